Context: an optimization exercise on an open-source flow, tuned for small area. The choices shown serve that exercise and are no tape-out recipe. RTL that was checked went through simulation tests only; none was proved equivalent to the original. The runs stand in the order in which they began. Some may have run side by side, so a run need not build on the results above it, and the first need not be the original design. Some runs may be left out. An edit can pass the tests and still lose a function that they never use. For runs 3, 4, 10 to 12 and 19, only the layout was checked, not whether the RTL still works. No driver is modelled on the clock port, so clocking that relies on it looks cheaper here than on a real chip.

$ cat config.mk
export PLATFORM = sky130hd
export DESIGN_NAME = ofdm_payload_rx
export DESIGN_NICKNAME = ofdm_payload_rx
export VERILOG_FILES = /design/flow/design.v
export SDC_FILE = /design/flow/constraint.sdc
export NUM_CORES = 4
export LEC_CHECK = 0
export CAP_MARGIN = 20
export CORE_MARGIN = 2
export CORE_UTILIZATION = 40
export PLACE_DENSITY = 0.6
export SLEW_MARGIN = 20
$ cat constraint.sdc
create_clock -name core_clock -period 6.0 [get_ports {clk}]
set_input_delay 1.2000 -clock core_clock [delete_from_list [all_inputs] [get_ports {clk}]]
set_output_delay 1.2000 -clock core_clock [all_outputs]
set_load 0.01 [all_outputs]
$ cat design.v
`timescale 1ns/1ps
module subcarrier_selector
(
    input  logic        clk,
    input  logic        reset,
    input  logic        accept_i,
    input  logic [2:0]  modulation_i,
    output logic        is_data_o,
    output logic        last_o,
    output logic        mod_qpsk_o,
    output logic        mod_qam16_o,
    output logic [2:0]  data_cnt_o
);
    localparam logic [255:0] USED_SUBCARRIER_MASK =
        ({256{1'b1}} << 156) | (((256'd1 << 101) - 256'd1) & ~256'd1);
    localparam logic [255:0] PILOT_MASK =
        (256'd1 << 13)  | (256'd1 << 38)  | (256'd1 << 63)  | (256'd1 << 88) |
        (256'd1 << 168) | (256'd1 << 193) | (256'd1 << 218) | (256'd1 << 243);
    localparam logic [255:0] DATA_SUBCARRIER_MASK =
        USED_SUBCARRIER_MASK & ~PILOT_MASK;
    logic [7:0] sc_cnt_q;
    assign is_data_o = DATA_SUBCARRIER_MASK[sc_cnt_q];
    assign last_o    = accept_i && (sc_cnt_q == 8'd255);
    always_ff @(posedge clk)
    begin
        if (reset)
        begin
            sc_cnt_q    <= '0;
            data_cnt_o  <= '0;
            mod_qpsk_o  <= 1'b0;
            mod_qam16_o <= 1'b0;
        end
        else if (accept_i)
        begin
            sc_cnt_q <= sc_cnt_q + 1'b1;
            if (sc_cnt_q == '0)
            begin
                mod_qpsk_o  <= (modulation_i == 3'd1);
                mod_qam16_o <= (modulation_i == 3'd2);
            end
            if (is_data_o)
                data_cnt_o <= data_cnt_o + 1'b1;
        end
    end
endmodule
`timescale 1ns/1ps
module constellation_demapper
(
    input  logic [31:0] sample_i,
    output logic        sign_i_o,
    output logic        inner_i_o,
    output logic        sign_q_o,
    output logic        inner_q_o
);
    localparam logic signed [15:0] QAM16_THRESHOLD = 16'sd8192;
    logic signed [15:0] s_i;
    logic signed [15:0] s_q;
    assign s_i       = sample_i[31:16];
    assign s_q       = sample_i[15:0];
    assign sign_i_o  = s_i[15];
    assign sign_q_o  = s_q[15];
    assign inner_i_o = (s_i < QAM16_THRESHOLD) && (s_i > -QAM16_THRESHOLD);
    assign inner_q_o = (s_q < QAM16_THRESHOLD) && (s_q > -QAM16_THRESHOLD);
endmodule
`timescale 1ns/1ps
module payload_assembler
(
    input  logic        clk,
    input  logic        reset,
    input  logic        write_i,
    input  logic        last_i,
    input  logic        mod_qpsk_i,
    input  logic        mod_qam16_i,
    input  logic [2:0]  data_cnt_i,
    input  logic        sign_i_i,
    input  logic        inner_i_i,
    input  logic        sign_q_i,
    input  logic        inner_q_i,
    input  logic        byte_ready_i,
    output logic [7:0]  byte_o,
    output logic        byte_valid_o,
    output logic        sending_o
);
    localparam int BUFFER_BYTES = 96;
    logic [7:0]  acc_q;
    logic        acc_full_q;
    logic        byte_done;
    logic [2:0]  pend_q;
    logic        sym_qpsk_q;
    logic        sym_qam16_q;
    logic [6:0]  rd_cnt_q;
    logic        rd_last;
    logic        shift;
    logic [7:0]  buf_q [BUFFER_BYTES];
    always_comb
    begin
        if (mod_qam16_i)
            byte_done = data_cnt_i[0];
        else if (mod_qpsk_i)
            byte_done = (data_cnt_i[1:0] == 2'd3);
        else
            byte_done = (data_cnt_i == 3'd7);
    end
    always_ff @(posedge clk)
    begin
        if (write_i)
        begin
            if (mod_qam16_i)
                acc_q[4*data_cnt_i[0] +: 4] <= {inner_q_i, sign_q_i, inner_i_i, sign_i_i};
            else if (mod_qpsk_i)
                acc_q[2*data_cnt_i[1:0] +: 2] <= {sign_q_i, sign_i_i};
            else
                acc_q[data_cnt_i] <= sign_i_i;
        end
    end
    always_ff @(posedge clk)
    begin
        if (reset)
            acc_full_q <= 1'b0;
        else if (write_i && byte_done)
            acc_full_q <= 1'b1;
        else if (!sending_o)
            acc_full_q <= 1'b0;
    end
    assign shift = byte_valid_o || (acc_full_q && !sending_o);
    always_ff @(posedge clk)
    begin
        if (shift)
        begin
            buf_q[0] <= acc_q;
            for (int i = 1; i < BUFFER_BYTES; i++)
                buf_q[i] <= buf_q[i-1];
        end
    end
    always_comb
    begin
        if (sym_qam16_q)
            byte_o = buf_q[95];
        else if (sym_qpsk_q)
            byte_o = buf_q[47];
        else
            byte_o = buf_q[23];
    end
    always_ff @(posedge clk)
    begin
        if (last_i)
        begin
            sym_qpsk_q  <= mod_qpsk_i;
            sym_qam16_q <= mod_qam16_i;
        end
    end
    always_comb
    begin
        if (sym_qam16_q)
            rd_last = (rd_cnt_q == 7'd95);
        else if (sym_qpsk_q)
            rd_last = (rd_cnt_q == 7'd47);
        else
            rd_last = (rd_cnt_q == 7'd23);
    end
    always_ff @(posedge clk)
    begin
        if (reset)
        begin
            pend_q       <= '0;
            sending_o    <= 1'b0;
            rd_cnt_q     <= '0;
            byte_valid_o <= 1'b0;
        end
        else
        begin
            pend_q       <= {pend_q[1:0], last_i};
            byte_valid_o <= sending_o && byte_ready_i;
            if (pend_q[2])
                sending_o <= 1'b1;
            else if (sending_o && byte_ready_i)
            begin
                if (rd_last)
                begin
                    sending_o <= 1'b0;
                    rd_cnt_q  <= '0;
                end
                else
                begin
                    rd_cnt_q <= rd_cnt_q + 1'b1;
                end
            end
        end
    end
endmodule
`timescale 1ns/1ps
module ofdm_payload_rx
(
    input  logic        clk,
    input  logic        reset,
    input  logic        sample_valid_i,
    input  logic [31:0] sample_i,
    input  logic [2:0]  modulation_i,
    input  logic        byte_ready_i,
    output logic        byte_valid_o,
    output logic [7:0]  byte_o,
    output logic        busy_o
);
    logic       accept;
    logic       is_data;
    logic       last;
    logic       mod_qpsk;
    logic       mod_qam16;
    logic [2:0] data_cnt;
    logic       sign_i;
    logic       inner_i;
    logic       sign_q;
    logic       inner_q;
    logic       sending;
    assign accept = sample_valid_i && !sending;
    subcarrier_selector u_selector (
        .clk          (clk),
        .reset        (reset),
        .accept_i     (accept),
        .modulation_i (modulation_i),
        .is_data_o    (is_data),
        .last_o       (last),
        .mod_qpsk_o   (mod_qpsk),
        .mod_qam16_o  (mod_qam16),
        .data_cnt_o   (data_cnt)
    );
    constellation_demapper u_demapper (
        .sample_i  (sample_i),
        .sign_i_o  (sign_i),
        .inner_i_o (inner_i),
        .sign_q_o  (sign_q),
        .inner_q_o (inner_q)
    );
    payload_assembler u_assembler (
        .clk          (clk),
        .reset        (reset),
        .write_i      (accept && is_data),
        .last_i       (last),
        .mod_qpsk_i   (mod_qpsk),
        .mod_qam16_i  (mod_qam16),
        .data_cnt_i   (data_cnt),
        .sign_i_i     (sign_i),
        .inner_i_i    (inner_i),
        .sign_q_i     (sign_q),
        .inner_q_i    (inner_q),
        .byte_ready_i (byte_ready_i),
        .byte_o       (byte_o),
        .byte_valid_o (byte_valid_o),
        .sending_o    (sending)
    );
    assign busy_o = sending;
endmodule
$ cat run.sh
#!/bin/bash
# synth_recipe.tcl (not shown) runs the flow's synth.tcl, then flattens the netlist and writes it again
# the make line also repeats each setting of config.mk as NAME=value (left out here)
make -C /OpenROAD-flow-scripts/flow DESIGN_CONFIG=/design/flow/config.mk WORK_HOME=/design/flow/orfs CLKGATE_MAP_FILE= SYNTH_SCRIPT=/design/flow/synth_recipe.tcl finish
==> results of run 1 <==
## state kept, by name (all words and copies together), names as in the netlist, named ones only
name / flops
u_assembler.rd_cnt_q: 7
u_assembler.byte_valid_o: 1
u_selector.mod_qam16_o: 1
u_assembler.sym_qam16_q: 1
u_assembler.sym_qpsk_q: 1
u_selector.data_cnt_o: 3
u_selector.mod_qpsk_o: 1
u_assembler.buf_q: 768
u_assembler.acc_full_q: 1
u_assembler.pend_q: 3
u_selector.sc_cnt_q: 8
u_assembler.sending_o: 1
## metrics by stage
step,instances,utilization [%]
2_1_floorplan,1064,-
3_3_place_gp,1944,42.9
3_5_place_dp,1944,42.9
4_1_cts,2083,46.8
5_1_grt,2083,46.8
6_report,2083,46.8
## Yosys cell counts (all sizes together) (7+ instances only)
library cell,instances
nor2,35
xor2,8
a21oi,14
mux2i,13
clkbuf,14
nor2b,8
edfxtp,778
nand2b,7
nand2,22
o21ai,20
dfxtp,26
ha,14
nand4,9
nor4,7
inv,12
## area by class of cell
type | instances | share of cell area [%]
clock buffer | 92 | 6.86
clock inverter | 47 | 1.45
inverter | 12 | 0.153
multi-input combinational | 228 | 5.10
sequential | 804 | 80.9
tap | 846 | 3.58
timing repair buffer | 54 | 1.96
## per-layer routing
layer / vias to the layer above / share of wire (%) / global-route usage (%)
met5: - / 0 / 0
met4: 0 / 2.9 / 4.25
met3: 77 / 4.7 / 2.69
li1: 4453 / - / -
met1: 4879 / 53 / 14.9
met2: 210 / 40 / 12.0
## logic make-up (layout without fill, tap and decap cells)
logic type | Yosys count | after routing | share of synthesized area, %
AO/OA/AOI/OAI | 65 | 65 | 1.68
adder cells (fa/ha/maj) | 14 | 14 | 0.686
XOR/XNOR | 13 | 13 | 0.446
flip-flops | 804 | 804 | 93.6
buffers and inverters | 32 | 205 | 0.554
multiplexers | 14 | 14 | 0.554
AND/OR/NAND/NOR | 122 | 122 | 2.51
## final timing paths
path                                  from                       end  slack [ns]
setup / recovery   u_assembler.sym_qam16_q                 byte_o[6]        2.25
hold / removal    u_assembler.buf_q[59][4]  u_assembler.buf_q[60][4]        0.40
setup reg to reg  u_selector.data_cnt_o[0]                      flop        3.25
hold reg to reg   u_assembler.buf_q[59][4]  u_assembler.buf_q[60][4]        0.40
## cells in the final DEF (no fill, tap or decap), drive strengths merged, types with 4 or more instances in the layout
cell	synthesis	final
a211oi	5	5
a21oi	14	14
a31oi	5	5
and3	4	4
buf	6	6
bufinv	0	7
clkbuf	14	92
clkdlybuf4s50	0	48
clkinv	0	35
dfxtp	26	26
edfxtp	778	778
ha	14	14
inv	12	16
mux2i	13	13
nand2	22	22
nand2b	7	7
nand3	6	6
nand4	9	9
nor2	35	35
nor2b	8	8
nor3	4	4
nor4	7	7
o21ai	20	20
o32ai	4	4
or3	4	4
xnor2	5	5
xor2	8	8
==> summary.txt, run 1 <==
status: timing/DRC/antenna clean
post_cts resized: 0
die footprint: 0.0658 mm^2
# setup viols final: 0
worst hold margin: 0.403 ns
clock buffer depth: 3
cells after synthesis: 1064
global-route wire length before repair: 49900 um
Tot GR Track Use: 9.44%
Synth Register Bits: 804
largest net degree at the start of global routing: 175
Worst Max-Slew Pin Slew: 0.982 ns
setup slack at placement: 2.68 ns
hold-fix buffer count after cts: 0
1st-pass router iterations: 5
Max Fclk: 267 MHz
Die Y: 257 um
global route overflow: 0
Fin. Hold Viols: 0
clock sinks: 804
leading area contributor after synthesis: edfxtp_1
H-tree Lvls: 3
CP startpoint kind: flop
Vias: 9619
final WL: 31600 um
Worst setup EP type: output pin
Final HPWL DP: 14500 um
iteration-0 DRC count of the detailed router: 1085
Final Wtd Congestion: 0.724
num rows: 92
Starting Density: 40.5%
share of layout cells above drive strength 1: 10.1%
initial antenna violation count: 0
Core ar.: 0.0631 mm^2
ANT nets after route: 0
IO Count: 49
Clk Latency, worst-skew pair: 0.60 ns
hold path depth: 0
max-cap violations: 0
syn_nets: 1117
WL per Instance: 15.2 um
CP bufs+invs: 1
EDFF count, synth: 778
Filler cells: 5198
Synth warnings: 3
Crit. path cell count: 3
critical path cell sequence: nand2_1, o21ai_0, clkdlybuf4s50_1
Slowest-stage cell, CP: edfxtp_1
DIE WIDTH: 257 um
Synth Cell Area: 0.0255 mm^2
post-route clock period utilization: 62.5%
CP top delay family: flip-flops
Setup CP Type: flop to output pin
Seq/Total Area, Yosys: 93.6%
Max Slew Vio Count: 0
number of library cell types mapped by synthesis: 54
Largest stage delay, worst path: 0.99 ns
FF-to-FF path depth: 7
Ant. Diodes: 0
port bufs: 48
footprint of the multi-input gates: 0.00151 mm^2
CTS tree: done
Remaining DRCs: 0
asr flop ratio synth: 0%
Post-synth top flop: edfxtp_1
worst min path class: flop to flop
Final WS setup: 2.25 ns
Synth Area per Inst: 24.0 um^2
fin crit period: 3.75 ns
mean number of vias per cell: 4.62
clock skew: 0.0150 ns
CTS clk-pin slew, worst paths: 0.06 ns
top post-synthesis cells by area: edfxtp_1 (92%), dfxtp_1 (2.0%), ha_1 (0.69%), nor2_1 (0.51%), mux2i_1 (0.51%)
setup bufs post-CTS: 0
nets@finish: 1229
Critical Path RT: 4.80 ns
Slew headroom: 34.5%
placed instance area: 0.0271 mm^2
Crit path arrival time: 2.55 ns
vias in the first global route: 9241
CTS buffer count: 76
Layout Area Growth over Synthesis: 15.7%
TNS Setup: 0 ns
RSZ-0062 raised after global routing: false
CP Max Fanout: 18
post-synth top area share: 91.5%
total area of sequential cells: 0.0239 mm^2
Root Driver: clkbuf_16
Post-Layout Inst Area: 0.0295 mm^2
Power of run 1 is not shown: the default activity estimate is doubtful for this run.
==> run 2: changes to the inputs <==
--- a/config.mk
+++ b/config.mk
@@ -8,5 +8,7 @@
 export CAP_MARGIN = 20
 export CORE_MARGIN = 2
-export CORE_UTILIZATION = 40
-export PLACE_DENSITY = 0.6
+export CORE_UTILIZATION = 60
+export CTS_CLUSTER_DIAMETER = 100
+export CTS_CLUSTER_SIZE = 30
+export PLACE_DENSITY = 0.7
 export SLEW_MARGIN = 20
==> run 2 against run 1 <==
Effect of this change: area after synthesis did not move; largest cell class unchanged; design area fell by 6.9%; sequential share of layout area rose by 6.0 points; global-route usage rose by 3.5 points; routed wire length fell by 7.7%.
==> summary.txt, run 2 <==
Largest regs: u_assembler.buf_q x768, u_selector.sc_cnt_q x8, u_assembler.rd_cnt_q x7
Critical Path RT: 4.80 ns (about the same)
placed instance area: 0.0267 mm^2 (-1.5%)
most common cell in the netlist: edfxtp_1
RSZ-0062 raised after global routing: false
Tot GR Track Use: 13.0% (+3.5 points)
clock sinks: 804 (unchanged)
# setup viols final: 0 (unchanged)
1st-pass router iterations: 5 (unchanged)
WL per Instance: 17.4 um (+15%)
non-filler instance count after layout: 1679 (-19%)
Layout Area Growth over Synthesis: 7.74%
post-route clock period utilization: 60.0% (-2.5 points)
Worst Max-Slew Pin Slew: 1.01 ns (+0.0271 ns)
Max Slew Vio Count: 0 (unchanged)
placed cells: 1635 (-16%)
status: timing/DRC/antenna clean
setup bufs post-CTS: 0 (unchanged)
global route overflow: 0 (unchanged)
Synth warnings: 3 (unchanged)
CP startpoint kind: flop
Synth Register Bits: 804 (unchanged)
final WL: 29200 um (-7.7%)
clock skew: 0.0257 ns (+0.0108 ns)
Root Driver: clkbuf_16
Starting Density: 60.8% (+20 points)
hold-fix buffer count after cts: 0 (unchanged)
routing usage on met2: 17.0% (+5.0 points)
top post-synthesis cells by area: edfxtp_1 (92%), dfxtp_1 (2.0%), ha_1 (0.69%), nor2_1 (0.51%), mux2i_1 (0.51%)
initial antenna violation count: 3 (+3)
worst min path class: flop to flop
Synth Area per Inst: 24.0 um^2 (unchanged)
Max Fclk: 278 MHz (+4.1%)
fin crit period: 3.60 ns (-0.148 ns)
vias in the first global route: 8334 (-9.8%)
Post-synth top flop: edfxtp_1
Vias: 9156 (-4.8%)
Most Crowded Layer GR: met1
max-cap violations: 0 (unchanged)
largest net degree at the start of global routing: 208 (+19%)
Remaining DRCs: 0 (unchanged)
GR Util met3: 2.10% (-0.59 points)
Worst setup EP type: output pin
CTS buffer count: 30 (-61%)
number of library cell types mapped by synthesis: 54 (unchanged)
syn_nets: 1117 (unchanged)
CP top delay family: flip-flops
Top reg by flops: u_assembler.buf_q
Fin. Hold Viols: 0 (unchanged)
asr flop ratio synth: 0% (unchanged)
CP bufs+invs: 1 (unchanged)
max FFs per register: 768 (unchanged)
Seq/Total Area, Yosys: 93.6% (unchanged)
Setup CP Type: flop to output pin
Slew headroom: 32.7% (-1.8 points)
Final HPWL DP: 14600 um (+1.2%)
Largest stage delay, worst path: 0.84 ns (-0.15 ns)
Die Y: 210 um (-18%)
top cells by count, synth: edfxtp_1 (778), nor2_1 (35), dfxtp_1 (26)
Slowest-stage cell, CP: edfxtp_1
global-route wire length before repair: 45100 um (-9.7%)
met1 Track Usage GR: 22.5% (+7.7 points)
port bufs: 48 (unchanged)
nets@finish: 1181 (-3.9%)
critical path cell sequence: mux2i_1, o21ai_0, clkdlybuf4s50_1
num rows: 75 (-18%)
CP Max Fanout: 10 (-8)
post-synth top area share: 91.5% (unchanged)
CTS tree: done
Core ar.: 0.0419 mm^2 (-34%)
clock buffer depth: 3 (unchanged)
Final Wtd Congestion: 0.811 (+12%)
Post-Layout Inst Area: 0.0275 mm^2 (-6.9%)
EDFF count, synth: 778 (unchanged)
die footprint: 0.0442 mm^2 (-33%)
H-tree Lvls: 1 (-2)
cells after synthesis: 1064 (unchanged)
Crit path arrival time: 2.40 ns (-0.15 ns)
DIE WIDTH: 210 um (-18%)
commonest non-fill, non-tap cell in the layout: edfxtp_1
TNS Setup: 0 ns (unchanged)
Filler cells: 2587 (-50%)
ANT nets after route: 0 (unchanged)
iteration-0 DRC count of the detailed router: 910 (-16%)
CTS clk-pin slew, worst paths: 0.10 ns (+0.04 ns)
IO Count: 49 (unchanged)
post_cts resized: 0 (unchanged)
share of layout cells above drive strength 1: 3.86% (-6.2 points)
Clk Latency, worst-skew pair: 0.62 ns (+0.02 ns)
mean number of vias per cell: 5.45 (+18%)
Synth Cell Area: 0.0255 mm^2 (unchanged)
most frequent cells in the layout: edfxtp_1 (778), clkdlybuf4s50_1 (48), nor2_1 (35)
leading area contributor after synthesis: edfxtp_1
-- run 2: cell types whose count changed in the layout (fill, tap and decap cells not counted), moves of 2 or more --
cell	change
clkbuf_16	-48
clkinv_2	-18
clkinv_1	-15
bufinv_16	-7
inv_6	-3
clkbuf_1	-2
clkinv_8	-2
-- run 2: layout make-up --
type	instances	area (um^2)	area share (%)
Inverter	12	45.0	0.164
Timing Repair Buffer	52	561	2.04
Clock buffer	42	817	2.97
Tap cell	539	674	2.45
Antenna cell	1	2.50	0.00910
Clock inverter	1	8.76	0.0319
Multi-Input combinational cell	228	1510	5.48
Sequential cell	804	23900	86.9
-- run 2: cells by family (layout without fill, tap and decap cells) --
family	Yosys count	count (layout)	share of synthesized area, %
DFF	804	804	93.6
and+or+nand+nor	122	122	2.51
AOI/OAI and AO/OA	65	65	1.68
buffers and inverters	32	107	0.554
adders and majority gates	14	14	0.686
muxes	14	14	0.554
xor gates and xnor gates	13	13	0.446
other	0	1	0
-- run 2: through the flow --
stage / utilization, % / hold slack (ns) / worst slack (ns)
final: 65.6 / 0.415 / 2.40
after detailed placement: 63.6 / 0.405 / 2.72
after floorplan: - / 0.400 / 0.0755
after global routing: 65.5 / 0.420 / 2.26
after CTS: 65.5 / 0.410 / 2.31
after global placement: 63.6 / 0.400 / 2.70
-- run 2: metal layers --
layer	wire length [um]	vias to the layer above
met5	0	-
met4	804	0
met3	1350	63
met2	11900	192
met1	15200	4599
li1	-	4302
-- run 2: worst paths after layout --
check                                                end                     start  depth (start not counted)  slack, ns
worst max-delay path                           byte_o[3]    u_assembler.sym_qpsk_q                          3       2.40
worst min-delay path            u_assembler.buf_q[73][0]  u_assembler.buf_q[72][0]                          0       0.41
worst max register to register                      flop  u_selector.data_cnt_o[0]                          6       3.25
worst min register to register  u_assembler.buf_q[73][0]  u_assembler.buf_q[72][0]                          0       0.41
-- run 2: worst register-to-register path, cell delays in order, from the launching register on --
cell,delay [ns]
dfxtp_1,0.71
inv_1,0.25
ha_1,0.39
xor2_1,0.46
a21oi_1,0.14
a211oi_1,0.36
o32ai_1,0.17
Power of run 2 is not shown: the default activity estimate is doubtful for this run.
==> run 3: changes to the inputs <==
--- a/design.v
+++ b/design.v
@@ -91,5 +91,11 @@
     logic [6:0]  rd_cnt_q;
     logic        rd_last;
-    logic        shift;
+    logic        shift_d;
+    logic        shift_q;
+    logic        shift_n_q;
+    logic        acc_full_d;
+    logic        byte_valid_d;
+    logic        sending_d;
+    logic [6:0]  rd_cnt_d;
     logic [7:0]  buf_q [BUFFER_BYTES];
     always_comb
@@ -114,22 +120,24 @@
         end
     end
-    always_ff @(posedge clk)
-    begin
-        if (reset)
-            acc_full_q <= 1'b0;
-        else if (write_i && byte_done)
-            acc_full_q <= 1'b1;
+    always_comb
+    begin
+        if (write_i && byte_done)
+            acc_full_d = 1'b1;
         else if (!sending_o)
-            acc_full_q <= 1'b0;
-    end
-    assign shift = byte_valid_o || (acc_full_q && !sending_o);
-    always_ff @(posedge clk)
-    begin
-        if (shift)
-        begin
-            buf_q[0] <= acc_q;
-            for (int i = 1; i < BUFFER_BYTES; i++)
-                buf_q[i] <= buf_q[i-1];
-        end
+            acc_full_d = 1'b0;
+        else
+            acc_full_d = acc_full_q;
+    end
+    assign shift_d = byte_valid_d || (acc_full_d && !sending_d);
+    always_ff @(posedge clk)
+    begin
+        shift_q   <= !reset && shift_d;
+        shift_n_q <= reset || !shift_d;
+    end
+    always_ff @(posedge clk)
+    begin
+        buf_q[0] <= ({8{shift_q}} & acc_q) | ({8{shift_n_q}} & buf_q[0]);
+        for (int i = 1; i < BUFFER_BYTES; i++)
+            buf_q[i] <= ({8{shift_q}} & buf_q[i-1]) | ({8{shift_n_q}} & buf_q[i]);
     end
     always_comb
@@ -159,4 +167,24 @@
             rd_last = (rd_cnt_q == 7'd23);
     end
+    always_comb
+    begin
+        byte_valid_d = sending_o && byte_ready_i;
+        sending_d    = sending_o;
+        rd_cnt_d     = rd_cnt_q;
+        if (pend_q[2])
+            sending_d = 1'b1;
+        else if (sending_o && byte_ready_i)
+        begin
+            if (rd_last)
+            begin
+                sending_d = 1'b0;
+                rd_cnt_d  = '0;
+            end
+            else
+            begin
+                rd_cnt_d = rd_cnt_q + 1'b1;
+            end
+        end
+    end
     always_ff @(posedge clk)
     begin
@@ -167,23 +195,13 @@
             rd_cnt_q     <= '0;
             byte_valid_o <= 1'b0;
+            acc_full_q   <= 1'b0;
         end
         else
         begin
             pend_q       <= {pend_q[1:0], last_i};
-            byte_valid_o <= sending_o && byte_ready_i;
-            if (pend_q[2])
-                sending_o <= 1'b1;
-            else if (sending_o && byte_ready_i)
-            begin
-                if (rd_last)
-                begin
-                    sending_o <= 1'b0;
-                    rd_cnt_q  <= '0;
-                end
-                else
-                begin
-                    rd_cnt_q <= rd_cnt_q + 1'b1;
-                end
-            end
+            sending_o    <= sending_d;
+            rd_cnt_q     <= rd_cnt_d;
+            byte_valid_o <= byte_valid_d;
+            acc_full_q   <= acc_full_d;
         end
     end
--- a/config.mk
+++ b/config.mk
@@ -9,6 +9,7 @@
 export CORE_MARGIN = 2
 export CORE_UTILIZATION = 60
-export CTS_CLUSTER_DIAMETER = 100
-export CTS_CLUSTER_SIZE = 30
+export CTS_BUF_LIST = sky130_fd_sc_hd__clkbuf_8
+export CTS_CLUSTER_DIAMETER = 60
+export CTS_CLUSTER_SIZE = 18
 export PLACE_DENSITY = 0.7
 export SLEW_MARGIN = 20
==> run 3 against run 2 <==
Effect of this change: via count rose by 65%; flip-flop and latch count rose by 1; global-route usage rose by 4.7 points; utilization fell by 1.7 points; maximum frequency fell by 2.2%; area after synthesis fell by 0.98%; cell count rose by 48%; clock skew rose by 0.0049 ns; setup slack got worse by 0.080 ns; design area fell by 3.1%; synthesized cell count rose by 89%.
==> summary.txt, run 3 <==
reg2reg start: u_selector.data_cnt_o[0]
Critical Path RT: 4.80 ns (about the same)
Tot GR Track Use: 17.7% (+4.7 points)
Post-Layout Inst Area: 0.0267 mm^2 (-3.1%)
Final HPWL DP: 21400 um (+46%)
total area of sequential cells: 0.0162 mm^2 (-32%)
Die Y: 209 um (-0.48%)
Worst setup EP type: output pin
most common cell in the netlist: dfxtp_1
initial antenna violation count: 0 (-3)
max-cap violations: 0 (unchanged)
Post-synth top flop: dfxtp_1
global route overflow: 0 (unchanged)
TNS Setup: 0 ns (unchanged)
post-synthesis simple-gate area fraction: 2.65% (+0.14 points)
CTS buffer count: 52 (+73%)
complex-gate fraction of the synthesized area: 28.3% (+27 points)
clock skew: 0.0307 ns (+0.00494 ns)
Vias: 15100 (+65%)
footprint of the multi-input gates: 0.00827 mm^2 (+450%)
CTS clk-pin slew, worst paths: 0.11 ns (about the same)
EDFF count, synth: 10 (-99%)
CP startpoint kind: flop
setup bufs post-CTS: 0 (unchanged)
clock sinks: 805 (+0.12%)
WL per Instance: 15.9 um (-8.5%)
iteration-0 DRC count of the detailed router: 1141 (+25%)
mean number of vias per cell: 6.11 (+12%)
top cells by count, synth: dfxtp_1 (795), a22o_1 (768), clkbuf_1 (159)
Setup CP Type: flop to output pin
die footprint: 0.0438 mm^2 (-0.96%)
CTS tree: done
Synth Cell Area: 0.0253 mm^2 (-0.98%)
vias in the first global route: 14100 (+69%)
Slew headroom: 33.5% (+0.80 points)
Seq/Total Area, Yosys: 64.2% (-29 points)
IO Count: 49 (unchanged)
DIE WIDTH: 209 um (-0.48%)
cells after synthesis: 2007 (+89%)
Worst Max-Slew Pin Slew: 0.997 ns (-0.0120 ns)
nets@finish: 1982 (+68%)
Filler cells: 3201 (+24%)
hold-fix buffer count after cts: 0 (unchanged)
Ant. Diodes: 0 (-1)
num rows: 75 (unchanged)
commonest non-fill, non-tap cell in the layout: dfxtp_1
Fin. Hold Viols: 0 (unchanged)
Max Fclk: 272 MHz (-2.2%)
port bufs: 48 (unchanged)
Slowest-stage cell, CP: edfxtp_1
Crit path arrival time: 2.48 ns (+0.08 ns)
main combinational cell family by area after synthesis: compound AO/OA/AOI/OAI gates
syn_nets: 2060 (+84%)
leading area contributor after synthesis: dfxtp_1
Root Driver: clkbuf_8
area share of xor/xnor cells in the synthesized design: 0.451% (+0.0044 points)
clock buffer depth: 3 (unchanged)
fin crit period: 3.68 ns (+0.0799 ns)
hold_sp: u_assembler.pend_q[1]
H-tree Lvls: 2 (+1)
# setup viols final: 0 (unchanged)
final WL: 39400 um (+35%)
number of library cell types mapped by synthesis: 54 (unchanged)
Adder-Cell Fraction of Synth Area: 0.693% (+0.0068 points)
top post-synthesis cells by area: dfxtp_1 (63%), a22o_1 (27%), clkbuf_1 (2.4%), edfxtp_1 (1.2%), ha_1 (0.69%)
placed instance area: 0.0258 mm^2 (-3.1%)
CP Launch Point: u_assembler.sym_qpsk_q
Largest stage delay, worst path: 0.87 ns (+0.03 ns)
largest net degree at the start of global routing: 222 (+6.7%)
CP Max Fanout: 10 (unchanged)
Core ar.: 0.0418 mm^2 (-0.45%)
Starting Density: 60.5% (-0.33 points)
Remaining DRCs: 0 (unchanged)
Max Slew Vio Count: 0 (unchanged)
share of layout cells above drive strength 1: 4.23% (+0.37 points)
asr flop ratio synth: 0% (unchanged)
Layout Area Growth over Synthesis: 5.47%
Final Wtd Congestion: 0.770 (-5.0%)
placed cells: 2413 (+48%)
post-route clock period utilization: 61.3% (+1.3 points)
Top reg by flops: u_assembler.buf_q
status: timing/DRC/antenna clean
post-synth top area share: 63.0% (-29 points)
worst min path class: flop to flop
ANT nets after route: 0 (unchanged)
critical path cell sequence: mux2i_1, o21ai_0, clkdlybuf4s50_1
Synth warnings: 3 (unchanged)
most frequent cells in the layout: dfxtp_1 (793), a22o_1 (768), clkbuf_8 (54)
Largest regs: u_assembler.buf_q x768, u_selector.sc_cnt_q x8, u_assembler.rd_cnt_q x7
Synth Register Bits: 805 (+0.12%)
RSZ-0062 raised after global routing: false
non-filler instance count after layout: 2478 (+48%)
post_cts resized: 0 (unchanged)
Clk Latency, worst-skew pair: 0.65 ns (+0.03 ns)
Synth Area per Inst: 12.6 um^2 (-48%)
global-route wire length before repair: 67400 um (+50%)
1st-pass router iterations: 5 (unchanged)
max FFs per register: 768 (unchanged)
post-synthesis mux area share: 0.629% (+0.075 points)
==> run 3: through the flow <==
step / hold WS, ns / worst slack (ns) / utilization (%)
floorplan: 0.406 / 3.53 / -
global placement: 0.436 / 2.66 / 61.9
detailed placement: 0.435 / 2.61 / 61.9
CTS: 0.462 / 2.25 / 63.8
global route: 0.476 / 2.17 / 63.8
finish: 0.460 / 2.32 / 63.8
==> run 3: final cells by class <==
class,count,share of cell area (%)
flip-flops and latches,805,60.9
clock inverters,10,0.235
clock buffers,54,2.79
repair buffers,59,2.39
well taps,539,2.53
multi-input cells,1000,31.0
inverters,11,0.155
==> run 3: path summary, 6_finish.rpt <==
kind         cells past startpoint  slack (ns)                    end
min                              1        0.46  u_assembler.pend_q[2]
max                              3        2.32              byte_o[5]
min reg2reg                      1        0.46  u_assembler.pend_q[2]
max reg2reg                      7        3.12                   flop
==> run 3: cells by family after synthesis <==
logic type               count (synthesis)
XOR/XNOR                                13
AND/OR/NAND/NOR                        125
buffers and inverters                  202
adder cells (fa/ha/maj)                 14
multiplexers                            15
AO/OA/AOI/OAI                          833
flip-flops                             805
==> run 3: routing by layer <==
layer / track usage (%) / vias to the layer above / part of all wire [%]
met5: 0 / - / 0
met4: 5.42 / 0 / 1.8
met3: 2.84 / 56 / 3.2
li1: - / 7487 / -
met2: 27.3 / 197 / 43
met1: 25.7 / 7391 / 52
==> run 3: worst max-delay path, delay by kind of cell (launching register included) <==
kind                   cells  cell delay [ns]
flip-flops                 1             0.87
buffers and inverters      1             0.57
AO/OA/AOI/OAI              1             0.20
multiplexers               1             0.18
Power of run 3 is not shown: the default activity estimate is doubtful for this run.
==> run 4: changes to the inputs <==
--- a/config.mk
+++ b/config.mk
@@ -9,7 +9,6 @@
 export CORE_MARGIN = 2
 export CORE_UTILIZATION = 60
-export CTS_BUF_LIST = sky130_fd_sc_hd__clkbuf_8
-export CTS_CLUSTER_DIAMETER = 60
-export CTS_CLUSTER_SIZE = 18
+export CTS_CLUSTER_DIAMETER = 100
+export CTS_CLUSTER_SIZE = 30
 export PLACE_DENSITY = 0.7
 export SLEW_MARGIN = 20
==> run 4 against run 3 <==
Effect of this change: still clean; critical path depth unchanged; hold slack better by 0.0011 ns; maximum frequency increased by 0.92%; non-clock buffer count did not move; die area did not move; area after synthesis did not move; largest cell class unchanged; highest routed layer unchanged.
==> summary.txt, run 4 <==
CP Launch Point: u_assembler.sym_qpsk_q
ANT nets after route: 0 (unchanged)
post-synthesis mux area share: 0.629% (unchanged)
CTS tree: done
Clk Latency, worst-skew pair: 0.62 ns (-0.03 ns)
Critical Path RT: 4.80 ns (about the same)
Vias: 15000 (-0.91%)
Top reg by flops: u_assembler.buf_q
top cells by count, synth: dfxtp_1 (795), a22o_1 (768), clkbuf_1 (159)
share of layout cells above drive strength 1: 2.83% (-1.4 points)
Largest regs: u_assembler.buf_q x768, u_selector.sc_cnt_q x8, u_assembler.rd_cnt_q x7
RSZ-0062 raised after global routing: false
complex-gate fraction of the synthesized area: 28.3% (unchanged)
hold_sp: u_assembler.pend_q[1]
Setup CP Type: flop to output pin
Synth Area per Inst: 12.6 um^2 (unchanged)
TNS Setup: 0 ns (unchanged)
largest net degree at the start of global routing: 222 (unchanged)
max FFs per register: 768 (unchanged)
num rows: 75 (unchanged)
iteration-0 DRC count of the detailed router: 1248 (+9.4%)
Adder-Cell Fraction of Synth Area: 0.693% (unchanged)
global route overflow: 0 (unchanged)
post-route clock period utilization: 60.8% (-0.56 points)
Worst setup EP type: output pin
hold-fix buffer count after cts: 0 (unchanged)
Final HPWL DP: 21400 um (unchanged)
Max Fclk: 274 MHz (+0.92%)
most common cell in the netlist: dfxtp_1
Starting Density: 60.5% (unchanged)
Layout Area Growth over Synthesis: 5.41% (about the same)
most frequent cells in the layout: dfxtp_1 (793), a22o_1 (768), clkdlybuf4s50_1 (48)
cells after synthesis: 2007 (unchanged)
vias in the first global route: 14000 (-1.2%)
status: timing/DRC/antenna clean
critical path cell sequence: mux2i_1, o21ai_0, clkdlybuf4s50_1
Ant. Diodes: 0 (unchanged)
final WL: 39000 um (-1.1%)
die footprint: 0.0438 mm^2 (unchanged)
CTS buffer count: 30 (-42%)
DIE WIDTH: 209 um (unchanged)
setup bufs post-CTS: 0 (unchanged)
leading area contributor after synthesis: dfxtp_1
H-tree Lvls: 1 (-1)
Max Slew Vio Count: 0 (unchanged)
Post-synth top flop: dfxtp_1
1st-pass router iterations: 5 (unchanged)
Tot GR Track Use: 17.4% (-0.32 points)
initial antenna violation count: 0 (unchanged)
max-cap violations: 0 (unchanged)
Slew headroom: 33.3% (-0.22 points)
clock sinks: 805 (unchanged)
post-synth top area share: 63.0% (unchanged)
Slowest-stage cell, CP: edfxtp_1
post-synthesis simple-gate area fraction: 2.65% (unchanged)
Root Driver: clkbuf_16
# setup viols final: 0 (unchanged)
Worst Max-Slew Pin Slew: 1.00 ns (+0.00324 ns)
port bufs: 48 (unchanged)
Fin. Hold Viols: 0 (unchanged)
number of library cell types mapped by synthesis: 54 (unchanged)
CP Max Fanout: 10 (unchanged)
area share of xor/xnor cells in the synthesized design: 0.451% (unchanged)
CP bufs+invs: 1 (unchanged)
Synth Register Bits: 805 (unchanged)
Seq/Total Area, Yosys: 64.2% (unchanged)
Remaining DRCs: 0 (unchanged)
WL per Instance: 15.9 um (+0.11%)
Final Wtd Congestion: 0.770 (unchanged)
CP top delay family: flip-flops
commonest non-fill, non-tap cell in the layout: dfxtp_1
asr flop ratio synth: 0% (unchanged)
worst min path class: flop to flop
nets@finish: 1960 (-1.1%)
Largest stage delay, worst path: 0.87 ns (about the same)
Crit path arrival time: 2.45 ns (-0.03 ns)
post_cts resized: 0 (unchanged)
IO Count: 49 (unchanged)
main combinational cell family by area after synthesis: compound AO/OA/AOI/OAI gates
reg2reg start: u_selector.data_cnt_o[0]
fin crit period: 3.65 ns (-0.0336 ns)
mean number of vias per cell: 6.12 (+0.30%)
Die Y: 209 um (unchanged)
syn_nets: 2060 (unchanged)
clock buffer depth: 3 (unchanged)
CTS clk-pin slew, worst paths: 0.12 ns (about the same)
top post-synthesis cells by area: dfxtp_1 (63%), a22o_1 (27%), clkbuf_1 (2.4%), edfxtp_1 (1.2%), ha_1 (0.69%)
global-route wire length before repair: 66700 um (-1.0%)
Core ar.: 0.0418 mm^2 (unchanged)
Synth warnings: 3 (unchanged)
CP startpoint kind: flop
EDFF count, synth: 10 (unchanged)
clock skew: 0.0218 ns (-0.00886 ns)
Synth Cell Area: 0.0253 mm^2 (unchanged)
run 4: final timing paths:
path | end | slack [ns] | cells past startpoint
worst max-delay path | byte_o[5] | 2.35 | 3
worst min-delay path | u_assembler.pend_q[2] | 0.46 | 1
worst min register to register | u_assembler.pend_q[2] | 0.46 | 1
worst max register to register | flop | 3.16 | 7
run 4: worst register-to-register path, cell delays in order, from the launching register on:
cell and delay, ns:
dfxtp_1 0.71, inv_1 0.30, ha_1 0.42, xnor2_1 0.25, nor3_1 0.28, mux2_2 0.36
o21ai_0 0.17, o21ai_0 0.10
run 4: layout make-up:
cell class	instances	area, um^2
tap	539	674
timing repair buffer	59	638
sequential	805	16200
inverter	11	41.3
fill	3183	15100
clock inverter	1	7.51
multi-input combinational	1000	8270
clock buffer	33	783
run 4: metrics by stage:
| stage | setup WS (ns) | std cells | hold slack, ns | util (%) | instance area [um^2] |
|---|---|---|---|---|---|
| 2_1_floorplan | 3.53 | 2007 | 0.406 | - | 25300 |
| 3_5_place_dp | 2.61 | 2413 | 0.435 | 61.9 | 25800 |
| 3_3_place_gp | 2.66 | 2413 | 0.436 | 61.9 | 25800 |
| 6_report | 2.35 | 2448 | 0.461 | 63.8 | 26600 |
| 5_1_grt | 2.22 | 2448 | 0.478 | 63.8 | 26600 |
| 4_1_cts | 2.30 | 2447 | 0.461 | 63.7 | 26600 |
run 4: cells by family (layout without fill, tap and decap cells):
| group | Yosys count | after routing |
|---|---|---|
| compound gates | 833 | 833 |
| simple gates | 125 | 125 |
| mux | 15 | 15 |
| xor+xnor | 13 | 13 |
| buf+inv | 202 | 104 |
| fa+ha+maj | 14 | 14 |
| flops | 805 | 805 |
run 4: metal layers:
layer / global-route usage [%] / routed length (um) / share of wire (%) / up-vias
met5: 0 / 0 / 0 / -
met4: 4.09 / 545 / 1.4 / 0
met3: 2.04 / 1100 / 2.8 / 38
met2: 27.6 / 16800 / 43 / 165
met1: 25.4 / 20600 / 53 / 7332
li1: - / - / - / 7458
Power of run 4 is not shown: the default activity estimate is doubtful for this run.
==> run 5: changes to the inputs <==
--- a/design.v
+++ b/design.v
@@ -98,5 +98,11 @@
     logic        sending_d;
     logic [6:0]  rd_cnt_d;
-    logic [7:0]  buf_q [BUFFER_BYTES];
+    logic        phase_q;
+    logic [3:0]  in_a;
+    logic [3:0]  in_b;
+    logic [3:0]  rd_a;
+    logic [3:0]  rd_b;
+    logic [3:0]  buf_a_q [BUFFER_BYTES];
+    logic [3:0]  buf_b_q [BUFFER_BYTES];
     always_comb
     begin
@@ -137,16 +143,49 @@
     always_ff @(posedge clk)
     begin
-        buf_q[0] <= ({8{shift_q}} & acc_q) | ({8{shift_n_q}} & buf_q[0]);
+        if (reset)
+            phase_q <= 1'b0;
+        else
+            phase_q <= !phase_q;
+    end
+    always_comb
+    begin
+        for (int k = 0; k < 4; k++)
+        begin
+            in_a[k] = (phase_q ? acc_q[2*k+1] : acc_q[2*k]) ^ phase_q;
+            in_b[k] = (phase_q ? acc_q[2*k] : acc_q[2*k+1]) ^ phase_q;
+        end
+    end
+    always_ff @(posedge clk)
+    begin
+        buf_a_q[0] <= ~(({4{shift_q}} & in_b) | ({4{shift_n_q}} & buf_b_q[0]));
+        buf_b_q[0] <= ~(({4{shift_q}} & in_a) | ({4{shift_n_q}} & buf_a_q[0]));
         for (int i = 1; i < BUFFER_BYTES; i++)
-            buf_q[i] <= ({8{shift_q}} & buf_q[i-1]) | ({8{shift_n_q}} & buf_q[i]);
+        begin
+            buf_a_q[i] <= ~(({4{shift_q}} & buf_b_q[i-1]) | ({4{shift_n_q}} & buf_b_q[i]));
+            buf_b_q[i] <= ~(({4{shift_q}} & buf_a_q[i-1]) | ({4{shift_n_q}} & buf_a_q[i]));
+        end
     end
     always_comb
     begin
         if (sym_qam16_q)
-            byte_o = buf_q[95];
+        begin
+            rd_a = buf_a_q[95];
+            rd_b = buf_b_q[95];
+        end
         else if (sym_qpsk_q)
-            byte_o = buf_q[47];
-        else
-            byte_o = buf_q[23];
+        begin
+            rd_a = buf_a_q[47];
+            rd_b = buf_b_q[47];
+        end
+        else
+        begin
+            rd_a = buf_a_q[23];
+            rd_b = buf_b_q[23];
+        end
+        for (int k = 0; k < 4; k++)
+        begin
+            byte_o[2*k]   = (phase_q ? rd_b[k] : rd_a[k]) ^ phase_q;
+            byte_o[2*k+1] = (phase_q ? rd_a[k] : rd_b[k]) ^ phase_q;
+        end
     end
     always_ff @(posedge clk)
--- a/config.mk
+++ b/config.mk
@@ -9,6 +9,7 @@
 export CORE_MARGIN = 2
 export CORE_UTILIZATION = 60
-export CTS_CLUSTER_DIAMETER = 100
-export CTS_CLUSTER_SIZE = 30
+export CTS_BUF_LIST = sky130_fd_sc_hd__clkbuf_8
+export CTS_CLUSTER_DIAMETER = 60
+export CTS_CLUSTER_SIZE = 18
 export PLACE_DENSITY = 0.7
 export SLEW_MARGIN = 20
==> run 5 against run 4 <==
Effect of this change: still clean on timing, DRC and antenna; via count is 2.7% higher; die area decreased by 3.3%; area after synthesis fell by 3.4%; setup slack got worse by 0.18 ns; flip-flop and latch count grew 1; register-to-register slack better by 0.13 ns.
==> summary.txt, run 5 <==
setup bufs post-CTS: 0 (unchanged)
iteration-0 DRC count of the detailed router: 1317 (+5.5%)
Max Fclk: 262 MHz (-4.6%)
Slew headroom: 27.7% (-5.6 points)
worst min path class: flop to flop
Worst Max-Slew Pin Slew: 1.08 ns (+0.0841 ns)
DIE WIDTH: 206 um (-1.7%)
Die Y: 206 um (-1.7%)
status: timing/DRC/antenna clean
asr flop ratio synth: 0% (unchanged)
Root Driver: clkbuf_8
Slowest-stage cell, CP: edfxtp_1
clock skew: 0.0173 ns (-0.00454 ns)
port bufs: 48 (unchanged)
Vias: 15400 (+2.7%)
most common cell in the netlist: dfxtp_1
CTS clk-pin slew, worst paths: 0.11 ns (about the same)
leading area contributor after synthesis: dfxtp_1
Largest regs: u_assembler.buf_a_q x384, u_assembler.buf_b_q x384, u_selector.sc_cnt_q x8
reg2reg start: u_selector.data_cnt_o[0]
CP Launch Point: u_assembler.sym_qpsk_q
Crit path arrival time: 2.62 ns (+0.17 ns)
Starting Density: 61.2% (+0.67 points)
Critical Path RT: 4.80 ns (about the same)
cells after synthesis: 2031 (+1.2%)
clock buffer depth: 3 (unchanged)
RSZ-0062 raised after global routing: false
Max Slew Vio Count: 0 (unchanged)
Synth warnings: 4 (+1)
# setup viols final: 0 (unchanged)
area share of xor/xnor cells in the synthesized design: 0.466% (+0.016 points)
Fin. Hold Viols: 0 (unchanged)
complex-gate fraction of the synthesized area: 25.7% (-2.6 points)
Final HPWL DP: 23500 um (+9.8%)
top post-synthesis cells by area: dfxtp_1 (65%), a22oi_1 (24%), clkbuf_1 (2.7%), edfxtp_1 (1.2%), ha_1 (0.72%)
critical path cell sequence: mux2i_1, nor2_1, a21oi_1, nand2_1, o21ai_0, clkdlybuf4s50_1
hold-fix buffer count after cts: 0 (unchanged)
Synth Register Bits: 806 (+0.12%)
Worst setup EP type: output pin
Largest stage delay, worst path: 0.72 ns (-0.15 ns)
post-route clock period utilization: 63.7% (+2.9 points)
post-synthesis simple-gate area fraction: 2.60% (-0.051 points)
num rows: 73 (-2.7%)
most frequent cells in the layout: dfxtp_1 (793), a22oi_1 (770), clkbuf_8 (56)
final WL: 41200 um (+5.8%)
EDFF count, synth: 10 (unchanged)
ANT nets after route: 0 (unchanged)
Final Wtd Congestion: 0.806 (+4.7%)
CTS buffer count: 52 (+73%)
Seq/Total Area, Yosys: 66.5% (+2.3 points)
Setup CP Type: flop to output pin
Ant. Diodes: 0 (unchanged)
max-cap violations: 0 (unchanged)
syn_nets: 2084 (+1.2%)
global-route wire length before repair: 69100 um (+3.7%)
Tot GR Track Use: 19.1% (+1.7 points)
post-synth top area share: 65.2% (+2.3 points)
IO Count: 49 (unchanged)
nets@finish: 2002 (+2.1%)
global route overflow: 0 (unchanged)
top cells by count, synth: dfxtp_1 (796), a22oi_1 (770), clkbuf_1 (173)
Remaining DRCs: 0 (unchanged)
mean number of vias per cell: 6.20 (+1.2%)
hold_sp: u_assembler.buf_b_q[31][2]
Layout Area Growth over Synthesis: 5.89%
post_cts resized: 0 (unchanged)
commonest non-fill, non-tap cell in the layout: dfxtp_1
TNS Setup: 0 ns (unchanged)
1st-pass router iterations: 5 (unchanged)
initial antenna violation count: 0 (unchanged)
Synth Area per Inst: 12.0 um^2 (-4.5%)
vias in the first global route: 14400 (+3.4%)
CTS tree: done
share of layout cells above drive strength 1: 4.08% (+1.3 points)
number of library cell types mapped by synthesis: 58 (+7.4%)
WL per Instance: 16.6 um (+4.2%)
H-tree Lvls: 2 (+1)
Post-synth top flop: dfxtp_1
post-synthesis mux area share: 0.815% (+0.19 points)
clock sinks: 806 (+0.12%)
die footprint: 0.0423 mm^2 (-3.3%)
CP startpoint kind: flop
fin crit period: 3.82 ns (+0.176 ns)
Clk Latency, worst-skew pair: 0.66 ns (+0.04 ns)
Synth Cell Area: 0.0244 mm^2 (-3.4%)
Adder-Cell Fraction of Synth Area: 0.717% (+0.024 points)
largest net degree at the start of global routing: 306 (+38%)
CP Max Fanout: 10 (unchanged)
main combinational cell family by area after synthesis: compound AO/OA/AOI/OAI gates
Core ar.: 0.0399 mm^2 (-4.4%)
-- run 5: area by class of cell --
type | count | area [um^2]
Fill cell | 3060 | 14100
Clock inverter | 9 | 113
Clock buffer | 56 | 771
Inverter | 13 | 48.8
Sequential cell | 806 | 16200
Tap cell | 525 | 657
Timing Repair Buffer | 56 | 627
Multi-Input combinational cell | 1020 | 7400
-- run 5: cells by family (layout without fill, tap and decap cells) --
family          after synthesis  after routing
xor+xnor                     13             13
buf+inv                     205            134
mux                          19             19
flops                       806            806
compound gates              848            848
fa+ha+maj                    14             14
simple gates                126            126
-- run 5: critical path, delay by kind of cell, from the launching register on --
family	cells	cell delay (ns)
DFF	1	0.72
buffers and inverters	1	0.57
AOI/OAI and AO/OA	2	0.29
muxes	1	0.25
and+or+nand+nor	2	0.12
-- run 5: path summary, 6_finish.rpt --
check | endpoint | slack (ns) | cells past startpoint
setup / recovery | byte_o[4] | 2.18 | 6
hold / removal | u_assembler.buf_a_q[31][2] | 0.43 | 1
setup reg to reg | flop | 3.29 | 7
hold reg to reg | u_assembler.buf_a_q[31][2] | 0.43 | 1
-- run 5: per-stage QoR --
step,instances,worst slack [ns],util [%],area (um^2),hold WS (ns)
2_1_floorplan,2031,3.39,-,24400,0.406
3_3_place_gp,2419,2.57,62.5,24900,0.425
3_5_place_dp,2419,2.57,62.5,24900,0.426
4_1_cts,2484,2.06,64.7,25800,0.437
5_1_grt,2485,1.92,64.8,25900,0.444
6_report,2485,2.18,64.8,25900,0.429
-- run 5: routing by layer --
| metal | GRT usage (%) | part of all wire [%] | vias up | wire, um |
|---|---|---|---|---|
| met3 | 3.50 | 3.0 | 43 | 1250 |
| met5 | 0 | 0 | - | 0 |
| li1 | - | - | 7585 | - |
| met4 | 4.88 | 1.4 | 0 | 588 |
| met1 | 26.4 | 47 | 7587 | 19500 |
| met2 | 31.0 | 48 | 186 | 19800 |
Power of run 5 is not shown: the default activity estimate is doubtful for this run.
==> run 6: changes to the inputs <==
--- a/config.mk
+++ b/config.mk
@@ -9,7 +9,6 @@
 export CORE_MARGIN = 2
 export CORE_UTILIZATION = 60
-export CTS_BUF_LIST = sky130_fd_sc_hd__clkbuf_8
-export CTS_CLUSTER_DIAMETER = 60
-export CTS_CLUSTER_SIZE = 18
+export CTS_CLUSTER_DIAMETER = 100
+export CTS_CLUSTER_SIZE = 30
 export PLACE_DENSITY = 0.7
 export SLEW_MARGIN = 20
==> run 6 against run 5 <==
Effect of this change: still clean on timing, DRC and antenna; die area did not move; flip-flop and latch count is the same; sequential share of layout area is 0.15 points higher; clock skew is 0.0058 ns lower; maximum frequency increased by 1.3%; cell count down 1.2%; critical path type unchanged; critical endpoint unchanged; largest cell class unchanged; highest routed layer unchanged.
==> summary.txt, run 6 <==
mean number of vias per cell: 6.21 (+0.20%)
CTS clk-pin slew, worst paths: 0.11 ns (about the same)
clock sinks: 806 (unchanged)
Synth warnings: 4 (unchanged)
leading area contributor after synthesis: dfxtp_1
Synth Cell Area: 0.0244 mm^2 (unchanged)
CP Max Fanout: 10 (unchanged)
global-route wire length before repair: 68400 um (-1.0%)
iteration-0 DRC count of the detailed router: 1429 (+8.5%)
Filler cells: 3066 (+0.20%)
global route overflow: 0 (unchanged)
H-tree Lvls: 1 (-1)
Worst Max-Slew Pin Slew: 1.10 ns (+0.0108 ns)
cells after synthesis: 2031 (unchanged)
Clk Latency, worst-skew pair: 0.61 ns (-0.05 ns)
final WL: 40800 um (-1.1%)
Tot GR Track Use: 18.7% (-0.42 points)
vias in the first global route: 14200 (-1.7%)
status: timing/DRC/antenna clean
Ant. Diodes: 0 (unchanged)
number of library cell types mapped by synthesis: 58 (unchanged)
RSZ-0062 raised after global routing: false
Max Slew Vio Count: 0 (unchanged)
nets@finish: 1980 (-1.1%)
port bufs: 48 (unchanged)
Setup CP Type: flop to output pin
Remaining DRCs: 0 (unchanged)
# setup viols final: 0 (unchanged)
WL per Instance: 16.6 um (+0.11%)
die footprint: 0.0423 mm^2 (unchanged)
commonest non-fill, non-tap cell in the layout: dfxtp_1
initial antenna violation count: 0 (unchanged)
Synth Register Bits: 806 (unchanged)
Final Util: 64.6% (-0.16 points)
asr flop ratio synth: 0% (unchanged)
Critical Path RT: 4.80 ns (about the same)
EDFF count, synth: 10 (unchanged)
CTS buffer count: 30 (-42%)
post_cts resized: 0 (unchanged)
Die Y: 206 um (unchanged)
Slew headroom: 27.0% (-0.72 points)
num rows: 73 (unchanged)
clock buffer depth: 3 (unchanged)
1st-pass router iterations: 5 (unchanged)
most frequent cells in the layout: dfxtp_1 (793), a22oi_1 (770), clkdlybuf4s50_1 (48)
most common cell in the netlist: dfxtp_1
CTS tree: done
footprint of the multi-input gates: 0.00740 mm^2 (unchanged)
total area of sequential cells: 0.0162 mm^2 (unchanged)
Root Driver: clkbuf_16
syn_nets: 2084 (unchanged)
TNS Setup: 0 ns (unchanged)
Starting Density: 61.2% (unchanged)
hold-fix buffer count after cts: 0 (unchanged)
Synth Area per Inst: 12.0 um^2 (unchanged)
CP startpoint kind: flop
Final Wtd Congestion: 0.806 (unchanged)
IO Count: 49 (unchanged)
Fin. Hold Viols: 0 (unchanged)
DIE WIDTH: 206 um (unchanged)
setup bufs post-CTS: 0 (unchanged)
top cells by count, synth: dfxtp_1 (796), a22oi_1 (770), clkbuf_1 (173)
top post-synthesis cells by area: dfxtp_1 (65%), a22oi_1 (24%), clkbuf_1 (2.7%), edfxtp_1 (1.2%), ha_1 (0.72%)
Seq/Total Area, Yosys: 66.5% (unchanged)
Final HPWL DP: 23500 um (unchanged)
fin crit period: 3.77 ns (-0.0479 ns)
Post-Layout Inst Area: 0.0258 mm^2 (-0.24%)
share of layout cells above drive strength 1: 2.59% (-1.5 points)
worst min path class: flop to flop
Vias: 15300 (-0.97%)
Core ar.: 0.0399 mm^2 (unchanged)
post-route clock period utilization: 62.9% (-0.80 points)
Largest regs: u_assembler.buf_a_q x384, u_assembler.buf_b_q x384, u_selector.sc_cnt_q x8
Max Fclk: 265 MHz (+1.3%)
largest net degree at the start of global routing: 306 (unchanged)
Post-synth top flop: dfxtp_1
clock skew: 0.0115 ns (-0.00580 ns)
Crit path arrival time: 2.57 ns (-0.05 ns)
post-synth top area share: 65.2% (unchanged)
max-cap violations: 0 (unchanged)
ANT nets after route: 0 (unchanged)
Layout Area Growth over Synthesis: 5.64%
Worst setup EP type: output pin
placed instance area: 0.0249 mm^2 (unchanged)
[run 6: per-stage QoR]
| stage | hold slack, ns | setup slack [ns] | std cells |
|---|---|---|---|
| floorplan | 0.406 | 3.39 | 2031 |
| detailed placement | 0.426 | 2.57 | 2419 |
| CTS | 0.443 | 2.13 | 2455 |
| global route | 0.451 | 1.97 | 2456 |
| global placement | 0.425 | 2.57 | 2419 |
| finish | 0.441 | 2.23 | 2456 |
[run 6: worst paths after layout]
kind / startpoint / end / slack, ns / depth (start not counted)
max: u_assembler.sym_qpsk_q / byte_o[4] / 2.23 / 6
min reg2reg: u_assembler.buf_b_q[31][2] / u_assembler.buf_a_q[31][2] / 0.44 / 1
max reg2reg: u_selector.data_cnt_o[0] / flop / 3.31 / 7
min: u_assembler.buf_b_q[31][2] / u_assembler.buf_a_q[31][2] / 0.44 / 1
[run 6: metal layers]
metal | wire length, um | GRT usage (%) | vias to the layer above
met4 | 635 | 3.70 | 0
met5 | 0 | 0 | -
met1 | 19400 | 26.5 | 7535
li1 | - | - | 7525
met2 | 19800 | 30.9 | 149
met3 | 938 | 2.20 | 42
[run 6: area by class of cell]
type | count | area share (%)
Sequential cell | 806 | 63.0
Multi-Input combinational cell | 1020 | 28.7
Clock buffer | 35 | 3.06
Tap cell | 525 | 2.55
Timing Repair Buffer | 56 | 2.43
Inverter | 13 | 0.189
Clock inverter | 1 | 0.116
[run 6: cell families (layout without fill, tap and decap cells)]
| group | Yosys count | in the layout | synth area share (%) |
|---|---|---|---|
| flip-flops | 806 | 806 | 66.5 |
| buffers and inverters | 205 | 105 | 3.22 |
| adder cells (fa/ha/maj) | 14 | 14 | 0.717 |
| XOR/XNOR | 13 | 13 | 0.466 |
| AO/OA/AOI/OAI | 848 | 848 | 25.7 |
| multiplexers | 19 | 19 | 0.815 |
| AND/OR/NAND/NOR | 126 | 126 | 2.60 |
[run 6: worst max-delay path, stage by stage (launching register included)]
cell and delay, ns:
edfxtp_1 0.73, mux2i_1 0.25, nor2_1 0.05, a21oi_1 0.17
nand2_1 0.07, o21ai_0 0.11, clkdlybuf4s50_1 0.57
Power of run 6 is not shown: the default activity estimate is doubtful for this run.
==> run 7: changes to the inputs <==
==> flow/run.sh (new file) <==
#!/bin/bash
# Standard ORFS layout, with single-strength port buffers and a clock tree
# built from larger sink clusters without dummy loads.
set -euo pipefail
export BUFFER_PORTS_ARGS="-buffer_cell sky130_fd_sc_hd__buf_1"
export CTS_ARGS="-sink_clustering_enable -repair_clock_nets -sink_clustering_size 30 -sink_clustering_max_diameter 100 -dont_use_dummy_load"
bash standard.sh > standard.log 2>&1
==> standard.sh (new file) <==
#!/bin/bash
# synth_recipe.tcl (not shown) runs the flow's synth.tcl, then flattens the netlist and writes it again
# the make line also repeats each setting of config.mk as NAME=value (left out here)
make -C /OpenROAD-flow-scripts/flow DESIGN_CONFIG=/design/flow/config.mk WORK_HOME=/design/flow/orfs CLKGATE_MAP_FILE= SYNTH_SCRIPT=/design/flow/synth_recipe.tcl "${@:-finish}"
--- a/config.mk
+++ b/config.mk
@@ -9,6 +9,4 @@
 export CORE_MARGIN = 2
 export CORE_UTILIZATION = 60
-export CTS_CLUSTER_DIAMETER = 100
-export CTS_CLUSTER_SIZE = 30
 export PLACE_DENSITY = 0.7
 export SLEW_MARGIN = 20
removed: run.sh
==> run 7 against run 6 <==
Effect of this change: setup slack improved by 0.34 ns; via count is 0.39% higher; maximum frequency increased by 9.9%; global-route usage fell by 0.20 points; flip-flop and latch count did not move; critical path depth unchanged; clock skew increased by 0.031 ns; register-to-register slack gained 0.02 ns; die area unchanged.
==> summary.txt, run 7 <==
leading area contributor after synthesis: dfxtp_1
Reg2Reg Setup Slack: 3.33 ns (+0.02 ns)
top post-synthesis cells by area: dfxtp_1 (65%), a22oi_1 (24%), clkbuf_1 (2.7%), edfxtp_1 (1.2%), ha_1 (0.72%)
Starting Density: 61.2% (unchanged)
Synth Cell Area: 0.0244 mm^2 (unchanged)
Synth Register Bits: 806 (unchanged)
die footprint: 0.0423 mm^2 (unchanged)
ANT nets after route: 0 (unchanged)
final WL: 40300 um (-1.1%)
Filler cells: 3051 (-0.49%)
Tot GR Track Use: 18.5% (-0.20 points)
Slew headroom: 30.0% (+3.0 points)
number of library cell types mapped by synthesis: 58 (unchanged)
commonest non-fill, non-tap cell in the layout: dfxtp_1
Worst setup EP type: output pin
fin crit period: 3.43 ns (-0.340 ns)
Setup CP Type: flop to output pin
Vias: 15300 (+0.39%)
Layout Area Growth over Synthesis: 4.22%
footprint of the multi-input gates: 0.00740 mm^2 (unchanged)
clock skew: 0.0426 ns (+0.0311 ns)
nets@finish: 1982 (+0.10%)
Largest stage delay, worst path: 0.74 ns (about the same)
Final HPWL DP: 23600 um (+0.70%)
clock buffer depth: 3 (unchanged)
hold-fix buffer count after cts: 0 (unchanged)
most common cell in the netlist: dfxtp_1
Slowest-stage cell, CP: edfxtp_1
status: timing/DRC/antenna clean
1st-pass router iterations: 5 (unchanged)
CTS tree: done
Core ar.: 0.0399 mm^2 (unchanged)
Critical Path RT: 4.80 ns (about the same)
post-route clock period utilization: 57.2% (-5.7 points)
WL per Instance: 16.4 um (-0.94%)
worst min path class: flop to flop
RSZ-0062 raised after global routing: false
H-tree Lvls: 1 (unchanged)
cells after synthesis: 2031 (unchanged)
port bufs: 48 (unchanged)
CTS buffer count: 30 (unchanged)
post_cts resized: 0 (unchanged)
Ant. Diodes: 0 (unchanged)
initial antenna violation count: 0 (unchanged)
Synth warnings: 4 (unchanged)
Clk Latency, worst-skew pair: 0.62 ns (about the same)
IO Count: 49 (unchanged)
Fin. Hold Viols: 0 (unchanged)
CP Max Fanout: 10 (unchanged)
top cells by count, synth: dfxtp_1 (796), a22oi_1 (770), clkbuf_1 (173)
global-route wire length before repair: 67500 um (-1.4%)
vias in the first global route: 14100 (-0.78%)
Max Fclk: 291 MHz (+9.9%)
iteration-0 DRC count of the detailed router: 1248 (-13%)
Max Slew Vio Count: 0 (unchanged)
asr flop ratio synth: 0% (unchanged)
Post-synth top flop: dfxtp_1
CP top delay family: flip-flops
TNS Setup: 0 ns (unchanged)
CTS clk-pin slew, worst paths: 0.10 ns (about the same)
Worst Max-Slew Pin Slew: 1.05 ns (-0.0451 ns)
critical path cell sequence: mux2i_1, nor2_1, a21oi_1, nand2_1, o21ai_0, buf_1
Synth Area per Inst: 12.0 um^2 (unchanged)
most frequent cells in the layout: dfxtp_1 (793), a22oi_1 (770), buf_1 (48)
Remaining DRCs: 0 (unchanged)
post-synth top area share: 65.2% (unchanged)
largest net degree at the start of global routing: 273 (-11%)
share of layout cells above drive strength 1: 2.59% (+0.0054 points)
DIE WIDTH: 206 um (unchanged)
Crit path arrival time: 2.23 ns (-0.34 ns)
EDFF count, synth: 10 (unchanged)
Root Driver: clkbuf_16
syn_nets: 2084 (unchanged)
# setup viols final: 0 (unchanged)
setup bufs post-CTS: 0 (unchanged)
global route overflow: 0 (unchanged)
CP bufs+invs: 1 (unchanged)
mean number of vias per cell: 6.24 (+0.55%)
clock sinks: 806 (unchanged)
Largest regs: u_assembler.buf_a_q x384, u_assembler.buf_b_q x384, u_selector.sc_cnt_q x8
Final Wtd Congestion: 0.769 (-4.6%)
CP startpoint kind: flop
Seq/Total Area, Yosys: 66.5% (unchanged)
num rows: 73 (unchanged)
Die Y: 206 um (unchanged)
max-cap violations: 0 (unchanged)
total area of sequential cells: 0.0162 mm^2 (unchanged)
run 7: per-stage QoR:
stage                     std cells  setup WS [ns]  hold WS, ns  utilization, %  cell area, um^2
after floorplan                2031           3.39        0.406               -            24400
after global placement         2421           2.96        0.426            61.8            24700
after detailed placement       2421           2.93        0.425            61.8            24700
after CTS                      2451           2.50        0.416            63.7            25400
after global routing           2452           2.39        0.426            63.8            25500
final                          2452           2.57        0.414            63.8            25500
run 7: worst paths after layout:
path         cells after the start                       start                         end
min                              1  u_assembler.buf_a_q[79][2]  u_assembler.buf_b_q[79][2]
max                              6      u_assembler.sym_qpsk_q                   byte_o[5]
min reg2reg                      1  u_assembler.buf_a_q[79][2]  u_assembler.buf_b_q[79][2]
max reg2reg                      7    u_selector.data_cnt_o[0]                        flop
run 7: cells by family after synthesis:
group / synth area share [%]
AND/OR/NAND/NOR: 2.60
adder cells (fa/ha/maj): 0.717
multiplexers: 0.815
buffers and inverters: 3.22
flip-flops: 66.5
AO/OA/AOI/OAI: 25.7
XOR/XNOR: 0.466
run 7: cell type report:
cell class	count	area share (%)
Sequential cell	806	63.8
Multi-Input combinational cell	1020	29.1
Clock buffer	30	2.95
Tap cell	525	2.58
Timing Repair Buffer	58	1.38
Inverter	13	0.192
run 7: metal layers:
metal | track usage (%) | wire, um
met5 | 0 | 0
met4 | 4.09 | 576
met3 | 2.19 | 1090
met1 | 26.1 | 19200
met2 | 30.5 | 19500
Power of run 7 is not shown: the default activity estimate is doubtful for this run.
==> run 8: changes to the inputs <==
--- a/design.v
+++ b/design.v
@@ -82,8 +82,12 @@
     output logic        sending_o
 );
-    localparam int BUFFER_BYTES = 96;
+    localparam int RINGS = 48;
     logic [7:0]  acc_q;
+    logic [3:0]  acc_lo_q;
     logic        acc_full_q;
+    logic        acc_wait_q;
     logic        byte_done;
+    logic        push;
+    logic [7:0]  push_byte;
     logic [2:0]  pend_q;
     logic        sym_qpsk_q;
@@ -91,18 +95,23 @@
     logic [6:0]  rd_cnt_q;
     logic        rd_last;
-    logic        shift_d;
+    logic        rd;
+    logic        phase_q;
+    logic        slot_q;
+    logic        rd_slot_q;
+    logic [1:0]  rd_pend_q;
     logic        shift_q;
     logic        shift_n_q;
     logic        acc_full_d;
+    logic        acc_wait_d;
     logic        byte_valid_d;
     logic        sending_d;
     logic [6:0]  rd_cnt_d;
-    logic        phase_q;
-    logic [3:0]  in_a;
-    logic [3:0]  in_b;
-    logic [3:0]  rd_a;
-    logic [3:0]  rd_b;
-    logic [3:0]  buf_a_q [BUFFER_BYTES];
-    logic [3:0]  buf_b_q [BUFFER_BYTES];
+    logic        slot_d;
+    logic [1:0]  rd_pend_d;
+    logic        shift_d;
+    logic [7:0]  head_x;
+    logic [7:0]  head_y;
+    logic [7:0]  ring_x_q [RINGS];
+    logic [7:0]  ring_y_q [RINGS];
     always_comb
     begin
@@ -126,66 +135,15 @@
         end
     end
-    always_comb
-    begin
-        if (write_i && byte_done)
-            acc_full_d = 1'b1;
-        else if (!sending_o)
-            acc_full_d = 1'b0;
-        else
-            acc_full_d = acc_full_q;
-    end
-    assign shift_d = byte_valid_d || (acc_full_d && !sending_d);
     always_ff @(posedge clk)
     begin
-        shift_q   <= !reset && shift_d;
-        shift_n_q <= reset || !shift_d;
-    end
-    always_ff @(posedge clk)
-    begin
-        if (reset)
-            phase_q <= 1'b0;
-        else
-            phase_q <= !phase_q;
+        if (acc_full_q)
+            acc_lo_q <= acc_q[3:0];
     end
+    assign push      = (acc_full_q || acc_wait_q) && !sending_o && (phase_q == slot_q);
+    assign push_byte = acc_wait_q ? {acc_q[7:4], acc_lo_q} : acc_q;
     always_comb
     begin
-        for (int k = 0; k < 4; k++)
-        begin
-            in_a[k] = (phase_q ? acc_q[2*k+1] : acc_q[2*k]) ^ phase_q;
-            in_b[k] = (phase_q ? acc_q[2*k] : acc_q[2*k+1]) ^ phase_q;
-        end
-    end
-    always_ff @(posedge clk)
-    begin
-        buf_a_q[0] <= ~(({4{shift_q}} & in_b) | ({4{shift_n_q}} & buf_b_q[0]));
-        buf_b_q[0] <= ~(({4{shift_q}} & in_a) | ({4{shift_n_q}} & buf_a_q[0]));
-        for (int i = 1; i < BUFFER_BYTES; i++)
-        begin
-            buf_a_q[i] <= ~(({4{shift_q}} & buf_b_q[i-1]) | ({4{shift_n_q}} & buf_b_q[i]));
-            buf_b_q[i] <= ~(({4{shift_q}} & buf_a_q[i-1]) | ({4{shift_n_q}} & buf_a_q[i]));
-        end
-    end
-    always_comb
-    begin
-        if (sym_qam16_q)
-        begin
-            rd_a = buf_a_q[95];
-            rd_b = buf_b_q[95];
-        end
-        else if (sym_qpsk_q)
-        begin
-            rd_a = buf_a_q[47];
-            rd_b = buf_b_q[47];
-        end
-        else
-        begin
-            rd_a = buf_a_q[23];
-            rd_b = buf_b_q[23];
-        end
-        for (int k = 0; k < 4; k++)
-        begin
-            byte_o[2*k]   = (phase_q ? rd_b[k] : rd_a[k]) ^ phase_q;
-            byte_o[2*k+1] = (phase_q ? rd_a[k] : rd_b[k]) ^ phase_q;
-        end
+        acc_full_d = (write_i && byte_done) || (acc_full_q && sending_o);
+        acc_wait_d = acc_full_q && !sending_o && !push;
     end
     always_ff @(posedge clk)
@@ -206,12 +164,16 @@
             rd_last = (rd_cnt_q == 7'd23);
     end
+    assign rd = sending_o && byte_ready_i;
     always_comb
     begin
-        byte_valid_d = sending_o && byte_ready_i;
+        byte_valid_d = rd;
         sending_d    = sending_o;
         rd_cnt_d     = rd_cnt_q;
+        slot_d       = slot_q;
         if (pend_q[2])
             sending_d = 1'b1;
-        else if (sending_o && byte_ready_i)
+        if (push)
+            slot_d = !slot_q;
+        if (rd)
         begin
             if (rd_last)
@@ -219,10 +181,14 @@
                 sending_d = 1'b0;
                 rd_cnt_d  = '0;
+                slot_d    = !phase_q;
             end
             else
             begin
                 rd_cnt_d = rd_cnt_q + 1'b1;
+                slot_d   = !slot_q;
             end
         end
+        for (int s = 0; s < 2; s++)
+            rd_pend_d[s] = (rd && slot_q == 1'(s)) || (rd_pend_q[s] && phase_q != 1'(s));
     end
     always_ff @(posedge clk)
@@ -235,4 +201,8 @@
             byte_valid_o <= 1'b0;
             acc_full_q   <= 1'b0;
+            acc_wait_q   <= 1'b0;
+            phase_q      <= 1'b0;
+            slot_q       <= 1'b0;
+            rd_pend_q    <= '0;
         end
         else
@@ -243,5 +213,48 @@
             byte_valid_o <= byte_valid_d;
             acc_full_q   <= acc_full_d;
+            acc_wait_q   <= acc_wait_d;
+            phase_q      <= !phase_q;
+            slot_q       <= slot_d;
+            rd_pend_q    <= rd_pend_d;
+        end
+    end
+    always_ff @(posedge clk)
+    begin
+        if (rd)
+            rd_slot_q <= slot_q;
+    end
+    assign shift_d = ((acc_full_d || acc_wait_d) && !sending_d && (!phase_q == slot_d))
+                   || rd_pend_d[!phase_q];
+    always_ff @(posedge clk)
+    begin
+        shift_q   <= !reset && shift_d;
+        shift_n_q <= reset || !shift_d;
+    end
+    always_ff @(posedge clk)
+    begin
+        ring_y_q[0] <= ({8{shift_q}} & push_byte) | ({8{shift_n_q}} & ring_x_q[0]);
+        for (int r = 1; r < RINGS; r++)
+            ring_y_q[r] <= ({8{shift_q}} & ring_x_q[r-1]) | ({8{shift_n_q}} & ring_x_q[r]);
+        for (int r = 0; r < RINGS; r++)
+            ring_x_q[r] <= ring_y_q[r];
+    end
+    always_comb
+    begin
+        if (sym_qam16_q)
+        begin
+            head_x = ring_x_q[47];
+            head_y = ring_y_q[47];
+        end
+        else if (sym_qpsk_q)
+        begin
+            head_x = ring_x_q[23];
+            head_y = ring_y_q[23];
+        end
+        else
+        begin
+            head_x = ring_x_q[11];
+            head_y = ring_y_q[11];
         end
+        byte_o = (rd_slot_q == phase_q) ? head_x : head_y;
     end
 endmodule
==> run 8 against run 7 <==
Effect of this change: cell count fell by 16%; critical path type unchanged; non-clock buffer count shrank 4; still clean; routed wire length fell by 18%.
==> summary.txt, run 8 <==
Vias: 11600 (-24%)
Synth Register Bits: 816 (+1.2%)
Die Y: 197 um (-4.5%)
vias in the first global route: 11000 (-21%)
Max Fclk: 280 MHz (-3.8%)
area share of xor/xnor cells in the synthesized design: 0.590% (+0.12 points)
Slew headroom: 29.0% (-1.0 points)
Ant. Diodes: 0 (unchanged)
Final Util: 64.0% (+0.28 points)
share of layout cells above drive strength 1: 3.42% (+0.82 points)
hold-fix buffer count after cts: 0 (unchanged)
Final Wtd Congestion: 0.841 (+9.4%)
nets@finish: 1636 (-17%)
final WL: 33000 um (-18%)
Final WS setup: 2.43 ns (-0.137 ns)
post-route clock period utilization: 59.5% (+2.3 points)
WL per Instance: 16.1 um (-2.1%)
port bufs: 48 (unchanged)
setup bufs post-CTS: 0 (unchanged)
RSZ-0062 raised after global routing: false
EDFF count, synth: 15 (+5)
Largest stage delay, worst path: 0.83 ns (+0.09 ns)
clock skew: 0.0529 ns (+0.0102 ns)
largest net degree at the start of global routing: 250 (-8.4%)
Post-synth top flop: dfxtp_1
initial antenna violation count: 0 (unchanged)
clock sinks: 816 (+1.2%)
Critical Path RT: 4.80 ns (about the same)
Final HPWL DP: 18700 um (-21%)
CP startpoint kind: flop
Core ar.: 0.0366 mm^2 (-8.3%)
post-synth top area share: 72.1% (+6.8 points)
Crit path arrival time: 2.37 ns (+0.14 ns)
Max Slew Vio Count: 0 (unchanged)
CTS tree: done
number of library cell types mapped by synthesis: 63 (+8.6%)
Worst setup EP type: output pin
Synth Area per Inst: 13.9 um^2 (+15%)
Synth warnings: 4 (unchanged)
DIE WIDTH: 197 um (-4.5%)
Starting Density: 60.8% (-0.40 points)
mean number of vias per cell: 5.65 (-9.4%)
most frequent cells in the layout: dfxtp_1 (799), a22o_1 (384), nor2_1 (48), buf_1 (48)
syn_nets: 1659 (-20%)
max-cap violations: 0 (unchanged)
CTS buffer count: 31 (+3.3%)
setup slack at placement: 3.04 ns (+0.116 ns)
Seq/Total Area, Yosys: 74.1% (+7.6 points)
num rows: 70 (-4.1%)
CTS clk-pin slew, worst paths: 0.10 ns (about the same)
met1 Track Usage GR: 24.9% (-1.2 points)
clock buffer depth: 3 (unchanged)
Synth Cell Area: 0.0223 mm^2 (-8.9%)
critical path cell sequence: mux4_2, nor2_1, a21oi_1, buf_1
top cells by count, synth: dfxtp_1 (801), a22o_1 (384), clkbuf_1 (93)
Worst Max-Slew Pin Slew: 1.07 ns (+0.0153 ns)
Slowest-stage cell, CP: edfxtp_1
top post-synthesis cells by area: dfxtp_1 (72%), a22o_1 (15%), edfxtp_1 (2.0%), clkbuf_1 (1.6%), mux4_2 (0.81%)
1st-pass router iterations: 5 (unchanged)
complex-gate fraction of the synthesized area: 17.6% (-8.1 points)
ANT nets after route: 0 (unchanged)
IO Count: 49 (unchanged)
CP Max Fanout: 12 (+2)
Layout Area Growth over Synthesis: 5.36%
global-route wire length before repair: 55500 um (-18%)
TNS Setup: 0 ns (unchanged)
fin crit period: 3.57 ns (+0.137 ns)
Largest regs: u_assembler.ring_x_q x384, u_assembler.ring_y_q x384, u_selector.sc_cnt_q x8
Setup CP Type: flop to output pin
asr flop ratio synth: 0% (unchanged)
# setup viols final: 0 (unchanged)
cells after synthesis: 1606 (-21%)
Adder-Cell Fraction of Synth Area: 0.787% (+0.070 points)
worst hold margin: 0.300 ns (-0.114 ns)
Clk Latency, worst-skew pair: 0.61 ns (about the same)
die footprint: 0.0386 mm^2 (-8.7%)
Root Driver: clkbuf_16
H-tree Lvls: 1 (unchanged)
main combinational cell family by area after synthesis: compound AO/OA/AOI/OAI gates
Most Crowded Layer GR: met2
leading area contributor after synthesis: dfxtp_1
Tot GR Track Use: 17.0% (-1.4 points)
post-synthesis mux area share: 1.41% (+0.60 points)
routing usage on met2: 27.3% (-3.2 points)
GR Util met3: 2.10% (-0.081 points)
commonest non-fill, non-tap cell in the layout: dfxtp_1
post_cts resized: 0 (unchanged)
worst min path class: flop to flop
Fin. Hold Viols: 0 (unchanged)
iteration-0 DRC count of the detailed router: 735 (-41%)
global route overflow: 0 (unchanged)
post-synthesis simple-gate area fraction: 3.26% (+0.65 points)
Remaining DRCs: 0 (unchanged)
most common cell in the netlist: dfxtp_1
status: timing/DRC/antenna clean
run 8: final cells by class:
type                    count  area [um^2]
fillers                  2771        13200
repair buffers             54          250
flip-flops and latches    816        16500
multi-input cells         662         5280
well taps                 468          586
clock buffers              31          776
inverters                  18         67.6
run 8: critical path: cells and delay by family, from the launching register on:
kind                   cells  cell delay, ns
DFF                        1            0.83
and+or+nand+nor            1            0.10
buffers and inverters      1            0.18
AOI/OAI and AO/OA          1            0.08
muxes                      1            0.58
run 8: path summary, 6_finish.rpt:
| path | start | to | slack (ns) | cells past startpoint |
|---|---|---|---|---|
| worst max-delay path | u_assembler.sym_qpsk_q | byte_o[4] | 2.43 | 4 |
| worst min-delay path | u_assembler.ring_y_q[0][7] | u_assembler.ring_x_q[0][7] | 0.30 | 0 |
| worst max register to register | u_selector.data_cnt_o[0] | flop | 3.32 | 7 |
| worst min register to register | u_assembler.ring_y_q[0][7] | u_assembler.ring_x_q[0][7] | 0.30 | 0 |
run 8: cell families (layout without fill, tap and decap cells):
logic type      after synthesis  in the layout
xor+xnor                     15             15
flops                       816            816
compound gates              470            470
fa+ha+maj                    14             14
buf+inv                     128            103
mux                          21             21
simple gates                142            142
run 8: through the flow:
| step | cell area (um^2) | cells |
|---|---|---|
| final | 23400 | 2049 |
| after global routing | 23400 | 2049 |
| after CTS | 23400 | 2049 |
| after detailed placement | 22700 | 2018 |
| after global placement | 22700 | 2018 |
| after floorplan | 22300 | 1606 |
run 8: routing by layer:
metal	up-vias	part of all wire [%]
li1	5742	-
met5	-	0
met2	149	46
met4	0	1.6
met1	5656	50
met3	40	2.9
Power of run 8 is not shown: the default activity estimate is doubtful for this run.
==> run 9: changes to the inputs <==
--- a/design.v
+++ b/design.v
@@ -82,36 +82,41 @@
     output logic        sending_o
 );
-    localparam int RINGS = 48;
-    logic [7:0]  acc_q;
-    logic [3:0]  acc_lo_q;
-    logic        acc_full_q;
-    logic        acc_wait_q;
-    logic        byte_done;
-    logic        push;
-    logic [7:0]  push_byte;
-    logic [2:0]  pend_q;
-    logic        sym_qpsk_q;
-    logic        sym_qam16_q;
-    logic [6:0]  rd_cnt_q;
-    logic        rd_last;
-    logic        rd;
-    logic        phase_q;
-    logic        slot_q;
-    logic        rd_slot_q;
-    logic [1:0]  rd_pend_q;
-    logic        shift_q;
-    logic        shift_n_q;
-    logic        acc_full_d;
-    logic        acc_wait_d;
-    logic        byte_valid_d;
-    logic        sending_d;
-    logic [6:0]  rd_cnt_d;
-    logic        slot_d;
-    logic [1:0]  rd_pend_d;
-    logic        shift_d;
-    logic [7:0]  head_x;
-    logic [7:0]  head_y;
-    logic [7:0]  ring_x_q [RINGS];
-    logic [7:0]  ring_y_q [RINGS];
+    localparam int SLOTS = 3;
+    localparam int RINGS = 96 / SLOTS;
+    localparam int SW    = 2;
+    logic [7:0]    acc_q;
+    logic [7:0]    hold_q;
+    logic          acc_full_q;
+    logic          hold_full_q;
+    logic          byte_done;
+    logic          push;
+    logic [7:0]    push_byte;
+    logic [2:0]    pend_q;
+    logic          sym_qpsk_q;
+    logic          sym_qam16_q;
+    logic [6:0]    rd_cnt_q;
+    logic          rd_last;
+    logic          rd;
+    logic [SW-1:0] phase_q;
+    logic [SW-1:0] phase_d;
+    logic [SW-1:0] slot_q;
+    logic [SW-1:0] slot_d;
+    logic [SW-1:0] rd_slot_q;
+    logic [SLOTS-1:0] rd_pend_q;
+    logic [SLOTS-1:0] rd_pend_d;
+    logic          shift_q;
+    logic          shift_n_q;
+    logic          shift_d;
+    logic          acc_full_d;
+    logic          hold_full_d;
+    logic          hold_load;
+    logic          byte_valid_d;
+    logic          sending_d;
+    logic [6:0]    rd_cnt_d;
+    logic [7:0]    head [SLOTS];
+    logic [7:0]    ring_q [RINGS][SLOTS];
+    function automatic logic [SW-1:0] next_slot(input logic [SW-1:0] s);
+        next_slot = (s == SW'(SLOTS - 1)) ? '0 : s + 1'b1;
+    endfunction
     always_comb
     begin
@@ -135,15 +140,16 @@
         end
     end
-    always_ff @(posedge clk)
+    assign push      = (acc_full_q || hold_full_q) && !sending_o && (phase_q == slot_q);
+    assign push_byte = hold_full_q ? hold_q : acc_q;
+    assign hold_load = acc_full_q && !(push && !hold_full_q) && (!hold_full_q || push);
+    always_comb
     begin
-        if (acc_full_q)
-            acc_lo_q <= acc_q[3:0];
+        hold_full_d = hold_load || (hold_full_q && !push);
+        acc_full_d  = (write_i && byte_done) || (acc_full_q && !(push && !hold_full_q) && !hold_load);
     end
-    assign push      = (acc_full_q || acc_wait_q) && !sending_o && (phase_q == slot_q);
-    assign push_byte = acc_wait_q ? {acc_q[7:4], acc_lo_q} : acc_q;
-    always_comb
+    always_ff @(posedge clk)
     begin
-        acc_full_d = (write_i && byte_done) || (acc_full_q && sending_o);
-        acc_wait_d = acc_full_q && !sending_o && !push;
+        if (hold_load)
+            hold_q <= acc_q;
     end
     always_ff @(posedge clk)
@@ -164,5 +170,6 @@
             rd_last = (rd_cnt_q == 7'd23);
     end
-    assign rd = sending_o && byte_ready_i;
+    assign rd      = sending_o && byte_ready_i;
+    assign phase_d = next_slot(phase_q);
     always_comb
     begin
@@ -174,5 +181,5 @@
             sending_d = 1'b1;
         if (push)
-            slot_d = !slot_q;
+            slot_d = next_slot(slot_q);
         if (rd)
         begin
@@ -181,14 +188,14 @@
                 sending_d = 1'b0;
                 rd_cnt_d  = '0;
-                slot_d    = !phase_q;
+                slot_d    = phase_d;
             end
             else
             begin
                 rd_cnt_d = rd_cnt_q + 1'b1;
-                slot_d   = !slot_q;
+                slot_d   = next_slot(slot_q);
             end
         end
-        for (int s = 0; s < 2; s++)
-            rd_pend_d[s] = (rd && slot_q == 1'(s)) || (rd_pend_q[s] && phase_q != 1'(s));
+        for (int s = 0; s < SLOTS; s++)
+            rd_pend_d[s] = (rd && slot_q == SW'(s)) || (rd_pend_q[s] && phase_q != SW'(s));
     end
     always_ff @(posedge clk)
@@ -201,7 +208,7 @@
             byte_valid_o <= 1'b0;
             acc_full_q   <= 1'b0;
-            acc_wait_q   <= 1'b0;
-            phase_q      <= 1'b0;
-            slot_q       <= 1'b0;
+            hold_full_q  <= 1'b0;
+            phase_q      <= '0;
+            slot_q       <= '0;
             rd_pend_q    <= '0;
         end
@@ -213,6 +220,6 @@
             byte_valid_o <= byte_valid_d;
             acc_full_q   <= acc_full_d;
-            acc_wait_q   <= acc_wait_d;
-            phase_q      <= !phase_q;
+            hold_full_q  <= hold_full_d;
+            phase_q      <= phase_d;
             slot_q       <= slot_d;
             rd_pend_q    <= rd_pend_d;
@@ -224,6 +231,6 @@
             rd_slot_q <= slot_q;
     end
-    assign shift_d = ((acc_full_d || acc_wait_d) && !sending_d && (!phase_q == slot_d))
-                   || rd_pend_d[!phase_q];
+    assign shift_d = ((acc_full_d || hold_full_d) && !sending_d && (phase_d == slot_d))
+                   || rd_pend_d[phase_d];
     always_ff @(posedge clk)
     begin
@@ -233,28 +240,26 @@
     always_ff @(posedge clk)
     begin
-        ring_y_q[0] <= ({8{shift_q}} & push_byte) | ({8{shift_n_q}} & ring_x_q[0]);
+        ring_q[0][SLOTS-1] <= ({8{shift_q}} & push_byte) | ({8{shift_n_q}} & ring_q[0][0]);
         for (int r = 1; r < RINGS; r++)
-            ring_y_q[r] <= ({8{shift_q}} & ring_x_q[r-1]) | ({8{shift_n_q}} & ring_x_q[r]);
+            ring_q[r][SLOTS-1] <= ({8{shift_q}} & ring_q[r-1][0]) | ({8{shift_n_q}} & ring_q[r][0]);
         for (int r = 0; r < RINGS; r++)
-            ring_x_q[r] <= ring_y_q[r];
+            for (int c = 0; c < SLOTS - 1; c++)
+                ring_q[r][c] <= ring_q[r][c+1];
     end
     always_comb
     begin
-        if (sym_qam16_q)
-        begin
-            head_x = ring_x_q[47];
-            head_y = ring_y_q[47];
-        end
-        else if (sym_qpsk_q)
-        begin
-            head_x = ring_x_q[23];
-            head_y = ring_y_q[23];
-        end
-        else
+        for (int c = 0; c < SLOTS; c++)
         begin
-            head_x = ring_x_q[11];
-            head_y = ring_y_q[11];
+            if (sym_qam16_q)
+                head[c] = ring_q[96 / SLOTS - 1][c];
+            else if (sym_qpsk_q)
+                head[c] = ring_q[48 / SLOTS - 1][c];
+            else
+                head[c] = ring_q[24 / SLOTS - 1][c];
         end
-        byte_o = (rd_slot_q == phase_q) ? head_x : head_y;
+        byte_o = head[0];
+        for (int c = 0; c < SLOTS; c++)
+            if (rd_slot_q == SW'((int'(phase_q) + c) % SLOTS))
+                byte_o = head[c];
     end
 endmodule
==> run 9 against run 8 <==
Effect of this change: flip-flop and latch count grew 8; cell count fell by 1.4%; via count decreased by 6.5%; synthesized cell count fell by 2.7%; critical endpoint unchanged.
==> summary.txt, run 9 <==
Synth Area per Inst: 13.9 um^2 (+0.30%)
1st-pass router iterations: 4 (-1)
hold path depth: 0 (unchanged)
post_cts resized: 0 (unchanged)
clock buffer depth: 3 (unchanged)
largest net degree at the start of global routing: 210 (-16%)
TNS Setup: 0 ns (unchanged)
Vias: 10800 (-6.5%)
Worst Max-Slew Pin Slew: 1.23 ns (+0.169 ns)
Clk Latency, worst-skew pair: 0.60 ns (about the same)
final WL: 31500 um (-4.3%)
ANT nets after route: 0 (unchanged)
DIE WIDTH: 194 um (-1.2%)
Post-Layout Inst Area: 0.0230 mm^2 (-2.0%)
CTS clk-pin slew, worst paths: 0.12 ns (+0.02 ns)
max-cap violations: 0 (unchanged)
EDFF count, synth: 20 (+5)
H-tree Lvls: 1 (unchanged)
Synth Register Bits: 824 (+0.98%)
most frequent cells in the layout: dfxtp_1 (802), a22o_1 (256), nor2_1 (68)
asr flop ratio synth: 0% (unchanged)
vias in the first global route: 10500 (-4.9%)
top post-synthesis cells by area: dfxtp_1 (74%), a22o_1 (10%), edfxtp_1 (2.8%), mux2i_1 (1.3%), clkbuf_1 (1.2%)
hold-fix buffer count after cts: 0 (unchanged)
Crit path arrival time: 3.01 ns (+0.64 ns)
clock skew: 0.0599 ns (+0.00709 ns)
initial antenna violation count: 0 (unchanged)
clock sinks: 824 (+0.98%)
setup bufs post-CTS: 0 (unchanged)
num rows: 69 (-1.4%)
Critical Path RT: 4.80 ns (about the same)
syn_nets: 1620 (-2.4%)
number of library cell types mapped by synthesis: 50 (-21%)
Slew headroom: 17.7% (-11 points)
global route overflow: 0 (unchanged)
status: timing/DRC/antenna clean
routing usage on met2: 25.2% (-2.1 points)
most common cell in the netlist: dfxtp_1
post-synth top area share: 74.1% (+2.1 points)
die footprint: 0.0377 mm^2 (-2.4%)
Setup CP Type: flop to output pin
CP Max Fanout: 16 (+4)
share of layout cells above drive strength 1: 2.95% (-0.46 points)
FF-to-FF path depth: 8 (+1)
Fin. Hold Viols: 0 (unchanged)
# setup viols final: 0 (unchanged)
Max Fclk: 237 MHz (-15%)
Final Util: 64.6% (+0.52 points)
RSZ-0062 raised after global routing: false
cells after synthesis: 1562 (-2.7%)
max FFs per register: 768
Core ar.: 0.0356 mm^2 (-2.8%)
worst min path class: flop to flop
Top reg by flops: u_assembler.ring_q
Synth warnings: 4 (unchanged)
Root Driver: clkbuf_16
IO Count: 49 (unchanged)
commonest non-fill, non-tap cell in the layout: dfxtp_1
fin crit period: 4.21 ns (+0.642 ns)
global-route wire length before repair: 52600 um (-5.2%)
Post-synth top flop: dfxtp_1
placed instance area: 0.0222 mm^2 (-2.1%)
Tot GR Track Use: 16.4% (-0.61 points)
iteration-0 DRC count of the detailed router: 674 (-8.3%)
post-route clock period utilization: 70.2% (+11 points)
Remaining DRCs: 0 (unchanged)
top cells by count, synth: dfxtp_1 (804), a22o_1 (256), clkbuf_1 (72)
Filler cells: 2661 (-4.0%)
Final HPWL DP: 17700 um (-5.1%)
port bufs: 48 (unchanged)
CTS buffer count: 31 (unchanged)
Max Slew Vio Count: 0 (unchanged)
Starting Density: 61.0% (+0.25 points)
Synth Cell Area: 0.0217 mm^2 (-2.5%)
Most Crowded Layer GR: met2
Die Y: 194 um (-1.2%)
mean number of vias per cell: 5.37 (-5.1%)
Final Wtd Congestion: 0.823 (-2.2%)
met1 Track Usage GR: 25.1% (+0.23 points)
Ant. Diodes: 0 (unchanged)
Largest regs: u_assembler.ring_q x768, u_assembler.hold_q x8, u_selector.sc_cnt_q x8
Layout Area Growth over Synthesis: 5.80%
CTS tree: done
nets@finish: 1619 (-1.0%)
GR Util met3: 2.19% (+0.087 points)
leading area contributor after synthesis: dfxtp_1
WL per Instance: 15.6 um (-3.0%)
CP startpoint kind: flop
Seq/Total Area, Yosys: 76.9% (+2.8 points)
Worst setup EP type: output pin
run 9: changes by cell type after synthesis, sizes merged, moves of 14 or more:
cell	before	now
clkbuf	93	72
nor2	48	68
a21oi	32	53
mux2i	10	29
nand2	26	40
o21ai	17	37
a22o	384	256
run 9: routing by layer:
| layer | share of wire, % | routed length (um) |
|---|---|---|
| met5 | 0 | 0 |
| met3 | 3.7 | 1170 |
| met4 | 1.4 | 451 |
| met2 | 43 | 13500 |
| met1 | 52 | 16400 |
run 9: final timing paths:
kind	from	to	slack, ns
worst min-delay path	u_assembler.ring_q[2][0]	u_assembler.ring_q[1][0]	0.29
worst min register to register	u_assembler.ring_q[2][0]	u_assembler.ring_q[1][0]	0.29
worst max-delay path	u_assembler.phase_q[1]	byte_o[4]	1.79
worst max register to register	u_selector.data_cnt_o[0]	flop	3.37
run 9: area by class of cell:
type	instances	area (um^2)	share of cell area (%)
sequential	824	16700	72.7
multi-input combinational	631	4590	20.0
clock buffer	31	776	3.38
tap	461	577	2.51
timing repair buffer	53	243	1.06
inverter	20	75.1	0.327
run 9: kinds of logic (layout without fill, tap and decap cells):
logic type | Yosys count | count (layout) | share of synthesized area (%)
flops | 824 | 824 | 76.9
compound gates | 389 | 389 | 14.0
simple gates | 171 | 171 | 3.72
buf+inv | 107 | 104 | 1.93
mux | 33 | 33 | 1.54
fa+ha+maj | 19 | 19 | 1.10
xor+xnor | 19 | 19 | 0.767
run 9: through the flow:
stage               cells  worst slack (ns)  hold WS [ns]
global placement     1989              2.48         0.310
global route         2020              1.60         0.292
detailed placement   1989              2.44         0.312
finish               2020              1.79         0.286
floorplan            1562              3.07         0.310
CTS                  2020              1.78         0.288
run 9: worst max-delay path, cell delays in order, from the launching register on:
cell and delay [ns]:
dfxtp_1 0.49, inv_1 0.13, ha_1 0.34, xor2_1 0.15, nand2_1 0.44, nor2_1 0.26
a21oi_1 0.05, a21oi_1 0.36, buf_1 0.20
Power of run 9 is not shown: the default activity estimate is doubtful for this run.
==> run 10: changes to the inputs <==
--- a/design.v
+++ b/design.v
@@ -115,4 +115,7 @@
     logic [6:0]    rd_cnt_d;
     logic [7:0]    head [SLOTS];
+    logic          round_q;
+    logic [7:0]    push_code;
+    logic [7:0]    rd_code;
     logic [7:0]    ring_q [RINGS][SLOTS];
     function automatic logic [SW-1:0] next_slot(input logic [SW-1:0] s);
@@ -240,7 +243,15 @@
     always_ff @(posedge clk)
     begin
-        ring_q[0][SLOTS-1] <= ({8{shift_q}} & push_byte) | ({8{shift_n_q}} & ring_q[0][0]);
+        if (reset)
+            round_q <= 1'b0;
+        else if (phase_q == SW'(SLOTS - 1))
+            round_q <= !round_q;
+    end
+    assign push_code = push_byte ^ {8{round_q}};
+    always_ff @(posedge clk)
+    begin
+        ring_q[0][SLOTS-1] <= ~(({8{shift_q}} & push_code) | ({8{shift_n_q}} & ring_q[0][0]));
         for (int r = 1; r < RINGS; r++)
-            ring_q[r][SLOTS-1] <= ({8{shift_q}} & ring_q[r-1][0]) | ({8{shift_n_q}} & ring_q[r][0]);
+            ring_q[r][SLOTS-1] <= ~(({8{shift_q}} & ring_q[r-1][0]) | ({8{shift_n_q}} & ring_q[r][0]));
         for (int r = 0; r < RINGS; r++)
             for (int c = 0; c < SLOTS - 1; c++)
@@ -258,8 +269,9 @@
                 head[c] = ring_q[24 / SLOTS - 1][c];
         end
-        byte_o = head[0];
+        rd_code = head[0];
         for (int c = 0; c < SLOTS; c++)
             if (rd_slot_q == SW'((int'(phase_q) + c) % SLOTS))
-                byte_o = head[c];
+                rd_code = head[c];
+        byte_o = rd_code ^ {8{round_q ^ (phase_q > rd_slot_q)}};
     end
 endmodule
==> run 10 against run 9 <==
Effect of this change: setup slack worse by 0.20 ns; global-route usage up 0.19 points; critical path depth unchanged; highest routed layer unchanged; synthesized cell count up 1.5%; area after synthesis up 0.14%; utilization down 0.11 points; first-iteration DRC count up 6.8%; cell count up 1.4%; via count up 3.3%; routed wire length up 0.36%; still clean; maximum frequency down 4.5%; register-to-register slack worse by 0.15 ns.
==> summary.txt, run 10 <==
Starting Density: 61.0% (about the same)
Worst Max-Slew Pin Slew: 1.09 ns (-0.143 ns)
CTS clk-pin slew, worst paths: 0.11 ns (about the same)
CP startpoint kind: flop
Largest regs: u_assembler.ring_q x768, u_assembler.hold_q x8, u_selector.sc_cnt_q x8
iteration-0 DRC count of the detailed router: 720 (+6.8%)
post-route clock period utilization: 73.6% (+3.3 points)
Seq/Total Area, Yosys: 76.9% (about the same)
clock skew: 0.0373 ns (-0.0227 ns)
TNS Setup: 0 ns (unchanged)
# setup viols final: 0 (unchanged)
asr flop ratio synth: 0% (unchanged)
CP Launch Point: u_assembler.phase_q[0]
Tot GR Track Use: 16.6% (+0.19 points)
clock buffer depth: 3 (unchanged)
post_cts resized: 0 (unchanged)
Remaining DRCs: 0 (unchanged)
initial antenna violation count: 0 (unchanged)
number of library cell types mapped by synthesis: 67 (+34%)
cells after synthesis: 1586 (+1.5%)
max FFs per register: 768 (unchanged)
Root Driver: clkbuf_16
Clk Latency, worst-skew pair: 0.59 ns (about the same)
DIE WIDTH: 194 um (about the same)
CTS buffer count: 31 (unchanged)
WL per Instance: 15.5 um (-1.1%)
Final Wtd Congestion: 0.780 (-5.3%)
leading area contributor after synthesis: dfxtp_1
Crit path arrival time: 3.21 ns (+0.20 ns)
most common cell in the netlist: dfxtp_1
num rows: 69 (unchanged)
final WL: 31700 um (+0.36%)
CP Max Fanout: 16 (unchanged)
post-synth top area share: 74.1% (about the same)
Core ar.: 0.0357 mm^2 (+0.24%)
most frequent cells in the layout: dfxtp_1 (803), a22oi_1 (256), nor2_1 (50)
clock sinks: 825 (+0.12%)
reg2reg start: u_selector.data_cnt_o[0]
non-filler instance count after layout: 2049 (+1.4%)
Synth Area per Inst: 13.7 um^2 (-1.4%)
Final Util: 64.5% (-0.11 points)
largest net degree at the start of global routing: 104 (-50%)
Setup CP Type: flop to output pin
Post-synth top flop: dfxtp_1
global-route wire length before repair: 53200 um (+1.0%)
syn_nets: 1646 (+1.6%)
Ant. Diodes: 0 (unchanged)
Vias: 11200 (+3.3%)
fin crit period: 4.41 ns (+0.199 ns)
share of layout cells above drive strength 1: 3.40% (+0.45 points)
worst hold margin: 0.295 ns (+0.00914 ns)
die footprint: 0.0378 mm^2 (+0.14%)
Synth Cell Area: 0.0217 mm^2 (+0.14%)
hold_sp: u_assembler.ring_q[76][2]
H-tree Lvls: 1 (unchanged)
1st-pass router iterations: 7 (+3)
Die Y: 194 um (about the same)
Max Slew Vio Count: 0 (unchanged)
port bufs: 48 (unchanged)
Synth Register Bits: 825 (+0.12%)
setup bufs post-CTS: 0 (unchanged)
Worst setup EP type: output pin
mean number of vias per cell: 5.46 (+1.8%)
Top reg by flops: u_assembler.ring_q
global route overflow: 0 (unchanged)
Slew headroom: 27.3% (+9.5 points)
top cells by count, synth: dfxtp_1 (805), a22oi_1 (256), clkbuf_1 (70)
status: timing/DRC/antenna clean
EDFF count, synth: 20 (unchanged)
Max Fclk: 227 MHz (-4.5%)
Layout Area Growth over Synthesis: 5.71% (about the same)
ANT nets after route: 0 (unchanged)
commonest non-fill, non-tap cell in the layout: dfxtp_1
Final HPWL DP: 18700 um (+5.8%)
nets@finish: 1650 (+1.9%)
RSZ-0062 raised after global routing: false
worst min path class: flop to flop
vias in the first global route: 10800 (+3.0%)
Critical Path RT: 4.80 ns (about the same)
placed cells: 2018 (+1.5%)
CTS tree: done
hold-fix buffer count after cts: 0 (unchanged)
max-cap violations: 0 (unchanged)
Synth warnings: 4 (unchanged)
Fin. Hold Viols: 0 (unchanged)
IO Count: 49 (unchanged)
top post-synthesis cells by area: dfxtp_1 (74%), a22oi_1 (8.8%), edfxtp_1 (2.8%), mux2i_1 (1.8%), clkbuf_1 (1.2%)
Filler cells: 2597 (-2.4%)
run 10: cell families (layout without fill, tap and decap cells):
family	after synthesis	in the layout	synth area share, %
mux	43	43	2.00
compound gates	383	383	12.5
simple gates	172	172	3.93
flops	825	825	76.9
buf+inv	106	108	2.03
xor+xnor	36	36	1.48
fa+ha+maj	21	21	1.21
run 10: worst paths after layout:
check	endpoint	slack, ns	depth (start not counted)
max	byte_o[7]	1.59	8
min	u_assembler.ring_q[75][2]	0.30	0
max reg2reg	flop	3.22	7
min reg2reg	u_assembler.ring_q[75][2]	0.30	0
run 10: final cells by class:
| cell class | count | area [um^2] | share of cell area [%] |
|---|---|---|---|
| Timing Repair Buffer | 57 | 248 | 1.08 |
| Inverter | 20 | 75.1 | 0.327 |
| Tap cell | 461 | 577 | 2.51 |
| Clock buffer | 31 | 776 | 3.38 |
| Multi-Input combinational cell | 655 | 4580 | 19.9 |
| Sequential cell | 825 | 16700 | 72.8 |
run 10: routing by layer:
| metal | vias up | wire length [um] | global-route usage, % |
|---|---|---|---|
| li1 | 5556 | - | - |
| met1 | 5402 | 15800 | 24.3 |
| met2 | 187 | 14000 | 26.3 |
| met3 | 48 | 1190 | 2.46 |
| met4 | 0 | 684 | 4.07 |
| met5 | - | 0 | 0 |
run 10: critical path, cell delays in order, from the launching register on:
cell and delay [ns]:
dfxtp_1 0.50, inv_1 0.17, ha_1 0.37, xor2_1 0.16, nand2_1 0.40, a211oi_1 0.36, a21oi_1 0.08, xnor2_1 0.39
buf_1 0.20
run 10: per-stage QoR:
stage / setup slack [ns] / cell area, um^2
2_1_floorplan: 2.89 / 21700
3_3_place_gp: 2.27 / 22200
3_5_place_dp: 2.23 / 22200
4_1_cts: 1.55 / 23000
5_1_grt: 1.29 / 23000
6_report: 1.59 / 23000
Power of run 10 is not shown: the default activity estimate is doubtful for this run.
==> run 11: changes to the inputs <==
--- a/design.v
+++ b/design.v
@@ -251,7 +251,7 @@
     always_ff @(posedge clk)
     begin
-        ring_q[0][SLOTS-1] <= ~(({8{shift_q}} & push_code) | ({8{shift_n_q}} & ring_q[0][0]));
+        ring_q[0][SLOTS-1] <= ~(({8{shift_q}} | ring_q[0][0]) & ({8{shift_n_q}} | push_code));
         for (int r = 1; r < RINGS; r++)
-            ring_q[r][SLOTS-1] <= ~(({8{shift_q}} & ring_q[r-1][0]) | ({8{shift_n_q}} & ring_q[r][0]));
+            ring_q[r][SLOTS-1] <= ~(({8{shift_q}} | ring_q[r][0]) & ({8{shift_n_q}} | ring_q[r-1][0]));
         for (int r = 0; r < RINGS; r++)
             for (int c = 0; c < SLOTS - 1; c++)
==> run 11 against run 10 <==
Effect of this change: utilization down 0.45 points; design area is 1.4% lower; critical endpoint unchanged; critical path type unchanged; maximum frequency is 0.26% higher; hold slack improved by 0.028 ns.
==> summary.txt, run 11 <==
status: timing/DRC/antenna clean
Setup CP Type: flop to output pin
RSZ-0062 raised after global routing: false
Largest regs: u_assembler.ring_q x768, u_assembler.hold_q x8, u_selector.sc_cnt_q x8
Vias: 11100 (-1.2%)
Slew headroom: 31.8% (+4.5 points)
Worst Hold End: u_assembler.ring_q[28][2]
DIE WIDTH: 193 um (-0.73%)
Seq/Total Area, Yosys: 78.0% (+1.1 points)
Critical Path RT: 4.80 ns (about the same)
final WL: 31700 um (about the same)
Final HPWL DP: 18300 um (-2.1%)
Final WS setup: 1.60 ns (+0.0115 ns)
Synth Cell Area: 0.0214 mm^2 (-1.5%)
Starting Density: 60.5% (-0.46 points)
Ant. Diodes: 0 (unchanged)
fin crit period: 4.40 ns (-0.0115 ns)
CTS tree: done
top post-synthesis cells by area: dfxtp_1 (75%), o22ai_1 (7.5%), edfxtp_1 (2.8%), mux2i_1 (1.9%), ha_1 (1.2%)
Worst setup EP type: output pin
largest net degree at the start of global routing: 102 (-1.9%)
initial antenna violation count: 0 (unchanged)
# setup viols final: 0 (unchanged)
CTS buffer count: 31 (unchanged)
die footprint: 0.0372 mm^2 (-1.4%)
Top reg by flops: u_assembler.ring_q
ANT nets after route: 0 (unchanged)
post-route clock period utilization: 73.4% (-0.19 points)
clock buffer depth: 3 (unchanged)
max-cap violations: 0 (unchanged)
Die Y: 193 um (-0.73%)
setup slack at placement: 2.25 ns (+0.0271 ns)
EDFF count, synth: 20 (unchanged)
asr flop ratio synth: 0% (unchanged)
clock sinks: 825 (unchanged)
Synth warnings: 4 (unchanged)
leading area contributor after synthesis: dfxtp_1
top cells by count, synth: dfxtp_1 (805), o22ai_1 (257), clkbuf_1 (65)
CP startpoint kind: flop
clock skew: 0.0383 ns (+0.00106 ns)
1st-pass router iterations: 5 (-2)
global-route wire length before repair: 51700 um (-2.7%)
Crit path arrival time: 3.20 ns (about the same)
vias in the first global route: 10600 (-1.8%)
placed cells: 2017 (-0.050%)
setup bufs post-CTS: 0 (unchanged)
Post-synth top flop: dfxtp_1
max FFs per register: 768 (unchanged)
TNS Setup: 0 ns (unchanged)
Fin. Hold Viols: 0 (unchanged)
FF-to-FF path depth: 7 (unchanged)
Synth Area per Inst: 13.5 um^2 (-1.5%)
Remaining DRCs: 0 (unchanged)
WL per Instance: 15.5 um (+0.12%)
cells after synthesis: 1586 (unchanged)
syn_nets: 1646 (unchanged)
hold_sp: u_assembler.ring_q[29][2]
Worst Max-Slew Pin Slew: 1.02 ns (-0.0680 ns)
port bufs: 48 (unchanged)
Final Wtd Congestion: 0.879 (+13%)
Tot GR Track Use: 16.8% (+0.17 points)
CTS clk-pin slew, worst paths: 0.12 ns (about the same)
H-tree Lvls: 1 (unchanged)
number of library cell types mapped by synthesis: 66 (-1.5%)
Max Fclk: 227 MHz (+0.26%)
non-filler instance count after layout: 2048 (-0.049%)
post_cts resized: 0 (unchanged)
most frequent cells in the layout: dfxtp_1 (803), o22ai_1 (257), nor2_1 (50)
num rows: 69 (unchanged)
worst min path class: flop to flop
Filler cells: 2656 (+2.3%)
IO Count: 49 (unchanged)
Clk Latency, worst-skew pair: 0.59 ns (about the same)
commonest non-fill, non-tap cell in the layout: dfxtp_1
total area of sequential cells: 0.0167 mm^2 (unchanged)
CP Max Fanout: 16 (unchanged)
post-synth top area share: 75.2% (+1.1 points)
hold-fix buffer count after cts: 0 (unchanged)
Layout Area Growth over Synthesis: 5.77% (about the same)
footprint of the multi-input gates: 0.00426 mm^2 (-7.0%)
most common cell in the netlist: dfxtp_1
Synth Register Bits: 825 (unchanged)
Max Slew Vio Count: 0 (unchanged)
reg2reg start: u_selector.data_cnt_o[0]
Root Driver: clkbuf_16
Reg2Reg Setup Slack: 3.38 ns (+0.16 ns)
iteration-0 DRC count of the detailed router: 585 (-19%)
global route overflow: 0 (unchanged)
hold path depth: 0 (unchanged)
mean number of vias per cell: 5.40 (-1.2%)
share of layout cells above drive strength 1: 3.34% (-0.061 points)
Core ar.: 0.0354 mm^2 (-0.73%)
nets@finish: 1649 (-0.061%)
## run 11: cell types whose count changed after synthesis
cell / before / now
a22oi_1: 256 / 0
buf_1: 4 / 9
clkbuf_1: 70 / 65
o22ai_1: 1 / 257
## run 11: area by class of cell
| type | instances | area share, % |
|---|---|---|
| flip-flops and latches | 825 | 73.8 |
| multi-input cells | 655 | 18.8 |
| clock buffers | 31 | 3.42 |
| well taps | 461 | 2.55 |
| repair buffers | 56 | 1.06 |
| inverters | 20 | 0.331 |
## run 11: how the worst max path moves through the flow
| stage | slack, ns | to | startpoint |
|---|---|---|---|
| floorplan | 2.89 | byte_o[5] | u_assembler.phase_q[0] |
| global placement | 2.29 | byte_o[7] | u_assembler.phase_q[0] |
| detailed placement | 2.25 | byte_o[7] | u_assembler.phase_q[0] |
| CTS | 1.58 | byte_o[7] | u_assembler.phase_q[0] |
| global route | 1.30 | byte_o[2] | u_assembler.phase_q[0] |
| finish | 1.60 | byte_o[7] | u_assembler.phase_q[0] |
## run 11: logic make-up (layout without fill, tap and decap cells)
family / Yosys count / after routing / share of synthesized area [%]
fa+ha+maj: 21 / 21 / 1.23
buf+inv: 106 / 107 / 2.06
flops: 825 / 825 / 78.0
compound gates: 383 / 383 / 11.2
mux: 43 / 43 / 2.03
xor+xnor: 36 / 36 / 1.51
simple gates: 172 / 172 / 3.99
## run 11: per-stage QoR
step	util, %	hold WS (ns)	cell area [um^2]
after global placement	61.8	0.310	21900
after global routing	64.0	0.335	22700
after CTS	64.0	0.331	22700
after detailed placement	61.8	0.312	21900
after floorplan	-	0.310	21400
final	64.0	0.324	22700
## run 11: worst max-delay path, cell delays in order, from the launching register on
cell      delay (ns)
dfxtp_1         0.49
inv_1           0.16
ha_1            0.37
xor2_1          0.16
nand2_1         0.40
a211oi_1        0.36
a21oi_1         0.08
xnor2_1         0.37
buf_1           0.21
## run 11: metal layers
metal,wire (um),share of wire [%],vias to the layer above,global-route usage [%]
li1,-,-,5577,-
met3,1070,3.4,36,2.14
met4,407,1.3,0,3.55
met1,16300,52,5276,24.6
met2,13900,44,167,27.0
met5,0,0,-,0
Power of run 11 is not shown: the default activity estimate is doubtful for this run.
==> run 12: changes to the inputs <==
==> flow/run.sh (replaced) <==
#!/bin/bash
# Standard ORFS layout, with single-strength port buffers and a clock tree
# built from larger sink clusters without dummy loads.
set -euo pipefail
export BUFFER_PORTS_ARGS="-buffer_cell sky130_fd_sc_hd__buf_1"
export CTS_ARGS="-sink_clustering_enable -repair_clock_nets -sink_clustering_size 20 -sink_clustering_max_diameter 60 -buf_list sky130_fd_sc_hd__clkbuf_8 -dont_use_dummy_load"
bash standard.sh > standard.log 2>&1
==> run 12 against run 11 <==
Effect of this change: routed wire length decreased by 0.31%; utilization down 0.29 points; hold slack worse by 0.017 ns.
==> summary.txt, run 12 <==
CP Max Fanout: 9 (-7)
hold-fix buffer count after cts: 0 (unchanged)
asr flop ratio synth: 0% (unchanged)
post-synth top area share: 75.2% (unchanged)
Starting Density: 60.5% (unchanged)
leading area contributor after synthesis: dfxtp_1
critical path cell sequence: inv_1, ha_1, xor2_1, nand2_1, mux2i_1, a21oi_1, xnor2_1, buf_1
global route overflow: 0 (unchanged)
Slowest-stage cell, CP: nand2_1
Worst Max-Slew Pin Slew: 1.03 ns (+0.00281 ns)
DIE WIDTH: 193 um (unchanged)
global-route wire length before repair: 52200 um (+0.85%)
Seq/Total Area, Yosys: 78.0% (unchanged)
# setup viols final: 0 (unchanged)
Largest regs: u_assembler.ring_q x768, u_assembler.hold_q x8, u_selector.sc_cnt_q x8
num rows: 69 (unchanged)
hold_sp: u_assembler.ring_q[11][6]
top post-synthesis cells by area: dfxtp_1 (75%), o22ai_1 (7.5%), edfxtp_1 (2.8%), mux2i_1 (1.9%), ha_1 (1.2%)
Filler cells: 2683 (+1.0%)
final WL: 31600 um (-0.31%)
CTS tree: done
IO Count: 49 (unchanged)
Crit path arrival time: 3.22 ns (+0.02 ns)
most common cell in the netlist: dfxtp_1
WL per Instance: 15.3 um (-1.2%)
Post-synth top flop: dfxtp_1
reg2reg start: u_selector.data_cnt_o[0]
Tot GR Track Use: 17.1% (+0.35 points)
Worst Hold End: u_assembler.ring_q[10][6]
Final Wtd Congestion: 0.879 (unchanged)
CP bufs+invs: 2 (unchanged)
Layout Area Growth over Synthesis: 5.29%
Critical Path RT: 4.80 ns (about the same)
CTS clk-pin slew, worst paths: 0.11 ns (about the same)
worst min path class: flop to flop
Final HPWL DP: 18300 um (unchanged)
Largest stage delay, worst path: 0.48 ns (about the same)
Ant. Diodes: 0 (unchanged)
Worst setup EP type: output pin
most frequent cells in the layout: dfxtp_1 (803), o22ai_1 (257), nor2_1 (50)
RSZ-0062 raised after global routing: false
total area of sequential cells: 0.0167 mm^2 (unchanged)
clock sinks: 825 (unchanged)
EDFF count, synth: 20 (unchanged)
vias in the first global route: 10700 (+1.1%)
Synth Register Bits: 825 (unchanged)
largest net degree at the start of global routing: 102 (unchanged)
iteration-0 DRC count of the detailed router: 538 (-8.0%)
max-cap violations: 0 (unchanged)
post_cts resized: 0 (unchanged)
die footprint: 0.0372 mm^2 (unchanged)
Root Driver: clkbuf_8
Core ar.: 0.0354 mm^2 (unchanged)
H-tree Lvls: 2 (+1)
TNS Setup: 0 ns (unchanged)
Setup CP Type: flop to output pin
Max Slew Vio Count: 0 (unchanged)
Vias: 11100 (+0.70%)
Fin. Hold Viols: 0 (unchanged)
ANT nets after route: 0 (unchanged)
CP top delay family: XOR/XNOR gates
Synth Cell Area: 0.0214 mm^2 (unchanged)
initial antenna violation count: 0 (unchanged)
top cells by count, synth: dfxtp_1 (805), o22ai_1 (257), clkbuf_1 (65)
cells after synthesis: 1586 (unchanged)
clock buffer depth: 3 (unchanged)
FF-to-FF path depth: 7 (unchanged)
Synth warnings: 4 (unchanged)
footprint of the multi-input gates: 0.00426 mm^2 (unchanged)
Remaining DRCs: 0 (unchanged)
Reg2Reg Setup Slack: 3.32 ns (-0.06 ns)
Clk Latency, worst-skew pair: 0.62 ns (+0.03 ns)
nets@finish: 1667 (+1.1%)
hold path depth: 0 (unchanged)
Max Fclk: 226 MHz (-0.36%)
number of library cell types mapped by synthesis: 66 (unchanged)
max FFs per register: 768 (unchanged)
Top reg by flops: u_assembler.ring_q
post-route clock period utilization: 73.6% (+0.26 points)
Synth Area per Inst: 13.5 um^2 (unchanged)
Die Y: 193 um (unchanged)
1st-pass router iterations: 5 (unchanged)
Slew headroom: 31.6% (-0.19 points)
setup bufs post-CTS: 0 (unchanged)
commonest non-fill, non-tap cell in the layout: dfxtp_1
CP startpoint kind: flop
share of layout cells above drive strength 1: 4.42% (+1.1 points)
port bufs: 48 (unchanged)
syn_nets: 1646 (unchanged)
status: timing/DRC/antenna clean
clock skew: 0.0354 ns (-0.00288 ns)
mean number of vias per cell: 5.39 (-0.18%)
fin crit period: 4.42 ns (+0.0158 ns)
CTS buffer count: 49 (+58%)
-- run 12: metal layers --
layer | vias to the layer above | track usage (%) | part of all wire, %
met5 | - | 0 | 0
met4 | 0 | 5.04 | 2.1
met3 | 58 | 2.99 | 3.9
met2 | 198 | 26.5 | 43
met1 | 5282 | 24.9 | 51
li1 | 5595 | - | -
-- run 12: cells by family (layout without fill, tap and decap cells) --
family	after synthesis	in the layout	synth area share [%]
AOI/OAI and AO/OA	383	383	11.2
and+or+nand+nor	172	172	3.99
buffers and inverters	106	125	2.06
muxes	43	43	2.03
xor gates and xnor gates	36	36	1.51
adders and majority gates	21	21	1.23
DFF	825	825	78.0
-- run 12: worst max path at each step --
stage	startpoint	endpoint	slack [ns]	depth (start not counted)
finish	u_assembler.phase_q[0]	byte_o[2]	1.58	8
detailed placement	u_assembler.phase_q[0]	byte_o[7]	2.25	8
floorplan	u_assembler.phase_q[0]	byte_o[5]	2.89	8
global placement	u_assembler.phase_q[0]	byte_o[7]	2.29	8
global route	u_assembler.phase_q[0]	byte_o[2]	1.31	8
CTS	u_assembler.phase_q[0]	byte_o[7]	1.57	8
-- run 12: cell type report --
type                    count  area share (%)
clock buffers              49            2.99
multi-input cells         655            18.9
flip-flops and latches    825            74.1
inverters                  20           0.333
repair buffers             56            1.07
well taps                 461            2.56
-- run 12: metrics by stage --
stage               hold slack [ns]  cell area (um^2)  cells  util [%]  setup WS [ns]
detailed placement            0.312             21900   2017      61.8           2.25
CTS                           0.306             22600   2066      63.7           1.57
global route                  0.317             22600   2066      63.7           1.31
finish                        0.307             22600   2066      63.7           1.58
floorplan                     0.310             21400   1586         -           2.89
global placement              0.310             21900   2017      61.8           2.29
Power of run 12 is not shown: the default activity estimate is doubtful for this run.
==> run 13: changes to the inputs <==
--- a/design.v
+++ b/design.v
@@ -102,5 +102,9 @@
     logic [SW-1:0] slot_q;
     logic [SW-1:0] slot_d;
-    logic [SW-1:0] rd_slot_q;
+    logic [SLOTS-1:0] rd_cell_q;
+    logic          rd_inv_q;
+    logic          wr_qam16;
+    logic          wr_qpsk;
+    logic [7:0]    ring_in [RINGS];
     logic [SLOTS-1:0] rd_pend_q;
     logic [SLOTS-1:0] rd_pend_d;
@@ -114,5 +118,4 @@
     logic          sending_d;
     logic [6:0]    rd_cnt_d;
-    logic [7:0]    head [SLOTS];
     logic          round_q;
     logic [7:0]    push_code;
@@ -231,6 +234,7 @@
     always_ff @(posedge clk)
     begin
-        if (rd)
-            rd_slot_q <= slot_q;
+        for (int c = 0; c < SLOTS; c++)
+            rd_cell_q[c] <= (slot_q == SW'((int'(phase_d) + c) % SLOTS));
+        rd_inv_q <= (round_q ^ (phase_q == SW'(SLOTS - 1))) ^ (phase_d > slot_q);
     end
     assign shift_d = ((acc_full_d || hold_full_d) && !sending_d && (phase_d == slot_d))
@@ -251,27 +255,28 @@
     always_ff @(posedge clk)
     begin
-        ring_q[0][SLOTS-1] <= ~(({8{shift_q}} | ring_q[0][0]) & ({8{shift_n_q}} | push_code));
-        for (int r = 1; r < RINGS; r++)
-            ring_q[r][SLOTS-1] <= ~(({8{shift_q}} | ring_q[r][0]) & ({8{shift_n_q}} | ring_q[r-1][0]));
+        for (int r = 0; r < RINGS; r++)
+            ring_q[r][SLOTS-1] <= ~(({8{shift_q}} | ring_q[r][0]) & ({8{shift_n_q}} | ring_in[r]));
         for (int r = 0; r < RINGS; r++)
             for (int c = 0; c < SLOTS - 1; c++)
                 ring_q[r][c] <= ring_q[r][c+1];
     end
+    assign wr_qam16 = sending_o || ((pend_q != '0) ? sym_qam16_q : mod_qam16_i);
+    assign wr_qpsk  = !sending_o && ((pend_q != '0) ? sym_qpsk_q : mod_qpsk_i);
     always_comb
     begin
+        ring_in[0] = push_code;
+        for (int r = 1; r < RINGS; r++)
+            ring_in[r] = ring_q[r-1][0];
+        if (wr_qpsk)
+            ring_in[RINGS - 48 / SLOTS] = push_code;
+        if (!wr_qpsk && !wr_qam16)
+            ring_in[RINGS - 24 / SLOTS] = push_code;
+    end
+    always_comb
+    begin
+        rd_code = '0;
         for (int c = 0; c < SLOTS; c++)
-        begin
-            if (sym_qam16_q)
-                head[c] = ring_q[96 / SLOTS - 1][c];
-            else if (sym_qpsk_q)
-                head[c] = ring_q[48 / SLOTS - 1][c];
-            else
-                head[c] = ring_q[24 / SLOTS - 1][c];
-        end
-        rd_code = head[0];
-        for (int c = 0; c < SLOTS; c++)
-            if (rd_slot_q == SW'((int'(phase_q) + c) % SLOTS))
-                rd_code = head[c];
-        byte_o = rd_code ^ {8{round_q ^ (phase_q > rd_slot_q)}};
+            rd_code = rd_code | ({8{rd_cell_q[c]}} & ring_q[RINGS-1][c]);
+        byte_o = rd_code ^ {8{rd_inv_q}};
     end
 endmodule
==> run 13 against run 12 <==
Effect of this change: via count is 3.7% lower; synthesized cell count is 4.5% lower; routed wire length is 1.3% lower; non-clock buffer count is 3 lower; maximum frequency is 44% higher; first-iteration DRC count is 3.5% lower; global-route usage is 0.061 points lower; clock skew is 0.057 ns higher; register-to-register slack worse by 0.09 ns; highest routed layer unchanged.
==> summary.txt, run 13 <==
global route overflow: 0 (unchanged)
CTS tree: done
Slew headroom: 31.2% (-0.41 points)
Tot GR Track Use: 17.1% (-0.061 points)
max-cap violations: 0 (unchanged)
num rows: 68 (-1.4%)
leading area contributor after synthesis: dfxtp_1
commonest non-fill, non-tap cell in the layout: dfxtp_1
Ant. Diodes: 0 (unchanged)
CTS buffer count: 50 (+2.0%)
Post-Layout Inst Area: 0.0222 mm^2 (-1.4%)
top post-synthesis cells by area: dfxtp_1 (77%), o22ai_1 (7.7%), edfxtp_1 (2.6%), clkbuf_1 (1.2%), mux2_2 (1.1%)
Final HPWL DP: 17200 um (-6.4%)
clock sinks: 827 (+0.24%)
ANT nets after route: 0 (unchanged)
Top reg by flops: u_assembler.ring_q
WL per Instance: 15.7 um (+2.6%)
Root Driver: clkbuf_8
placed instance area: 0.0215 mm^2 (-1.6%)
Clk Latency, worst-skew pair: 0.62 ns (about the same)
setup bufs post-CTS: 0 (unchanged)
Max Fclk: 325 MHz (+44%)
mean number of vias per cell: 5.40 (+0.17%)
CP bufs+invs: 1 (-1)
iteration-0 DRC count of the detailed router: 519 (-3.5%)
H-tree Lvls: 2 (unchanged)
Core ar.: 0.0345 mm^2 (-2.4%)
TNS Setup: 0 ns (unchanged)
EDFF count, synth: 18 (-10%)
max FFs per register: 768 (unchanged)
Max Slew Vio Count: 0 (unchanged)
port bufs: 48 (unchanged)
IO Count: 49 (unchanged)
Remaining DRCs: 0 (unchanged)
Crit path arrival time: 1.87 ns (-1.35 ns)
Largest regs: u_assembler.ring_q x768, u_assembler.hold_q x8, u_selector.sc_cnt_q x8
Synth Cell Area: 0.0211 mm^2 (-1.7%)
RSZ-0062 raised after global routing: false
clock buffer depth: 3 (unchanged)
Worst Max-Slew Pin Slew: 1.03 ns (+0.00620 ns)
Post-synth top flop: dfxtp_1
die footprint: 0.0366 mm^2 (-1.6%)
most common cell in the netlist: dfxtp_1
initial antenna violation count: 0 (unchanged)
top cells by count, synth: dfxtp_1 (809), o22ai_1 (259), clkbuf_1 (69)
Die Y: 191 um (-0.82%)
critical path cell sequence: a222oi_1, xnor2_1, buf_1
asr flop ratio synth: 0% (unchanged)
vias in the first global route: 10300 (-3.8%)
nets@finish: 1589 (-4.7%)
cells after synthesis: 1514 (-4.5%)
Final Wtd Congestion: 0.807 (-8.2%)
Starting Density: 61.0% (+0.46 points)
Filler cells: 2573 (-4.1%)
CP startpoint kind: flop
# setup viols final: 0 (unchanged)
Seq/Total Area, Yosys: 79.5% (+1.4 points)
global-route wire length before repair: 51700 um (-0.93%)
Worst setup EP type: output pin
post_cts resized: 0 (unchanged)
Setup CP Type: flop to output pin
post-synth top area share: 76.9% (+1.7 points)
number of library cell types mapped by synthesis: 68 (+3.0%)
Slowest-stage cell, CP: a222oi_1
hold-fix buffer count after cts: 0 (unchanged)
worst min path class: flop to flop
syn_nets: 1569 (-4.7%)
largest net degree at the start of global routing: 257 (+150%)
Vias: 10700 (-3.7%)
status: timing/DRC/antenna clean
share of layout cells above drive strength 1: 5.61% (+1.2 points)
post-route clock period utilization: 51.2% (-22 points)
Synth Register Bits: 827 (+0.24%)
fin crit period: 3.07 ns (-1.35 ns)
total area of sequential cells: 0.0167 mm^2 (+0.12%)
1st-pass router iterations: 5 (unchanged)
CP Max Fanout: 8 (-1)
footprint of the multi-input gates: 0.00393 mm^2 (-7.8%)
Largest stage delay, worst path: 0.49 ns (about the same)
Fin. Hold Viols: 0 (unchanged)
clock skew: 0.0923 ns (+0.0569 ns)
CP top delay family: compound AO/OA/AOI/OAI gates
final WL: 31200 um (-1.3%)
Critical Path RT: 4.80 ns (about the same)
Synth Area per Inst: 13.9 um^2 (+3.0%)
DIE WIDTH: 191 um (-0.82%)
Synth warnings: 4 (unchanged)
most frequent cells in the layout: dfxtp_1 (807), o22ai_1 (259), clkbuf_8 (50)
CTS clk-pin slew, worst paths: 0.11 ns (about the same)
Layout Area Growth over Synthesis: 5.61%
run 13: cell types whose count changed after synthesis, sizes merged, moves of 7 or more:
cell / previous run / this run
mux2i: 40 / 14
nand2: 45 / 26
o21ai: 39 / 21
a21oi: 40 / 23
mux2: 3 / 20
a211oi: 15 / 3
a222oi: 0 / 8
nand2b: 1 / 8
nor2: 50 / 43
run 13: routing by layer:
layer	GRT usage [%]	share of wire (%)	vias to the layer above	wire (um)
met5	0	0	-	0
met4	5.12	1.9	0	599
met3	3.03	3.8	57	1190
met2	25.1	42	166	13200
met1	25.8	52	5120	16200
li1	-	-	5383	-
run 13: through the flow:
step	cells	utilization [%]	setup slack, ns	hold slack [ns]
4_1_cts	1986	64.3	2.86	0.286
5_1_grt	1987	64.4	2.83	0.293
2_1_floorplan	1514	-	3.48	0.310
3_5_place_dp	1936	62.3	3.18	0.312
6_report	1987	64.4	2.93	0.285
3_3_place_gp	1936	62.3	3.22	0.310
run 13: cell families after synthesis:
group                      count (synthesis)  synth area share (%)
xor gates and xnor gates                  32                  1.33
DFF                                      827                  79.5
muxes                                     34                  1.73
buffers and inverters                    102                  1.88
AOI/OAI and AO/OA                        357                  11.1
adders and majority gates                 16                 0.950
and+or+nand+nor                          146                  3.59
run 13: cell type report:
cell class                 instances  area share [%]
timing repair buffer              53            1.12
clock buffer                      50            3.09
inverter                          17           0.287
tap                              455            2.56
multi-input combinational        585            17.7
sequential                       827            75.3
run 13: path summary, 6_finish.rpt:
| check | from | to | slack, ns | cells after the start |
|---|---|---|---|---|
| hold / removal | u_assembler.ring_q[61][5] | u_assembler.ring_q[60][5] | 0.28 | 0 |
| hold reg to reg | u_assembler.ring_q[61][5] | u_assembler.ring_q[60][5] | 0.28 | 0 |
| setup reg to reg | u_selector.data_cnt_o[0] | flop | 3.23 | 7 |
| setup / recovery | u_assembler.rd_cell_q[0] | byte_o[1] | 2.93 | 3 |
Power of run 13 is not shown: the default activity estimate is doubtful for this run.
==> run 14: changes to the inputs <==
--- a/design.v
+++ b/design.v
@@ -139,9 +139,9 @@
         begin
             if (mod_qam16_i)
-                acc_q[4*data_cnt_i[0] +: 4] <= {inner_q_i, sign_q_i, inner_i_i, sign_i_i};
+                acc_q <= {inner_q_i, sign_q_i, inner_i_i, sign_i_i, acc_q[7:4]};
             else if (mod_qpsk_i)
-                acc_q[2*data_cnt_i[1:0] +: 2] <= {sign_q_i, sign_i_i};
+                acc_q <= {sign_q_i, sign_i_i, acc_q[7:2]};
             else
-                acc_q[data_cnt_i] <= sign_i_i;
+                acc_q <= {sign_i_i, acc_q[7:1]};
         end
     end
==> flow/run.sh (replaced) <==
#!/bin/bash
# Standard ORFS layout, with single-strength port buffers, a clock tree of
# smaller sink clusters without dummy loads, and clock buffers downsized
# where the clock pin slew allows.
set -euo pipefail
here="$(cd "$(dirname "${BASH_SOURCE[0]}")" && pwd)"
export BUFFER_PORTS_ARGS="-buffer_cell sky130_fd_sc_hd__buf_1"
export CTS_ARGS="-sink_clustering_enable -repair_clock_nets -sink_clustering_size 20 -sink_clustering_max_diameter 60 -buf_list sky130_fd_sc_hd__clkbuf_8 -dont_use_dummy_load"
export POST_CTS_TCL="$here/post_cts.tcl"
bash standard.sh > standard.log 2>&1
==> flow/post_cts.tcl (new file) <==
# Downsize clock buffers one step wherever the flip-flop clock pins keep
# their slew under the limit.
set limit 0.112
proc my_clk_maxslew {} {
  set maxs 0
  foreach pin [get_pins -hierarchical */CLK] {
    foreach p {slew_max_rise slew_max_fall} {
      set s [get_property $pin $p]
      if {$s > $maxs} { set maxs $s }
    }
  }
  return $maxs
}
set smaller [dict create \
  sky130_fd_sc_hd__clkbuf_16 sky130_fd_sc_hd__clkbuf_8 \
  sky130_fd_sc_hd__clkbuf_8 sky130_fd_sc_hd__clkbuf_4 \
  sky130_fd_sc_hd__clkbuf_4 sky130_fd_sc_hd__clkbuf_2]
estimate_parasitics -placement
puts "clock buffer downsizing: max clock pin slew before [my_clk_maxslew]"
set n 0
foreach pass {1 2} {
  foreach inst [get_cells *] {
    set m [get_property $inst ref_name]
    if {![dict exists $smaller $m]} { continue }
    replace_cell $inst [dict get $smaller $m]
    estimate_parasitics -placement
    if {[my_clk_maxslew] > $limit} {
      replace_cell $inst $m
    } else {
      incr n
    }
  }
}
estimate_parasitics -placement
puts "clock buffer downsizing: $n steps, max clock pin slew after [my_clk_maxslew]"
detailed_placement
==> run 14 against run 13 <==
Effect of this change: clock skew is 0.024 ns lower; routed wire length is 4.8% lower; setup slack worse by 0.0056 ns; count of clock-buffer cells in the layout stayed put; sequential share of layout area is 0.89 points higher; flip-flop and latch count stayed put; maximum frequency is 0.18% lower; design area is 1.2% lower; utilization is 0.43 points lower; critical path depth stayed put; largest cell class unchanged; synthesized cell count is 2.8% lower; area after synthesis is 1.3% lower; critical endpoint is now byte_o[7].
==> summary.txt, run 14 <==
status: timing/DRC/antenna clean
worst setup path end: byte_o[7]
largest net degree at the start of global routing: 257 (unchanged)
most common cell in the netlist: dfxtp_1
reg2reg start: u_selector.sc_cnt_q[0]
CTS clk-pin slew, worst paths: 0.11 ns (about the same)
iteration-0 DRC count of the detailed router: 542 (+4.4%)
Worst Max-Slew Pin Slew: 0.963 ns (-0.0690 ns)
global-route wire length before repair: 49700 um (-3.7%)
Die Y: 190 um (-0.62%)
commonest non-fill, non-tap cell in the layout: dfxtp_1
top post-synthesis cells by area: dfxtp_1 (78%), o22ai_1 (7.7%), edfxtp_1 (2.6%), clkbuf_1 (1.1%), mux2i_1 (1.1%)
placed instance area: 0.0213 mm^2 (-1.2%)
Synth Cell Area: 0.0208 mm^2 (-1.3%)
Crit. path cell count: 3 (unchanged)
Setup CP Type: flop to output pin
nets@finish: 1545 (-2.8%)
FF-to-FF path depth: 8 (+1)
Crit path arrival time: 1.88 ns (about the same)
Max Slew Vio Count: 0 (unchanged)
CP bufs+invs: 1 (unchanged)
clock sinks: 827 (unchanged)
Final HPWL DP: 16300 um (-5.4%)
vias in the first global route: 10200 (-1.1%)
die footprint: 0.0362 mm^2 (-1.2%)
syn_nets: 1522 (-3.0%)
setup slack at placement: 3.06 ns (-0.116 ns)
Filler cells: 2620 (+1.8%)
IO Count: 49 (unchanged)
final WL: 29700 um (-4.8%)
Top reg by flops: u_assembler.ring_q
clock skew: 0.0682 ns (-0.0242 ns)
num rows: 68 (unchanged)
CTS tree: done
Largest stage delay, worst path: 0.52 ns (+0.03 ns)
max-cap violations: 0 (unchanged)
share of layout cells above drive strength 1: 5.29% (-0.32 points)
Seq/Total Area, Yosys: 80.5% (+1.0 points)
Layout Area Growth over Synthesis: 5.72%
1st-pass router iterations: 6 (+1)
Slowest-stage cell, CP: a222oi_1
R2R Path End: u_assembler.shift_n_q
Slew headroom: 35.8% (+4.6 points)
Post-synth top flop: dfxtp_1
ANT nets after route: 0 (unchanged)
Synth Register Bits: 827 (unchanged)
worst min path class: flop to flop
Core ar.: 0.0344 mm^2 (-0.49%)
port bufs: 48 (unchanged)
max FFs per register: 768 (unchanged)
Vias: 10400 (-3.4%)
hold_sp: u_assembler.ring_q[19][6]
most frequent cells in the layout: dfxtp_1 (807), o22ai_1 (256), clkbuf_8 (50)
Synth warnings: 4 (unchanged)
CP startpoint kind: flop
Reg2Reg Setup Slack: 3.46 ns (+0.23 ns)
TNS Setup: 0 ns (unchanged)
number of library cell types mapped by synthesis: 63 (-7.4%)
Worst setup EP type: output pin
cells after synthesis: 1472 (-2.8%)
leading area contributor after synthesis: dfxtp_1
top cells by count, synth: dfxtp_1 (809), o22ai_1 (256), clkbuf_1 (62)
Final Util: 64.0% (-0.43 points)
Post-Layout Inst Area: 0.0220 mm^2 (-1.2%)
Final WS setup: 2.92 ns (-0.00558 ns)
CP Launch Point: u_assembler.rd_cell_q[0]
# setup viols final: 0 (unchanged)
Critical Path RT: 4.80 ns (about the same)
fin crit period: 3.08 ns (+0.00558 ns)
Synth Area per Inst: 14.1 um^2 (+1.6%)
post-route clock period utilization: 51.3% (+0.093 points)
initial antenna violation count: 0 (unchanged)
CP Max Fanout: 8 (unchanged)
critical path cell sequence: a222oi_1, xnor2_1, buf_1
Ant. Diodes: 0 (unchanged)
EDFF count, synth: 18 (unchanged)
mean number of vias per cell: 5.32 (-1.5%)
WL per Instance: 15.2 um (-2.8%)
Starting Density: 60.5% (-0.47 points)
CP top delay family: compound AO/OA/AOI/OAI gates
Remaining DRCs: 0 (unchanged)
Final Wtd Congestion: 0.814 (+0.85%)
RSZ-0062 raised after global routing: false
Max Fclk: 325 MHz (-0.18%)
global route overflow: 0 (unchanged)
Fin. Hold Viols: 0 (unchanged)
Tot GR Track Use: 16.5% (-0.53 points)
DIE WIDTH: 190 um (-0.62%)
Clk Latency, worst-skew pair: 0.60 ns (-0.02 ns)
asr flop ratio synth: 0% (unchanged)
post-synth top area share: 77.9% (+0.99 points)
-- run 14: changes by cell type after synthesis, moves of 5 or more --
cell and delta:
nand4_1 -8, nor2_1 -5, clkbuf_1 -7, inv_1 -9
ha_1 -5, mux2i_1 +9
-- run 14: per-stage QoR --
step | std cells | hold slack (ns)
after global placement | 1897 | 0.310
after detailed placement | 1897 | 0.312
final | 1948 | 0.247
after global routing | 1948 | 0.248
after floorplan | 1472 | 0.310
-- run 14: cell families (layout without fill, tap and decap cells) --
group / after synthesis / count (layout) / share of synthesized area [%]
AOI/OAI and AO/OA: 338 / 338 / 10.4
xor gates and xnor gates: 32 / 32 / 1.35
adders and majority gates: 11 / 11 / 0.662
buffers and inverters: 89 / 110 / 1.73
DFF: 827 / 827 / 80.5
muxes: 39 / 39 / 1.97
and+or+nand+nor: 136 / 136 / 3.42
-- run 14: worst min path at each step --
stage | cells past startpoint | to
after floorplan | 0 | u_assembler.ring_q[0][0]
after global placement | 0 | u_assembler.ring_q[24][6]
after detailed placement | 0 | u_assembler.ring_q[39][1]
after global routing | 0 | u_assembler.ring_q[18][6]
final | 0 | u_assembler.ring_q[18][6]
-- run 14: cell type report --
type	instances	area, um^2	area share, %
Inverter	8	30.0	0.137
Sequential cell	827	16700	76.2
Clock buffer	50	688	3.13
Multi-Input combinational cell	556	3700	16.8
Timing Repair Buffer	52	255	1.16
Tap cell	455	569	2.59
-- run 14: per-layer routing --
metal  vias up  global-route usage, %  routed length, um
met5         -                      0                  0
met4         0                   4.95                604
met3        45                   2.71                841
met2       126                   24.8              12500
met1      4995                   24.8              15700
li1       5194                      -                  -
Power of run 14 is not shown: the default activity estimate is doubtful for this run.
==> run 15: changes to the inputs <==
--- a/flow/post_cts.tcl
+++ b/flow/post_cts.tcl
@@ -1,5 +1,5 @@
 # Downsize clock buffers one step wherever the flip-flop clock pins keep
 # their slew under the limit.
-set limit 0.112
+set limit 0.118
 proc my_clk_maxslew {} {
   set maxs 0
==> run 15 against run 14 <==
Effect of this change: still clean; routed wire length decreased by 0.53%; hold slack got worse by 0.00060 ns; via count is essentially flat; maximum frequency fell by 6.2%; count of clock-buffer cells in the layout unchanged; flip-flop and latch count unchanged; die area stayed put; setup slack got worse by 0.20 ns; first-iteration DRC count shrank 0.74%; utilization down 0.19 points; global-route usage about the same; design area shrank 0.29%; critical endpoint unchanged; highest routed layer unchanged.
==> summary.txt, run 15 <==
status: timing/DRC/antenna clean
EDFF count, synth: 18 (unchanged)
# setup viols final: 0 (unchanged)
IO Count: 49 (unchanged)
hold_sp: u_assembler.ring_q[19][6]
RSZ-0062 raised after global routing: false
Synth warnings: 4 (unchanged)
Crit path arrival time: 2.08 ns (+0.20 ns)
CP Max Fanout: 8 (unchanged)
max FFs per register: 768 (unchanged)
Core ar.: 0.0344 mm^2 (unchanged)
Starting Density: 60.5% (unchanged)
Final HPWL DP: 16300 um (unchanged)
top post-synthesis cells by area: dfxtp_1 (78%), o22ai_1 (7.7%), edfxtp_1 (2.6%), clkbuf_1 (1.1%), mux2i_1 (1.1%)
fin crit period: 3.28 ns (+0.204 ns)
CTS clk-pin slew, worst paths: 0.11 ns (about the same)
Largest stage delay, worst path: 0.51 ns (about the same)
1st-pass router iterations: 5 (-1)
num rows: 68 (unchanged)
Setup CP Type: flop to output pin
TNS Setup: 0 ns (unchanged)
largest net degree at the start of global routing: 257 (unchanged)
ANT nets after route: 0 (unchanged)
worst min path class: flop to flop
initial antenna violation count: 1 (+1)
iteration-0 DRC count of the detailed router: 538 (-0.74%)
Synth Register Bits: 827 (unchanged)
global-route wire length before repair: 49700 um (about the same)
placed instance area: 0.0213 mm^2 (unchanged)
top cells by count, synth: dfxtp_1 (809), o22ai_1 (256), clkbuf_1 (62)
Top reg by flops: u_assembler.ring_q
leading area contributor after synthesis: dfxtp_1
setup slack at placement: 3.06 ns (unchanged)
vias in the first global route: 10200 (+0.039%)
Seq/Total Area, Yosys: 80.5% (unchanged)
Clk Latency, worst-skew pair: 0.88 ns (+0.28 ns)
Max Slew Vio Count: 0 (unchanged)
Layout Area Growth over Synthesis: 5.41%
Fin. Hold Viols: 0 (unchanged)
CTS tree: done
Post-Layout Inst Area: 0.0219 mm^2 (-0.29%)
DIE WIDTH: 190 um (unchanged)
Filler cells: 2635 (+0.57%)
asr flop ratio synth: 0% (unchanged)
mean number of vias per cell: 5.31 (-0.13%)
R2R Path End: u_selector.data_cnt_o[1]
post-route clock period utilization: 54.7% (+3.4 points)
syn_nets: 1522 (unchanged)
global route overflow: 0 (unchanged)
CP bufs+invs: 1 (unchanged)
Max Fclk: 305 MHz (-6.2%)
Remaining DRCs: 0 (unchanged)
Worst Max-Slew Pin Slew: 0.954 ns (-0.00875 ns)
commonest non-fill, non-tap cell in the layout: dfxtp_1
Final Wtd Congestion: 0.814 (unchanged)
Vias: 10400 (-0.077%)
Die Y: 190 um (unchanged)
most frequent cells in the layout: dfxtp_1 (807), o22ai_1 (256), buf_1 (48)
FF-to-FF path depth: 8 (unchanged)
nets@finish: 1545 (unchanged)
CP top delay family: compound AO/OA/AOI/OAI gates
die footprint: 0.0362 mm^2 (unchanged)
Post-synth top flop: dfxtp_1
Reg2Reg Setup Slack: 3.46 ns (about the same)
max-cap violations: 0 (unchanged)
reg2reg start: u_selector.sc_cnt_q[0]
critical path cell sequence: a222oi_1, xnor2_1, buf_1
WL per Instance: 15.2 um (-0.58%)
clock sinks: 827 (unchanged)
Critical Path RT: 4.80 ns (about the same)
Synth Cell Area: 0.0208 mm^2 (unchanged)
Worst setup EP type: output pin
Slew headroom: 36.4% (+0.58 points)
Final WS setup: 2.72 ns (-0.204 ns)
number of library cell types mapped by synthesis: 63 (unchanged)
Tot GR Track Use: 16.5% (about the same)
Slowest-stage cell, CP: a222oi_1
Worst Hold End: u_assembler.ring_q[18][6]
post-synth top area share: 77.9% (unchanged)
Synth Area per Inst: 14.1 um^2 (unchanged)
most common cell in the netlist: dfxtp_1
cells after synthesis: 1472 (unchanged)
CP startpoint kind: flop
share of layout cells above drive strength 1: 5.29% (unchanged)
final WL: 29500 um (-0.53%)
clock skew: 0.169 ns (+0.101 ns)
port bufs: 48 (unchanged)
hold path depth: 0 (unchanged)
run 15: changes by cell type in the layout (fill, tap and decap cells not counted), sizes merged:
cell,previous run,this run
diode,0,1
run 15: worst max path at each step:
| stage | slack (ns) | endpoint | depth (start not counted) | from |
|---|---|---|---|---|
| 2_1_floorplan | 3.54 | u_assembler.shift_q | 6 | byte_ready_i |
| 3_3_place_gp | 3.12 | u_selector.data_cnt_o[2] | 5 | sample_valid_i |
| 3_5_place_dp | 3.06 | u_selector.data_cnt_o[1] | 5 | sample_valid_i |
| 5_1_grt | 2.50 | byte_o[7] | 3 | u_assembler.rd_cell_q[0] |
| 6_report | 2.72 | byte_o[7] | 3 | u_assembler.rd_cell_q[1] |
run 15: cells by family (layout without fill, tap and decap cells):
| family | count (synthesis) | after routing | synth area share (%) |
|---|---|---|---|
| adder cells (fa/ha/maj) | 11 | 11 | 0.662 |
| XOR/XNOR | 32 | 32 | 1.35 |
| buffers and inverters | 89 | 110 | 1.73 |
| AND/OR/NAND/NOR | 136 | 136 | 3.42 |
| multiplexers | 39 | 39 | 1.97 |
| flip-flops | 827 | 827 | 80.5 |
| other | 0 | 1 | 0 |
| AO/OA/AOI/OAI | 338 | 338 | 10.4 |
run 15: layout make-up:
class | instances | area [um^2] | area share [%]
timing repair buffer | 52 | 255 | 1.16
tap | 455 | 569 | 2.60
multi-input combinational | 556 | 3700 | 16.9
antenna | 1 | 2.50 | 0.0114
clock buffer | 50 | 622 | 2.84
inverter | 8 | 30.0 | 0.137
sequential | 827 | 16700 | 76.4
run 15: metal layers:
metal / vias up / GRT usage, % / wire length [um]
met5: - / 0 / 0
met4: 0 / 4.80 / 561
met3: 45 / 2.77 / 885
met2: 131 / 24.8 / 12600
met1: 4987 / 24.8 / 15500
li1: 5189 / - / -
run 15: per-stage QoR:
step / hold WS [ns] / util, % / std cells
6_report: 0.247 / 63.8 / 1949
5_1_grt: 0.252 / 63.8 / 1949
3_5_place_dp: 0.312 / 61.9 / 1897
3_3_place_gp: 0.310 / 61.9 / 1897
2_1_floorplan: 0.310 / - / 1472
Power of run 15 is not shown: the default activity estimate is doubtful for this run.
==> run 16: changes to the inputs <==
==> flow/run.sh (replaced) <==
#!/bin/bash
# Standard ORFS layout with three changes:
#  - synthesis maps the logic with an area-oriented ABC script (flow/area.abc)
#    in place of the speed script; everything else in the synthesis, and so
#    every register, is the standard synthesis's;
#  - single-strength port buffers, and a clock tree of smaller sink clusters
#    without dummy loads;
#  - clock buffers downsized where the clock pin slew allows (post_cts.tcl).
set -euo pipefail
here="$(cd "$(dirname "${BASH_SOURCE[0]}")" && pwd)"
work="$(pwd)"
orig="$(grep -o "SYNTH_SCRIPT=[^ ]*" standard.sh | head -n 1 | cut -d= -f2- | tr -d "'")"
cat > "$work/area_synth.tcl" <<EOS
proc abc {args} {
  set i [lsearch -exact \$args -script]
  if {\$i >= 0} {
    set args [lreplace \$args [expr {\$i + 1}] [expr {\$i + 1}] {$here/area.abc}]
  }
  yosys abc {*}\$args
}
source {$orig}
EOS
sed "s|SYNTH_SCRIPT=[^ ]*|SYNTH_SCRIPT=$work/area_synth.tcl|" standard.sh > area_standard.sh
export BUFFER_PORTS_ARGS="-buffer_cell sky130_fd_sc_hd__buf_1"
export CTS_ARGS="-sink_clustering_enable -repair_clock_nets -sink_clustering_size 20 -sink_clustering_max_diameter 60 -buf_list sky130_fd_sc_hd__clkbuf_8 -dont_use_dummy_load"
export POST_CTS_TCL="$here/post_cts.tcl"
bash area_standard.sh > standard.log 2>&1
==> flow/area.abc (new file) <==
strash
dch
amap
topo
dnsize -c
==> run 16 against run 15 <==
Effect of this change: utilization up 1.1 points; die area down 3.1%; count of clock-buffer cells in the layout fell by 1; routed wire length grew 0.16%; cell count grew 0.82%; highest routed layer unchanged.
==> summary.txt, run 16 <==
status: timing/DRC/antenna clean
Clk Latency, worst-skew pair: 0.84 ns (-0.04 ns)
global route overflow: 0 (unchanged)
most common cell in the netlist: dfxtp_1
routing usage on met2: 25.8% (+0.95 points)
clock skew: 0.0636 ns (-0.105 ns)
1st-pass router iterations: 5 (unchanged)
fin crit period: 3.42 ns (+0.135 ns)
Max Slew Vio Count: 0 (unchanged)
FF-to-FF path depth: 13 (+5)
RSZ-0062 raised after global routing: false
worst min path class: flop to flop
IO Count: 49 (unchanged)
final WL: 29600 um (+0.16%)
Worst setup EP type: flop
nets@finish: 1568 (+1.5%)
iteration-0 DRC count of the detailed router: 704 (+31%)
Starting Density: 60.5% (about the same)
leading area contributor after synthesis: dfxtp_1
CP startpoint kind: flop
reg2reg start: u_assembler.slot_q[1]
R2R Path End: u_assembler.shift_q
Synth Area per Inst: 14.2 um^2 (+0.85%)
die footprint: 0.0350 mm^2 (-3.1%)
commonest non-fill, non-tap cell in the layout: dfxtp_1
met1 Track Usage GR: 24.5% (-0.25 points)
placed cells: 1914 (+0.90%)
post-synth top area share: 80.4% (+2.6 points)
clock sinks: 827 (unchanged)
syn_nets: 1463 (-3.9%)
Vias: 10500 (+1.4%)
Synth warnings: 4 (unchanged)
num rows: 67 (-1.5%)
Crit path arrival time: 4.08 ns (+2.00 ns)
asr flop ratio synth: 0% (unchanged)
Setup CP Type: flop to flop
port bufs: 48 (unchanged)
CTS tree: done
Remaining DRCs: 0 (unchanged)
CTS clk-pin slew, worst paths: 0.11 ns (about the same)
total area of sequential cells: 0.0167 mm^2 (unchanged)
hold path depth: 0 (unchanged)
TNS Setup: 0 ns (unchanged)
Synth Cell Area: 0.0201 mm^2 (-3.2%)
Reg2Reg Setup Slack: 2.58 ns (-0.88 ns)
EDFF count, synth: 18 (unchanged)
share of layout cells above drive strength 1: 3.83% (-1.5 points)
largest net degree at the start of global routing: 257 (unchanged)
number of library cell types mapped by synthesis: 32 (-49%)
top cells by count, synth: dfxtp_1 (809), o22ai_1 (271), nor2_1 (78)
mean number of vias per cell: 5.34 (+0.55%)
Synth Register Bits: 827 (unchanged)
initial antenna violation count: 1 (unchanged)
# setup viols final: 0 (unchanged)
Tot GR Track Use: 16.8% (+0.22 points)
cells after synthesis: 1413 (-4.0%)
vias in the first global route: 10400 (+1.5%)
Worst Hold End: u_assembler.ring_q[72][4]
footprint of the multi-input gates: 0.00324 mm^2 (-12%)
Top reg by flops: u_assembler.ring_q
global-route wire length before repair: 49800 um (+0.21%)
WL per Instance: 15.1 um (-0.66%)
Final Wtd Congestion: 0.816 (+0.18%)
Layout Area Growth over Synthesis: 7.27%
CP Max Fanout: 8 (unchanged)
Fin. Hold Viols: 0 (unchanged)
Worst Max-Slew Pin Slew: 1.10 ns (+0.149 ns)
Die Y: 187 um (-1.6%)
Critical Path RT: 6.66 ns (+1.86 ns)
most frequent cells in the layout: dfxtp_1 (807), o22ai_1 (271), nor2_1 (78)
Filler cells: 2505 (-4.9%)
post-route clock period utilization: 56.9% (+2.2 points)
GR Util met3: 3.19% (+0.42 points)
Most Crowded Layer GR: met2
max-cap violations: 0 (unchanged)
Core ar.: 0.0333 mm^2 (-3.2%)
max FFs per register: 768 (unchanged)
DIE WIDTH: 187 um (-1.6%)
top post-synthesis cells by area: dfxtp_1 (80%), o22ai_1 (8.4%), edfxtp_1 (2.7%), nor2_1 (1.5%), clkinv_1 (0.82%)
ANT nets after route: 0 (unchanged)
Final HPWL DP: 16600 um (+2.3%)
Seq/Total Area, Yosys: 83.1% (+2.7 points)
Slew headroom: 24.5% (-12 points)
Post-synth top flop: dfxtp_1
non-filler instance count after layout: 1965 (+0.82%)
Max Fclk: 293 MHz (-3.9%)
hold_sp: u_assembler.ring_q[73][4]
[run 16: stage by stage]
stage               hold slack, ns  setup slack, ns  area, um^2  utilization, %
finish                       0.301             2.58       21600            64.9
global route                 0.308             2.35       21600            64.9
detailed placement           0.312             2.71       21000            63.0
global placement             0.310             2.99       21000            63.0
floorplan                    0.310            0.851       20100               -
[run 16: worst max-delay path by stage]
stage                                startpoint                        end  slack, ns  depth (start not counted)
after floorplan             u_assembler.shift_q  u_assembler.ring_q[74][0]       0.85                          1
after global placement    u_assembler.slot_q[1]        u_assembler.shift_q       2.99                         13
after detailed placement  u_assembler.slot_q[1]        u_assembler.shift_q       2.71                         13
after global routing      u_assembler.slot_q[1]        u_assembler.shift_q       2.35                         13
final                     u_assembler.slot_q[1]        u_assembler.shift_q       2.58                         13
[run 16: cells by family (layout without fill, tap and decap cells)]
logic type / Yosys count / after routing / synth area share (%)
compound gates: 380 / 380 / 12.2
buf+inv: 44 / 147 / 0.820
flops: 827 / 827 / 83.1
simple gates: 151 / 151 / 3.20
other cells: 0 / 1 / 0
fa+ha+maj: 11 / 11 / 0.684
[run 16: area by class of cell]
cell class | instances | share of cell area, %
Tap cell | 448 | 2.60
Multi-Input combinational cell | 542 | 15.0
Antenna cell | 1 | 0.0116
Sequential cell | 827 | 77.5
Timing Repair Buffer | 54 | 1.25
Clock buffer | 49 | 2.86
Inverter | 44 | 0.765
[run 16: critical path: stages, from the launching register on]
cell and delay [ns]:
dfxtp_1 0.40, nor2_1 0.19, a21oi_1 0.07, a21oi_1 0.21, clkinv_1 0.12, a2111oi_0 0.86
clkinv_1 0.31, nand2_1 0.15, a32o_1 0.21, a211oi_1 0.08, a21oi_1 0.13, a211oi_1 0.07
o41ai_1 0.35, clkinv_1 0.11
[run 16: metal layers]
layer  vias up  share of wire [%]
met5         -                  0
met2       185                 44
met4         0                1.7
met3        49                3.9
li1       5287                  -
met1      4973                 51
Power of run 16 is not shown: the default activity estimate is doubtful for this run.
==> run 17: changes to the inputs <==
--- a/design.v
+++ b/design.v
@@ -186,5 +186,5 @@
         if (pend_q[2])
             sending_d = 1'b1;
-        if (push)
+        if (push || rd)
             slot_d = next_slot(slot_q);
         if (rd)
@@ -194,10 +194,8 @@
                 sending_d = 1'b0;
                 rd_cnt_d  = '0;
-                slot_d    = phase_d;
             end
             else
             begin
                 rd_cnt_d = rd_cnt_q + 1'b1;
-                slot_d   = next_slot(slot_q);
             end
         end
==> run 17 against run 16 <==
Effect of this change: still clean; hold slack better by 0.017 ns; first-iteration DRC count down 17%; area after synthesis about the same; sequential share of layout area up 0.072 points; non-clock buffer count down 2; largest cell class unchanged.
==> summary.txt, run 17 <==
Ant. Diodes: 0 (-1)
Synth Register Bits: 827 (unchanged)
IO Count: 49 (unchanged)
max FFs per register: 768 (unchanged)
Synth Area per Inst: 14.2 um^2 (about the same)
Worst Max-Slew Pin Slew: 0.966 ns (-0.138 ns)
CTS tree: done
top cells by count, synth: dfxtp_1 (809), o22ai_1 (271), nor2_1 (79)
1st-pass router iterations: 5 (unchanged)
commonest non-fill, non-tap cell in the layout: dfxtp_1
worst setup path end: byte_o[0]
Slew headroom: 35.6% (+11 points)
leading area contributor after synthesis: dfxtp_1
Starting Density: 60.4% (about the same)
Final HPWL DP: 16800 um (+0.95%)
main combinational cell family by area after synthesis: compound AO/OA/AOI/OAI gates
post-synthesis mux area share: 0% (unchanged)
Crit path arrival time: 1.88 ns (-2.20 ns)
Fin. Hold Viols: 0 (unchanged)
R2R Path End: u_assembler.shift_q
Layout Area Growth over Synthesis: 7.26% (about the same)
share of layout cells above drive strength 1: 3.64% (-0.19 points)
syn_nets: 1463 (unchanged)
Setup CP Type: flop to output pin
number of library cell types mapped by synthesis: 34 (+6.3%)
Seq/Total Area, Yosys: 83.2% (about the same)
Post-synth top flop: dfxtp_1
Synth Cell Area: 0.0201 mm^2 (about the same)
WL per Instance: 14.9 um (-0.90%)
worst min path class: flop to flop
status: timing/DRC/antenna clean
worst hold margin: 0.318 ns (+0.0165 ns)
max-cap violations: 0 (unchanged)
final WL: 29200 um (-1.2%)
Max Fclk: 325 MHz (+11%)
# setup viols final: 0 (unchanged)
mean number of vias per cell: 5.32 (-0.38%)
CP Launch Point: u_assembler.rd_cell_q[0]
post-route clock period utilization: 51.4% (-5.6 points)
Max Slew Vio Count: 0 (unchanged)
complex-gate fraction of the synthesized area: 12.0% (-0.20 points)
top post-synthesis cells by area: dfxtp_1 (81%), o22ai_1 (8.4%), edfxtp_1 (2.7%), nor2_1 (1.5%), clkinv_1 (0.90%)
largest net degree at the start of global routing: 174 (-32%)
Core ar.: 0.0333 mm^2 (unchanged)
nets@finish: 1564 (-0.26%)
Vias: 10400 (-0.63%)
fin crit period: 3.08 ns (-0.335 ns)
Reg2Reg Setup Slack: 2.97 ns (+0.39 ns)
Final Wtd Congestion: 0.802 (-1.7%)
CP Max Fanout: 8 (unchanged)
FF-to-FF path depth: 9 (-4)
port bufs: 48 (unchanged)
vias in the first global route: 10300 (-1.2%)
cells after synthesis: 1413 (unchanged)
global route overflow: 0 (unchanged)
Die Y: 187 um (about the same)
clock skew: 0.0410 ns (-0.0226 ns)
die footprint: 0.0350 mm^2 (about the same)
TNS Setup: 0 ns (unchanged)
Filler cells: 2483 (-0.88%)
Critical Path RT: 4.80 ns (-1.86 ns)
DIE WIDTH: 187 um (about the same)
Adder-Cell Fraction of Synth Area: 0.684% (about the same)
ANT nets after route: 0 (unchanged)
footprint of the multi-input gates: 0.00321 mm^2 (-0.85%)
Synth warnings: 4 (unchanged)
most frequent cells in the layout: dfxtp_1 (807), o22ai_1 (271), nor2_1 (79)
post-synthesis simple-gate area fraction: 3.25% (+0.053 points)
num rows: 67 (unchanged)
Tot GR Track Use: 16.8% (+0.052 points)
CTS clk-pin slew, worst paths: 0.11 ns (about the same)
global-route wire length before repair: 49800 um (about the same)
asr flop ratio synth: 0% (unchanged)
EDFF count, synth: 18 (unchanged)
Top reg by flops: u_assembler.ring_q
initial antenna violation count: 1 (unchanged)
most common cell in the netlist: dfxtp_1
CP startpoint kind: flop
area share of xor/xnor cells in the synthesized design: 0% (unchanged)
Clk Latency, worst-skew pair: 0.59 ns (-0.25 ns)
Remaining DRCs: 0 (unchanged)
iteration-0 DRC count of the detailed router: 584 (-17%)
post-synth top area share: 80.5% (about the same)
clock sinks: 827 (unchanged)
RSZ-0062 raised after global routing: false
Worst setup EP type: output pin
total area of sequential cells: 0.0167 mm^2 (unchanged)
reg2reg start: u_assembler.hold_full_q
[run 17: worst min-delay path by stage]
stage	slack [ns]	cells after the start	start	endpoint
2_1_floorplan	0.31	0	u_assembler.ring_q[1][0]	u_assembler.ring_q[0][0]
3_3_place_gp	0.31	0	u_assembler.ring_q[74][6]	u_assembler.ring_q[73][6]
3_5_place_dp	0.31	0	u_assembler.ring_q[11][7]	u_assembler.ring_q[10][7]
5_1_grt	0.32	0	u_assembler.ring_q[20][6]	u_assembler.ring_q[19][6]
6_report	0.32	0	u_assembler.ring_q[74][6]	u_assembler.ring_q[73][6]
[run 17: through the flow]
stage | setup WS, ns | instances | instance area (um^2) | utilization, %
after floorplan | 0.851 | 1413 | 20100 | -
after global placement | 2.90 | 1913 | 20900 | 62.9
after detailed placement | 2.74 | 1913 | 20900 | 62.9
after global routing | 2.52 | 1960 | 21600 | 64.8
final | 2.92 | 1960 | 21600 | 64.8
[run 17: logic make-up after synthesis]
logic type      after synthesis
compound gates              375
fa+ha+maj                    11
buf+inv                      48
flops                       827
simple gates                152
[run 17: worst max-delay path, stage by stage (launching register included)]
cell	delay, ns
dfxtp_1	0.42
a222oi_1	0.45
nor2_1	0.08
a21oi_1	0.18
buf_1	0.19
[run 17: layout make-up]
type | count | area share, %
sequential | 827 | 77.6
tap | 448 | 2.60
timing repair buffer | 52 | 1.09
multi-input combinational | 538 | 14.9
clock buffer | 47 | 3.00
inverter | 48 | 0.835
[run 17: per-layer routing]
metal / vias to the layer above / track usage [%] / share of wire, %
met5: - / 0 / 0.044
met4: 2 / 4.79 / 1.9
met3: 47 / 2.78 / 3.3
met2: 151 / 26.8 / 45
met1: 4971 / 23.9 / 50
li1: 5257 / - / -
Power of run 17 is not shown: the default activity estimate is doubtful for this run.
==> run 18: changes to the inputs <==
--- a/config.mk
+++ b/config.mk
@@ -8,5 +8,5 @@
 export CAP_MARGIN = 20
 export CORE_MARGIN = 2
-export CORE_UTILIZATION = 60
-export PLACE_DENSITY = 0.7
+export CORE_UTILIZATION = 70
+export PLACE_DENSITY = 0.8
 export SLEW_MARGIN = 20
==> run 18 against run 17 <==
Effect of this change: clock skew grew 0.16 ns; area after synthesis is the same; design area shrank 0.58%; utilization increased by 11 points; non-clock buffer count unchanged; global-route usage grew 3.3 points; count of clock-buffer cells in the layout unchanged; first-iteration DRC count up 16%; flip-flop and latch count stayed put; register-to-register slack better by 0.05 ns; hold slack worse by 0.15 ns; routed wire length grew 2.6%.
==> summary.txt, run 18 <==
Slew headroom: 27.0% (-8.6 points)
Setup CP Type: flop to output pin
Top reg by flops: u_assembler.ring_q
CTS clk-pin slew, worst paths: 0.11 ns (about the same)
hold path depth: 0 (unchanged)
initial antenna violation count: 1 (unchanged)
num rows: 62 (-7.5%)
max-cap violations: 0 (unchanged)
TNS Setup: 0 ns (unchanged)
post-synth top area share: 80.5% (unchanged)
clock sinks: 827 (unchanged)
worst min path class: flop to flop
Post-synth top flop: dfxtp_1
top post-synthesis cells by area: dfxtp_1 (81%), o22ai_1 (8.4%), edfxtp_1 (2.7%), nor2_1 (1.5%), clkinv_1 (0.90%)
Seq/Total Area, Yosys: 83.2% (unchanged)
CP startpoint kind: flop
post-route clock period utilization: 55.2% (+3.8 points)
syn_nets: 1463 (unchanged)
leading area contributor after synthesis: dfxtp_1
top cells by count, synth: dfxtp_1 (809), o22ai_1 (271), nor2_1 (79)
critical path cell sequence: a222oi_1, nor2_1, a21oi_1, buf_1
Final HPWL DP: 17300 um (+3.3%)
clock skew: 0.197 ns (+0.156 ns)
Synth Register Bits: 827 (unchanged)
cells after synthesis: 1413 (unchanged)
Synth warnings: 4 (unchanged)
Synth Area per Inst: 14.2 um^2 (unchanged)
EDFF count, synth: 18 (unchanged)
iteration-0 DRC count of the detailed router: 680 (+16%)
CTS tree: done
mean number of vias per cell: 5.53 (+3.9%)
Layout Area Growth over Synthesis: 6.64%
most frequent cells in the layout: dfxtp_1 (807), o22ai_1 (271), nor2_1 (79)
Critical Path RT: 4.80 ns (about the same)
Max Slew Vio Count: 0 (unchanged)
Worst Max-Slew Pin Slew: 1.09 ns (+0.121 ns)
CP Launch Point: u_assembler.rd_cell_q[0]
number of library cell types mapped by synthesis: 34 (unchanged)
commonest non-fill, non-tap cell in the layout: dfxtp_1
ANT nets after route: 0 (unchanged)
max FFs per register: 768 (unchanged)
Fin. Hold Viols: 0 (unchanged)
Worst Hold End: u_assembler.ring_q[60][4]
# setup viols final: 0 (unchanged)
CP top delay family: compound AO/OA/AOI/OAI gates
Core ar.: 0.0285 mm^2 (-14%)
Largest stage delay, worst path: 0.50 ns (+0.05 ns)
FF-to-FF path depth: 7 (-2)
Final Wtd Congestion: 0.811 (+1.1%)
final WL: 30000 um (+2.6%)
CP Max Fanout: 8 (unchanged)
IO Count: 49 (unchanged)
DIE WIDTH: 174 um (-7.3%)
Reg2Reg Setup Slack: 3.02 ns (+0.05 ns)
Worst setup EP type: output pin
Synth Cell Area: 0.0201 mm^2 (unchanged)
die footprint: 0.0301 mm^2 (-14%)
Die Y: 174 um (-7.3%)
Starting Density: 70.7% (+10 points)
port bufs: 48 (unchanged)
status: timing/DRC/antenna clean
global route overflow: 0 (unchanged)
vias in the first global route: 10400 (+1.6%)
nets@finish: 1564 (unchanged)
reg2reg start: u_assembler.pend_q[1]
WL per Instance: 15.8 um (+6.0%)
Max Fclk: 302 MHz (-6.9%)
Slowest-stage cell, CP: a222oi_1
hold_sp: u_assembler.ring_q[61][4]
global-route wire length before repair: 50400 um (+1.2%)
1st-pass router iterations: 5 (unchanged)
asr flop ratio synth: 0% (unchanged)
Tot GR Track Use: 20.1% (+3.3 points)
Vias: 10500 (+0.54%)
share of layout cells above drive strength 1: 3.57% (-0.066 points)
largest net degree at the start of global routing: 204 (+17%)
CP bufs+invs: 1 (unchanged)
R2R Path End: u_assembler.ring_q[74][3]
RSZ-0062 raised after global routing: false
most common cell in the netlist: dfxtp_1
Clk Latency, worst-skew pair: 0.91 ns (+0.32 ns)
Remaining DRCs: 0 (unchanged)
fin crit period: 3.31 ns (+0.229 ns)
Crit path arrival time: 2.11 ns (+0.23 ns)
run 18: cell types whose count changed in the layout (fill, tap and decap cells not counted):
cell / previous run / this run
nor3_1: 12 / 13
clkbuf_4: 0 / 4
nor3_2: 1 / 0
clkbuf_2: 0 / 2
clkbuf_8: 47 / 41
diode_2: 0 / 1
run 18: how the worst max path moves through the flow:
stage	endpoint	slack, ns	cells after the start
2_1_floorplan	u_assembler.ring_q[74][0]	0.85	1
5_1_grt	byte_o[0]	2.54	4
6_report	byte_o[0]	2.69	4
3_3_place_gp	u_assembler.shift_q	2.87	11
3_5_place_dp	u_assembler.shift_q	2.78	11
run 18: layout make-up:
| cell class | instances | area, um^2 |
|---|---|---|
| flip-flops and latches | 827 | 16700 |
| fillers | 1742 | 7020 |
| multi-input cells | 538 | 3210 |
| clock buffers | 47 | 604 |
| well taps | 384 | 480 |
| repair buffers | 52 | 235 |
| inverters | 48 | 180 |
| diodes | 1 | 2.50 |
run 18: logic make-up (layout without fill, tap and decap cells):
logic type / after synthesis / after routing / share of synthesized area [%]
adders and majority gates: 11 / 11 / 0.684
buffers and inverters: 48 / 147 / 0.896
and+or+nand+nor: 152 / 152 / 3.25
other: 0 / 1 / 0
DFF: 827 / 827 / 83.2
AOI/OAI and AO/OA: 375 / 375 / 12.0
run 18: stage by stage:
stage | instance area (um^2) | util, % | setup WS (ns) | cells | hold slack, ns
floorplan | 20100 | - | 0.851 | 1413 | 0.310
global route | 21500 | 75.4 | 2.54 | 1897 | 0.126
finish | 21500 | 75.4 | 2.69 | 1897 | 0.168
detailed placement | 20800 | 73.2 | 2.78 | 1849 | 0.312
global placement | 20800 | 73.2 | 2.87 | 1849 | 0.310
run 18: routing by layer:
layer	part of all wire, %	global-route usage (%)
met2	45	31.8
met1	49	28.7
met3	4.2	3.44
met5	0	0
met4	1.9	6.43
Power of run 18 is not shown: the default activity estimate is doubtful for this run.
==> run 19: changes to the inputs <==
--- a/design.v
+++ b/design.v
@@ -82,46 +82,41 @@
     output logic        sending_o
 );
-    localparam int SLOTS = 3;
-    localparam int RINGS = 96 / SLOTS;
-    localparam int SW    = 2;
-    logic [7:0]    acc_q;
-    logic [7:0]    hold_q;
-    logic          acc_full_q;
-    logic          hold_full_q;
-    logic          byte_done;
-    logic          push;
-    logic [7:0]    push_byte;
-    logic [2:0]    pend_q;
-    logic          sym_qpsk_q;
-    logic          sym_qam16_q;
-    logic [6:0]    rd_cnt_q;
-    logic          rd_last;
-    logic          rd;
-    logic [SW-1:0] phase_q;
-    logic [SW-1:0] phase_d;
-    logic [SW-1:0] slot_q;
-    logic [SW-1:0] slot_d;
-    logic [SLOTS-1:0] rd_cell_q;
-    logic          rd_inv_q;
-    logic          wr_qam16;
-    logic          wr_qpsk;
-    logic [7:0]    ring_in [RINGS];
-    logic [SLOTS-1:0] rd_pend_q;
-    logic [SLOTS-1:0] rd_pend_d;
-    logic          shift_q;
-    logic          shift_n_q;
-    logic          shift_d;
-    logic          acc_full_d;
-    logic          hold_full_d;
-    logic          hold_load;
-    logic          byte_valid_d;
-    logic          sending_d;
-    logic [6:0]    rd_cnt_d;
-    logic          round_q;
-    logic [7:0]    push_code;
-    logic [7:0]    rd_code;
-    logic [7:0]    ring_q [RINGS][SLOTS];
-    function automatic logic [SW-1:0] next_slot(input logic [SW-1:0] s);
-        next_slot = (s == SW'(SLOTS - 1)) ? '0 : s + 1'b1;
+    localparam int RINGS = 32;
+    logic [7:0]  acc_q;
+    logic [7:0]  hold_q;
+    logic        acc_full_q;
+    logic        hold_full_q;
+    logic        byte_done;
+    logic        push;
+    logic [7:0]  push_byte;
+    logic [7:0]  push_code;
+    logic [2:0]  pend_q;
+    logic        sym_qpsk_q;
+    logic        sym_qam16_q;
+    logic [6:0]  rd_cnt_q;
+    logic        rd_last;
+    logic        rd;
+    logic [2:0]  next_q;
+    logic [2:0]  next_d;
+    logic [2:0]  rd_pend_q;
+    logic [2:0]  rd_pend_d;
+    logic [2:0]  inv_q;
+    logic [2:0]  rd_cell;
+    logic        shift_q;
+    logic        shift_n_q;
+    logic        shift_d;
+    logic        acc_full_d;
+    logic        hold_full_d;
+    logic        hold_load;
+    logic        byte_valid_d;
+    logic        sending_d;
+    logic [6:0]  rd_cnt_d;
+    logic        wr_qam16;
+    logic        wr_qpsk;
+    logic [7:0]  rd_code;
+    logic [7:0]  ring_in [RINGS];
+    logic [7:0]  ring_q [RINGS][3];
+    function automatic logic [2:0] turn(input logic [2:0] m);
+        turn = {m[0], m[2:1]};
     endfunction
     always_comb
@@ -146,5 +141,5 @@
         end
     end
-    assign push      = (acc_full_q || hold_full_q) && !sending_o && (phase_q == slot_q);
+    assign push      = (acc_full_q || hold_full_q) && !sending_o && next_q[0];
     assign push_byte = hold_full_q ? hold_q : acc_q;
     assign hold_load = acc_full_q && !(push && !hold_full_q) && (!hold_full_q || push);
@@ -176,6 +171,5 @@
             rd_last = (rd_cnt_q == 7'd23);
     end
-    assign rd      = sending_o && byte_ready_i;
-    assign phase_d = next_slot(phase_q);
+    assign rd = sending_o && byte_ready_i;
     always_comb
     begin
@@ -183,9 +177,6 @@
         sending_d    = sending_o;
         rd_cnt_d     = rd_cnt_q;
-        slot_d       = slot_q;
         if (pend_q[2])
             sending_d = 1'b1;
-        if (push || rd)
-            slot_d = next_slot(slot_q);
         if (rd)
         begin
@@ -200,6 +191,6 @@
             end
         end
-        for (int s = 0; s < SLOTS; s++)
-            rd_pend_d[s] = (rd && slot_q == SW'(s)) || (rd_pend_q[s] && phase_q != SW'(s));
+        next_d    = (push || rd) ? next_q : turn(next_q);
+        rd_pend_d = turn(rd_pend_q & 3'b110) | (rd ? turn(next_q) : 3'b000);
     end
     always_ff @(posedge clk)
@@ -213,6 +204,5 @@
             acc_full_q   <= 1'b0;
             hold_full_q  <= 1'b0;
-            phase_q      <= '0;
-            slot_q       <= '0;
+            next_q       <= 3'b001;
             rd_pend_q    <= '0;
         end
@@ -225,17 +215,9 @@
             acc_full_q   <= acc_full_d;
             hold_full_q  <= hold_full_d;
-            phase_q      <= phase_d;
-            slot_q       <= slot_d;
+            next_q       <= next_d;
             rd_pend_q    <= rd_pend_d;
         end
     end
-    always_ff @(posedge clk)
-    begin
-        for (int c = 0; c < SLOTS; c++)
-            rd_cell_q[c] <= (slot_q == SW'((int'(phase_d) + c) % SLOTS));
-        rd_inv_q <= (round_q ^ (phase_q == SW'(SLOTS - 1))) ^ (phase_d > slot_q);
-    end
-    assign shift_d = ((acc_full_d || hold_full_d) && !sending_d && (phase_d == slot_d))
-                   || rd_pend_d[phase_d];
+    assign shift_d = ((acc_full_d || hold_full_d) && !sending_d && next_d[0]) || rd_pend_d[0];
     always_ff @(posedge clk)
     begin
@@ -246,16 +228,17 @@
     begin
         if (reset)
-            round_q <= 1'b0;
-        else if (phase_q == SW'(SLOTS - 1))
-            round_q <= !round_q;
+            inv_q <= '0;
+        else
+            inv_q <= {!inv_q[0], inv_q[2:1]};
     end
-    assign push_code = push_byte ^ {8{round_q}};
+    assign push_code = push_byte ^ {8{inv_q[0]}};
     always_ff @(posedge clk)
     begin
         for (int r = 0; r < RINGS; r++)
-            ring_q[r][SLOTS-1] <= ~(({8{shift_q}} | ring_q[r][0]) & ({8{shift_n_q}} | ring_in[r]));
-        for (int r = 0; r < RINGS; r++)
-            for (int c = 0; c < SLOTS - 1; c++)
-                ring_q[r][c] <= ring_q[r][c+1];
+        begin
+            ring_q[r][2] <= ~(({8{shift_q}} | ring_q[r][0]) & ({8{shift_n_q}} | ring_in[r]));
+            ring_q[r][1] <= ring_q[r][2];
+            ring_q[r][0] <= ring_q[r][1];
+        end
     end
     assign wr_qam16 = sending_o || ((pend_q != '0) ? sym_qam16_q : mod_qam16_i);
@@ -267,14 +250,15 @@
             ring_in[r] = ring_q[r-1][0];
         if (wr_qpsk)
-            ring_in[RINGS - 48 / SLOTS] = push_code;
+            ring_in[16] = push_code;
         if (!wr_qpsk && !wr_qam16)
-            ring_in[RINGS - 24 / SLOTS] = push_code;
+            ring_in[24] = push_code;
     end
+    assign rd_cell = turn(next_q);
     always_comb
     begin
         rd_code = '0;
-        for (int c = 0; c < SLOTS; c++)
-            rd_code = rd_code | ({8{rd_cell_q[c]}} & ring_q[RINGS-1][c]);
-        byte_o = rd_code ^ {8{rd_inv_q}};
+        for (int c = 0; c < 3; c++)
+            rd_code = rd_code | ({8{rd_cell[c]}} & (ring_q[RINGS-1][c] ^ {8{inv_q[c]}}));
+        byte_o = rd_code;
     end
 endmodule
--- a/flow/post_cts.tcl
+++ b/flow/post_cts.tcl
@@ -1,5 +1,5 @@
 # Downsize clock buffers one step wherever the flip-flop clock pins keep
 # their slew under the limit.
-set limit 0.118
+set limit 0.113
 proc my_clk_maxslew {} {
   set maxs 0
==> run 19 against run 18 <==
Effect of this change: still clean on timing, DRC and antenna; die area down 0.51%; cell count decreased by 1.1%; critical path depth stayed put; design area shrank 0.28%; setup slack improved by 0.15 ns; clock skew fell by 0.13 ns; first-iteration DRC count up 7.4%; area after synthesis fell by 0.52%; global-route usage rose by 0.077 points; critical endpoint is now byte_o[6]; highest routed layer unchanged.
==> summary.txt, run 19 <==
share of layout cells above drive strength 1: 3.60% (+0.031 points)
Synth Cell Area: 0.0200 mm^2 (-0.52%)
placed instance area: 0.0207 mm^2 (-0.54%)
Synth Register Bits: 823 (-0.48%)
Final Util: 76.6% (+1.2 points)
largest net degree at the start of global routing: 166 (-19%)
max FFs per register: 768 (unchanged)
top post-synthesis cells by area: dfxtp_1 (81%), o22ai_1 (8.4%), edfxtp_1 (2.7%), nor2_1 (1.4%), a21oi_1 (0.80%)
Worst Max-Slew Pin Slew: 1.06 ns (-0.0256 ns)
# setup viols final: 0 (unchanged)
most common cell in the netlist: dfxtp_1
Max Fclk: 316 MHz (+4.6%)
1st-pass router iterations: 7 (+2)
CP bufs+invs: 1 (unchanged)
FF-to-FF path depth: 11 (+4)
hold path depth: 0 (unchanged)
Post-Layout Inst Area: 0.0214 mm^2 (-0.28%)
Clk Latency, worst-skew pair: 0.60 ns (-0.31 ns)
die footprint: 0.0300 mm^2 (-0.51%)
EDFF count, synth: 18 (unchanged)
global-route wire length before repair: 50900 um (+0.99%)
num rows: 61 (-1.6%)
post-route clock period utilization: 52.7% (-2.4 points)
CTS tree: done
Seq/Total Area, Yosys: 83.2% (about the same)
clock sinks: 823 (-0.48%)
worst min path class: flop to flop
max-cap violations: 0 (unchanged)
Die Y: 173 um (-0.26%)
Setup CP Type: flop to output pin
Ant. Diodes: 0 (-1)
initial antenna violation count: 0 (-1)
nets@finish: 1549 (-0.96%)
Crit. path cell count: 4 (unchanged)
Synth warnings: 4 (unchanged)
port bufs: 48 (unchanged)
status: timing/DRC/antenna clean
Critical Path RT: 4.80 ns (about the same)
worst hold margin: 0.299 ns (+0.131 ns)
Slowest-stage cell, CP: dfxtp_1
iteration-0 DRC count of the detailed router: 730 (+7.4%)
CP Max Fanout: 17 (+9)
clock skew: 0.0695 ns (-0.127 ns)
Fin. Hold Viols: 0 (unchanged)
Vias: 10500 (+0.086%)
leading area contributor after synthesis: dfxtp_1
Worst setup EP type: output pin
Remaining DRCs: 0 (unchanged)
Starting Density: 71.6% (+0.98 points)
asr flop ratio synth: 0% (unchanged)
DIE WIDTH: 173 um (-0.26%)
Synth Area per Inst: 14.3 um^2 (+0.40%)
Slew headroom: 29.3% (+2.3 points)
TNS Setup: 0 ns (unchanged)
final WL: 30300 um (+0.97%)
syn_nets: 1448 (-1.0%)
CTS clk-pin slew, worst paths: 0.11 ns (about the same)
number of library cell types mapped by synthesis: 32 (-5.9%)
global route overflow: 0 (unchanged)
mean number of vias per cell: 5.59 (+1.2%)
cells after synthesis: 1400 (-0.92%)
CP startpoint kind: flop
Tot GR Track Use: 20.2% (+0.077 points)
Max Slew Vio Count: 0 (unchanged)
post-synth top area share: 80.5% (about the same)
critical path cell sequence: nor2_1, a211oi_1, a221o_1, buf_1
Largest stage delay, worst path: 0.69 ns (+0.19 ns)
ANT nets after route: 0 (unchanged)
commonest non-fill, non-tap cell in the layout: dfxtp_1
CP top delay family: flip-flops
most frequent cells in the layout: dfxtp_1 (803), o22ai_1 (268), nor2_1 (75)
Top reg by flops: u_assembler.ring_q
Post-synth top flop: dfxtp_1
top cells by count, synth: dfxtp_1 (805), o22ai_1 (268), nor2_1 (75)
WL per Instance: 16.1 um (+2.0%)
IO Count: 49 (unchanged)
Crit path arrival time: 1.96 ns (-0.15 ns)
vias in the first global route: 10400 (-0.66%)
RSZ-0062 raised after global routing: false
Final HPWL DP: 17400 um (+0.47%)
fin crit period: 3.16 ns (-0.147 ns)
Final Wtd Congestion: 0.768 (-5.3%)
Core ar.: 0.0279 mm^2 (-1.9%)
Layout Area Growth over Synthesis: 6.90%
## run 19: cell count changes in the layout (fill, tap and decap cells not counted), moves of 3 or more
cell / previous run / this run
a221o_1: 0 / 8
a222oi_1: 8 / 0
o21ai_0: 20 / 25
clkbuf_8: 41 / 47
a2111oi_0: 3 / 0
dfxtp_1: 807 / 803
o22ai_1: 271 / 268
nor2_1: 79 / 75
clkbuf_4: 4 / 0
nor3_1: 13 / 10
a211oi_1: 7 / 13
clkinv_1: 48 / 40
## run 19: per-stage QoR
step / std cells / setup WS, ns
5_1_grt: 1877 / 2.67
2_1_floorplan: 1400 / 0.851
3_5_place_dp: 1830 / 3.16
3_3_place_gp: 1830 / 3.31
6_report: 1877 / 2.84
## run 19: cell type report
type                            count  area (um^2)
Inverter                           40          150
Fill cell                        1710         6540
Tap cell                          378          473
Timing Repair Buffer               52          235
Sequential cell                   823        16700
Multi-Input combinational cell    537         3220
Clock buffer                       47          647
## run 19: metal layers
layer	part of all wire [%]	wire, um	global-route usage (%)
met1	49	14800	29.2
met5	0	0	0
met3	3.0	911	2.97
met2	46	13900	31.8
met4	2.3	709	6.39
## run 19: worst register-to-register path: cells and delay by family (launching register included)
family | cells | cell delay [ns]
compound gates | 5 | 1.18
buf+inv | 3 | 0.78
simple gates | 3 | 0.43
flops | 1 | 0.37
## run 19: path summary, 6_finish.rpt
path	end	slack (ns)	start
min	u_assembler.ring_q[87][2]	0.30	u_assembler.ring_q[88][2]
max	byte_o[6]	2.84	u_assembler.inv_q[1]
min reg2reg	u_assembler.ring_q[87][2]	0.30	u_assembler.ring_q[88][2]
max reg2reg	u_selector.data_cnt_o[1]	3.11	u_selector.sc_cnt_q[2]
## run 19: logic make-up (layout without fill, tap and decap cells)
family	after synthesis	in the layout	share of synthesized area [%]
AO/OA/AOI/OAI	383	383	12.3
flip-flops	823	823	83.2
AND/OR/NAND/NOR	145	145	3.15
buffers and inverters	40	139	0.750
adder cells (fa/ha/maj)	9	9	0.563
Power of run 19 is not shown: the default activity estimate is doubtful for this run.
==> run 20: changes to the inputs <==
--- a/design.v
+++ b/design.v
@@ -259,6 +259,6 @@
         rd_code = '0;
         for (int c = 0; c < 3; c++)
-            rd_code = rd_code | ({8{rd_cell[c]}} & (ring_q[RINGS-1][c] ^ {8{inv_q[c]}}));
-        byte_o = rd_code;
+            rd_code = rd_code | ({8{rd_cell[c]}} & ring_q[RINGS-1][c]);
+        byte_o = rd_code ^ {8{|(rd_cell & inv_q)}};
     end
 endmodule
--- a/flow/post_cts.tcl
+++ b/flow/post_cts.tcl
@@ -1,5 +1,5 @@
 # Downsize clock buffers one step wherever the flip-flop clock pins keep
 # their slew under the limit.
-set limit 0.113
+set limit 0.110
 proc my_clk_maxslew {} {
   set maxs 0
==> run 20 against run 19 <==
Effect of this change: maximum frequency shrank 0.11%; area after synthesis down 0.78%; flip-flop and latch count unchanged; design area shrank 0.52%.
==> summary.txt, run 20 <==
status: timing/DRC/antenna clean
post-synthesis simple-gate area fraction: 3.02% (-0.13 points)
Worst Max-Slew Pin Slew: 0.935 ns (-0.125 ns)
CTS tree: done
iteration-0 DRC count of the detailed router: 678 (-7.1%)
top post-synthesis cells by area: dfxtp_1 (81%), o22ai_1 (8.4%), edfxtp_1 (2.7%), nor2_1 (1.2%), clkinv_1 (0.74%)
CP Launch Point: u_assembler.next_q[1]
WL per Instance: 15.9 um (-1.7%)
Ant. Diodes: 0 (unchanged)
setup slack at placement: 3.10 ns (-0.0613 ns)
syn_nets: 1422 (-1.8%)
worst min path class: flop to flop
reg2reg start: u_selector.sc_cnt_q[0]
Final Util: 76.4% (-0.19 points)
complex-gate fraction of the synthesized area: 11.8% (-0.52 points)
Tot GR Track Use: 20.0% (-0.18 points)
Final Wtd Congestion: 0.803 (+4.6%)
FF-to-FF path depth: 13 (+2)
worst setup path end: byte_o[4]
Reg2Reg Setup Slack: 3.06 ns (-0.05 ns)
Setup CP Type: flop to output pin
leading area contributor after synthesis: dfxtp_1
main combinational cell family by area after synthesis: compound AO/OA/AOI/OAI gates
Final WS setup: 2.83 ns (-0.00347 ns)
vias in the first global route: 10100 (-2.6%)
final WL: 29400 um (-2.8%)
Adder-Cell Fraction of Synth Area: 0.567% (+0.0044 points)
area share of xor/xnor cells in the synthesized design: 0% (unchanged)
Synth Cell Area: 0.0199 mm^2 (-0.78%)
clock sinks: 823 (unchanged)
post-synthesis mux area share: 0% (unchanged)
# setup viols final: 0 (unchanged)
Seq/Total Area, Yosys: 83.9% (+0.65 points)
EDFF count, synth: 18 (unchanged)
Crit path arrival time: 1.97 ns (about the same)
Synth Register Bits: 823 (unchanged)
mean number of vias per cell: 5.53 (-1.1%)
global-route wire length before repair: 48600 um (-4.5%)
Max Slew Vio Count: 0 (unchanged)
1st-pass router iterations: 5 (-2)
cells after synthesis: 1374 (-1.9%)
Die Y: 172 um (-0.38%)
DIE WIDTH: 172 um (-0.38%)
initial antenna violation count: 0 (unchanged)
CTS clk-pin slew, worst paths: 0.11 ns (about the same)
global route overflow: 0 (unchanged)
largest net degree at the start of global routing: 257 (+55%)
die footprint: 0.0297 mm^2 (-0.76%)
commonest non-fill, non-tap cell in the layout: dfxtp_1
Critical Path RT: 4.80 ns (about the same)
Fin. Hold Viols: 0 (unchanged)
Vias: 10300 (-2.3%)
Worst setup EP type: output pin
Slew headroom: 37.7% (+8.4 points)
num rows: 61 (unchanged)
post-route clock period utilization: 52.8% (+0.058 points)
Synth warnings: 4 (unchanged)
CP Max Fanout: 16 (-1)
max-cap violations: 0 (unchanged)
share of layout cells above drive strength 1: 3.99% (+0.39 points)
fin crit period: 3.17 ns (+0.00347 ns)
most common cell in the netlist: dfxtp_1
Filler cells: 1648 (-3.6%)
most frequent cells in the layout: dfxtp_1 (803), o22ai_1 (266), nor2_1 (63)
Core ar.: 0.0279 mm^2 (-0.27%)
TNS Setup: 0 ns (unchanged)
ANT nets after route: 0 (unchanged)
Clk Latency, worst-skew pair: 0.60 ns (about the same)
IO Count: 49 (unchanged)
Layout Area Growth over Synthesis: 7.18%
total area of sequential cells: 0.0167 mm^2 (unchanged)
nets@finish: 1527 (-1.4%)
Max Fclk: 316 MHz (-0.11%)
top cells by count, synth: dfxtp_1 (805), o22ai_1 (266), nor2_1 (63)
Post-synth top flop: dfxtp_1
RSZ-0062 raised after global routing: false
Remaining DRCs: 0 (unchanged)
footprint of the multi-input gates: 0.00307 mm^2 (-4.9%)
number of library cell types mapped by synthesis: 29 (-9.4%)
Synth Area per Inst: 14.5 um^2 (+1.1%)
port bufs: 48 (unchanged)
Top reg by flops: u_assembler.ring_q
CP startpoint kind: flop
clock skew: 0.0600 ns (-0.00945 ns)
post-synth top area share: 81.2% (+0.63 points)
asr flop ratio synth: 0% (unchanged)
Starting Density: 71.3% (-0.36 points)
Final HPWL DP: 16700 um (-4.3%)
max FFs per register: 768 (unchanged)
R2R Path End: u_assembler.shift_n_q
run 20: through the flow:
step | std cells | area (um^2) | hold WS (ns)
after floorplan | 1374 | 19900 | 0.310
after global placement | 1807 | 20600 | 0.310
after detailed placement | 1807 | 20600 | 0.312
after global routing | 1855 | 21300 | 0.285
final | 1855 | 21300 | 0.288
run 20: area by class of cell:
type,count,share of cell area (%)
multi-input cells,512,14.4
inverters,39,0.688
flip-flops and latches,823,78.3
well taps,378,2.22
repair buffers,56,1.34
clock buffers,47,3.04
run 20: worst min path at each step:
stage	cells after the start	from	slack (ns)	end
after global placement	0	u_assembler.ring_q[79][2]	0.31	u_assembler.ring_q[78][2]
after floorplan	0	u_assembler.ring_q[1][0]	0.31	u_assembler.ring_q[0][0]
after global routing	0	u_assembler.ring_q[49][2]	0.28	u_assembler.ring_q[48][2]
after detailed placement	0	u_assembler.ring_q[2][0]	0.31	u_assembler.ring_q[1][0]
final	0	u_assembler.ring_q[43][2]	0.29	u_assembler.ring_q[42][2]
run 20: cell families (layout without fill, tap and decap cells):
group | Yosys count | count (layout)
adders and majority gates | 9 | 9
DFF | 823 | 823
buffers and inverters | 39 | 142
AOI/OAI and AO/OA | 367 | 367
and+or+nand+nor | 136 | 136
run 20: worst max-delay path: stages (launching register included):
cell	delay (ns)
dfxtp_1	0.45
a222oi_1	0.35
buf_4	0.24
nor2_1	0.07
a21oi_1	0.12
buf_1	0.16
run 20: metal layers:
layer	vias to the layer above	GRT usage (%)	routed length (um)
met4	0	5.37	518
met2	150	32.1	13400
met1	4909	28.6	14500
met5	-	0	0
met3	46	3.14	974
li1	5148	-	-
Power of run 20 is not shown: the default activity estimate is doubtful for this run.
==> run 21: changes to the inputs <==
--- a/flow/post_cts.tcl
+++ b/flow/post_cts.tcl
@@ -1,4 +1,4 @@
 # Downsize clock buffers one step wherever the flip-flop clock pins keep
-# their slew under the limit.
+# their slew under the limit, or under the worst slew the tree already has.
 set limit 0.110
 proc my_clk_maxslew {} {
@@ -17,5 +17,8 @@
   sky130_fd_sc_hd__clkbuf_4 sky130_fd_sc_hd__clkbuf_2]
 estimate_parasitics -placement
-puts "clock buffer downsizing: max clock pin slew before [my_clk_maxslew]"
+set before [my_clk_maxslew]
+puts "clock buffer downsizing: max clock pin slew before $before"
+# Never let the worst clock pin get slower than it already is
+set limit [expr {max($limit, $before)}]
 set n 0
 foreach pass {1 2} {
==> run 21 against run 20 <==
Effect of this change: still clean; setup slack worse by 0.26 ns; global-route usage unchanged; clock skew up 0.13 ns; count of clock-buffer cells in the layout unchanged; register-to-register slack about the same; critical path type unchanged.
==> summary.txt, run 21 <==
cells after synthesis: 1374 (unchanged)
CTS tree: done
CTS clk-pin slew, worst paths: 0.11 ns (about the same)
CP Max Fanout: 16 (unchanged)
Vias: 10300 (+0.28%)
CP startpoint kind: flop
Worst setup EP type: output pin
hold path depth: 0 (unchanged)
EDFF count, synth: 18 (unchanged)
port bufs: 48 (unchanged)
post-synth top area share: 81.2% (unchanged)
IO Count: 49 (unchanged)
Tot GR Track Use: 20.0% (unchanged)
fin crit period: 3.43 ns (+0.263 ns)
hold_sp: u_assembler.ring_q[80][0]
vias in the first global route: 10100 (+0.050%)
syn_nets: 1422 (unchanged)
Synth Cell Area: 0.0199 mm^2 (unchanged)
global-route wire length before repair: 48600 um (about the same)
WL per Instance: 15.9 um (about the same)
share of layout cells above drive strength 1: 3.99% (unchanged)
R2R Path End: u_assembler.shift_n_q
Slew headroom: 34.5% (-3.2 points)
post-route clock period utilization: 57.2% (+4.4 points)
max-cap violations: 0 (unchanged)
# setup viols final: 0 (unchanged)
number of library cell types mapped by synthesis: 29 (unchanged)
Reg2Reg Setup Slack: 3.05 ns (about the same)
ANT nets after route: 0 (unchanged)
die footprint: 0.0297 mm^2 (unchanged)
1st-pass router iterations: 5 (unchanged)
initial antenna violation count: 1 (+1)
Clk Latency, worst-skew pair: 0.82 ns (+0.22 ns)
Remaining DRCs: 0 (unchanged)
clock skew: 0.185 ns (+0.125 ns)
mean number of vias per cell: 5.54 (+0.23%)
Die Y: 172 um (unchanged)
Starting Density: 71.3% (unchanged)
leading area contributor after synthesis: dfxtp_1
RSZ-0062 raised after global routing: false
Layout Area Growth over Synthesis: 7.04%
Worst Hold End: u_assembler.ring_q[79][0]
Seq/Total Area, Yosys: 83.9% (unchanged)
final WL: 29500 um (about the same)
largest net degree at the start of global routing: 257 (unchanged)
Core ar.: 0.0279 mm^2 (unchanged)
iteration-0 DRC count of the detailed router: 648 (-4.4%)
Critical Path RT: 4.80 ns (about the same)
clock sinks: 823 (unchanged)
num rows: 61 (unchanged)
top post-synthesis cells by area: dfxtp_1 (81%), o22ai_1 (8.4%), edfxtp_1 (2.7%), nor2_1 (1.2%), clkinv_1 (0.74%)
Max Fclk: 292 MHz (-7.7%)
nets@finish: 1527 (unchanged)
Final Wtd Congestion: 0.803 (unchanged)
Synth Area per Inst: 14.5 um^2 (unchanged)
Final HPWL DP: 16700 um (unchanged)
status: timing/DRC/antenna clean
Filler cells: 1653 (+0.30%)
max FFs per register: 768 (unchanged)
global route overflow: 0 (unchanged)
Top reg by flops: u_assembler.ring_q
most frequent cells in the layout: dfxtp_1 (803), o22ai_1 (266), nor2_1 (63)
Max Slew Vio Count: 0 (unchanged)
reg2reg start: u_selector.sc_cnt_q[0]
FF-to-FF path depth: 13 (unchanged)
Synth warnings: 4 (unchanged)
Synth Register Bits: 823 (unchanged)
top cells by count, synth: dfxtp_1 (805), o22ai_1 (266), nor2_1 (63)
most common cell in the netlist: dfxtp_1
Crit path arrival time: 2.23 ns (+0.26 ns)
DIE WIDTH: 172 um (unchanged)
CP Launch Point: u_assembler.next_q[1]
asr flop ratio synth: 0% (unchanged)
Worst Max-Slew Pin Slew: 0.983 ns (+0.0474 ns)
Fin. Hold Viols: 0 (unchanged)
commonest non-fill, non-tap cell in the layout: dfxtp_1
TNS Setup: 0 ns (unchanged)
Post-synth top flop: dfxtp_1
Setup CP Type: flop to output pin
worst min path class: flop to flop
run 21: cell counts after synthesis:
Identical to the previous run, type by type.
run 21: kinds of logic (layout without fill, tap and decap cells):
group / after synthesis / after routing / share of synthesized area, %
AO/OA/AOI/OAI: 367 / 367 / 11.8
adder cells (fa/ha/maj): 9 / 9 / 0.567
buffers and inverters: 39 / 142 / 0.737
flip-flops: 823 / 823 / 83.9
other: 0 / 1 / 0
AND/OR/NAND/NOR: 136 / 136 / 3.02
run 21: worst max-delay path by stage:
stage	to	slack, ns	depth (start not counted)
global placement	u_assembler.shift_n_q	3.20	9
floorplan	u_assembler.ring_q[74][0]	0.85	1
detailed placement	u_assembler.shift_n_q	3.10	13
finish	byte_o[4]	2.57	5
global route	byte_o[1]	2.34	5
run 21: per-layer routing:
layer	part of all wire [%]	vias to the layer above	global-route usage, %
met1	49	4919	28.6
met5	0	-	0
met2	45	158	32.1
li1	-	5155	-
met4	1.7	0	5.30
met3	3.4	50	3.18
run 21: cell type report:
type	instances	area, um^2	share of cell area, %
diodes	1	2.50	0.0118
clock buffers	47	617	2.90
inverters	39	146	0.689
multi-input cells	512	3070	14.4
flip-flops and latches	823	16700	78.4
well taps	378	473	2.23
repair buffers	56	285	1.34
run 21: worst max-delay path, cell delays in order (launching register included):
cell	delay, ns
dfxtp_1	0.45
a222oi_1	0.36
buf_4	0.25
nor2_1	0.07
a21oi_1	0.12
buf_1	0.16
run 21: stage by stage:
stage	instances	util [%]	area (um^2)	hold WS [ns]	worst slack, ns
3_3_place_gp	1807	74.0	20600	0.310	3.20
5_1_grt	1856	76.3	21300	0.159	2.34
6_report	1856	76.3	21300	0.157	2.57
2_1_floorplan	1374	-	19900	0.310	0.851
3_5_place_dp	1807	74.0	20600	0.312	3.10
Power of run 21 is not shown: the default activity estimate is doubtful for this run.
==> run 22: changes to the inputs <==
--- a/flow/post_cts.tcl
+++ b/flow/post_cts.tcl
@@ -20,5 +20,5 @@
 puts "clock buffer downsizing: max clock pin slew before $before"
 # Never let the worst clock pin get slower than it already is
-set limit [expr {max($limit, $before)}]
+set limit [expr {max($limit, min($before, 0.118))}]
 set n 0
 foreach pass {1 2} {
==> run 22 against run 21 <==
Effect of this change: die area unchanged; non-clock buffer count did not move; area after synthesis stayed put; count of clock-buffer cells in the layout is the same; hold slack unchanged; first-iteration DRC count stayed put; utilization unchanged; global-route usage did not move; critical path depth unchanged; flip-flop and latch count unchanged; largest cell class unchanged; still clean on timing, DRC and antenna.
==> summary.txt, run 22 <==
status: timing/DRC/antenna clean
EDFF count, synth: 18 (unchanged)
Final HPWL DP: 16700 um (unchanged)
post-route clock period utilization: 57.2% (unchanged)
placed cells: 1807 (unchanged)
footprint of the multi-input gates: 0.00307 mm^2 (unchanged)
CTS tree: done
Setup CP Type: flop to output pin
Vias: 10300 (unchanged)
ANT nets after route: 0 (unchanged)
Final Wtd Congestion: 0.803 (unchanged)
Synth warnings: 4 (unchanged)
Synth Register Bits: 823 (unchanged)
clock skew: 0.185 ns (unchanged)
Layout Area Growth over Synthesis: 7.04% (unchanged)
Final Util: 76.3% (unchanged)
CP startpoint kind: flop
mean number of vias per cell: 5.54 (unchanged)
Fin. Hold Viols: 0 (unchanged)
asr flop ratio synth: 0% (unchanged)
WL per Instance: 15.9 um (unchanged)
port bufs: 48 (unchanged)
leading area contributor after synthesis: dfxtp_1
most common cell in the netlist: dfxtp_1
Crit path arrival time: 2.23 ns (about the same)
global route overflow: 0 (unchanged)
initial antenna violation count: 1 (unchanged)
# setup viols final: 0 (unchanged)
Synth Cell Area: 0.0199 mm^2 (unchanged)
Critical Path RT: 4.80 ns (about the same)
Remaining DRCs: 0 (unchanged)
Tot GR Track Use: 20.0% (unchanged)
total area of sequential cells: 0.0167 mm^2 (unchanged)
IO Count: 49 (unchanged)
num rows: 61 (unchanged)
Core ar.: 0.0279 mm^2 (unchanged)
max FFs per register: 768 (unchanged)
Synth Area per Inst: 14.5 um^2 (unchanged)
max-cap violations: 0 (unchanged)
CTS clk-pin slew, worst paths: 0.11 ns (about the same)
Slew headroom: 34.5% (unchanged)
Die Y: 172 um (unchanged)
Top reg by flops: u_assembler.ring_q
iteration-0 DRC count of the detailed router: 648 (unchanged)
Worst Max-Slew Pin Slew: 0.983 ns (unchanged)
Max Slew Vio Count: 0 (unchanged)
RSZ-0062 raised after global routing: false
Filler cells: 1653 (unchanged)
Clk Latency, worst-skew pair: 0.82 ns (about the same)
largest net degree at the start of global routing: 257 (unchanged)
global-route wire length before repair: 48600 um (unchanged)
fin crit period: 3.43 ns (unchanged)
placed instance area: 0.0206 mm^2 (unchanged)
final WL: 29500 um (unchanged)
Seq/Total Area, Yosys: 83.9% (unchanged)
top cells by count, synth: dfxtp_1 (805), o22ai_1 (266), nor2_1 (63)
number of library cell types mapped by synthesis: 29 (unchanged)
share of layout cells above drive strength 1: 3.99% (unchanged)
syn_nets: 1422 (unchanged)
die footprint: 0.0297 mm^2 (unchanged)
DIE WIDTH: 172 um (unchanged)
Max Fclk: 292 MHz (unchanged)
post-synth top area share: 81.2% (unchanged)
1st-pass router iterations: 5 (unchanged)
cells after synthesis: 1374 (unchanged)
Post-Layout Inst Area: 0.0213 mm^2 (unchanged)
vias in the first global route: 10100 (unchanged)
clock sinks: 823 (unchanged)
nets@finish: 1527 (unchanged)
non-filler instance count after layout: 1856 (unchanged)
commonest non-fill, non-tap cell in the layout: dfxtp_1
Worst setup EP type: output pin
Post-synth top flop: dfxtp_1
CP Max Fanout: 16 (unchanged)
TNS Setup: 0 ns (unchanged)
worst min path class: flop to flop
Starting Density: 71.3% (unchanged)
most frequent cells in the layout: dfxtp_1 (803), o22ai_1 (266), nor2_1 (63)
top post-synthesis cells by area: dfxtp_1 (81%), o22ai_1 (8.4%), edfxtp_1 (2.7%), nor2_1 (1.2%), clkinv_1 (0.74%)
## run 22: cell counts after synthesis
No cell type changed its count.
## run 22: layout make-up
cell class / count / area share (%)
Clock buffer: 47 / 2.90
Timing Repair Buffer: 56 / 1.34
Tap cell: 378 / 2.23
Inverter: 39 / 0.689
Multi-Input combinational cell: 512 / 14.4
Sequential cell: 823 / 78.4
Antenna cell: 1 / 0.0118
## run 22: logic make-up (layout without fill, tap and decap cells)
group / Yosys count / in the layout / synth area share (%)
buffers and inverters: 39 / 142 / 0.737
other: 0 / 1 / 0
DFF: 823 / 823 / 83.9
AOI/OAI and AO/OA: 367 / 367 / 11.8
and+or+nand+nor: 136 / 136 / 3.02
adders and majority gates: 9 / 9 / 0.567
## run 22: worst paths after layout
| kind | from | end | slack [ns] | depth (start not counted) |
|---|---|---|---|---|
| worst max-delay path | u_assembler.next_q[1] | byte_o[4] | 2.57 | 5 |
| worst min-delay path | u_assembler.ring_q[80][0] | u_assembler.ring_q[79][0] | 0.16 | 0 |
| worst max register to register | u_selector.sc_cnt_q[0] | u_assembler.shift_n_q | 3.05 | 13 |
| worst min register to register | u_assembler.ring_q[80][0] | u_assembler.ring_q[79][0] | 0.16 | 0 |
## run 22: per-layer routing
metal / part of all wire [%] / track usage [%]
met2: 45 / 32.1
met1: 49 / 28.6
met4: 1.7 / 5.30
met3: 3.4 / 3.18
met5: 0 / 0
## run 22: metrics by stage
| stage | worst slack (ns) | hold WS (ns) |
|---|---|---|
| 2_1_floorplan | 0.851 | 0.310 |
| 3_5_place_dp | 3.10 | 0.312 |
| 5_1_grt | 2.34 | 0.159 |
| 3_3_place_gp | 3.20 | 0.310 |
| 6_report | 2.57 | 0.157 |
## run 22: critical path, stage by stage (launching register included)
cell and delay, ns:
dfxtp_1 0.45, a222oi_1 0.36, buf_4 0.25, nor2_1 0.07, a21oi_1 0.12, buf_1 0.16
Power of run 22 is not shown: the default activity estimate is doubtful for this run.
==> run 23: changes to the inputs <==
--- a/design.v
+++ b/design.v
@@ -115,4 +115,5 @@
     logic        wr_qpsk;
     logic [7:0]  rd_code;
+    logic [1:0]  entry;
     logic [7:0]  ring_in [RINGS];
     logic [7:0]  ring_q [RINGS][3];
@@ -237,5 +238,10 @@
         for (int r = 0; r < RINGS; r++)
         begin
-            ring_q[r][2] <= ~(({8{shift_q}} | ring_q[r][0]) & ({8{shift_n_q}} | ring_in[r]));
+            if (r == 16 || r == 24)
+                ring_q[r][2] <= ~(({8{shift_q && !entry[r/8-2]}} & ring_q[r-1][0])
+                                | ({8{shift_q && entry[r/8-2]}} & push_code)
+                                | ({8{shift_n_q}} & ring_q[r][0]));
+            else
+                ring_q[r][2] <= ~(({8{shift_q}} | ring_q[r][0]) & ({8{shift_n_q}} | ring_in[r]));
             ring_q[r][1] <= ring_q[r][2];
             ring_q[r][0] <= ring_q[r][1];
@@ -249,9 +255,7 @@
         for (int r = 1; r < RINGS; r++)
             ring_in[r] = ring_q[r-1][0];
-        if (wr_qpsk)
-            ring_in[16] = push_code;
-        if (!wr_qpsk && !wr_qam16)
-            ring_in[24] = push_code;
     end
+    assign entry[0] = wr_qpsk;
+    assign entry[1] = !wr_qpsk && !wr_qam16;
     assign rd_cell = turn(next_q);
     always_comb
==> run 23 against run 22 <==
Effect of this change: still clean; via count fell by 0.54%; synthesized cell count fell by 1.2%; maximum frequency rose by 4.4%; first-iteration DRC count rose by 19%; sequential share of layout area rose by 0.27 points; routed wire length fell by 0.65%; die area fell by 0.27%; flip-flop and latch count did not move; clock skew rose by 0.037 ns; highest routed layer unchanged.
==> summary.txt, run 23 <==
status: timing/DRC/antenna clean
clock sinks: 823 (unchanged)
Core ar.: 0.0278 mm^2 (-0.27%)
Synth Cell Area: 0.0198 mm^2 (-0.28%)
CTS clk-pin slew, worst paths: 0.11 ns (about the same)
WL per Instance: 15.9 um (+0.27%)
mean number of vias per cell: 5.56 (+0.37%)
worst min path class: flop to flop
final WL: 29300 um (-0.65%)
DIE WIDTH: 172 um (-0.14%)
Final HPWL DP: 16500 um (-0.82%)
share of layout cells above drive strength 1: 3.90% (-0.090 points)
Crit path arrival time: 2.09 ns (-0.14 ns)
Final Wtd Congestion: 0.863 (+7.4%)
Synth Area per Inst: 14.6 um^2 (+0.90%)
Layout Area Growth over Synthesis: 6.97% (about the same)
Slew headroom: 37.7% (+3.2 points)
Worst Max-Slew Pin Slew: 0.934 ns (-0.0483 ns)
Synth Register Bits: 823 (unchanged)
num rows: 61 (unchanged)
iteration-0 DRC count of the detailed router: 772 (+19%)
global-route wire length before repair: 48900 um (+0.58%)
Remaining DRCs: 0 (unchanged)
Top reg by flops: u_assembler.ring_q
Setup CP Type: flop to output pin
initial antenna violation count: 1 (unchanged)
top cells by count, synth: dfxtp_1 (805), o22ai_1 (258), nor2_1 (59)
TNS Setup: 0 ns (unchanged)
fin crit period: 3.29 ns (-0.144 ns)
Largest stage delay, worst path: 0.48 ns (+0.03 ns)
Clk Latency, worst-skew pair: 0.81 ns (about the same)
Tot GR Track Use: 20.2% (+0.18 points)
# setup viols final: 0 (unchanged)
max FFs per register: 768 (unchanged)
die footprint: 0.0296 mm^2 (-0.27%)
post-synth top area share: 81.4% (+0.23 points)
post-route clock period utilization: 54.8% (-2.4 points)
vias in the first global route: 10000 (-0.63%)
commonest non-fill, non-tap cell in the layout: dfxtp_1
Synth warnings: 4 (unchanged)
cells after synthesis: 1358 (-1.2%)
critical path cell sequence: a222oi_1, buf_4, nor2_1, a21oi_1, buf_1
port bufs: 48 (unchanged)
Final Util: 76.2% (about the same)
number of library cell types mapped by synthesis: 34 (+17%)
total area of sequential cells: 0.0167 mm^2 (unchanged)
most frequent cells in the layout: dfxtp_1 (803), o22ai_1 (258), nor2_1 (59)
top post-synthesis cells by area: dfxtp_1 (81%), o22ai_1 (8.2%), edfxtp_1 (2.7%), nor2_1 (1.1%), a221oi_1 (0.80%)
CP startpoint kind: flop
footprint of the multi-input gates: 0.00302 mm^2 (-1.6%)
Filler cells: 1713 (+3.6%)
1st-pass router iterations: 7 (+2)
Max Slew Vio Count: 0 (unchanged)
Vias: 10200 (-0.54%)
Seq/Total Area, Yosys: 84.1% (+0.23 points)
leading area contributor after synthesis: dfxtp_1
Worst setup EP type: output pin
syn_nets: 1406 (-1.1%)
nets@finish: 1510 (-1.1%)
largest net degree at the start of global routing: 255 (-0.78%)
Die Y: 172 um (-0.14%)
ANT nets after route: 0 (unchanged)
EDFF count, synth: 18 (unchanged)
CP Max Fanout: 16 (unchanged)
most common cell in the netlist: dfxtp_1
IO Count: 49 (unchanged)
Starting Density: 71.3% (about the same)
Post-synth top flop: dfxtp_1
CTS tree: done
Fin. Hold Viols: 0 (unchanged)
RSZ-0062 raised after global routing: false
clock skew: 0.222 ns (+0.0366 ns)
placed instance area: 0.0205 mm^2 (-0.40%)
max-cap violations: 0 (unchanged)
Slowest-stage cell, CP: dfxtp_1
Critical Path RT: 4.80 ns (about the same)
Post-Layout Inst Area: 0.0212 mm^2 (-0.34%)
asr flop ratio synth: 0% (unchanged)
Max Fclk: 304 MHz (+4.4%)
global route overflow: 0 (unchanged)
## run 23: changes by cell type in the layout (fill, tap and decap cells not counted), moves of 4 or more
cell      previous run  this run
nand2_1             33        37
o22ai_1            266       258
nor2_1              63        59
a221oi_1             3        18
o32ai_1              9         0
a21oi_1             26        16
nor2b_1             14         6
## run 23: metrics by stage
stage | instances | setup WS (ns) | hold slack (ns)
floorplan | 1358 | 0.893 | 0.310
global placement | 1790 | 3.15 | 0.310
detailed placement | 1790 | 3.06 | 0.312
global route | 1839 | 2.53 | 0.179
finish | 1839 | 2.71 | 0.177
## run 23: logic make-up after synthesis
family	Yosys count	synth area share (%)
compound gates	356	11.7
buf+inv	36	0.682
simple gates	134	2.97
fa+ha+maj	9	0.569
flops	823	84.1
## run 23: routing by layer
metal	vias up	track usage [%]	share of wire (%)
met5	-	0	0
met2	198	31.6	45
met4	0	4.90	1.7
met3	44	3.69	4.4
met1	4912	29.5	49
li1	5072	-	-
## run 23: cell type report
type / instances / share of cell area, %
Sequential cell: 823 / 78.7
Clock buffer: 47 / 2.95
Timing Repair Buffer: 55 / 1.25
Inverter: 36 / 0.638
Antenna cell: 1 / 0.0118
Multi-Input combinational cell: 499 / 14.2
Tap cell: 378 / 2.23
## run 23: path summary, 6_finish.rpt
kind                            slack, ns                         to                 startpoint  cells past startpoint
worst min-delay path                 0.18  u_assembler.ring_q[43][2]  u_assembler.ring_q[44][2]                      0
worst max register to register       3.04      u_assembler.shift_n_q     u_selector.sc_cnt_q[0]                     13
worst min register to register       0.18  u_assembler.ring_q[43][2]  u_assembler.ring_q[44][2]                      0
worst max-delay path                 2.71                  byte_o[2]      u_assembler.next_q[1]                      5
## run 23: critical path, delay by kind of cell, from the launching register on
kind	cells	cell delay, ns
compound gates	2	0.52
buf+inv	2	0.42
flops	1	0.48
simple gates	1	0.07
Power of run 23 is not shown: the default activity estimate is doubtful for this run.
==> run 24: changes to the inputs <==
==> flow/area.abc (replaced) <==
strash
dch -f
amap -F 3 -A 3
strash
dch -f
amap -F 3 -A 3
topo
dnsize -c
==> run 24 against run 23 <==
Effect of this change: still clean; via count down 1.6%; area after synthesis fell by 0.41%; register-to-register slack improved by 0.09 ns; utilization fell by 0.50 points; cell count down 1.4%; critical path depth unchanged; setup slack got worse by 0.27 ns; flip-flop and latch count unchanged; hold slack lost 0.0031 ns; critical path type unchanged; highest routed layer unchanged.
==> summary.txt, run 24 <==
iteration-0 DRC count of the detailed router: 896 (+16%)
Core ar.: 0.0278 mm^2 (unchanged)
port bufs: 48 (unchanged)
Synth Area per Inst: 14.8 um^2 (+1.4%)
top post-synthesis cells by area: dfxtp_1 (82%), o22ai_1 (8.0%), edfxtp_1 (2.7%), a222oi_1 (1.3%), nor2_1 (0.93%)
cells after synthesis: 1334 (-1.8%)
share of layout cells above drive strength 1: 3.77% (-0.14 points)
die footprint: 0.0295 mm^2 (-0.40%)
leading area contributor after synthesis: dfxtp_1
Setup CP Type: flop to output pin
number of library cell types mapped by synthesis: 31 (-8.8%)
DIE WIDTH: 172 um (-0.20%)
Final HPWL DP: 16100 um (-2.5%)
nets@finish: 1484 (-1.7%)
CTS tree: done
Largest stage delay, worst path: 0.49 ns (about the same)
Die Y: 172 um (-0.20%)
Synth warnings: 4 (unchanged)
met1 Track Usage GR: 29.0% (-0.48 points)
Vias: 10100 (-1.6%)
worst min path class: flop to flop
mean number of vias per cell: 5.55 (-0.17%)
Filler cells: 1716 (+0.18%)
vias in the first global route: 9940 (-0.94%)
RSZ-0062 raised after global routing: false
num rows: 61 (unchanged)
max-cap violations: 0 (unchanged)
post-route clock period utilization: 59.3% (+4.6 points)
clock skew: 0.185 ns (-0.0373 ns)
CP startpoint kind: flop
final WL: 28800 um (-1.5%)
most common cell in the netlist: dfxtp_1
global route overflow: 0 (unchanged)
clock sinks: 823 (unchanged)
CP Launch Point: u_assembler.inv_q[0]
Remaining DRCs: 0 (unchanged)
post-synth top area share: 81.7% (+0.34 points)
CP Max Fanout: 18 (+2)
Starting Density: 71.0% (-0.29 points)
largest net degree at the start of global routing: 243 (-4.7%)
GR Util met3: 3.15% (-0.53 points)
IO Count: 49 (unchanged)
Crit path arrival time: 2.36 ns (+0.27 ns)
Final Wtd Congestion: 0.816 (-5.5%)
asr flop ratio synth: 0% (unchanged)
TNS Setup: 0 ns (unchanged)
fin crit period: 3.56 ns (+0.274 ns)
Worst setup EP type: output pin
Layout Area Growth over Synthesis: 6.71%
global-route wire length before repair: 48400 um (-1.0%)
top cells by count, synth: dfxtp_1 (805), o22ai_1 (252), nor2_1 (49)
hold_sp: u_assembler.ring_q[71][1]
most frequent cells in the layout: dfxtp_1 (803), o22ai_1 (252), nor2_1 (49)
hold path depth: 0 (unchanged)
commonest non-fill, non-tap cell in the layout: dfxtp_1
syn_nets: 1382 (-1.7%)
Post-synth top flop: dfxtp_1
Slew headroom: 17.4% (-20 points)
Critical Path RT: 4.80 ns (about the same)
Max Slew Vio Count: 0 (unchanged)
CTS clk-pin slew, worst paths: 0.11 ns (about the same)
Max Fclk: 281 MHz (-7.7%)
routing usage on met2: 31.6% (-0.035 points)
1st-pass router iterations: 7 (unchanged)
FF-to-FF path depth: 11 (-2)
Worst Max-Slew Pin Slew: 1.24 ns (+0.305 ns)
# setup viols final: 0 (unchanged)
Top reg by flops: u_assembler.ring_q
Synth Cell Area: 0.0197 mm^2 (-0.41%)
critical path cell sequence: a222oi_1, buf_4, nor2_1, a21oi_1, buf_1
reg2reg start: u_selector.sc_cnt_q[0]
Tot GR Track Use: 20.0% (-0.14 points)
WL per Instance: 15.9 um (-0.13%)
Clk Latency, worst-skew pair: 0.86 ns (+0.05 ns)
Slowest-stage cell, CP: dfxtp_1
initial antenna violation count: 1 (unchanged)
max FFs per register: 768 (unchanged)
Fin. Hold Viols: 0 (unchanged)
Most Crowded Layer GR: met2
Synth Register Bits: 823 (unchanged)
ANT nets after route: 0 (unchanged)
status: timing/DRC/antenna clean
EDFF count, synth: 18 (unchanged)
Seq/Total Area, Yosys: 84.5% (+0.35 points)
run 24: cell count changes in the layout (fill, tap and decap cells not counted), moves of 7 or more:
cell / previous run / this run
a22oi_1: 4 / 11
a221oi_1: 18 / 0
nand2_1: 37 / 28
a222oi_1: 9 / 25
nor2_1: 59 / 49
clkinv_1: 36 / 27
run 24: logic make-up (layout without fill, tap and decap cells):
group	after synthesis	after routing	share of synthesized area, %
flip-flops	823	823	84.5
AO/OA/AOI/OAI	359	359	11.9
AND/OR/NAND/NOR	116	116	2.60
buffers and inverters	27	127	0.514
adder cells (fa/ha/maj)	9	9	0.571
other	0	1	0
run 24: stage by stage:
stage,setup slack [ns],cells,hold slack (ns),area [um^2],util [%]
after floorplan,0.434,1334,0.310,19700,-
after global placement,3.13,1765,0.310,20400,73.5
after detailed placement,3.07,1765,0.312,20400,73.5
after global routing,2.12,1813,0.171,21000,75.7
final,2.44,1813,0.174,21000,75.7
run 24: worst paths after layout:
path                                                   to  slack, ns
worst max-delay path                            byte_o[7]       2.44
worst min-delay path            u_assembler.ring_q[70][1]       0.17
worst max register to register   u_selector.data_cnt_o[2]       3.13
worst min register to register  u_assembler.ring_q[70][1]       0.17
run 24: cell type report:
| cell class | instances | area [um^2] | share of cell area, % |
|---|---|---|---|
| multi-input cells | 484 | 2960 | 14.1 |
| inverters | 27 | 101 | 0.482 |
| flip-flops and latches | 823 | 16700 | 79.2 |
| diodes | 1 | 2.50 | 0.0119 |
| clock buffers | 47 | 611 | 2.90 |
| well taps | 378 | 473 | 2.25 |
| repair buffers | 53 | 230 | 1.09 |
run 24: worst max-delay path, delay by kind of cell, from the launching register on:
kind | cells | cell delay, ns
AND/OR/NAND/NOR | 1 | 0.07
flip-flops | 1 | 0.49
buffers and inverters | 2 | 0.41
AO/OA/AOI/OAI | 2 | 0.54
run 24: per-layer routing:
| metal | wire length (um) | vias up |
|---|---|---|
| met2 | 13100 | 163 |
| met3 | 1020 | 49 |
| met4 | 608 | 0 |
| met1 | 14100 | 4817 |
| met5 | 0 | - |
| li1 | - | 5035 |
Power of run 24 is not shown: the default activity estimate is doubtful for this run.
==> run 25: changes to the inputs <==
--- a/design.v
+++ b/design.v
@@ -6,4 +6,7 @@
     input  logic        accept_i,
     input  logic [2:0]  modulation_i,
+    input  logic        rd_i,
+    input  logic        rd_last_i,
+    output logic [6:0]  rd_cnt_o,
     output logic        is_data_o,
     output logic        last_o,
@@ -20,6 +23,10 @@
         USED_SUBCARRIER_MASK & ~PILOT_MASK;
     logic [7:0] sc_cnt_q;
+    logic       rd_lo_q;
+    logic [6:0] rd_cnt_inc;
     assign is_data_o = DATA_SUBCARRIER_MASK[sc_cnt_q];
     assign last_o    = accept_i && (sc_cnt_q == 8'd255);
+    assign rd_cnt_o   = {sc_cnt_q[7:2], rd_lo_q};
+    assign rd_cnt_inc = rd_cnt_o + 1'b1;
     always_ff @(posedge clk)
     begin
@@ -27,8 +34,16 @@
         begin
             sc_cnt_q    <= '0;
+            rd_lo_q     <= 1'b0;
             data_cnt_o  <= '0;
             mod_qpsk_o  <= 1'b0;
             mod_qam16_o <= 1'b0;
         end
+        else if (rd_i)
+        begin
+            if (rd_last_i)
+                {sc_cnt_q[7:2], rd_lo_q} <= '0;
+            else
+                {sc_cnt_q[7:2], rd_lo_q} <= rd_cnt_inc;
+        end
         else if (accept_i)
         begin
@@ -78,4 +93,7 @@
     input  logic        inner_q_i,
     input  logic        byte_ready_i,
+    input  logic [6:0]  rd_cnt_i,
+    output logic        rd_o,
+    output logic        rd_last_o,
     output logic [7:0]  byte_o,
     output logic        byte_valid_o,
@@ -94,5 +112,4 @@
     logic        sym_qpsk_q;
     logic        sym_qam16_q;
-    logic [6:0]  rd_cnt_q;
     logic        rd_last;
     logic        rd;
@@ -111,5 +128,4 @@
     logic        byte_valid_d;
     logic        sending_d;
-    logic [6:0]  rd_cnt_d;
     logic        wr_qam16;
     logic        wr_qpsk;
@@ -166,30 +182,21 @@
     begin
         if (sym_qam16_q)
-            rd_last = (rd_cnt_q == 7'd95);
+            rd_last = (rd_cnt_i == 7'd95);
         else if (sym_qpsk_q)
-            rd_last = (rd_cnt_q == 7'd47);
+            rd_last = (rd_cnt_i == 7'd47);
         else
-            rd_last = (rd_cnt_q == 7'd23);
+            rd_last = (rd_cnt_i == 7'd23);
     end
     assign rd = sending_o && byte_ready_i;
+    assign rd_o      = rd;
+    assign rd_last_o = rd_last;
     always_comb
     begin
         byte_valid_d = rd;
         sending_d    = sending_o;
-        rd_cnt_d     = rd_cnt_q;
         if (pend_q[2])
             sending_d = 1'b1;
-        if (rd)
-        begin
-            if (rd_last)
-            begin
-                sending_d = 1'b0;
-                rd_cnt_d  = '0;
-            end
-            else
-            begin
-                rd_cnt_d = rd_cnt_q + 1'b1;
-            end
-        end
+        if (rd && rd_last)
+            sending_d = 1'b0;
         next_d    = (push || rd) ? next_q : turn(next_q);
         rd_pend_d = turn(rd_pend_q & 3'b110) | (rd ? turn(next_q) : 3'b000);
@@ -201,5 +208,4 @@
             pend_q       <= '0;
             sending_o    <= 1'b0;
-            rd_cnt_q     <= '0;
             byte_valid_o <= 1'b0;
             acc_full_q   <= 1'b0;
@@ -212,5 +218,4 @@
             pend_q       <= {pend_q[1:0], last_i};
             sending_o    <= sending_d;
-            rd_cnt_q     <= rd_cnt_d;
             byte_valid_o <= byte_valid_d;
             acc_full_q   <= acc_full_d;
@@ -291,4 +296,7 @@
     logic       inner_q;
     logic       sending;
+    logic       rd;
+    logic       rd_last;
+    logic [6:0] rd_cnt;
     assign accept = sample_valid_i && !sending;
     subcarrier_selector u_selector (
@@ -297,4 +305,7 @@
         .accept_i     (accept),
         .modulation_i (modulation_i),
+        .rd_i         (rd),
+        .rd_last_i    (rd_last),
+        .rd_cnt_o     (rd_cnt),
         .is_data_o    (is_data),
         .last_o       (last),
@@ -323,4 +334,7 @@
         .inner_q_i    (inner_q),
         .byte_ready_i (byte_ready_i),
+        .rd_cnt_i     (rd_cnt),
+        .rd_o         (rd),
+        .rd_last_o    (rd_last),
         .byte_o       (byte_o),
         .byte_valid_o (byte_valid_o),
==> run 25 against run 24 <==
Effect of this change: still clean; clock skew decreased by 0.032 ns; design area fell by 0.51%; cell count down 0.66%; hold slack gained 0.025 ns; die area decreased by 0.50%; count of clock-buffer cells in the layout fell by 1; area after synthesis fell by 0.51%; non-clock buffer count shrank 1; flip-flop and latch count shrank 6.
==> summary.txt, run 25 <==
share of layout cells above drive strength 1: 3.66% (-0.11 points)
Adder-Cell Fraction of Synth Area: 0.574% (+0.0029 points)
IO Count: 49 (unchanged)
non-filler instance count after layout: 1801 (-0.66%)
area share of xor/xnor cells in the synthesized design: 0% (unchanged)
largest net degree at the start of global routing: 225 (-7.4%)
Worst Max-Slew Pin Slew: 1.14 ns (-0.102 ns)
top post-synthesis cells by area: dfxtp_1 (82%), o22ai_1 (8.2%), edfxtp_1 (2.8%), a222oi_1 (1.3%), o21ai_0 (0.79%)
RSZ-0062 raised after global routing: false
leading area contributor after synthesis: dfxtp_1
die footprint: 0.0294 mm^2 (-0.50%)
post-synth top area share: 81.5% (-0.20 points)
nets@finish: 1471 (-0.88%)
mean number of vias per cell: 5.60 (+0.94%)
Clk Latency, worst-skew pair: 0.74 ns (-0.12 ns)
num rows: 61 (unchanged)
Top reg by flops: u_assembler.ring_q
commonest non-fill, non-tap cell in the layout: dfxtp_1
Layout Area Growth over Synthesis: 6.71% (about the same)
post-synthesis mux area share: 0% (unchanged)
post-route clock period utilization: 55.2% (-4.1 points)
complex-gate fraction of the synthesized area: 12.3% (+0.43 points)
global-route wire length before repair: 48200 um (-0.46%)
CTS clk-pin slew, worst paths: 0.11 ns (about the same)
worst min path class: flop to flop
TNS Setup: 0 ns (unchanged)
CP startpoint kind: flop
reg2reg start: u_selector.sc_cnt_q[2]
final WL: 29700 um (+3.2%)
vias in the first global route: 9736 (-2.1%)
Max Slew Vio Count: 0 (unchanged)
Max Fclk: 302 MHz (+7.5%)
hold path depth: 0 (unchanged)
Final Wtd Congestion: 0.890 (+9.1%)
number of library cell types mapped by synthesis: 32 (+3.2%)
Final HPWL DP: 17100 um (+6.0%)
Core ar.: 0.0277 mm^2 (-0.27%)
Remaining DRCs: 0 (unchanged)
Post-synth top flop: dfxtp_1
post-synthesis simple-gate area fraction: 2.28% (-0.31 points)
Synth warnings: 4 (unchanged)
Filler cells: 1672 (-2.6%)
initial antenna violation count: 1 (unchanged)
hold_sp: u_assembler.ring_q[77][1]
clock skew: 0.153 ns (-0.0317 ns)
Vias: 10100 (+0.27%)
Slew headroom: 24.2% (+6.8 points)
ANT nets after route: 0 (unchanged)
port bufs: 48 (unchanged)
1st-pass router iterations: 5 (-2)
Crit path arrival time: 2.11 ns (-0.25 ns)
Die Y: 171 um (-0.25%)
WL per Instance: 16.5 um (+3.9%)
most common cell in the netlist: dfxtp_1
main combinational cell family by area after synthesis: compound AO/OA/AOI/OAI gates
Synth Cell Area: 0.0196 mm^2 (-0.51%)
top cells by count, synth: dfxtp_1 (799), o22ai_1 (256), nor2_1 (36)
Fin. Hold Viols: 0 (unchanged)
Synth Area per Inst: 14.8 um^2 (+0.32%)
max-cap violations: 0 (unchanged)
# setup viols final: 0 (unchanged)
placed cells: 1753 (-0.68%)
Setup CP Type: flop to output pin
clock sinks: 817 (-0.73%)
status: timing/DRC/antenna clean
syn_nets: 1371 (-0.80%)
FF-to-FF path depth: 8 (-3)
most frequent cells in the layout: dfxtp_1 (797), o22ai_1 (256), buf_1 (48)
DIE WIDTH: 171 um (-0.25%)
max FFs per register: 768 (unchanged)
cells after synthesis: 1323 (-0.82%)
fin crit period: 3.31 ns (-0.247 ns)
global route overflow: 0 (unchanged)
CTS tree: done
asr flop ratio synth: 0% (unchanged)
CP Launch Point: u_assembler.inv_q[0]
Tot GR Track Use: 20.2% (+0.20 points)
iteration-0 DRC count of the detailed router: 727 (-19%)
Synth Register Bits: 817 (-0.73%)
Starting Density: 70.8% (-0.17 points)
Critical Path RT: 4.80 ns (about the same)
EDFF count, synth: 18 (unchanged)
Seq/Total Area, Yosys: 84.3% (-0.18 points)
CP Max Fanout: 18 (unchanged)
Worst setup EP type: output pin
==> run 25: cell count changes after synthesis, moves of 3 or more <==
cell / change
nor2_1: -13
dfxtp_1: -6
nand2_1: -4
o221ai_1: +4
o22ai_1: +4
a221oi_1: +3
a31oi_1: +3
clkinv_1: +3
nand3_1: -3
==> run 25: cells by family (layout without fill, tap and decap cells) <==
logic type / Yosys count / after routing
adder cells (fa/ha/maj): 9 / 9
AO/OA/AOI/OAI: 369 / 369
AND/OR/NAND/NOR: 98 / 98
flip-flops: 817 / 817
buffers and inverters: 30 / 128
other: 0 / 2
==> run 25: stage by stage <==
step | setup slack, ns | hold WS, ns | area (um^2) | utilization, %
finish | 2.69 | 0.199 | 20900 | 75.6
global route | 2.44 | 0.195 | 20900 | 75.6
detailed placement | 2.88 | 0.312 | 20300 | 73.4
global placement | 3.04 | 0.310 | 20300 | 73.4
floorplan | 0.545 | 0.310 | 19600 | -
==> run 25: layout make-up <==
type	instances	area, um^2	share of cell area [%]
antenna	2	5.00	0.0239
clock buffer	46	608	2.90
inverter	30	113	0.538
multi-input combinational	476	2970	14.2
sequential	817	16500	79.0
tap	378	473	2.26
timing repair buffer	52	223	1.06
==> run 25: worst paths after layout <==
kind,slack (ns),to
min reg2reg,0.20,u_assembler.ring_q[76][1]
min,0.20,u_assembler.ring_q[76][1]
max reg2reg,3.23,u_selector.data_cnt_o[2]
max,2.69,byte_o[2]
==> run 25: metal layers <==
metal / GRT usage [%] / wire length [um] / vias to the layer above
met3: 3.27 / 1220 / 52
li1: - / - / 5016
met1: 29.7 / 14600 / 4816
met2: 31.3 / 13300 / 207
met5: 0 / 0 / -
met4: 6.23 / 642 / 0
==> run 25: critical path, cell delays in order, from the launching register on <==
cell and delay [ns]:
dfxtp_1 0.49, a222oi_1 0.40, buf_4 0.26, nor2_1 0.07
a21oi_1 0.14, buf_1 0.17
Power of run 25 is not shown: the default activity estimate is doubtful for this run.

## static timing again, ports no longer ideal
In the flow no input, the clock included, has a driving cell. The finished layouts below were timed again as built, in two steps. Step 1 (the two cells are an assumption about what drives the block):
set clk [get_ports {clk}]
set_driving_cell -lib_cell sky130_fd_sc_hd__clkbuf_16 $clk
set_driving_cell -lib_cell sky130_fd_sc_hd__buf_2 [delete_from_list [all_inputs] $clk]
Step 2 also shifts input and output timing later by t, the mid clock arrival at the registers, as if the neighbouring blocks saw the same clock. Slacks: ideal ports / drivers / drivers and shift; pairs: ideal ports / drivers.
run | shift t [ns] | slack for setup (ns) | worst setup path at the end | pins driven straight from the clock port
run 1 | 0.645 | 2.252 / 2.195 / 2.667 | input to register | 1
run 2 | 0.650 | 2.400 / 2.351 / 2.712 | input to register | 1
run 3 | 0.683 | 2.320 / 2.270 / 2.638 | input to register | 1
run 4 | 0.662 | 2.354 / 2.300 / 2.638 | input to register | 1
run 5 | 0.707 | 2.177 / 2.126 / 2.514 | input to register | 1
run 6 | 0.657 | 2.225 / 2.170 / 2.571 | input to register | 1
run 7 | 0.651 | 2.565 / 2.511 / 2.915 | input to register | 1
run 8 | 0.635 | 2.428 / 2.377 / 3.011 | register to output | 1
run 9 | 0.621 | 1.785 / 1.732 / 2.352 | register to output | 1
run 10 | 0.628 | 1.586 / 1.532 / 2.160 | register to output | 1
run 11 | 0.631 | 1.598 / 1.541 / 2.173 | register to output | 1
run 12 | 0.653 | 1.582 / 1.530 / 2.183 | register to output | 1
run 13 | 0.625 | 2.927 / 2.880 / 3.192 | input to register | 1
run 14 | 0.618 | 2.922 / 2.875 / 3.046 | input to register | 1
run 15 | 0.837 | 2.718 / 2.676 / 3.139 | input to register | 1
run 16 | 0.846 | 2.583 / 2.583 / 2.583 | register to register | 1
run 17 | 0.613 | 2.919 / 2.876 / 2.739 | input to register | 1
run 18 | 0.861 | 2.689 / 2.642 / 2.660 | input to register | 1
run 19 | 0.611 | 2.836 / 2.788 / 3.106 | register to register | 1
run 20 | 0.619 | 2.833 / 2.789 / 3.056 | register to register | 1
run 21 | 0.777 | 2.570 / 2.523 / 3.053 | register to register | 1
run 22 | 0.777 | 2.570 / 2.523 / 3.053 | register to register | 1
run 23 | 0.738 | 2.714 / 2.672 / 2.965 | input to register | 1
run 24 | 0.809 | 2.440 / 2.402 / 3.125 | register to register | 1
run 25 | 0.712 | 2.688 / 2.638 / 2.782 | input to register | 1
After both steps setup and hold are still met in every run listed. For run 17, which loses most, drivers alone change the setup slack by -0.043 ns; drivers and shift together by -0.180 ns.
